Source: an optimization exercise on an open RTL-to-GDS flow (aim: a short achievable clock period and few clock cycles). Production flows keep margins and buffers that such runs may drop.
Only simulation tests tie the RTL to the original design; equivalence was not proved.
The runs stand in the order in which they began. Some may have run side by side, so a run need not build on the results above it, and the first need not be the original design.
Not every run is shown, and edits may drop behaviour that the tests do not exercise.
Power is estimated from default activity; no workload was simulated.

--- flow/design.v ---
`default_nettype none
package acc_pkg;
  localparam int LANES  = 4;
  localparam int LANE_W = 16;
  localparam int ACC_W  = 32;
  localparam int DATA_W = LANES * LANE_W;
  typedef struct packed {
    logic [LANES-1:0][LANE_W-1:0] lane;
  } lane_vec_t;
  typedef struct packed {
    lane_vec_t ifm;
    lane_vec_t wgt;
  } op_pair_t;
  typedef struct packed {
    logic [LANES-1:0][ACC_W-1:0] acc;
  } acc_vec_t;
  typedef struct packed {
    logic [15:0] ci;
    logic [15:0] co;
  } job_cfg_t;
  typedef enum logic {
    C_IDLE,
    C_RUN
  } ctrl_state_e;
  typedef enum logic {
    F_IDLE,
    F_FETCH
  } fetch_state_e;
  typedef enum logic {
    M_ACCUM,
    M_EMIT
  } mac_state_e;
endpackage
`default_nettype wire
`default_nettype none
`timescale 1ns/1ns
module acc_ctrl (
  input  logic              ap_clk,
  input  logic              ap_rst_n,
  input  logic              ap_start,
  input  acc_pkg::job_cfg_t cfg,
  input  logic              job_end,
  output acc_pkg::job_cfg_t job_cfg,
  output logic              run,
  output logic              ap_idle,
  output logic              ap_done
);
  acc_pkg::ctrl_state_e state;
  acc_pkg::job_cfg_t    cfg_q;
  logic                 done_q;
  logic start_acc;
  assign start_acc = ap_start && (state == acc_pkg::C_IDLE);
  always_ff @(posedge ap_clk) begin
    if (!ap_rst_n) begin
      state  <= acc_pkg::C_IDLE;
      done_q <= 1'b0;
    end else begin
      done_q <= 1'b0;
      case (state)
        acc_pkg::C_IDLE: begin
          if (start_acc) begin
            state <= acc_pkg::C_RUN;
          end
        end
        acc_pkg::C_RUN: begin
          if (job_end) begin
            state  <= acc_pkg::C_IDLE;
            done_q <= 1'b1;
          end
        end
        default: state <= acc_pkg::C_IDLE;
      endcase
    end
  end
  always_ff @(posedge ap_clk) begin
    if (start_acc) begin
      cfg_q <= cfg;
    end
  end
  assign job_cfg = cfg_q;
  assign run     = (state == acc_pkg::C_RUN);
  assign ap_idle = (state == acc_pkg::C_IDLE);
  assign ap_done = done_q;
endmodule
`default_nettype wire
`default_nettype none
`timescale 1ns/1ns
module operand_fetch #(
  parameter int FIFO_DEPTH = 4
) (
  input  logic               ap_clk,
  input  logic               ap_rst_n,
  input  logic               run,
  input  acc_pkg::job_cfg_t  job_cfg,
  input  logic               ifm_valid,
  output logic               ifm_ready,
  input  acc_pkg::lane_vec_t ifm_data,
  input  logic               wgt_valid,
  output logic               wgt_ready,
  input  acc_pkg::lane_vec_t wgt_data,
  input  logic               credit,
  output logic               push,
  output acc_pkg::op_pair_t  push_pair
);
  localparam int CRD_W = $clog2(FIFO_DEPTH + 1);
  localparam int DW    = acc_pkg::DATA_W;
  acc_pkg::fetch_state_e state;
  logic [CRD_W-1:0]      credits;
  logic [31:0]           pairs_left;
  logic                  run_q;
  logic                  take;
  logic [DW-1:0]         ifm_swap;
  logic [DW-1:0]         wgt_swap;
  always_comb begin
    for (int b = 0; b < DW / 8; b++) begin
      ifm_swap[b*8 +: 8] = ifm_data[(DW/8 - 1 - b)*8 +: 8];
      wgt_swap[b*8 +: 8] = wgt_data[(DW/8 - 1 - b)*8 +: 8];
    end
  end
  assign take = (state == acc_pkg::F_FETCH) && (credits != '0) && ifm_valid && wgt_valid;
  assign ifm_ready = take;
  assign wgt_ready = take;
  assign push          = take;
  assign push_pair.ifm = ifm_swap;
  assign push_pair.wgt = wgt_swap;
  always_ff @(posedge ap_clk) begin
    if (!ap_rst_n) begin
      state      <= acc_pkg::F_IDLE;
      pairs_left <= '0;
      run_q      <= 1'b0;
    end else begin
      run_q <= run;
      case (state)
        acc_pkg::F_IDLE: begin
          if (run && !run_q) begin
            pairs_left <= job_cfg.ci * job_cfg.co;
            state      <= acc_pkg::F_FETCH;
          end
        end
        acc_pkg::F_FETCH: begin
          if (take) begin
            pairs_left <= pairs_left - 32'd1;
            if (pairs_left == 32'd1) begin
              state <= acc_pkg::F_IDLE;
            end
          end
        end
        default: state <= acc_pkg::F_IDLE;
      endcase
    end
  end
  always_ff @(posedge ap_clk) begin
    if (!ap_rst_n) begin
      credits <= CRD_W'(FIFO_DEPTH);
    end else if (take && !credit) begin
      credits <= credits - 1'b1;
    end else if (!take && credit) begin
      credits <= credits + 1'b1;
    end
  end
endmodule
`default_nettype wire
`default_nettype none
`timescale 1ns/1ns
module operand_fifo #(
  parameter int FIFO_DEPTH = 4
) (
  input  logic              ap_clk,
  input  logic              ap_rst_n,
  input  logic              push,
  input  acc_pkg::op_pair_t push_pair,
  output logic              pop_valid,
  output acc_pkg::op_pair_t pop_pair,
  input  logic              pop,
  output logic              credit
);
  localparam int PTR_W = $clog2(FIFO_DEPTH);
  localparam int CNT_W = $clog2(FIFO_DEPTH + 1);
  logic [2*acc_pkg::DATA_W-1:0] mem [0:FIFO_DEPTH-1];
  logic [PTR_W-1:0]  wr_ptr;
  logic [PTR_W-1:0]  rd_ptr;
  logic [CNT_W-1:0]  count;
  logic              do_pop;
  logic              credit_q;
  assign do_pop = pop && pop_valid;
  always_ff @(posedge ap_clk) begin
    if (push) begin
      mem[wr_ptr] <= push_pair;
    end
  end
  always_ff @(posedge ap_clk) begin
    if (!ap_rst_n) begin
      wr_ptr   <= '0;
      rd_ptr   <= '0;
      count    <= '0;
      credit_q <= 1'b0;
    end else begin
      credit_q <= do_pop;
      if (push) begin
        wr_ptr <= (wr_ptr == PTR_W'(FIFO_DEPTH - 1)) ? '0 : wr_ptr + 1'b1;
      end
      if (do_pop) begin
        rd_ptr <= (rd_ptr == PTR_W'(FIFO_DEPTH - 1)) ? '0 : rd_ptr + 1'b1;
      end
      if (push && !do_pop) begin
        count <= count + 1'b1;
      end else if (!push && do_pop) begin
        count <= count - 1'b1;
      end
    end
  end
  assign pop_valid = (count != '0);
  assign pop_pair  = mem[rd_ptr];
  assign credit    = credit_q;
endmodule
`default_nettype wire
`default_nettype none
`timescale 1ns/1ns
module mac_engine (
  input  logic              ap_clk,
  input  logic              ap_rst_n,
  input  logic              run,
  input  acc_pkg::job_cfg_t job_cfg,
  input  logic              pop_valid,
  input  acc_pkg::op_pair_t pop_pair,
  output logic              pop,
  output logic              ofm_valid,
  input  logic              ofm_ready,
  output acc_pkg::acc_vec_t ofm_data,
  output logic              job_end
);
  acc_pkg::mac_state_e                          state;
  logic [acc_pkg::LANES-1:0][acc_pkg::ACC_W-1:0] acc;
  logic [acc_pkg::LANES-1:0][acc_pkg::ACC_W-1:0] acc_sum;
  logic [acc_pkg::LANES-1:0][acc_pkg::ACC_W-1:0] acc_swap;
  logic [15:0]                                  pair_cnt;
  logic [15:0]                                  word_cnt;
  logic                                         last_pair;
  logic                                         last_word;
  logic                                         emit_fire;
  assign pop       = (state == acc_pkg::M_ACCUM) && run && pop_valid;
  assign last_pair = (pair_cnt == job_cfg.ci - 16'd1);
  assign last_word = (word_cnt == job_cfg.co - 16'd1);
  assign emit_fire = (state == acc_pkg::M_EMIT) && ofm_ready;
  always_comb begin
    for (int l = 0; l < acc_pkg::LANES; l++) begin
      acc_sum[l] = acc[l] + acc_pkg::ACC_W'(pop_pair.ifm.lane[l]) *
                            acc_pkg::ACC_W'(pop_pair.wgt.lane[l]);
    end
  end
  always_comb begin
    for (int l = 0; l < acc_pkg::LANES; l++) begin
      for (int b = 0; b < acc_pkg::ACC_W / 8; b++) begin
        acc_swap[l][b*8 +: 8] = acc[l][(acc_pkg::ACC_W/8 - 1 - b)*8 +: 8];
      end
    end
  end
  always_ff @(posedge ap_clk) begin
    if (!ap_rst_n) begin
      state    <= acc_pkg::M_ACCUM;
      acc      <= '0;
      pair_cnt <= '0;
      word_cnt <= '0;
    end else begin
      case (state)
        acc_pkg::M_ACCUM: begin
          if (pop) begin
            acc <= acc_sum;
            if (last_pair) begin
              pair_cnt <= '0;
              state    <= acc_pkg::M_EMIT;
            end else begin
              pair_cnt <= pair_cnt + 16'd1;
            end
          end
        end
        acc_pkg::M_EMIT: begin
          if (emit_fire) begin
            acc      <= '0;
            state    <= acc_pkg::M_ACCUM;
            word_cnt <= last_word ? '0 : word_cnt + 16'd1;
          end
        end
        default: state <= acc_pkg::M_ACCUM;
      endcase
    end
  end
  assign ofm_valid    = (state == acc_pkg::M_EMIT);
  assign ofm_data.acc = acc_swap;
  assign job_end = emit_fire && last_word;
endmodule
`default_nettype wire
`default_nettype none
`timescale 1ns/1ns
module krnl_acc #(
  parameter int FIFO_DEPTH = 4
) (
  input  logic               ap_clk,
  input  logic               ap_rst_n,
  input  logic               ap_start,
  input  logic [31:0]        cfg,
  output logic               ap_idle,
  output logic               ap_done,
  input  logic               ifm_valid,
  output logic               ifm_ready,
  input  logic [63:0]        ifm_data,
  input  logic               wgt_valid,
  output logic               wgt_ready,
  input  logic [63:0]        wgt_data,
  output logic               ofm_valid,
  input  logic               ofm_ready,
  output logic [127:0]       ofm_data
);
  acc_pkg::job_cfg_t  cfg_s;
  acc_pkg::lane_vec_t ifm_data_s;
  acc_pkg::lane_vec_t wgt_data_s;
  acc_pkg::acc_vec_t  ofm_data_s;
  assign cfg_s      = cfg;
  assign ifm_data_s = ifm_data;
  assign wgt_data_s = wgt_data;
  assign ofm_data   = ofm_data_s;
  acc_pkg::job_cfg_t job_cfg;
  logic              run;
  logic              job_end;
  logic              push;
  acc_pkg::op_pair_t push_pair;
  logic              credit;
  logic              pop_valid;
  acc_pkg::op_pair_t pop_pair;
  logic              pop;
  acc_ctrl i_acc_ctrl (
    .ap_clk   (ap_clk),
    .ap_rst_n (ap_rst_n),
    .ap_start (ap_start),
    .cfg      (cfg_s),
    .job_end  (job_end),
    .job_cfg  (job_cfg),
    .run      (run),
    .ap_idle  (ap_idle),
    .ap_done  (ap_done)
  );
  operand_fetch #(
    .FIFO_DEPTH (FIFO_DEPTH)
  ) i_operand_fetch (
    .ap_clk    (ap_clk),
    .ap_rst_n  (ap_rst_n),
    .run       (run),
    .job_cfg   (job_cfg),
    .ifm_valid (ifm_valid),
    .ifm_ready (ifm_ready),
    .ifm_data  (ifm_data_s),
    .wgt_valid (wgt_valid),
    .wgt_ready (wgt_ready),
    .wgt_data  (wgt_data_s),
    .credit    (credit),
    .push      (push),
    .push_pair (push_pair)
  );
  operand_fifo #(
    .FIFO_DEPTH (FIFO_DEPTH)
  ) i_operand_fifo (
    .ap_clk    (ap_clk),
    .ap_rst_n  (ap_rst_n),
    .push      (push),
    .push_pair (push_pair),
    .pop_valid (pop_valid),
    .pop_pair  (pop_pair),
    .pop       (pop),
    .credit    (credit)
  );
  mac_engine i_mac_engine (
    .ap_clk    (ap_clk),
    .ap_rst_n  (ap_rst_n),
    .run       (run),
    .job_cfg   (job_cfg),
    .pop_valid (pop_valid),
    .pop_pair  (pop_pair),
    .pop       (pop),
    .ofm_valid (ofm_valid),
    .ofm_ready (ofm_ready),
    .ofm_data  (ofm_data_s),
    .job_end   (job_end)
  );
endmodule
`default_nettype wire
--- flow/run.sh ---
#!/bin/bash
# synth_recipe.tcl (not shown) runs the flow's synth.tcl, then flattens the netlist and writes it again
# the make line also repeats each setting of config.mk as NAME=value (left out here)
make -C /OpenROAD-flow-scripts/flow DESIGN_CONFIG=/design/flow/config.mk WORK_HOME=/design/flow/orfs CLKGATE_MAP_FILE= SYNTH_SCRIPT=/design/flow/synth_recipe.tcl finish
--- flow/config.mk ---
export PLATFORM = sky130hd
export DESIGN_NAME = krnl_acc
export DESIGN_NICKNAME = krnl_acc
export VERILOG_FILES = /design/flow/design.v
export SDC_FILE = /design/flow/constraint.sdc
export NUM_CORES = 4
export LEC_CHECK = 0
export CAP_MARGIN = 20
export CORE_MARGIN = 2
export CORE_UTILIZATION = 40
export SLEW_MARGIN = 20
--- flow/constraint.sdc ---
create_clock -name core_clock -period 9.0 [get_ports {ap_clk}]
set_input_delay 1.8000 -clock core_clock [delete_from_list [all_inputs] [get_ports {ap_clk}]]
set_output_delay 1.8000 -clock core_clock [all_outputs]
set_load 0.01 [all_outputs]
==> results of run 1 <==
-- layout make-up --
cell class,count,area [sq um]
clock buffers,122,2480
inverters,1672,6280
flip-flops and latches,754,20500
fillers,17929,102000
clock inverters,43,493
repair buffers,370,3610
diodes,14,35.0
well taps,2480,3100
multi-input cells,4791,46800
-- per-stage QoR --
stage	worst slack (ps)	area, sq um	instances	util	hold WS, ps
after CTS	776	83300	10232	0.449	473
after detailed placement	821	80400	10067	0.433	465
after global placement	815	80400	10067	0.433	466
after floorplan	1660	74700	7504	-	450
final	764	83400	10246	0.450	473
after global routing	298	83400	10245	0.450	506
-- registers in the layout, summed over array words and instances (netlist names), 2 cells and up, named ones only --
| register | count |
|---|---|
| i_mac_engine.acc | 128 |
| i_operand_fifo.count | 3 |
| i_operand_fetch.credits | 3 |
| i_operand_fifo.rd_ptr | 2 |
| i_mac_engine.word_cnt | 16 |
| i_acc_ctrl.cfg_q | 32 |
| i_operand_fetch.pairs_left | 32 |
| i_mac_engine.pair_cnt | 16 |
| i_operand_fifo.mem | 512 |
| i_operand_fifo.wr_ptr | 2 |
-- logic make-up after synthesis --
| logic type | after synthesis | share of synthesized area |
|---|---|---|
| compound gates | 770 | 0.0644 |
| buf+inv | 1959 | 0.0990 |
| fa+ha+maj | 1609 | 0.380 |
| xor+xnor | 206 | 0.0241 |
| mux | 201 | 0.0389 |
| simple gates | 2005 | 0.119 |
| flops | 754 | 0.275 |
-- path summary, 6_finish.rpt --
check | from | to | slack (ps) | cells past startpoint
worst max-delay path | flip-flop | i_mac_engine.acc[30] | 760 | 24
worst max register to register | flip-flop | i_mac_engine.acc[30] | 760 | 24
worst min-delay path | i_operand_fetch.pairs_left[13] | i_operand_fetch.pairs_left[13] | 470 | 2
worst min register to register | i_operand_fetch.pairs_left[13] | i_operand_fetch.pairs_left[13] | 470 | 2
-- layer usage --
metal,GRT usage,routed length (microns)
met5,0,35
met4,0.0680,6100
met3,0.0307,10400
met2,0.375,102000
met1,0.282,84900
-- synthesized netlist by cell type, drive strengths merged, types with 83 or more instances --
cell type,instances
nor2,450
and2,258
edfxtp,544
dfxtp,210
xnor2,123
clkbuf,237
inv,1672
fa,1096
nand3,83
a21oi,205
nand2,980
xor2,83
o21ai,236
ha,513
-- worst min-delay path, delay by kind of cell (launching register included) --
family             cells  cell delay, ps
DFF                    1             300
AOI/OAI and AO/OA      2             120
==> run_results.csv, run 1 <==
group,metric,value,unit
synth,synth-edff-count,544,
route,drt_iter0_markers,3456,
cts,postCtsHoldBufs,0,
setup_path,end_kind,"flip-flop",
route,drcViolationCount,0,
finish,nets,9453,
floorplanning,die_h,436,microns
run,max-cap-violations,0,
finish,layout_common_cells,"inv_1 (1668), fa_1 (1096), nand2_1 (976)",
synth,netlist_instances,7504,
route,wl_per_cell,19.8,microns
timing,timing.fmax,0.121,GHz
synth,syn-cell-area,74700,sq um
route,wl,203000,microns
setup_path,cpLargestDelayFamily,"adder cells",
synth,synth_area_leader_cell,"fa_1",
status,status,"timing/DRC/antenna clean",
timing,tightest_slew,1100,ps
setup_path,crit_chain,"buf_4 -> mux2_2 -> o21ai_0 -> nor2_1 -> fa_1 -> inv_1 -> fa_1 -> fa_1 -> inv_1 -> fa_1 -> fa_1 -> inv_1 -> fa_1 -> inv_1 -> ha_1 -> nand4_1 -> a211oi_1 -> a21oi_1 -> o21a_1 -> o21ai_0 -> a31oi_1 -> a21oi_1 -> xnor2_1 -> o21ai_0",
timing,fin_crit,8240,ps
synth,synth_top_flop_cell,"edfxtp_1",
floorplanning,pin_count,299,
placement,dp_hpwl,157000,microns
setup_path,crit_top_cell,"fa_1",
timing,finalCritPeriodShare,0.915,
cts,cts_buffer_depth,3,
floorplanning,die_w,436,microns
cts,cts_tree,"done",
timing,setup_viol,0,
route,vias,52293,
synth,ys_ff_latch,754,
setup_path,required,9570,ps
setup_path,cpPeakStageDelay,740,ps
cts,htree_levels,3,
cts,post_cts_resized,0,
synth,ys_top_cells_by_area,"fa_1 (29%), edfxtp_1 (22%), ha_1 (8.6%)",
placement,numPortBuffers,298,
global_route,grt_pass1_vias,55318,
global_route,grt_antenna_before_repair,41,
cts,clkTransAtPathRegs,60,ps
global_route,grt_max_degree,129,
global_route,globalRoute.totalOverflow,0,
finish,syn_to_final_growth,11.6,%
setup_path,cp.buffers_inverters,5,
route,via_per_inst,5.10,
synth,synth_cell_type_count,90,
global_route,grt_use_total,0.217,
setup_path,arrival,8810,ps
placement,gp_congestion,0.888,
synth,async_flop_share,0,
timing,maxSlewHeadroom,0.264,
setup_path,path_max_fanout,31,
route,drt_first_pass_iters,8,
cts,cts_buffers,89,
timing,rsz0062_at_grt,"false",
floorplanning,placementRows,158,
finish,drive_gt1_frac,0.0504,
setup_path,start_kind,"flip-flop",
finish,final_common_cell,"inv_1",
cts,postCtsSetupBuffers,0,
synth,seq_area_frac_synth,0.275,
cts,clk_latency,740,ps
worst_hold_path,hp-class,"reg -> reg",
cts,root_buffer,"clkbuf_16",
synth,postSynthAreaPerCell,9.96,sq um
cts,numClockSinks,754,
global_route,grt_pass1_wl,320000,microns
timing,clock_skew,38.9,ps
floorplanning,core_area,185000,sq um
synth,synth_top_area_share,0.294,
floorplanning,die_area,190000,sq um
route,antenna_left,0,
setup_path,crit_type,"reg -> reg",
timing,hold_violations,0,
synth,yosys_warnings,4,
timing,tns,0,ps
setup_path,cp_slowest_cell,"o21ai_0",
timing,drv_slew,0,
floorplanning,start_util,0.403,
Testbench counts, summed over its fixed seeds: cycles 11,695.
Power of run 1 is not shown: default switching activity piles up to over one toggle a cycle in this logic, so the estimate is an artifact.
==> inputs of run 2 (changes only) <==
==> flow/design.v (replaced) <==
`default_nettype none
package acc_pkg;
  localparam int LANES  = 4;
  localparam int LANE_W = 16;
  localparam int ACC_W  = 32;
  localparam int DATA_W = LANES * LANE_W;
endpackage
`default_nettype wire
`default_nettype none
`timescale 1ns/1ns
module acc_ctrl (
  input  logic        ap_clk,
  input  logic        ap_rst_n,
  input  logic        ap_start,
  input  logic [31:0] cfg,
  input  logic        ifm_valid,
  input  logic        wgt_valid,
  input  logic        out_fire,    
  output logic        take,        
  output logic        take_last,   
  output logic        ap_idle,
  output logic        ap_done
);
  logic        busy;
  logic        done_q;
  logic        en_q;       
  logic        more_q;     
  logic [15:0] ci_q;
  logic        ci1_q;
  logic [15:0] pc_q;       
  logic        lw_q;       
  logic [15:0] wc_q;       
  logic        lj_q;       
  logic [1:0]  w_q;        
  logic        start_acc;
  logic        word_end;
  logic        job_end;
  logic        more_nx;
  logic        lw_nx;
  logic [1:0]  w_nx;
  assign start_acc = ap_start && !busy;
  assign take      = ifm_valid && wgt_valid && en_q;
  assign take_last = lw_q;
  assign word_end  = take && lw_q;
  assign job_end   = out_fire && (w_q == 2'd1) && !more_q;
  assign w_nx    = w_q + {1'b0, word_end} - {1'b0, out_fire};
  assign more_nx = start_acc || (more_q && !(word_end && lj_q));
  always_comb begin
    if (start_acc)      lw_nx = (cfg[31:16] == 16'd1);
    else if (!take)     lw_nx = lw_q;
    else if (lw_q)      lw_nx = ci1_q;
    else                lw_nx = (pc_q == 16'd2);
  end
  always_ff @(posedge ap_clk) begin
    if (!ap_rst_n) begin
      busy   <= 1'b0;
      done_q <= 1'b0;
      en_q   <= 1'b0;
      more_q <= 1'b0;
      w_q    <= 2'd0;
    end else begin
      done_q <= job_end;
      w_q    <= w_nx;
      more_q <= more_nx;
      en_q   <= more_nx && (!lw_nx || (w_nx != 2'd3));
      if (start_acc)    busy <= 1'b1;
      else if (job_end) busy <= 1'b0;
    end
  end
  always_ff @(posedge ap_clk) begin
    lw_q <= lw_nx;
    if (start_acc) begin
      ci_q  <= cfg[31:16];
      ci1_q <= (cfg[31:16] == 16'd1);
      pc_q  <= cfg[31:16];
      wc_q  <= cfg[15:0];
      lj_q  <= (cfg[15:0] == 16'd1);
    end else if (take) begin
      if (lw_q) begin
        pc_q <= ci_q;
        wc_q <= wc_q - 16'd1;
        lj_q <= (wc_q == 16'd2);
      end else begin
        pc_q <= pc_q - 16'd1;
      end
    end
  end
  assign ap_idle = !busy;
  assign ap_done = done_q;
endmodule
`default_nettype wire
`default_nettype none
`timescale 1ns/1ns
module operand_fetch (
  input  logic        ap_clk,
  input  logic        ap_rst_n,
  input  logic        take,
  input  logic        take_last,
  input  logic [63:0] ifm_data,
  input  logic [63:0] wgt_data,
  output logic [63:0] a1,
  output logic [63:0] b1,
  output logic        v1,
  output logic        last1
);
  logic [63:0] ifm_swap;
  logic [63:0] wgt_swap;
  always_comb begin
    for (int b = 0; b < 8; b++) begin
      ifm_swap[b*8 +: 8] = ifm_data[(7 - b)*8 +: 8];
      wgt_swap[b*8 +: 8] = wgt_data[(7 - b)*8 +: 8];
    end
  end
  always_ff @(posedge ap_clk) begin
    a1 <= take ? ifm_swap : 64'd0;
    b1 <= wgt_swap;
  end
  always_ff @(posedge ap_clk) begin
    if (!ap_rst_n) begin
      v1    <= 1'b0;
      last1 <= 1'b0;
    end else begin
      v1    <= take;
      last1 <= take && take_last;
    end
  end
endmodule
`default_nettype wire
`default_nettype none
`timescale 1ns/1ns
module operand_fifo (
  input  logic         ap_clk,
  input  logic         ap_rst_n,
  input  logic         word_v,
  input  logic [127:0] word_s,
  input  logic [127:0] word_c,
  output logic         ofm_valid,
  input  logic         ofm_ready,
  output logic [127:0] ofm_data,
  output logic         out_fire
);
  logic         o_v;
  logic [127:0] o_s, o_c;
  logic         q0_v, q1_v;
  logic [127:0] q0_s, q0_c, q1_s, q1_c;
  logic         o_free;
  logic [127:0] sum;
  assign out_fire = o_v && ofm_ready;
  assign o_free   = !o_v || ofm_ready;
  always_ff @(posedge ap_clk) begin
    if (!ap_rst_n) begin
      o_v  <= 1'b0;
      q0_v <= 1'b0;
      q1_v <= 1'b0;
    end else if (o_free) begin
      if (q0_v) begin
        o_v  <= 1'b1;
        q0_v <= q1_v || word_v;
        q1_v <= q1_v && word_v;
      end else begin
        o_v  <= word_v;
      end
    end else if (word_v) begin
      if (!q0_v) q0_v <= 1'b1;
      else       q1_v <= 1'b1;
    end
  end
  always_ff @(posedge ap_clk) begin
    if (o_free) begin
      if (q0_v) begin
        o_s <= q0_s;
        o_c <= q0_c;
      end else begin
        o_s <= word_s;
        o_c <= word_c;
      end
    end
    if (o_free ? (q0_v && !q1_v) : (word_v && !q0_v)) begin
      q0_s <= word_s;
      q0_c <= word_c;
    end else if (o_free && q1_v) begin
      q0_s <= q1_s;
      q0_c <= q1_c;
    end
    if (word_v && (o_free ? q1_v : q0_v)) begin
      q1_s <= word_s;
      q1_c <= word_c;
    end
  end
  for (genvar l = 0; l < 4; l++) begin : g_lane
    assign sum[32*l +: 32] = o_s[32*l +: 32] + o_c[32*l +: 32];
    for (genvar b = 0; b < 4; b++) begin : g_byte
      assign ofm_data[32*l + 8*b +: 8] = sum[32*l + 8*(3-b) +: 8];
    end
  end
  assign ofm_valid = o_v;
endmodule
`default_nettype wire
`default_nettype none
`timescale 1ns/1ns
module mac_engine (
  input  logic         ap_clk,
  input  logic         ap_rst_n,
  input  logic [63:0]  a1,
  input  logic [63:0]  b1,
  input  logic         v1,
  input  logic         last1,
  output logic         word_v,     
  output logic [127:0] word_s,
  output logic [127:0] word_c
);
  logic [127:0] acc_s;
  logic [127:0] acc_c;
  logic [127:0] acc_gs;
  logic [127:0] acc_gc;
  logic [127:0] ts;
  logic [127:0] tc;
  logic         clr;    
  assign acc_gs = clr ? 128'd0 : acc_s;
  assign acc_gc = clr ? 128'd0 : acc_c;
  for (genvar l = 0; l < 4; l++) begin : g_lane
    mac_tree i_tree (
      .a  (a1[16*l +: 16]),
      .b  (b1[16*l +: 16]),
      .s  (acc_gs[32*l +: 32]),
      .c  (acc_gc[32*l +: 32]),
      .ts (ts[32*l +: 32]),
      .tc (tc[32*l +: 32])
    );
  end
  always_ff @(posedge ap_clk) begin
    acc_s <= ts;
    acc_c <= tc;
  end
  always_ff @(posedge ap_clk) begin
    if (!ap_rst_n) begin
      clr <= 1'b1;
    end else if (v1) begin
      clr <= last1;
    end
  end
  assign word_v = v1 && last1;
  assign word_s = ts;
  assign word_c = tc;
endmodule
`default_nettype wire
`default_nettype none
module mac_tree (
  input  logic [15:0] a,
  input  logic [15:0] b,
  input  logic [31:0] s,
  input  logic [31:0] c,
  output logic [31:0] ts,
  output logic [31:0] tc
);
  logic hs0, hc0;
  logic hs1, hc1;
  logic fs0, fc0;
  logic hs2, hc2;
  logic fs1, fc1;
  logic fs2, fc2;
  logic hs3, hc3;
  logic fs3, fc3;
  logic fs4, fc4;
  logic fs5, fc5;
  logic hs4, hc4;
  logic fs6, fc6;
  logic fs7, fc7;
  logic fs8, fc8;
  logic fs9, fc9;
  logic hs5, hc5;
  logic fs10, fc10;
  logic fs11, fc11;
  logic fs12, fc12;
  logic fs13, fc13;
  logic fs14, fc14;
  logic hs6, hc6;
  logic fs15, fc15;
  logic fs16, fc16;
  logic fs17, fc17;
  logic fs18, fc18;
  logic fs19, fc19;
  logic fs20, fc20;
  logic hs7, hc7;
  logic fs21, fc21;
  logic fs22, fc22;
  logic fs23, fc23;
  logic fs24, fc24;
  logic fs25, fc25;
  logic fs26, fc26;
  logic fs27, fc27;
  logic hs8, hc8;
  logic fs28, fc28;
  logic fs29, fc29;
  logic fs30, fc30;
  logic fs31, fc31;
  logic fs32, fc32;
  logic fs33, fc33;
  logic fs34, fc34;
  logic fs35, fc35;
  logic hs9, hc9;
  logic fs36, fc36;
  logic fs37, fc37;
  logic fs38, fc38;
  logic fs39, fc39;
  logic fs40, fc40;
  logic fs41, fc41;
  logic fs42, fc42;
  logic fs43, fc43;
  logic fs44, fc44;
  logic hs10, hc10;
  logic fs45, fc45;
  logic fs46, fc46;
  logic fs47, fc47;
  logic fs48, fc48;
  logic fs49, fc49;
  logic fs50, fc50;
  logic fs51, fc51;
  logic fs52, fc52;
  logic fs53, fc53;
  logic fs54, fc54;
  logic hs11, hc11;
  logic fs55, fc55;
  logic fs56, fc56;
  logic fs57, fc57;
  logic fs58, fc58;
  logic fs59, fc59;
  logic fs60, fc60;
  logic fs61, fc61;
  logic fs62, fc62;
  logic fs63, fc63;
  logic fs64, fc64;
  logic fs65, fc65;
  logic hs12, hc12;
  logic fs66, fc66;
  logic fs67, fc67;
  logic fs68, fc68;
  logic fs69, fc69;
  logic fs70, fc70;
  logic fs71, fc71;
  logic fs72, fc72;
  logic fs73, fc73;
  logic fs74, fc74;
  logic fs75, fc75;
  logic fs76, fc76;
  logic fs77, fc77;
  logic hs13, hc13;
  logic fs78, fc78;
  logic fs79, fc79;
  logic fs80, fc80;
  logic fs81, fc81;
  logic fs82, fc82;
  logic fs83, fc83;
  logic fs84, fc84;
  logic fs85, fc85;
  logic fs86, fc86;
  logic fs87, fc87;
  logic fs88, fc88;
  logic fs89, fc89;
  logic fs90, fc90;
  logic hs14, hc14;
  logic fs91, fc91;
  logic fs92, fc92;
  logic fs93, fc93;
  logic fs94, fc94;
  logic fs95, fc95;
  logic fs96, fc96;
  logic fs97, fc97;
  logic fs98, fc98;
  logic fs99, fc99;
  logic fs100, fc100;
  logic fs101, fc101;
  logic fs102, fc102;
  logic fs103, fc103;
  logic fs104, fc104;
  logic hs15, hc15;
  logic fs105, fc105;
  logic fs106, fc106;
  logic fs107, fc107;
  logic fs108, fc108;
  logic fs109, fc109;
  logic fs110, fc110;
  logic fs111, fc111;
  logic fs112, fc112;
  logic fs113, fc113;
  logic fs114, fc114;
  logic fs115, fc115;
  logic fs116, fc116;
  logic fs117, fc117;
  logic fs118, fc118;
  logic fs119, fc119;
  logic hs16, hc16;
  logic fs120, fc120;
  logic fs121, fc121;
  logic fs122, fc122;
  logic fs123, fc123;
  logic fs124, fc124;
  logic fs125, fc125;
  logic fs126, fc126;
  logic fs127, fc127;
  logic fs128, fc128;
  logic fs129, fc129;
  logic fs130, fc130;
  logic fs131, fc131;
  logic fs132, fc132;
  logic fs133, fc133;
  logic fs134, fc134;
  logic fs135, fc135;
  logic fs136, fc136;
  logic fs137, fc137;
  logic fs138, fc138;
  logic fs139, fc139;
  logic fs140, fc140;
  logic fs141, fc141;
  logic fs142, fc142;
  logic fs143, fc143;
  logic fs144, fc144;
  logic fs145, fc145;
  logic fs146, fc146;
  logic fs147, fc147;
  logic fs148, fc148;
  logic fs149, fc149;
  logic fs150, fc150;
  logic fs151, fc151;
  logic fs152, fc152;
  logic fs153, fc153;
  logic fs154, fc154;
  logic fs155, fc155;
  logic fs156, fc156;
  logic fs157, fc157;
  logic fs158, fc158;
  logic fs159, fc159;
  logic fs160, fc160;
  logic fs161, fc161;
  logic fs162, fc162;
  logic fs163, fc163;
  logic fs164, fc164;
  logic fs165, fc165;
  logic fs166, fc166;
  logic fs167, fc167;
  logic fs168, fc168;
  logic fs169, fc169;
  logic fs170, fc170;
  logic fs171, fc171;
  logic fs172, fc172;
  logic fs173, fc173;
  logic fs174, fc174;
  logic fs175, fc175;
  logic fs176, fc176;
  logic fs177, fc177;
  logic fs178, fc178;
  logic fs179, fc179;
  logic fs180, fc180;
  logic fs181, fc181;
  logic fs182, fc182;
  logic fs183, fc183;
  logic fs184, fc184;
  logic fs185, fc185;
  logic fs186, fc186;
  logic fs187, fc187;
  logic fs188, fc188;
  logic fs189, fc189;
  logic fs190, fc190;
  logic fs191, fc191;
  logic fs192, fc192;
  logic fs193, fc193;
  logic fs194, fc194;
  logic fs195, fc195;
  logic fs196, fc196;
  logic fs197, fc197;
  logic fs198, fc198;
  logic fs199, fc199;
  logic fs200, fc200;
  logic fs201, fc201;
  logic fs202, fc202;
  logic fs203, fc203;
  logic fs204, fc204;
  logic fs205, fc205;
  logic fs206, fc206;
  logic fs207, fc207;
  logic fs208, fc208;
  logic fs209, fc209;
  logic fs210, fc210;
  logic fs211, fc211;
  logic fs212, fc212;
  logic fs213, fc213;
  logic fs214, fc214;
  logic fs215, fc215;
  logic fs216, fc216;
  logic fs217, fc217;
  logic fs218, fc218;
  logic fs219, fc219;
  logic fs220, fc220;
  logic fs221, fc221;
  logic fs222, fc222;
  logic fs223, fc223;
  logic fs224, fc224;
  logic fs225, fc225;
  logic fs226, fc226;
  logic fs227, fc227;
  logic fs228, fc228;
  logic fs229, fc229;
  logic fs230, fc230;
  logic fs231, fc231;
  logic fs232, fc232;
  logic fs233, fc233;
  logic fs234, fc234;
  logic fs235, fc235;
  logic fs236, fc236;
  logic fs237, fc237;
  logic fs238, fc238;
  logic fs239, fc239;
  logic fs240, fc240;
  logic fs241, fc241;
  logic fs242, fc242;
  logic fs243, fc243;
  logic fs244, fc244;
  logic fs245, fc245;
  logic fs246, fc246;
  logic fs247, fc247;
  logic fs248, fc248;
  logic fs249, fc249;
  logic fs250, fc250;
  logic fs251, fc251;
  logic fs252, fc252;
  logic fs253, fc253;
  logic fs254, fc254;
  assign hs0 = s[0] ^ c[0];
  assign hc0 = s[0] & c[0];
  assign hs1 = s[1] ^ c[1];
  assign hc1 = s[1] & c[1];
  assign fs0 = (a[0] & b[1]) ^ (a[1] & b[0]) ^ hc0;
  assign fc0 = ((a[0] & b[1]) & (a[1] & b[0])) | ((a[0] & b[1]) & hc0) | ((a[1] & b[0]) & hc0);
  assign hs2 = s[2] ^ c[2];
  assign hc2 = s[2] & c[2];
  assign fs1 = (a[0] & b[2]) ^ (a[1] & b[1]) ^ (a[2] & b[0]);
  assign fc1 = ((a[0] & b[2]) & (a[1] & b[1])) | ((a[0] & b[2]) & (a[2] & b[0])) | ((a[1] & b[1]) & (a[2] & b[0]));
  assign fs2 = hc1 ^ hs2 ^ fs1;
  assign fc2 = (hc1 & hs2) | (hc1 & fs1) | (hs2 & fs1);
  assign hs3 = s[3] ^ c[3];
  assign hc3 = s[3] & c[3];
  assign fs3 = (a[0] & b[3]) ^ (a[1] & b[2]) ^ (a[2] & b[1]);
  assign fc3 = ((a[0] & b[3]) & (a[1] & b[2])) | ((a[0] & b[3]) & (a[2] & b[1])) | ((a[1] & b[2]) & (a[2] & b[1]));
  assign fs4 = (a[3] & b[0]) ^ hc2 ^ hs3;
  assign fc4 = ((a[3] & b[0]) & hc2) | ((a[3] & b[0]) & hs3) | (hc2 & hs3);
  assign fs5 = fc1 ^ fs3 ^ fs4;
  assign fc5 = (fc1 & fs3) | (fc1 & fs4) | (fs3 & fs4);
  assign hs4 = s[4] ^ c[4];
  assign hc4 = s[4] & c[4];
  assign fs6 = (a[0] & b[4]) ^ (a[1] & b[3]) ^ (a[2] & b[2]);
  assign fc6 = ((a[0] & b[4]) & (a[1] & b[3])) | ((a[0] & b[4]) & (a[2] & b[2])) | ((a[1] & b[3]) & (a[2] & b[2]));
  assign fs7 = (a[3] & b[1]) ^ (a[4] & b[0]) ^ hc3;
  assign fc7 = ((a[3] & b[1]) & (a[4] & b[0])) | ((a[3] & b[1]) & hc3) | ((a[4] & b[0]) & hc3);
  assign fs8 = hs4 ^ fc3 ^ fs6;
  assign fc8 = (hs4 & fc3) | (hs4 & fs6) | (fc3 & fs6);
  assign fs9 = fc4 ^ fs7 ^ fs8;
  assign fc9 = (fc4 & fs7) | (fc4 & fs8) | (fs7 & fs8);
  assign hs5 = s[5] ^ c[5];
  assign hc5 = s[5] & c[5];
  assign fs10 = (a[0] & b[5]) ^ (a[1] & b[4]) ^ (a[2] & b[3]);
  assign fc10 = ((a[0] & b[5]) & (a[1] & b[4])) | ((a[0] & b[5]) & (a[2] & b[3])) | ((a[1] & b[4]) & (a[2] & b[3]));
  assign fs11 = (a[3] & b[2]) ^ (a[4] & b[1]) ^ (a[5] & b[0]);
  assign fc11 = ((a[3] & b[2]) & (a[4] & b[1])) | ((a[3] & b[2]) & (a[5] & b[0])) | ((a[4] & b[1]) & (a[5] & b[0]));
  assign fs12 = hc4 ^ hs5 ^ fc6;
  assign fc12 = (hc4 & hs5) | (hc4 & fc6) | (hs5 & fc6);
  assign fs13 = fs10 ^ fs11 ^ fc7;
  assign fc13 = (fs10 & fs11) | (fs10 & fc7) | (fs11 & fc7);
  assign fs14 = fc8 ^ fs12 ^ fs13;
  assign fc14 = (fc8 & fs12) | (fc8 & fs13) | (fs12 & fs13);
  assign hs6 = s[6] ^ c[6];
  assign hc6 = s[6] & c[6];
  assign fs15 = (a[0] & b[6]) ^ (a[1] & b[5]) ^ (a[2] & b[4]);
  assign fc15 = ((a[0] & b[6]) & (a[1] & b[5])) | ((a[0] & b[6]) & (a[2] & b[4])) | ((a[1] & b[5]) & (a[2] & b[4]));
  assign fs16 = (a[3] & b[3]) ^ (a[4] & b[2]) ^ (a[5] & b[1]);
  assign fc16 = ((a[3] & b[3]) & (a[4] & b[2])) | ((a[3] & b[3]) & (a[5] & b[1])) | ((a[4] & b[2]) & (a[5] & b[1]));
  assign fs17 = (a[6] & b[0]) ^ hc5 ^ hs6;
  assign fc17 = ((a[6] & b[0]) & hc5) | ((a[6] & b[0]) & hs6) | (hc5 & hs6);
  assign fs18 = fc10 ^ fc11 ^ fs15;
  assign fc18 = (fc10 & fc11) | (fc10 & fs15) | (fc11 & fs15);
  assign fs19 = fs16 ^ fs17 ^ fc12;
  assign fc19 = (fs16 & fs17) | (fs16 & fc12) | (fs17 & fc12);
  assign fs20 = fc13 ^ fs18 ^ fs19;
  assign fc20 = (fc13 & fs18) | (fc13 & fs19) | (fs18 & fs19);
  assign hs7 = s[7] ^ c[7];
  assign hc7 = s[7] & c[7];
  assign fs21 = (a[0] & b[7]) ^ (a[1] & b[6]) ^ (a[2] & b[5]);
  assign fc21 = ((a[0] & b[7]) & (a[1] & b[6])) | ((a[0] & b[7]) & (a[2] & b[5])) | ((a[1] & b[6]) & (a[2] & b[5]));
  assign fs22 = (a[3] & b[4]) ^ (a[4] & b[3]) ^ (a[5] & b[2]);
  assign fc22 = ((a[3] & b[4]) & (a[4] & b[3])) | ((a[3] & b[4]) & (a[5] & b[2])) | ((a[4] & b[3]) & (a[5] & b[2]));
  assign fs23 = (a[6] & b[1]) ^ (a[7] & b[0]) ^ hc6;
  assign fc23 = ((a[6] & b[1]) & (a[7] & b[0])) | ((a[6] & b[1]) & hc6) | ((a[7] & b[0]) & hc6);
  assign fs24 = hs7 ^ fc15 ^ fc16;
  assign fc24 = (hs7 & fc15) | (hs7 & fc16) | (fc15 & fc16);
  assign fs25 = fs21 ^ fs22 ^ fc17;
  assign fc25 = (fs21 & fs22) | (fs21 & fc17) | (fs22 & fc17);
  assign fs26 = fs23 ^ fc18 ^ fs24;
  assign fc26 = (fs23 & fc18) | (fs23 & fs24) | (fc18 & fs24);
  assign fs27 = fs25 ^ fc19 ^ fs26;
  assign fc27 = (fs25 & fc19) | (fs25 & fs26) | (fc19 & fs26);
  assign hs8 = s[8] ^ c[8];
  assign hc8 = s[8] & c[8];
  assign fs28 = (a[0] & b[8]) ^ (a[1] & b[7]) ^ (a[2] & b[6]);
  assign fc28 = ((a[0] & b[8]) & (a[1] & b[7])) | ((a[0] & b[8]) & (a[2] & b[6])) | ((a[1] & b[7]) & (a[2] & b[6]));
  assign fs29 = (a[3] & b[5]) ^ (a[4] & b[4]) ^ (a[5] & b[3]);
  assign fc29 = ((a[3] & b[5]) & (a[4] & b[4])) | ((a[3] & b[5]) & (a[5] & b[3])) | ((a[4] & b[4]) & (a[5] & b[3]));
  assign fs30 = (a[6] & b[2]) ^ (a[7] & b[1]) ^ (a[8] & b[0]);
  assign fc30 = ((a[6] & b[2]) & (a[7] & b[1])) | ((a[6] & b[2]) & (a[8] & b[0])) | ((a[7] & b[1]) & (a[8] & b[0]));
  assign fs31 = hc7 ^ hs8 ^ fc21;
  assign fc31 = (hc7 & hs8) | (hc7 & fc21) | (hs8 & fc21);
  assign fs32 = fc22 ^ fs28 ^ fs29;
  assign fc32 = (fc22 & fs28) | (fc22 & fs29) | (fs28 & fs29);
  assign fs33 = fs30 ^ fc23 ^ fc24;
  assign fc33 = (fs30 & fc23) | (fs30 & fc24) | (fc23 & fc24);
  assign fs34 = fs31 ^ fc25 ^ fs32;
  assign fc34 = (fs31 & fc25) | (fs31 & fs32) | (fc25 & fs32);
  assign fs35 = fc26 ^ fs33 ^ fs34;
  assign fc35 = (fc26 & fs33) | (fc26 & fs34) | (fs33 & fs34);
  assign hs9 = s[9] ^ c[9];
  assign hc9 = s[9] & c[9];
  assign fs36 = (a[0] & b[9]) ^ (a[1] & b[8]) ^ (a[2] & b[7]);
  assign fc36 = ((a[0] & b[9]) & (a[1] & b[8])) | ((a[0] & b[9]) & (a[2] & b[7])) | ((a[1] & b[8]) & (a[2] & b[7]));
  assign fs37 = (a[3] & b[6]) ^ (a[4] & b[5]) ^ (a[5] & b[4]);
  assign fc37 = ((a[3] & b[6]) & (a[4] & b[5])) | ((a[3] & b[6]) & (a[5] & b[4])) | ((a[4] & b[5]) & (a[5] & b[4]));
  assign fs38 = (a[6] & b[3]) ^ (a[7] & b[2]) ^ (a[8] & b[1]);
  assign fc38 = ((a[6] & b[3]) & (a[7] & b[2])) | ((a[6] & b[3]) & (a[8] & b[1])) | ((a[7] & b[2]) & (a[8] & b[1]));
  assign fs39 = (a[9] & b[0]) ^ hc8 ^ hs9;
  assign fc39 = ((a[9] & b[0]) & hc8) | ((a[9] & b[0]) & hs9) | (hc8 & hs9);
  assign fs40 = fc28 ^ fc29 ^ fc30;
  assign fc40 = (fc28 & fc29) | (fc28 & fc30) | (fc29 & fc30);
  assign fs41 = fs36 ^ fs37 ^ fs38;
  assign fc41 = (fs36 & fs37) | (fs36 & fs38) | (fs37 & fs38);
  assign fs42 = fs39 ^ fc31 ^ fc32;
  assign fc42 = (fs39 & fc31) | (fs39 & fc32) | (fc31 & fc32);
  assign fs43 = fs40 ^ fs41 ^ fc33;
  assign fc43 = (fs40 & fs41) | (fs40 & fc33) | (fs41 & fc33);
  assign fs44 = fc34 ^ fs42 ^ fs43;
  assign fc44 = (fc34 & fs42) | (fc34 & fs43) | (fs42 & fs43);
  assign hs10 = s[10] ^ c[10];
  assign hc10 = s[10] & c[10];
  assign fs45 = (a[0] & b[10]) ^ (a[1] & b[9]) ^ (a[2] & b[8]);
  assign fc45 = ((a[0] & b[10]) & (a[1] & b[9])) | ((a[0] & b[10]) & (a[2] & b[8])) | ((a[1] & b[9]) & (a[2] & b[8]));
  assign fs46 = (a[3] & b[7]) ^ (a[4] & b[6]) ^ (a[5] & b[5]);
  assign fc46 = ((a[3] & b[7]) & (a[4] & b[6])) | ((a[3] & b[7]) & (a[5] & b[5])) | ((a[4] & b[6]) & (a[5] & b[5]));
  assign fs47 = (a[6] & b[4]) ^ (a[7] & b[3]) ^ (a[8] & b[2]);
  assign fc47 = ((a[6] & b[4]) & (a[7] & b[3])) | ((a[6] & b[4]) & (a[8] & b[2])) | ((a[7] & b[3]) & (a[8] & b[2]));
  assign fs48 = (a[9] & b[1]) ^ (a[10] & b[0]) ^ hc9;
  assign fc48 = ((a[9] & b[1]) & (a[10] & b[0])) | ((a[9] & b[1]) & hc9) | ((a[10] & b[0]) & hc9);
  assign fs49 = hs10 ^ fc36 ^ fc37;
  assign fc49 = (hs10 & fc36) | (hs10 & fc37) | (fc36 & fc37);
  assign fs50 = fc38 ^ fs45 ^ fs46;
  assign fc50 = (fc38 & fs45) | (fc38 & fs46) | (fs45 & fs46);
  assign fs51 = fs47 ^ fc39 ^ fs48;
  assign fc51 = (fs47 & fc39) | (fs47 & fs48) | (fc39 & fs48);
  assign fs52 = fc40 ^ fc41 ^ fs49;
  assign fc52 = (fc40 & fc41) | (fc40 & fs49) | (fc41 & fs49);
  assign fs53 = fs50 ^ fs51 ^ fc42;
  assign fc53 = (fs50 & fs51) | (fs50 & fc42) | (fs51 & fc42);
  assign fs54 = fs52 ^ fc43 ^ fs53;
  assign fc54 = (fs52 & fc43) | (fs52 & fs53) | (fc43 & fs53);
  assign hs11 = s[11] ^ c[11];
  assign hc11 = s[11] & c[11];
  assign fs55 = (a[0] & b[11]) ^ (a[1] & b[10]) ^ (a[2] & b[9]);
  assign fc55 = ((a[0] & b[11]) & (a[1] & b[10])) | ((a[0] & b[11]) & (a[2] & b[9])) | ((a[1] & b[10]) & (a[2] & b[9]));
  assign fs56 = (a[3] & b[8]) ^ (a[4] & b[7]) ^ (a[5] & b[6]);
  assign fc56 = ((a[3] & b[8]) & (a[4] & b[7])) | ((a[3] & b[8]) & (a[5] & b[6])) | ((a[4] & b[7]) & (a[5] & b[6]));
  assign fs57 = (a[6] & b[5]) ^ (a[7] & b[4]) ^ (a[8] & b[3]);
  assign fc57 = ((a[6] & b[5]) & (a[7] & b[4])) | ((a[6] & b[5]) & (a[8] & b[3])) | ((a[7] & b[4]) & (a[8] & b[3]));
  assign fs58 = (a[9] & b[2]) ^ (a[10] & b[1]) ^ (a[11] & b[0]);
  assign fc58 = ((a[9] & b[2]) & (a[10] & b[1])) | ((a[9] & b[2]) & (a[11] & b[0])) | ((a[10] & b[1]) & (a[11] & b[0]));
  assign fs59 = hc10 ^ hs11 ^ fc45;
  assign fc59 = (hc10 & hs11) | (hc10 & fc45) | (hs11 & fc45);
  assign fs60 = fc46 ^ fc47 ^ fs55;
  assign fc60 = (fc46 & fc47) | (fc46 & fs55) | (fc47 & fs55);
  assign fs61 = fs56 ^ fs57 ^ fs58;
  assign fc61 = (fs56 & fs57) | (fs56 & fs58) | (fs57 & fs58);
  assign fs62 = fc48 ^ fc49 ^ fc50;
  assign fc62 = (fc48 & fc49) | (fc48 & fc50) | (fc49 & fc50);
  assign fs63 = fs59 ^ fs60 ^ fs61;
  assign fc63 = (fs59 & fs60) | (fs59 & fs61) | (fs60 & fs61);
  assign fs64 = fc51 ^ fc52 ^ fs62;
  assign fc64 = (fc51 & fc52) | (fc51 & fs62) | (fc52 & fs62);
  assign fs65 = fs63 ^ fc53 ^ fs64;
  assign fc65 = (fs63 & fc53) | (fs63 & fs64) | (fc53 & fs64);
  assign hs12 = s[12] ^ c[12];
  assign hc12 = s[12] & c[12];
  assign fs66 = (a[0] & b[12]) ^ (a[1] & b[11]) ^ (a[2] & b[10]);
  assign fc66 = ((a[0] & b[12]) & (a[1] & b[11])) | ((a[0] & b[12]) & (a[2] & b[10])) | ((a[1] & b[11]) & (a[2] & b[10]));
  assign fs67 = (a[3] & b[9]) ^ (a[4] & b[8]) ^ (a[5] & b[7]);
  assign fc67 = ((a[3] & b[9]) & (a[4] & b[8])) | ((a[3] & b[9]) & (a[5] & b[7])) | ((a[4] & b[8]) & (a[5] & b[7]));
  assign fs68 = (a[6] & b[6]) ^ (a[7] & b[5]) ^ (a[8] & b[4]);
  assign fc68 = ((a[6] & b[6]) & (a[7] & b[5])) | ((a[6] & b[6]) & (a[8] & b[4])) | ((a[7] & b[5]) & (a[8] & b[4]));
  assign fs69 = (a[9] & b[3]) ^ (a[10] & b[2]) ^ (a[11] & b[1]);
  assign fc69 = ((a[9] & b[3]) & (a[10] & b[2])) | ((a[9] & b[3]) & (a[11] & b[1])) | ((a[10] & b[2]) & (a[11] & b[1]));
  assign fs70 = (a[12] & b[0]) ^ hc11 ^ hs12;
  assign fc70 = ((a[12] & b[0]) & hc11) | ((a[12] & b[0]) & hs12) | (hc11 & hs12);
  assign fs71 = fc55 ^ fc56 ^ fc57;
  assign fc71 = (fc55 & fc56) | (fc55 & fc57) | (fc56 & fc57);
  assign fs72 = fc58 ^ fs66 ^ fs67;
  assign fc72 = (fc58 & fs66) | (fc58 & fs67) | (fs66 & fs67);
  assign fs73 = fs68 ^ fs69 ^ fs70;
  assign fc73 = (fs68 & fs69) | (fs68 & fs70) | (fs69 & fs70);
  assign fs74 = fc59 ^ fc60 ^ fc61;
  assign fc74 = (fc59 & fc60) | (fc59 & fc61) | (fc60 & fc61);
  assign fs75 = fs71 ^ fs72 ^ fs73;
  assign fc75 = (fs71 & fs72) | (fs71 & fs73) | (fs72 & fs73);
  assign fs76 = fc62 ^ fc63 ^ fs74;
  assign fc76 = (fc62 & fc63) | (fc62 & fs74) | (fc63 & fs74);
  assign fs77 = fs75 ^ fc64 ^ fs76;
  assign fc77 = (fs75 & fc64) | (fs75 & fs76) | (fc64 & fs76);
  assign hs13 = s[13] ^ c[13];
  assign hc13 = s[13] & c[13];
  assign fs78 = (a[0] & b[13]) ^ (a[1] & b[12]) ^ (a[2] & b[11]);
  assign fc78 = ((a[0] & b[13]) & (a[1] & b[12])) | ((a[0] & b[13]) & (a[2] & b[11])) | ((a[1] & b[12]) & (a[2] & b[11]));
  assign fs79 = (a[3] & b[10]) ^ (a[4] & b[9]) ^ (a[5] & b[8]);
  assign fc79 = ((a[3] & b[10]) & (a[4] & b[9])) | ((a[3] & b[10]) & (a[5] & b[8])) | ((a[4] & b[9]) & (a[5] & b[8]));
  assign fs80 = (a[6] & b[7]) ^ (a[7] & b[6]) ^ (a[8] & b[5]);
  assign fc80 = ((a[6] & b[7]) & (a[7] & b[6])) | ((a[6] & b[7]) & (a[8] & b[5])) | ((a[7] & b[6]) & (a[8] & b[5]));
  assign fs81 = (a[9] & b[4]) ^ (a[10] & b[3]) ^ (a[11] & b[2]);
  assign fc81 = ((a[9] & b[4]) & (a[10] & b[3])) | ((a[9] & b[4]) & (a[11] & b[2])) | ((a[10] & b[3]) & (a[11] & b[2]));
  assign fs82 = (a[12] & b[1]) ^ (a[13] & b[0]) ^ hc12;
  assign fc82 = ((a[12] & b[1]) & (a[13] & b[0])) | ((a[12] & b[1]) & hc12) | ((a[13] & b[0]) & hc12);
  assign fs83 = hs13 ^ fc66 ^ fc67;
  assign fc83 = (hs13 & fc66) | (hs13 & fc67) | (fc66 & fc67);
  assign fs84 = fc68 ^ fc69 ^ fs78;
  assign fc84 = (fc68 & fc69) | (fc68 & fs78) | (fc69 & fs78);
  assign fs85 = fs79 ^ fs80 ^ fs81;
  assign fc85 = (fs79 & fs80) | (fs79 & fs81) | (fs80 & fs81);
  assign fs86 = fc70 ^ fs82 ^ fc71;
  assign fc86 = (fc70 & fs82) | (fc70 & fc71) | (fs82 & fc71);
  assign fs87 = fc72 ^ fs83 ^ fs84;
  assign fc87 = (fc72 & fs83) | (fc72 & fs84) | (fs83 & fs84);
  assign fs88 = fs85 ^ fc73 ^ fc74;
  assign fc88 = (fs85 & fc73) | (fs85 & fc74) | (fc73 & fc74);
  assign fs89 = fs86 ^ fs87 ^ fc75;
  assign fc89 = (fs86 & fs87) | (fs86 & fc75) | (fs87 & fc75);
  assign fs90 = fc76 ^ fs88 ^ fs89;
  assign fc90 = (fc76 & fs88) | (fc76 & fs89) | (fs88 & fs89);
  assign hs14 = s[14] ^ c[14];
  assign hc14 = s[14] & c[14];
  assign fs91 = (a[0] & b[14]) ^ (a[1] & b[13]) ^ (a[2] & b[12]);
  assign fc91 = ((a[0] & b[14]) & (a[1] & b[13])) | ((a[0] & b[14]) & (a[2] & b[12])) | ((a[1] & b[13]) & (a[2] & b[12]));
  assign fs92 = (a[3] & b[11]) ^ (a[4] & b[10]) ^ (a[5] & b[9]);
  assign fc92 = ((a[3] & b[11]) & (a[4] & b[10])) | ((a[3] & b[11]) & (a[5] & b[9])) | ((a[4] & b[10]) & (a[5] & b[9]));
  assign fs93 = (a[6] & b[8]) ^ (a[7] & b[7]) ^ (a[8] & b[6]);
  assign fc93 = ((a[6] & b[8]) & (a[7] & b[7])) | ((a[6] & b[8]) & (a[8] & b[6])) | ((a[7] & b[7]) & (a[8] & b[6]));
  assign fs94 = (a[9] & b[5]) ^ (a[10] & b[4]) ^ (a[11] & b[3]);
  assign fc94 = ((a[9] & b[5]) & (a[10] & b[4])) | ((a[9] & b[5]) & (a[11] & b[3])) | ((a[10] & b[4]) & (a[11] & b[3]));
  assign fs95 = (a[12] & b[2]) ^ (a[13] & b[1]) ^ (a[14] & b[0]);
  assign fc95 = ((a[12] & b[2]) & (a[13] & b[1])) | ((a[12] & b[2]) & (a[14] & b[0])) | ((a[13] & b[1]) & (a[14] & b[0]));
  assign fs96 = hc13 ^ hs14 ^ fc78;
  assign fc96 = (hc13 & hs14) | (hc13 & fc78) | (hs14 & fc78);
  assign fs97 = fc79 ^ fc80 ^ fc81;
  assign fc97 = (fc79 & fc80) | (fc79 & fc81) | (fc80 & fc81);
  assign fs98 = fs91 ^ fs92 ^ fs93;
  assign fc98 = (fs91 & fs92) | (fs91 & fs93) | (fs92 & fs93);
  assign fs99 = fs94 ^ fs95 ^ fc82;
  assign fc99 = (fs94 & fs95) | (fs94 & fc82) | (fs95 & fc82);
  assign fs100 = fc83 ^ fc84 ^ fc85;
  assign fc100 = (fc83 & fc84) | (fc83 & fc85) | (fc84 & fc85);
  assign fs101 = fs96 ^ fs97 ^ fs98;
  assign fc101 = (fs96 & fs97) | (fs96 & fs98) | (fs97 & fs98);
  assign fs102 = fs99 ^ fc86 ^ fc87;
  assign fc102 = (fs99 & fc86) | (fs99 & fc87) | (fc86 & fc87);
  assign fs103 = fs100 ^ fs101 ^ fc88;
  assign fc103 = (fs100 & fs101) | (fs100 & fc88) | (fs101 & fc88);
  assign fs104 = fs102 ^ fc89 ^ fs103;
  assign fc104 = (fs102 & fc89) | (fs102 & fs103) | (fc89 & fs103);
  assign hs15 = s[15] ^ c[15];
  assign hc15 = s[15] & c[15];
  assign fs105 = (a[0] & b[15]) ^ (a[1] & b[14]) ^ (a[2] & b[13]);
  assign fc105 = ((a[0] & b[15]) & (a[1] & b[14])) | ((a[0] & b[15]) & (a[2] & b[13])) | ((a[1] & b[14]) & (a[2] & b[13]));
  assign fs106 = (a[3] & b[12]) ^ (a[4] & b[11]) ^ (a[5] & b[10]);
  assign fc106 = ((a[3] & b[12]) & (a[4] & b[11])) | ((a[3] & b[12]) & (a[5] & b[10])) | ((a[4] & b[11]) & (a[5] & b[10]));
  assign fs107 = (a[6] & b[9]) ^ (a[7] & b[8]) ^ (a[8] & b[7]);
  assign fc107 = ((a[6] & b[9]) & (a[7] & b[8])) | ((a[6] & b[9]) & (a[8] & b[7])) | ((a[7] & b[8]) & (a[8] & b[7]));
  assign fs108 = (a[9] & b[6]) ^ (a[10] & b[5]) ^ (a[11] & b[4]);
  assign fc108 = ((a[9] & b[6]) & (a[10] & b[5])) | ((a[9] & b[6]) & (a[11] & b[4])) | ((a[10] & b[5]) & (a[11] & b[4]));
  assign fs109 = (a[12] & b[3]) ^ (a[13] & b[2]) ^ (a[14] & b[1]);
  assign fc109 = ((a[12] & b[3]) & (a[13] & b[2])) | ((a[12] & b[3]) & (a[14] & b[1])) | ((a[13] & b[2]) & (a[14] & b[1]));
  assign fs110 = (a[15] & b[0]) ^ hc14 ^ hs15;
  assign fc110 = ((a[15] & b[0]) & hc14) | ((a[15] & b[0]) & hs15) | (hc14 & hs15);
  assign fs111 = fc91 ^ fc92 ^ fc93;
  assign fc111 = (fc91 & fc92) | (fc91 & fc93) | (fc92 & fc93);
  assign fs112 = fc94 ^ fc95 ^ fs105;
  assign fc112 = (fc94 & fc95) | (fc94 & fs105) | (fc95 & fs105);
  assign fs113 = fs106 ^ fs107 ^ fs108;
  assign fc113 = (fs106 & fs107) | (fs106 & fs108) | (fs107 & fs108);
  assign fs114 = fs109 ^ fs110 ^ fc96;
  assign fc114 = (fs109 & fs110) | (fs109 & fc96) | (fs110 & fc96);
  assign fs115 = fc97 ^ fc98 ^ fs111;
  assign fc115 = (fc97 & fc98) | (fc97 & fs111) | (fc98 & fs111);
  assign fs116 = fc99 ^ fs112 ^ fs113;
  assign fc116 = (fc99 & fs112) | (fc99 & fs113) | (fs112 & fs113);
  assign fs117 = fc100 ^ fs114 ^ fc101;
  assign fc117 = (fc100 & fs114) | (fc100 & fc101) | (fs114 & fc101);
  assign fs118 = fs115 ^ fs116 ^ fc102;
  assign fc118 = (fs115 & fs116) | (fs115 & fc102) | (fs116 & fc102);
  assign fs119 = fs117 ^ fc103 ^ fs118;
  assign fc119 = (fs117 & fc103) | (fs117 & fs118) | (fc103 & fs118);
  assign hs16 = s[16] ^ c[16];
  assign hc16 = s[16] & c[16];
  assign fs120 = (a[1] & b[15]) ^ (a[2] & b[14]) ^ (a[3] & b[13]);
  assign fc120 = ((a[1] & b[15]) & (a[2] & b[14])) | ((a[1] & b[15]) & (a[3] & b[13])) | ((a[2] & b[14]) & (a[3] & b[13]));
  assign fs121 = (a[4] & b[12]) ^ (a[5] & b[11]) ^ (a[6] & b[10]);
  assign fc121 = ((a[4] & b[12]) & (a[5] & b[11])) | ((a[4] & b[12]) & (a[6] & b[10])) | ((a[5] & b[11]) & (a[6] & b[10]));
  assign fs122 = (a[7] & b[9]) ^ (a[8] & b[8]) ^ (a[9] & b[7]);
  assign fc122 = ((a[7] & b[9]) & (a[8] & b[8])) | ((a[7] & b[9]) & (a[9] & b[7])) | ((a[8] & b[8]) & (a[9] & b[7]));
  assign fs123 = (a[10] & b[6]) ^ (a[11] & b[5]) ^ (a[12] & b[4]);
  assign fc123 = ((a[10] & b[6]) & (a[11] & b[5])) | ((a[10] & b[6]) & (a[12] & b[4])) | ((a[11] & b[5]) & (a[12] & b[4]));
  assign fs124 = (a[13] & b[3]) ^ (a[14] & b[2]) ^ (a[15] & b[1]);
  assign fc124 = ((a[13] & b[3]) & (a[14] & b[2])) | ((a[13] & b[3]) & (a[15] & b[1])) | ((a[14] & b[2]) & (a[15] & b[1]));
  assign fs125 = hc15 ^ hs16 ^ fc105;
  assign fc125 = (hc15 & hs16) | (hc15 & fc105) | (hs16 & fc105);
  assign fs126 = fc106 ^ fc107 ^ fc108;
  assign fc126 = (fc106 & fc107) | (fc106 & fc108) | (fc107 & fc108);
  assign fs127 = fc109 ^ fs120 ^ fs121;
  assign fc127 = (fc109 & fs120) | (fc109 & fs121) | (fs120 & fs121);
  assign fs128 = fs122 ^ fs123 ^ fs124;
  assign fc128 = (fs122 & fs123) | (fs122 & fs124) | (fs123 & fs124);
  assign fs129 = fc110 ^ fc111 ^ fc112;
  assign fc129 = (fc110 & fc111) | (fc110 & fc112) | (fc111 & fc112);
  assign fs130 = fc113 ^ fs125 ^ fs126;
  assign fc130 = (fc113 & fs125) | (fc113 & fs126) | (fs125 & fs126);
  assign fs131 = fs127 ^ fs128 ^ fc114;
  assign fc131 = (fs127 & fs128) | (fs127 & fc114) | (fs128 & fc114);
  assign fs132 = fc115 ^ fc116 ^ fs129;
  assign fc132 = (fc115 & fc116) | (fc115 & fs129) | (fc116 & fs129);
  assign fs133 = fs130 ^ fs131 ^ fc117;
  assign fc133 = (fs130 & fs131) | (fs130 & fc117) | (fs131 & fc117);
  assign fs134 = fs132 ^ fc118 ^ fs133;
  assign fc134 = (fs132 & fc118) | (fs132 & fs133) | (fc118 & fs133);
  assign fs135 = s[17] ^ c[17] ^ (a[2] & b[15]);
  assign fc135 = (s[17] & c[17]) | (s[17] & (a[2] & b[15])) | (c[17] & (a[2] & b[15]));
  assign fs136 = (a[3] & b[14]) ^ (a[4] & b[13]) ^ (a[5] & b[12]);
  assign fc136 = ((a[3] & b[14]) & (a[4] & b[13])) | ((a[3] & b[14]) & (a[5] & b[12])) | ((a[4] & b[13]) & (a[5] & b[12]));
  assign fs137 = (a[6] & b[11]) ^ (a[7] & b[10]) ^ (a[8] & b[9]);
  assign fc137 = ((a[6] & b[11]) & (a[7] & b[10])) | ((a[6] & b[11]) & (a[8] & b[9])) | ((a[7] & b[10]) & (a[8] & b[9]));
  assign fs138 = (a[9] & b[8]) ^ (a[10] & b[7]) ^ (a[11] & b[6]);
  assign fc138 = ((a[9] & b[8]) & (a[10] & b[7])) | ((a[9] & b[8]) & (a[11] & b[6])) | ((a[10] & b[7]) & (a[11] & b[6]));
  assign fs139 = (a[12] & b[5]) ^ (a[13] & b[4]) ^ (a[14] & b[3]);
  assign fc139 = ((a[12] & b[5]) & (a[13] & b[4])) | ((a[12] & b[5]) & (a[14] & b[3])) | ((a[13] & b[4]) & (a[14] & b[3]));
  assign fs140 = (a[15] & b[2]) ^ hc16 ^ fc120;
  assign fc140 = ((a[15] & b[2]) & hc16) | ((a[15] & b[2]) & fc120) | (hc16 & fc120);
  assign fs141 = fc121 ^ fc122 ^ fc123;
  assign fc141 = (fc121 & fc122) | (fc121 & fc123) | (fc122 & fc123);
  assign fs142 = fc124 ^ fs135 ^ fs136;
  assign fc142 = (fc124 & fs135) | (fc124 & fs136) | (fs135 & fs136);
  assign fs143 = fs137 ^ fs138 ^ fs139;
  assign fc143 = (fs137 & fs138) | (fs137 & fs139) | (fs138 & fs139);
  assign fs144 = fc125 ^ fc126 ^ fc127;
  assign fc144 = (fc125 & fc126) | (fc125 & fc127) | (fc126 & fc127);
  assign fs145 = fc128 ^ fs140 ^ fs141;
  assign fc145 = (fc128 & fs140) | (fc128 & fs141) | (fs140 & fs141);
  assign fs146 = fs142 ^ fs143 ^ fc129;
  assign fc146 = (fs142 & fs143) | (fs142 & fc129) | (fs143 & fc129);
  assign fs147 = fc130 ^ fs144 ^ fs145;
  assign fc147 = (fc130 & fs144) | (fc130 & fs145) | (fs144 & fs145);
  assign fs148 = fc131 ^ fc132 ^ fs146;
  assign fc148 = (fc131 & fc132) | (fc131 & fs146) | (fc132 & fs146);
  assign fs149 = fs147 ^ fc133 ^ fs148;
  assign fc149 = (fs147 & fc133) | (fs147 & fs148) | (fc133 & fs148);
  assign fs150 = s[18] ^ c[18] ^ (a[3] & b[15]);
  assign fc150 = (s[18] & c[18]) | (s[18] & (a[3] & b[15])) | (c[18] & (a[3] & b[15]));
  assign fs151 = (a[4] & b[14]) ^ (a[5] & b[13]) ^ (a[6] & b[12]);
  assign fc151 = ((a[4] & b[14]) & (a[5] & b[13])) | ((a[4] & b[14]) & (a[6] & b[12])) | ((a[5] & b[13]) & (a[6] & b[12]));
  assign fs152 = (a[7] & b[11]) ^ (a[8] & b[10]) ^ (a[9] & b[9]);
  assign fc152 = ((a[7] & b[11]) & (a[8] & b[10])) | ((a[7] & b[11]) & (a[9] & b[9])) | ((a[8] & b[10]) & (a[9] & b[9]));
  assign fs153 = (a[10] & b[8]) ^ (a[11] & b[7]) ^ (a[12] & b[6]);
  assign fc153 = ((a[10] & b[8]) & (a[11] & b[7])) | ((a[10] & b[8]) & (a[12] & b[6])) | ((a[11] & b[7]) & (a[12] & b[6]));
  assign fs154 = (a[13] & b[5]) ^ (a[14] & b[4]) ^ (a[15] & b[3]);
  assign fc154 = ((a[13] & b[5]) & (a[14] & b[4])) | ((a[13] & b[5]) & (a[15] & b[3])) | ((a[14] & b[4]) & (a[15] & b[3]));
  assign fs155 = fc135 ^ fc136 ^ fc137;
  assign fc155 = (fc135 & fc136) | (fc135 & fc137) | (fc136 & fc137);
  assign fs156 = fc138 ^ fc139 ^ fs150;
  assign fc156 = (fc138 & fc139) | (fc138 & fs150) | (fc139 & fs150);
  assign fs157 = fs151 ^ fs152 ^ fs153;
  assign fc157 = (fs151 & fs152) | (fs151 & fs153) | (fs152 & fs153);
  assign fs158 = fs154 ^ fc140 ^ fc141;
  assign fc158 = (fs154 & fc140) | (fs154 & fc141) | (fc140 & fc141);
  assign fs159 = fc142 ^ fc143 ^ fs155;
  assign fc159 = (fc142 & fc143) | (fc142 & fs155) | (fc143 & fs155);
  assign fs160 = fs156 ^ fs157 ^ fc144;
  assign fc160 = (fs156 & fs157) | (fs156 & fc144) | (fs157 & fc144);
  assign fs161 = fc145 ^ fs158 ^ fs159;
  assign fc161 = (fc145 & fs158) | (fc145 & fs159) | (fs158 & fs159);
  assign fs162 = fc146 ^ fc147 ^ fs160;
  assign fc162 = (fc146 & fc147) | (fc146 & fs160) | (fc147 & fs160);
  assign fs163 = fs161 ^ fc148 ^ fs162;
  assign fc163 = (fs161 & fc148) | (fs161 & fs162) | (fc148 & fs162);
  assign fs164 = s[19] ^ c[19] ^ (a[4] & b[15]);
  assign fc164 = (s[19] & c[19]) | (s[19] & (a[4] & b[15])) | (c[19] & (a[4] & b[15]));
  assign fs165 = (a[5] & b[14]) ^ (a[6] & b[13]) ^ (a[7] & b[12]);
  assign fc165 = ((a[5] & b[14]) & (a[6] & b[13])) | ((a[5] & b[14]) & (a[7] & b[12])) | ((a[6] & b[13]) & (a[7] & b[12]));
  assign fs166 = (a[8] & b[11]) ^ (a[9] & b[10]) ^ (a[10] & b[9]);
  assign fc166 = ((a[8] & b[11]) & (a[9] & b[10])) | ((a[8] & b[11]) & (a[10] & b[9])) | ((a[9] & b[10]) & (a[10] & b[9]));
  assign fs167 = (a[11] & b[8]) ^ (a[12] & b[7]) ^ (a[13] & b[6]);
  assign fc167 = ((a[11] & b[8]) & (a[12] & b[7])) | ((a[11] & b[8]) & (a[13] & b[6])) | ((a[12] & b[7]) & (a[13] & b[6]));
  assign fs168 = (a[14] & b[5]) ^ (a[15] & b[4]) ^ fc150;
  assign fc168 = ((a[14] & b[5]) & (a[15] & b[4])) | ((a[14] & b[5]) & fc150) | ((a[15] & b[4]) & fc150);
  assign fs169 = fc151 ^ fc152 ^ fc153;
  assign fc169 = (fc151 & fc152) | (fc151 & fc153) | (fc152 & fc153);
  assign fs170 = fc154 ^ fs164 ^ fs165;
  assign fc170 = (fc154 & fs164) | (fc154 & fs165) | (fs164 & fs165);
  assign fs171 = fs166 ^ fs167 ^ fc155;
  assign fc171 = (fs166 & fs167) | (fs166 & fc155) | (fs167 & fc155);
  assign fs172 = fc156 ^ fc157 ^ fs168;
  assign fc172 = (fc156 & fc157) | (fc156 & fs168) | (fc157 & fs168);
  assign fs173 = fs169 ^ fs170 ^ fc158;
  assign fc173 = (fs169 & fs170) | (fs169 & fc158) | (fs170 & fc158);
  assign fs174 = fc159 ^ fs171 ^ fs172;
  assign fc174 = (fc159 & fs171) | (fc159 & fs172) | (fs171 & fs172);
  assign fs175 = fc160 ^ fs173 ^ fc161;
  assign fc175 = (fc160 & fs173) | (fc160 & fc161) | (fs173 & fc161);
  assign fs176 = fs174 ^ fc162 ^ fs175;
  assign fc176 = (fs174 & fc162) | (fs174 & fs175) | (fc162 & fs175);
  assign fs177 = s[20] ^ c[20] ^ (a[5] & b[15]);
  assign fc177 = (s[20] & c[20]) | (s[20] & (a[5] & b[15])) | (c[20] & (a[5] & b[15]));
  assign fs178 = (a[6] & b[14]) ^ (a[7] & b[13]) ^ (a[8] & b[12]);
  assign fc178 = ((a[6] & b[14]) & (a[7] & b[13])) | ((a[6] & b[14]) & (a[8] & b[12])) | ((a[7] & b[13]) & (a[8] & b[12]));
  assign fs179 = (a[9] & b[11]) ^ (a[10] & b[10]) ^ (a[11] & b[9]);
  assign fc179 = ((a[9] & b[11]) & (a[10] & b[10])) | ((a[9] & b[11]) & (a[11] & b[9])) | ((a[10] & b[10]) & (a[11] & b[9]));
  assign fs180 = (a[12] & b[8]) ^ (a[13] & b[7]) ^ (a[14] & b[6]);
  assign fc180 = ((a[12] & b[8]) & (a[13] & b[7])) | ((a[12] & b[8]) & (a[14] & b[6])) | ((a[13] & b[7]) & (a[14] & b[6]));
  assign fs181 = (a[15] & b[5]) ^ fc164 ^ fc165;
  assign fc181 = ((a[15] & b[5]) & fc164) | ((a[15] & b[5]) & fc165) | (fc164 & fc165);
  assign fs182 = fc166 ^ fc167 ^ fs177;
  assign fc182 = (fc166 & fc167) | (fc166 & fs177) | (fc167 & fs177);
  assign fs183 = fs178 ^ fs179 ^ fs180;
  assign fc183 = (fs178 & fs179) | (fs178 & fs180) | (fs179 & fs180);
  assign fs184 = fc168 ^ fc169 ^ fc170;
  assign fc184 = (fc168 & fc169) | (fc168 & fc170) | (fc169 & fc170);
  assign fs185 = fs181 ^ fs182 ^ fs183;
  assign fc185 = (fs181 & fs182) | (fs181 & fs183) | (fs182 & fs183);
  assign fs186 = fc171 ^ fc172 ^ fs184;
  assign fc186 = (fc171 & fc172) | (fc171 & fs184) | (fc172 & fs184);
  assign fs187 = fs185 ^ fc173 ^ fc174;
  assign fc187 = (fs185 & fc173) | (fs185 & fc174) | (fc173 & fc174);
  assign fs188 = fs186 ^ fc175 ^ fs187;
  assign fc188 = (fs186 & fc175) | (fs186 & fs187) | (fc175 & fs187);
  assign fs189 = s[21] ^ c[21] ^ (a[6] & b[15]);
  assign fc189 = (s[21] & c[21]) | (s[21] & (a[6] & b[15])) | (c[21] & (a[6] & b[15]));
  assign fs190 = (a[7] & b[14]) ^ (a[8] & b[13]) ^ (a[9] & b[12]);
  assign fc190 = ((a[7] & b[14]) & (a[8] & b[13])) | ((a[7] & b[14]) & (a[9] & b[12])) | ((a[8] & b[13]) & (a[9] & b[12]));
  assign fs191 = (a[10] & b[11]) ^ (a[11] & b[10]) ^ (a[12] & b[9]);
  assign fc191 = ((a[10] & b[11]) & (a[11] & b[10])) | ((a[10] & b[11]) & (a[12] & b[9])) | ((a[11] & b[10]) & (a[12] & b[9]));
  assign fs192 = (a[13] & b[8]) ^ (a[14] & b[7]) ^ (a[15] & b[6]);
  assign fc192 = ((a[13] & b[8]) & (a[14] & b[7])) | ((a[13] & b[8]) & (a[15] & b[6])) | ((a[14] & b[7]) & (a[15] & b[6]));
  assign fs193 = fc177 ^ fc178 ^ fc179;
  assign fc193 = (fc177 & fc178) | (fc177 & fc179) | (fc178 & fc179);
  assign fs194 = fc180 ^ fs189 ^ fs190;
  assign fc194 = (fc180 & fs189) | (fc180 & fs190) | (fs189 & fs190);
  assign fs195 = fs191 ^ fs192 ^ fc181;
  assign fc195 = (fs191 & fs192) | (fs191 & fc181) | (fs192 & fc181);
  assign fs196 = fc182 ^ fc183 ^ fs193;
  assign fc196 = (fc182 & fc183) | (fc182 & fs193) | (fc183 & fs193);
  assign fs197 = fs194 ^ fc184 ^ fs195;
  assign fc197 = (fs194 & fc184) | (fs194 & fs195) | (fc184 & fs195);
  assign fs198 = fc185 ^ fs196 ^ fc186;
  assign fc198 = (fc185 & fs196) | (fc185 & fc186) | (fs196 & fc186);
  assign fs199 = fs197 ^ fc187 ^ fs198;
  assign fc199 = (fs197 & fc187) | (fs197 & fs198) | (fc187 & fs198);
  assign fs200 = s[22] ^ c[22] ^ (a[7] & b[15]);
  assign fc200 = (s[22] & c[22]) | (s[22] & (a[7] & b[15])) | (c[22] & (a[7] & b[15]));
  assign fs201 = (a[8] & b[14]) ^ (a[9] & b[13]) ^ (a[10] & b[12]);
  assign fc201 = ((a[8] & b[14]) & (a[9] & b[13])) | ((a[8] & b[14]) & (a[10] & b[12])) | ((a[9] & b[13]) & (a[10] & b[12]));
  assign fs202 = (a[11] & b[11]) ^ (a[12] & b[10]) ^ (a[13] & b[9]);
  assign fc202 = ((a[11] & b[11]) & (a[12] & b[10])) | ((a[11] & b[11]) & (a[13] & b[9])) | ((a[12] & b[10]) & (a[13] & b[9]));
  assign fs203 = (a[14] & b[8]) ^ (a[15] & b[7]) ^ fc189;
  assign fc203 = ((a[14] & b[8]) & (a[15] & b[7])) | ((a[14] & b[8]) & fc189) | ((a[15] & b[7]) & fc189);
  assign fs204 = fc190 ^ fc191 ^ fc192;
  assign fc204 = (fc190 & fc191) | (fc190 & fc192) | (fc191 & fc192);
  assign fs205 = fs200 ^ fs201 ^ fs202;
  assign fc205 = (fs200 & fs201) | (fs200 & fs202) | (fs201 & fs202);
  assign fs206 = fc193 ^ fc194 ^ fs203;
  assign fc206 = (fc193 & fc194) | (fc193 & fs203) | (fc194 & fs203);
  assign fs207 = fs204 ^ fs205 ^ fc195;
  assign fc207 = (fs204 & fs205) | (fs204 & fc195) | (fs205 & fc195);
  assign fs208 = fc196 ^ fs206 ^ fc197;
  assign fc208 = (fc196 & fs206) | (fc196 & fc197) | (fs206 & fc197);
  assign fs209 = fs207 ^ fc198 ^ fs208;
  assign fc209 = (fs207 & fc198) | (fs207 & fs208) | (fc198 & fs208);
  assign fs210 = s[23] ^ c[23] ^ (a[8] & b[15]);
  assign fc210 = (s[23] & c[23]) | (s[23] & (a[8] & b[15])) | (c[23] & (a[8] & b[15]));
  assign fs211 = (a[9] & b[14]) ^ (a[10] & b[13]) ^ (a[11] & b[12]);
  assign fc211 = ((a[9] & b[14]) & (a[10] & b[13])) | ((a[9] & b[14]) & (a[11] & b[12])) | ((a[10] & b[13]) & (a[11] & b[12]));
  assign fs212 = (a[12] & b[11]) ^ (a[13] & b[10]) ^ (a[14] & b[9]);
  assign fc212 = ((a[12] & b[11]) & (a[13] & b[10])) | ((a[12] & b[11]) & (a[14] & b[9])) | ((a[13] & b[10]) & (a[14] & b[9]));
  assign fs213 = (a[15] & b[8]) ^ fc200 ^ fc201;
  assign fc213 = ((a[15] & b[8]) & fc200) | ((a[15] & b[8]) & fc201) | (fc200 & fc201);
  assign fs214 = fc202 ^ fs210 ^ fs211;
  assign fc214 = (fc202 & fs210) | (fc202 & fs211) | (fs210 & fs211);
  assign fs215 = fs212 ^ fc203 ^ fc204;
  assign fc215 = (fs212 & fc203) | (fs212 & fc204) | (fc203 & fc204);
  assign fs216 = fc205 ^ fs213 ^ fs214;
  assign fc216 = (fc205 & fs213) | (fc205 & fs214) | (fs213 & fs214);
  assign fs217 = fc206 ^ fs215 ^ fs216;
  assign fc217 = (fc206 & fs215) | (fc206 & fs216) | (fs215 & fs216);
  assign fs218 = fc207 ^ fs217 ^ fc208;
  assign fc218 = (fc207 & fs217) | (fc207 & fc208) | (fs217 & fc208);
  assign fs219 = s[24] ^ c[24] ^ (a[9] & b[15]);
  assign fc219 = (s[24] & c[24]) | (s[24] & (a[9] & b[15])) | (c[24] & (a[9] & b[15]));
  assign fs220 = (a[10] & b[14]) ^ (a[11] & b[13]) ^ (a[12] & b[12]);
  assign fc220 = ((a[10] & b[14]) & (a[11] & b[13])) | ((a[10] & b[14]) & (a[12] & b[12])) | ((a[11] & b[13]) & (a[12] & b[12]));
  assign fs221 = (a[13] & b[11]) ^ (a[14] & b[10]) ^ (a[15] & b[9]);
  assign fc221 = ((a[13] & b[11]) & (a[14] & b[10])) | ((a[13] & b[11]) & (a[15] & b[9])) | ((a[14] & b[10]) & (a[15] & b[9]));
  assign fs222 = fc210 ^ fc211 ^ fc212;
  assign fc222 = (fc210 & fc211) | (fc210 & fc212) | (fc211 & fc212);
  assign fs223 = fs219 ^ fs220 ^ fs221;
  assign fc223 = (fs219 & fs220) | (fs219 & fs221) | (fs220 & fs221);
  assign fs224 = fc213 ^ fc214 ^ fs222;
  assign fc224 = (fc213 & fc214) | (fc213 & fs222) | (fc214 & fs222);
  assign fs225 = fs223 ^ fc215 ^ fc216;
  assign fc225 = (fs223 & fc215) | (fs223 & fc216) | (fc215 & fc216);
  assign fs226 = fs224 ^ fc217 ^ fs225;
  assign fc226 = (fs224 & fc217) | (fs224 & fs225) | (fc217 & fs225);
  assign fs227 = s[25] ^ c[25] ^ (a[10] & b[15]);
  assign fc227 = (s[25] & c[25]) | (s[25] & (a[10] & b[15])) | (c[25] & (a[10] & b[15]));
  assign fs228 = (a[11] & b[14]) ^ (a[12] & b[13]) ^ (a[13] & b[12]);
  assign fc228 = ((a[11] & b[14]) & (a[12] & b[13])) | ((a[11] & b[14]) & (a[13] & b[12])) | ((a[12] & b[13]) & (a[13] & b[12]));
  assign fs229 = (a[14] & b[11]) ^ (a[15] & b[10]) ^ fc219;
  assign fc229 = ((a[14] & b[11]) & (a[15] & b[10])) | ((a[14] & b[11]) & fc219) | ((a[15] & b[10]) & fc219);
  assign fs230 = fc220 ^ fc221 ^ fs227;
  assign fc230 = (fc220 & fc221) | (fc220 & fs227) | (fc221 & fs227);
  assign fs231 = fs228 ^ fc222 ^ fc223;
  assign fc231 = (fs228 & fc222) | (fs228 & fc223) | (fc222 & fc223);
  assign fs232 = fs229 ^ fs230 ^ fc224;
  assign fc232 = (fs229 & fs230) | (fs229 & fc224) | (fs230 & fc224);
  assign fs233 = fs231 ^ fc225 ^ fs232;
  assign fc233 = (fs231 & fc225) | (fs231 & fs232) | (fc225 & fs232);
  assign fs234 = s[26] ^ c[26] ^ (a[11] & b[15]);
  assign fc234 = (s[26] & c[26]) | (s[26] & (a[11] & b[15])) | (c[26] & (a[11] & b[15]));
  assign fs235 = (a[12] & b[14]) ^ (a[13] & b[13]) ^ (a[14] & b[12]);
  assign fc235 = ((a[12] & b[14]) & (a[13] & b[13])) | ((a[12] & b[14]) & (a[14] & b[12])) | ((a[13] & b[13]) & (a[14] & b[12]));
  assign fs236 = (a[15] & b[11]) ^ fc227 ^ fc228;
  assign fc236 = ((a[15] & b[11]) & fc227) | ((a[15] & b[11]) & fc228) | (fc227 & fc228);
  assign fs237 = fs234 ^ fs235 ^ fc229;
  assign fc237 = (fs234 & fs235) | (fs234 & fc229) | (fs235 & fc229);
  assign fs238 = fc230 ^ fs236 ^ fc231;
  assign fc238 = (fc230 & fs236) | (fc230 & fc231) | (fs236 & fc231);
  assign fs239 = fs237 ^ fc232 ^ fs238;
  assign fc239 = (fs237 & fc232) | (fs237 & fs238) | (fc232 & fs238);
  assign fs240 = s[27] ^ c[27] ^ (a[12] & b[15]);
  assign fc240 = (s[27] & c[27]) | (s[27] & (a[12] & b[15])) | (c[27] & (a[12] & b[15]));
  assign fs241 = (a[13] & b[14]) ^ (a[14] & b[13]) ^ (a[15] & b[12]);
  assign fc241 = ((a[13] & b[14]) & (a[14] & b[13])) | ((a[13] & b[14]) & (a[15] & b[12])) | ((a[14] & b[13]) & (a[15] & b[12]));
  assign fs242 = fc234 ^ fc235 ^ fs240;
  assign fc242 = (fc234 & fc235) | (fc234 & fs240) | (fc235 & fs240);
  assign fs243 = fs241 ^ fc236 ^ fs242;
  assign fc243 = (fs241 & fc236) | (fs241 & fs242) | (fc236 & fs242);
  assign fs244 = fc237 ^ fs243 ^ fc238;
  assign fc244 = (fc237 & fs243) | (fc237 & fc238) | (fs243 & fc238);
  assign fs245 = s[28] ^ c[28] ^ (a[13] & b[15]);
  assign fc245 = (s[28] & c[28]) | (s[28] & (a[13] & b[15])) | (c[28] & (a[13] & b[15]));
  assign fs246 = (a[14] & b[14]) ^ (a[15] & b[13]) ^ fc240;
  assign fc246 = ((a[14] & b[14]) & (a[15] & b[13])) | ((a[14] & b[14]) & fc240) | ((a[15] & b[13]) & fc240);
  assign fs247 = fc241 ^ fs245 ^ fc242;
  assign fc247 = (fc241 & fs245) | (fc241 & fc242) | (fs245 & fc242);
  assign fs248 = fs246 ^ fc243 ^ fs247;
  assign fc248 = (fs246 & fc243) | (fs246 & fs247) | (fc243 & fs247);
  assign fs249 = s[29] ^ c[29] ^ (a[14] & b[15]);
  assign fc249 = (s[29] & c[29]) | (s[29] & (a[14] & b[15])) | (c[29] & (a[14] & b[15]));
  assign fs250 = (a[15] & b[14]) ^ fc245 ^ fs249;
  assign fc250 = ((a[15] & b[14]) & fc245) | ((a[15] & b[14]) & fs249) | (fc245 & fs249);
  assign fs251 = fc246 ^ fs250 ^ fc247;
  assign fc251 = (fc246 & fs250) | (fc246 & fc247) | (fs250 & fc247);
  assign fs252 = s[30] ^ c[30] ^ (a[15] & b[15]);
  assign fc252 = (s[30] & c[30]) | (s[30] & (a[15] & b[15])) | (c[30] & (a[15] & b[15]));
  assign fs253 = fc249 ^ fs252 ^ fc250;
  assign fc253 = (fc249 & fs252) | (fc249 & fc250) | (fs252 & fc250);
  assign fs254 = s[31] ^ c[31] ^ fc252;
  assign fc254 = (s[31] & c[31]) | (s[31] & fc252) | (c[31] & fc252);
  assign ts[0] = (a[0] & b[0]);
  assign tc[0] = hs0;
  assign ts[1] = hs1;
  assign tc[1] = fs0;
  assign ts[2] = fc0;
  assign tc[2] = fs2;
  assign ts[3] = fc2;
  assign tc[3] = fs5;
  assign ts[4] = fc5;
  assign tc[4] = fs9;
  assign ts[5] = fc9;
  assign tc[5] = fs14;
  assign ts[6] = fc14;
  assign tc[6] = fs20;
  assign ts[7] = fc20;
  assign tc[7] = fs27;
  assign ts[8] = fc27;
  assign tc[8] = fs35;
  assign ts[9] = fc35;
  assign tc[9] = fs44;
  assign ts[10] = fc44;
  assign tc[10] = fs54;
  assign ts[11] = fc54;
  assign tc[11] = fs65;
  assign ts[12] = fc65;
  assign tc[12] = fs77;
  assign ts[13] = fc77;
  assign tc[13] = fs90;
  assign ts[14] = fc90;
  assign tc[14] = fs104;
  assign ts[15] = fc104;
  assign tc[15] = fs119;
  assign ts[16] = fc119;
  assign tc[16] = fs134;
  assign ts[17] = fc134;
  assign tc[17] = fs149;
  assign ts[18] = fc149;
  assign tc[18] = fs163;
  assign ts[19] = fc163;
  assign tc[19] = fs176;
  assign ts[20] = fc176;
  assign tc[20] = fs188;
  assign ts[21] = fc188;
  assign tc[21] = fs199;
  assign ts[22] = fc199;
  assign tc[22] = fs209;
  assign ts[23] = fc209;
  assign tc[23] = fs218;
  assign ts[24] = fc218;
  assign tc[24] = fs226;
  assign ts[25] = fc226;
  assign tc[25] = fs233;
  assign ts[26] = fc233;
  assign tc[26] = fs239;
  assign ts[27] = fc239;
  assign tc[27] = fs244;
  assign ts[28] = fc244;
  assign tc[28] = fs248;
  assign ts[29] = fc248;
  assign tc[29] = fs251;
  assign ts[30] = fc251;
  assign tc[30] = fs253;
  assign ts[31] = fc253;
  assign tc[31] = fs254;
endmodule
`default_nettype wire
`default_nettype none
`timescale 1ns/1ns
module krnl_acc (
  input  logic               ap_clk,
  input  logic               ap_rst_n,
  input  logic               ap_start,
  input  logic [31:0]        cfg,
  output logic               ap_idle,
  output logic               ap_done,
  input  logic               ifm_valid,
  output logic               ifm_ready,
  input  logic [63:0]        ifm_data,
  input  logic               wgt_valid,
  output logic               wgt_ready,
  input  logic [63:0]        wgt_data,
  output logic               ofm_valid,
  input  logic               ofm_ready,
  output logic [127:0]       ofm_data
);
  logic         take;
  logic         take_last;
  logic         out_fire;
  logic [63:0]  a1;
  logic [63:0]  b1;
  logic         v1;
  logic         last1;
  logic         word_v;
  logic [127:0] word_s;
  logic [127:0] word_c;
  acc_ctrl i_acc_ctrl (
    .ap_clk    (ap_clk),
    .ap_rst_n  (ap_rst_n),
    .ap_start  (ap_start),
    .cfg       (cfg),
    .ifm_valid (ifm_valid),
    .wgt_valid (wgt_valid),
    .out_fire  (out_fire),
    .take      (take),
    .take_last (take_last),
    .ap_idle   (ap_idle),
    .ap_done   (ap_done)
  );
  assign ifm_ready = take;
  assign wgt_ready = take;
  operand_fetch i_operand_fetch (
    .ap_clk    (ap_clk),
    .ap_rst_n  (ap_rst_n),
    .take      (take),
    .take_last (take_last),
    .ifm_data  (ifm_data),
    .wgt_data  (wgt_data),
    .a1        (a1),
    .b1        (b1),
    .v1        (v1),
    .last1     (last1)
  );
  mac_engine i_mac_engine (
    .ap_clk   (ap_clk),
    .ap_rst_n (ap_rst_n),
    .a1       (a1),
    .b1       (b1),
    .v1       (v1),
    .last1    (last1),
    .word_v   (word_v),
    .word_s   (word_s),
    .word_c   (word_c)
  );
  operand_fifo i_operand_fifo (
    .ap_clk    (ap_clk),
    .ap_rst_n  (ap_rst_n),
    .word_v    (word_v),
    .word_s    (word_s),
    .word_c    (word_c),
    .ofm_valid (ofm_valid),
    .ofm_ready (ofm_ready),
    .ofm_data  (ofm_data),
    .out_fire  (out_fire)
  );
endmodule
`default_nettype wire
==> run_results.csv, run 2 <==
group,metric,value,unit
placement,dpl-instance-area,84700,sq um
route,wl_per_cell,20.2,microns
finish,final_common_cell,"fa_1",
cts,root_buffer,"clkbuf_16",
synth,synth_top_flop_cell,"edfxtp_1",
global_route,grt_antenna_before_repair,6,
synth,yosys_warnings,4,
floorplanning,pin_count,299,
synth,synth_cell_type_count,70,
route,via_per_inst,4.99,
setup_path,crit_chain,"ha_1 -> nand3_1 -> a21o_1 -> a311o_1 -> a21oi_1 -> a31oi_1 -> o41ai_1 -> a21oi_1 -> xnor2_1 -> clkdlybuf4s50_1",
timing,maxSlewHeadroom,0.249,
timing,rsz0062_at_grt,"false",
floorplanning,die_area,201000,sq um
cts,postCtsHoldBufs,0,
power_and_ir_drop,peakVddDrop,201,uV
power_and_ir_drop,finalPower,13.7,mW
placement,dp_hpwl,135000,microns
synth,seq_area_frac_synth,0.411,
cts,numClockSinks,1215,
floorplanning,die_w,448,microns
setup_path,crit_top_cell,"a21oi_1",
synth,synth_area_leader_cell,"edfxtp_1",
global_route,grt_pass1_vias,51943,
cts,cts_buffer_depth,3,
global_route,grt_use_total,0.196,
placement,dp_slack,2560,ps
cts,cts_tree,"done",
setup_path,crit_type,"reg -> out",
synth,netlist_instances,6552,
route,drt_first_pass_iters,6,
cts,postCtsSetupBuffers,0,
timing,timing.fmax,0.139,GHz
route,antenna_left,0,
timing,hold_slack,492,ps
floorplanning,die_h,448,microns
setup_path,cp_slowest_cell,"o41ai_1",
setup_path,required,7200,ps
finish,postLayoutCellArea,89700,sq um
cts,post_cts_resized,0,
cts,clk_latency,810,ps
setup_path,start_kind,"flip-flop",
route,vias,47596,
cts,htree_levels,4,
timing,tightest_slew,1120,ps
route,drcViolationCount,0,
finish,drive_gt1_frac,0.115,
synth,syn-cell-area,79000,sq um
synth,synth_top_area_share,0.311,
finish,syn_to_final_growth,13.6,%
synth,ys_ff_latch,1215,
global_route,grt_max_degree,119,
setup_path,cpPeakStageDelay,930,ps
route,drt_iter0_markers,2715,
floorplanning,start_util,0.402,
global_route,globalRoute.totalOverflow,0,
run,max-cap-violations,0,
finish,nets,8155,
status,status,"timing/DRC/antenna clean",
setup_path,path_max_fanout,4,
timing,clock_skew,29.5,ps
finish,layout_common_cells,"fa_1 (1020), inv_1 (1012), edfxtp_1 (818)",
synth,postSynthAreaPerCell,12.1,sq um
setup_path,cpLargestDelayFamily,"compound AO/OA/AOI/OAI gates",
placement,gp_congestion,0.918,
timing,drv_slew,0,
synth,ys_top_cells_by_area,"edfxtp_1 (31%), fa_1 (26%), dfxtp_1 (10%)",
synth,synth.most_common_cell,"fa_1",
synth,ys_top_cells_by_count,"fa_1 (1020), inv_1 (1014), edfxtp_1 (818)",
synth,synth-edff-count,818,
cts,cts_buffers,143,
setup_path,arrival,5390,ps
timing,setup_viol,0,
floorplanning,core_area,197000,sq um
route,wl,192000,microns
synth,async_flop_share,0,
setup_path,end_kind,"primary output",
setup_path,cp.buffers_inverters,1,
global_route,grt_pass1_wl,303000,microns
cts,clkTransAtPathRegs,60,ps
placement,numPortBuffers,298,
timing,hold_violations,0,
timing,fin_crit,7190,ps
timing,fin_ws,1810,ps
worst_hold_path,hp-class,"reg -> reg",
floorplanning,placementRows,163,
timing,finalCritPeriodShare,0.798,
power_and_ir_drop,p_per_area,153,nW/um^2
power_and_ir_drop,total_leakage_power,38.0,nW
==> run 2: cell count changes in the layout (fill, tap and decap cells not counted), sizes merged, moves of 315 or more <==
cell / previous run / this run
inv: 1679 / 1025
mux2: 63 / 504
nand2: 980 / 624
nor2: 450 / 98
ha: 513 / 198
and2: 258 / 611
==> run 2: cell type report <==
class / count / area (sq um)
antenna: 3 / 7.51
clock buffer: 194 / 4100
clock inverter: 72 / 947
fill: 17756 / 107000
inverter: 1015 / 3810
multi-input combinational: 4062 / 41800
sequential: 1215 / 32500
tap: 2640 / 3300
timing repair buffer: 334 / 3300
==> run 2: stage by stage <==
| step | util | cells | setup TNS [ps] |
|---|---|---|---|
| floorplan | - | 6552 | -209220 |
| global placement | 0.430 | 9266 | 0 |
| detailed placement | 0.430 | 9266 | 0 |
| CTS | 0.456 | 9532 | 0 |
| global route | 0.456 | 9535 | 0 |
| finish | 0.456 | 9535 | 0 |
==> run 2: kinds of logic after synthesis <==
family	count (synthesis)	share of synthesized area
AO/OA/AOI/OAI	450	0.0352
XOR/XNOR	144	0.0160
adder cells (fa/ha/maj)	1218	0.290
buffers and inverters	1275	0.0609
flip-flops	1215	0.411
multiplexers	505	0.0719
AND/OR/NAND/NOR	1745	0.115
==> run 2: layer usage <==
metal / vias up / global-route usage / routed length, microns
met5: - / 0 / 0
met4: 0 / 0.0728 / 6310
met3: 342 / 0.0301 / 9260
met2: 1207 / 0.325 / 92900
met1: 24625 / 0.260 / 83700
li1: 21422 / - / -
==> run 2: where the power goes <==
part | internal, mW | switching [mW]
registers | 6.13 | 0.192
logic | 0.552 | 0.648
clock network | 3.72 | 2.46
total | 10.4 | 3.30
==> run 2: worst register-to-register path, delay by kind of cell (launching register included) <==
kind	cells	cell delay, ps
simple gates	1	500
fa+ha+maj	6	2860
buf+inv	3	580
mux	1	290
flops	1	760
==> run 2: final timing paths <==
path / from / end / slack (ps) / cells past startpoint
hold reg to reg: i_acc_ctrl.w_q[0] / i_acc_ctrl.done_q / 490 / 2
setup / recovery: i_operand_fifo.o_s[34] / ofm_data[39] / 1810 / 10
hold / removal: i_acc_ctrl.w_q[0] / i_acc_ctrl.done_q / 490 / 2
setup reg to reg: i_mac_engine.clr / i_operand_fifo.q0_c[84] / 3800 / 11
Testbench counts for the RTL of run 2, summed over its fixed seeds: cycles 10,837.
==> inputs of run 3 (changes only) <==
==> flow/design.v (replaced) <==
`default_nettype none
package acc_pkg;
  localparam int LANES  = 4;
  localparam int LANE_W = 16;
  localparam int ACC_W  = 32;
  localparam int DATA_W = LANES * LANE_W;
endpackage
`default_nettype wire
`default_nettype none
`timescale 1ns/1ns
module acc_ctrl (
  input  logic        ap_clk,
  input  logic        ap_rst_n,
  input  logic        ap_start,
  input  logic [31:0] cfg,
  input  logic        ifm_valid,
  input  logic        wgt_valid,
  input  logic        out_fire,    
  output logic        take,        
  output logic        take_last,   
  output logic        ap_idle,
  output logic        ap_done
);
  logic        busy;
  logic        done_q;
  logic        en_q;       
  logic        more_q;     
  logic [15:0] ci_q;
  logic        ci1_q;
  logic [15:0] pc_q;       
  logic        lw_q;       
  logic [15:0] wc_q;       
  logic        lj_q;       
  logic [1:0]  w_q;        
  logic        start_acc;
  logic        word_end;
  logic        job_end;
  logic        more_nx;
  logic        lw_nx;
  logic [1:0]  w_nx;
  assign start_acc = ap_start && !busy;
  assign take      = ifm_valid && wgt_valid && en_q;
  assign take_last = lw_q;
  assign word_end  = take && lw_q;
  assign job_end   = out_fire && (w_q == 2'd1) && !more_q;
  assign w_nx    = w_q + {1'b0, word_end} - {1'b0, out_fire};
  assign more_nx = start_acc || (more_q && !(word_end && lj_q));
  always_comb begin
    if (start_acc)      lw_nx = (cfg[31:16] == 16'd1);
    else if (!take)     lw_nx = lw_q;
    else if (lw_q)      lw_nx = ci1_q;
    else                lw_nx = (pc_q == 16'd2);
  end
  always_ff @(posedge ap_clk) begin
    if (!ap_rst_n) begin
      busy   <= 1'b0;
      done_q <= 1'b0;
      en_q   <= 1'b0;
      more_q <= 1'b0;
      w_q    <= 2'd0;
    end else begin
      done_q <= job_end;
      w_q    <= w_nx;
      more_q <= more_nx;
      en_q   <= more_nx && (!lw_nx || (w_nx != 2'd3));
      if (start_acc)    busy <= 1'b1;
      else if (job_end) busy <= 1'b0;
    end
  end
  always_ff @(posedge ap_clk) begin
    lw_q <= lw_nx;
    if (start_acc) begin
      ci_q  <= cfg[31:16];
      ci1_q <= (cfg[31:16] == 16'd1);
      pc_q  <= cfg[31:16];
      wc_q  <= cfg[15:0];
      lj_q  <= (cfg[15:0] == 16'd1);
    end else if (take) begin
      if (lw_q) begin
        pc_q <= ci_q;
        wc_q <= wc_q - 16'd1;
        lj_q <= (wc_q == 16'd2);
      end else begin
        pc_q <= pc_q - 16'd1;
      end
    end
  end
  assign ap_idle = !busy;
  assign ap_done = done_q;
endmodule
`default_nettype wire
`default_nettype none
`timescale 1ns/1ns
module operand_fetch (
  input  logic         ap_clk,
  input  logic         ap_rst_n,
  input  logic         take,
  input  logic         take_last,
  input  logic [63:0]  ifm_data,
  input  logic [63:0]  wgt_data,
  output logic [127:0] r0,
  output logic [127:0] r1,
  output logic [127:0] r2,
  output logic         v1,
  output logic         last1
);
  logic [63:0]  ifm_swap;
  logic [63:0]  wgt_swap;
  logic [127:0] p0, p1, p2;
  always_comb begin
    for (int b = 0; b < 8; b++) begin
      ifm_swap[b*8 +: 8] = ifm_data[(7 - b)*8 +: 8];
      wgt_swap[b*8 +: 8] = wgt_data[(7 - b)*8 +: 8];
    end
  end
  for (genvar l = 0; l < 4; l++) begin : g_lane
    pp_tree i_pp (
      .a  (ifm_swap[16*l +: 16]),
      .b  (wgt_swap[16*l +: 16]),
      .r0 (p0[32*l +: 32]),
      .r1 (p1[32*l +: 32]),
      .r2 (p2[32*l +: 32])
    );
  end
  always_ff @(posedge ap_clk) begin
    r0 <= p0;
    r1 <= p1;
    r2 <= p2;
  end
  always_ff @(posedge ap_clk) begin
    if (!ap_rst_n) begin
      v1    <= 1'b0;
      last1 <= 1'b0;
    end else begin
      v1    <= take;
      last1 <= take && take_last;
    end
  end
endmodule
module pp_tree (
  input  logic [15:0] a,
  input  logic [15:0] b,
  output logic [31:0] r0,
  output logic [31:0] r1,
  output logic [31:0] r2
);
  logic phs0, phc0;
  logic phs1, phc1;
  logic pfs0, pfc0;
  logic phs2, phc2;
  logic pfs1, pfc1;
  logic pfs2, pfc2;
  logic phs3, phc3;
  logic pfs3, pfc3;
  logic pfs4, pfc4;
  logic pfs5, pfc5;
  logic phs4, phc4;
  logic pfs6, pfc6;
  logic pfs7, pfc7;
  logic pfs8, pfc8;
  logic pfs9, pfc9;
  logic phs5, phc5;
  logic pfs10, pfc10;
  logic pfs11, pfc11;
  logic pfs12, pfc12;
  logic pfs13, pfc13;
  logic pfs14, pfc14;
  logic phs6, phc6;
  logic pfs15, pfc15;
  logic pfs16, pfc16;
  logic pfs17, pfc17;
  logic pfs18, pfc18;
  logic pfs19, pfc19;
  logic pfs20, pfc20;
  logic phs7, phc7;
  logic pfs21, pfc21;
  logic pfs22, pfc22;
  logic pfs23, pfc23;
  logic pfs24, pfc24;
  logic pfs25, pfc25;
  logic pfs26, pfc26;
  logic pfs27, pfc27;
  logic phs8, phc8;
  logic pfs28, pfc28;
  logic pfs29, pfc29;
  logic pfs30, pfc30;
  logic pfs31, pfc31;
  logic pfs32, pfc32;
  logic pfs33, pfc33;
  logic pfs34, pfc34;
  logic pfs35, pfc35;
  logic phs9, phc9;
  logic pfs36, pfc36;
  logic pfs37, pfc37;
  logic pfs38, pfc38;
  logic pfs39, pfc39;
  logic pfs40, pfc40;
  logic pfs41, pfc41;
  logic pfs42, pfc42;
  logic pfs43, pfc43;
  logic pfs44, pfc44;
  logic phs10, phc10;
  logic pfs45, pfc45;
  logic pfs46, pfc46;
  logic pfs47, pfc47;
  logic pfs48, pfc48;
  logic pfs49, pfc49;
  logic pfs50, pfc50;
  logic pfs51, pfc51;
  logic pfs52, pfc52;
  logic pfs53, pfc53;
  logic pfs54, pfc54;
  logic phs11, phc11;
  logic pfs55, pfc55;
  logic pfs56, pfc56;
  logic pfs57, pfc57;
  logic pfs58, pfc58;
  logic pfs59, pfc59;
  logic pfs60, pfc60;
  logic pfs61, pfc61;
  logic pfs62, pfc62;
  logic pfs63, pfc63;
  logic pfs64, pfc64;
  logic pfs65, pfc65;
  logic phs12, phc12;
  logic pfs66, pfc66;
  logic pfs67, pfc67;
  logic pfs68, pfc68;
  logic pfs69, pfc69;
  logic pfs70, pfc70;
  logic pfs71, pfc71;
  logic pfs72, pfc72;
  logic pfs73, pfc73;
  logic pfs74, pfc74;
  logic pfs75, pfc75;
  logic pfs76, pfc76;
  logic pfs77, pfc77;
  logic phs13, phc13;
  logic pfs78, pfc78;
  logic pfs79, pfc79;
  logic pfs80, pfc80;
  logic pfs81, pfc81;
  logic pfs82, pfc82;
  logic pfs83, pfc83;
  logic pfs84, pfc84;
  logic pfs85, pfc85;
  logic pfs86, pfc86;
  logic pfs87, pfc87;
  logic pfs88, pfc88;
  logic pfs89, pfc89;
  logic pfs90, pfc90;
  logic pfs91, pfc91;
  logic pfs92, pfc92;
  logic pfs93, pfc93;
  logic pfs94, pfc94;
  logic pfs95, pfc95;
  logic pfs96, pfc96;
  logic pfs97, pfc97;
  logic pfs98, pfc98;
  logic pfs99, pfc99;
  logic pfs100, pfc100;
  logic pfs101, pfc101;
  logic pfs102, pfc102;
  logic pfs103, pfc103;
  logic pfs104, pfc104;
  logic pfs105, pfc105;
  logic pfs106, pfc106;
  logic pfs107, pfc107;
  logic pfs108, pfc108;
  logic pfs109, pfc109;
  logic pfs110, pfc110;
  logic pfs111, pfc111;
  logic pfs112, pfc112;
  logic pfs113, pfc113;
  logic pfs114, pfc114;
  logic pfs115, pfc115;
  logic pfs116, pfc116;
  logic pfs117, pfc117;
  logic pfs118, pfc118;
  logic pfs119, pfc119;
  logic pfs120, pfc120;
  logic pfs121, pfc121;
  logic pfs122, pfc122;
  logic pfs123, pfc123;
  logic pfs124, pfc124;
  logic pfs125, pfc125;
  logic pfs126, pfc126;
  logic pfs127, pfc127;
  logic pfs128, pfc128;
  logic pfs129, pfc129;
  logic pfs130, pfc130;
  logic pfs131, pfc131;
  logic pfs132, pfc132;
  logic pfs133, pfc133;
  logic pfs134, pfc134;
  logic pfs135, pfc135;
  logic pfs136, pfc136;
  logic pfs137, pfc137;
  logic pfs138, pfc138;
  logic pfs139, pfc139;
  logic pfs140, pfc140;
  logic pfs141, pfc141;
  logic pfs142, pfc142;
  logic pfs143, pfc143;
  logic pfs144, pfc144;
  logic pfs145, pfc145;
  logic pfs146, pfc146;
  logic pfs147, pfc147;
  logic pfs148, pfc148;
  logic pfs149, pfc149;
  logic pfs150, pfc150;
  logic pfs151, pfc151;
  logic pfs152, pfc152;
  logic pfs153, pfc153;
  logic pfs154, pfc154;
  logic pfs155, pfc155;
  logic pfs156, pfc156;
  logic pfs157, pfc157;
  logic pfs158, pfc158;
  logic pfs159, pfc159;
  logic pfs160, pfc160;
  logic pfs161, pfc161;
  logic pfs162, pfc162;
  logic pfs163, pfc163;
  logic pfs164, pfc164;
  logic pfs165, pfc165;
  logic pfs166, pfc166;
  logic pfs167, pfc167;
  assign phs0 = (a[0] & b[3]) ^ (a[1] & b[2]);
  assign phc0 = (a[0] & b[3]) & (a[1] & b[2]);
  assign phs1 = (a[0] & b[4]) ^ (a[1] & b[3]);
  assign phc1 = (a[0] & b[4]) & (a[1] & b[3]);
  assign pfs0 = (a[2] & b[2]) ^ (a[3] & b[1]) ^ (a[4] & b[0]);
  assign pfc0 = ((a[2] & b[2]) & (a[3] & b[1])) | ((a[2] & b[2]) & (a[4] & b[0])) | ((a[3] & b[1]) & (a[4] & b[0]));
  assign phs2 = (a[0] & b[5]) ^ (a[1] & b[4]);
  assign phc2 = (a[0] & b[5]) & (a[1] & b[4]);
  assign pfs1 = (a[2] & b[3]) ^ (a[3] & b[2]) ^ (a[4] & b[1]);
  assign pfc1 = ((a[2] & b[3]) & (a[3] & b[2])) | ((a[2] & b[3]) & (a[4] & b[1])) | ((a[3] & b[2]) & (a[4] & b[1]));
  assign pfs2 = (a[5] & b[0]) ^ phc1 ^ phs2;
  assign pfc2 = ((a[5] & b[0]) & phc1) | ((a[5] & b[0]) & phs2) | (phc1 & phs2);
  assign phs3 = (a[0] & b[6]) ^ (a[1] & b[5]);
  assign phc3 = (a[0] & b[6]) & (a[1] & b[5]);
  assign pfs3 = (a[2] & b[4]) ^ (a[3] & b[3]) ^ (a[4] & b[2]);
  assign pfc3 = ((a[2] & b[4]) & (a[3] & b[3])) | ((a[2] & b[4]) & (a[4] & b[2])) | ((a[3] & b[3]) & (a[4] & b[2]));
  assign pfs4 = (a[5] & b[1]) ^ (a[6] & b[0]) ^ phc2;
  assign pfc4 = ((a[5] & b[1]) & (a[6] & b[0])) | ((a[5] & b[1]) & phc2) | ((a[6] & b[0]) & phc2);
  assign pfs5 = phs3 ^ pfc1 ^ pfs3;
  assign pfc5 = (phs3 & pfc1) | (phs3 & pfs3) | (pfc1 & pfs3);
  assign phs4 = (a[0] & b[7]) ^ (a[1] & b[6]);
  assign phc4 = (a[0] & b[7]) & (a[1] & b[6]);
  assign pfs6 = (a[2] & b[5]) ^ (a[3] & b[4]) ^ (a[4] & b[3]);
  assign pfc6 = ((a[2] & b[5]) & (a[3] & b[4])) | ((a[2] & b[5]) & (a[4] & b[3])) | ((a[3] & b[4]) & (a[4] & b[3]));
  assign pfs7 = (a[5] & b[2]) ^ (a[6] & b[1]) ^ (a[7] & b[0]);
  assign pfc7 = ((a[5] & b[2]) & (a[6] & b[1])) | ((a[5] & b[2]) & (a[7] & b[0])) | ((a[6] & b[1]) & (a[7] & b[0]));
  assign pfs8 = phc3 ^ phs4 ^ pfc3;
  assign pfc8 = (phc3 & phs4) | (phc3 & pfc3) | (phs4 & pfc3);
  assign pfs9 = pfs6 ^ pfs7 ^ pfc4;
  assign pfc9 = (pfs6 & pfs7) | (pfs6 & pfc4) | (pfs7 & pfc4);
  assign phs5 = (a[0] & b[8]) ^ (a[1] & b[7]);
  assign phc5 = (a[0] & b[8]) & (a[1] & b[7]);
  assign pfs10 = (a[2] & b[6]) ^ (a[3] & b[5]) ^ (a[4] & b[4]);
  assign pfc10 = ((a[2] & b[6]) & (a[3] & b[5])) | ((a[2] & b[6]) & (a[4] & b[4])) | ((a[3] & b[5]) & (a[4] & b[4]));
  assign pfs11 = (a[5] & b[3]) ^ (a[6] & b[2]) ^ (a[7] & b[1]);
  assign pfc11 = ((a[5] & b[3]) & (a[6] & b[2])) | ((a[5] & b[3]) & (a[7] & b[1])) | ((a[6] & b[2]) & (a[7] & b[1]));
  assign pfs12 = (a[8] & b[0]) ^ phc4 ^ phs5;
  assign pfc12 = ((a[8] & b[0]) & phc4) | ((a[8] & b[0]) & phs5) | (phc4 & phs5);
  assign pfs13 = pfc6 ^ pfc7 ^ pfs10;
  assign pfc13 = (pfc6 & pfc7) | (pfc6 & pfs10) | (pfc7 & pfs10);
  assign pfs14 = pfs11 ^ pfc8 ^ pfs12;
  assign pfc14 = (pfs11 & pfc8) | (pfs11 & pfs12) | (pfc8 & pfs12);
  assign phs6 = (a[0] & b[9]) ^ (a[1] & b[8]);
  assign phc6 = (a[0] & b[9]) & (a[1] & b[8]);
  assign pfs15 = (a[2] & b[7]) ^ (a[3] & b[6]) ^ (a[4] & b[5]);
  assign pfc15 = ((a[2] & b[7]) & (a[3] & b[6])) | ((a[2] & b[7]) & (a[4] & b[5])) | ((a[3] & b[6]) & (a[4] & b[5]));
  assign pfs16 = (a[5] & b[4]) ^ (a[6] & b[3]) ^ (a[7] & b[2]);
  assign pfc16 = ((a[5] & b[4]) & (a[6] & b[3])) | ((a[5] & b[4]) & (a[7] & b[2])) | ((a[6] & b[3]) & (a[7] & b[2]));
  assign pfs17 = (a[8] & b[1]) ^ (a[9] & b[0]) ^ phc5;
  assign pfc17 = ((a[8] & b[1]) & (a[9] & b[0])) | ((a[8] & b[1]) & phc5) | ((a[9] & b[0]) & phc5);
  assign pfs18 = phs6 ^ pfc10 ^ pfc11;
  assign pfc18 = (phs6 & pfc10) | (phs6 & pfc11) | (pfc10 & pfc11);
  assign pfs19 = pfs15 ^ pfs16 ^ pfc12;
  assign pfc19 = (pfs15 & pfs16) | (pfs15 & pfc12) | (pfs16 & pfc12);
  assign pfs20 = pfs17 ^ pfc13 ^ pfs18;
  assign pfc20 = (pfs17 & pfc13) | (pfs17 & pfs18) | (pfc13 & pfs18);
  assign phs7 = (a[0] & b[10]) ^ (a[1] & b[9]);
  assign phc7 = (a[0] & b[10]) & (a[1] & b[9]);
  assign pfs21 = (a[2] & b[8]) ^ (a[3] & b[7]) ^ (a[4] & b[6]);
  assign pfc21 = ((a[2] & b[8]) & (a[3] & b[7])) | ((a[2] & b[8]) & (a[4] & b[6])) | ((a[3] & b[7]) & (a[4] & b[6]));
  assign pfs22 = (a[5] & b[5]) ^ (a[6] & b[4]) ^ (a[7] & b[3]);
  assign pfc22 = ((a[5] & b[5]) & (a[6] & b[4])) | ((a[5] & b[5]) & (a[7] & b[3])) | ((a[6] & b[4]) & (a[7] & b[3]));
  assign pfs23 = (a[8] & b[2]) ^ (a[9] & b[1]) ^ (a[10] & b[0]);
  assign pfc23 = ((a[8] & b[2]) & (a[9] & b[1])) | ((a[8] & b[2]) & (a[10] & b[0])) | ((a[9] & b[1]) & (a[10] & b[0]));
  assign pfs24 = phc6 ^ phs7 ^ pfc15;
  assign pfc24 = (phc6 & phs7) | (phc6 & pfc15) | (phs7 & pfc15);
  assign pfs25 = pfc16 ^ pfs21 ^ pfs22;
  assign pfc25 = (pfc16 & pfs21) | (pfc16 & pfs22) | (pfs21 & pfs22);
  assign pfs26 = pfs23 ^ pfc17 ^ pfc18;
  assign pfc26 = (pfs23 & pfc17) | (pfs23 & pfc18) | (pfc17 & pfc18);
  assign pfs27 = pfs24 ^ pfs25 ^ pfc19;
  assign pfc27 = (pfs24 & pfs25) | (pfs24 & pfc19) | (pfs25 & pfc19);
  assign phs8 = (a[0] & b[11]) ^ (a[1] & b[10]);
  assign phc8 = (a[0] & b[11]) & (a[1] & b[10]);
  assign pfs28 = (a[2] & b[9]) ^ (a[3] & b[8]) ^ (a[4] & b[7]);
  assign pfc28 = ((a[2] & b[9]) & (a[3] & b[8])) | ((a[2] & b[9]) & (a[4] & b[7])) | ((a[3] & b[8]) & (a[4] & b[7]));
  assign pfs29 = (a[5] & b[6]) ^ (a[6] & b[5]) ^ (a[7] & b[4]);
  assign pfc29 = ((a[5] & b[6]) & (a[6] & b[5])) | ((a[5] & b[6]) & (a[7] & b[4])) | ((a[6] & b[5]) & (a[7] & b[4]));
  assign pfs30 = (a[8] & b[3]) ^ (a[9] & b[2]) ^ (a[10] & b[1]);
  assign pfc30 = ((a[8] & b[3]) & (a[9] & b[2])) | ((a[8] & b[3]) & (a[10] & b[1])) | ((a[9] & b[2]) & (a[10] & b[1]));
  assign pfs31 = (a[11] & b[0]) ^ phc7 ^ phs8;
  assign pfc31 = ((a[11] & b[0]) & phc7) | ((a[11] & b[0]) & phs8) | (phc7 & phs8);
  assign pfs32 = pfc21 ^ pfc22 ^ pfc23;
  assign pfc32 = (pfc21 & pfc22) | (pfc21 & pfc23) | (pfc22 & pfc23);
  assign pfs33 = pfs28 ^ pfs29 ^ pfs30;
  assign pfc33 = (pfs28 & pfs29) | (pfs28 & pfs30) | (pfs29 & pfs30);
  assign pfs34 = pfc24 ^ pfs31 ^ pfc25;
  assign pfc34 = (pfc24 & pfs31) | (pfc24 & pfc25) | (pfs31 & pfc25);
  assign pfs35 = pfs32 ^ pfs33 ^ pfc26;
  assign pfc35 = (pfs32 & pfs33) | (pfs32 & pfc26) | (pfs33 & pfc26);
  assign phs9 = (a[0] & b[12]) ^ (a[1] & b[11]);
  assign phc9 = (a[0] & b[12]) & (a[1] & b[11]);
  assign pfs36 = (a[2] & b[10]) ^ (a[3] & b[9]) ^ (a[4] & b[8]);
  assign pfc36 = ((a[2] & b[10]) & (a[3] & b[9])) | ((a[2] & b[10]) & (a[4] & b[8])) | ((a[3] & b[9]) & (a[4] & b[8]));
  assign pfs37 = (a[5] & b[7]) ^ (a[6] & b[6]) ^ (a[7] & b[5]);
  assign pfc37 = ((a[5] & b[7]) & (a[6] & b[6])) | ((a[5] & b[7]) & (a[7] & b[5])) | ((a[6] & b[6]) & (a[7] & b[5]));
  assign pfs38 = (a[8] & b[4]) ^ (a[9] & b[3]) ^ (a[10] & b[2]);
  assign pfc38 = ((a[8] & b[4]) & (a[9] & b[3])) | ((a[8] & b[4]) & (a[10] & b[2])) | ((a[9] & b[3]) & (a[10] & b[2]));
  assign pfs39 = (a[11] & b[1]) ^ (a[12] & b[0]) ^ phc8;
  assign pfc39 = ((a[11] & b[1]) & (a[12] & b[0])) | ((a[11] & b[1]) & phc8) | ((a[12] & b[0]) & phc8);
  assign pfs40 = phs9 ^ pfc28 ^ pfc29;
  assign pfc40 = (phs9 & pfc28) | (phs9 & pfc29) | (pfc28 & pfc29);
  assign pfs41 = pfc30 ^ pfs36 ^ pfs37;
  assign pfc41 = (pfc30 & pfs36) | (pfc30 & pfs37) | (pfs36 & pfs37);
  assign pfs42 = pfs38 ^ pfc31 ^ pfs39;
  assign pfc42 = (pfs38 & pfc31) | (pfs38 & pfs39) | (pfc31 & pfs39);
  assign pfs43 = pfc32 ^ pfc33 ^ pfs40;
  assign pfc43 = (pfc32 & pfc33) | (pfc32 & pfs40) | (pfc33 & pfs40);
  assign pfs44 = pfs41 ^ pfs42 ^ pfc34;
  assign pfc44 = (pfs41 & pfs42) | (pfs41 & pfc34) | (pfs42 & pfc34);
  assign phs10 = (a[0] & b[13]) ^ (a[1] & b[12]);
  assign phc10 = (a[0] & b[13]) & (a[1] & b[12]);
  assign pfs45 = (a[2] & b[11]) ^ (a[3] & b[10]) ^ (a[4] & b[9]);
  assign pfc45 = ((a[2] & b[11]) & (a[3] & b[10])) | ((a[2] & b[11]) & (a[4] & b[9])) | ((a[3] & b[10]) & (a[4] & b[9]));
  assign pfs46 = (a[5] & b[8]) ^ (a[6] & b[7]) ^ (a[7] & b[6]);
  assign pfc46 = ((a[5] & b[8]) & (a[6] & b[7])) | ((a[5] & b[8]) & (a[7] & b[6])) | ((a[6] & b[7]) & (a[7] & b[6]));
  assign pfs47 = (a[8] & b[5]) ^ (a[9] & b[4]) ^ (a[10] & b[3]);
  assign pfc47 = ((a[8] & b[5]) & (a[9] & b[4])) | ((a[8] & b[5]) & (a[10] & b[3])) | ((a[9] & b[4]) & (a[10] & b[3]));
  assign pfs48 = (a[11] & b[2]) ^ (a[12] & b[1]) ^ (a[13] & b[0]);
  assign pfc48 = ((a[11] & b[2]) & (a[12] & b[1])) | ((a[11] & b[2]) & (a[13] & b[0])) | ((a[12] & b[1]) & (a[13] & b[0]));
  assign pfs49 = phc9 ^ phs10 ^ pfc36;
  assign pfc49 = (phc9 & phs10) | (phc9 & pfc36) | (phs10 & pfc36);
  assign pfs50 = pfc37 ^ pfc38 ^ pfs45;
  assign pfc50 = (pfc37 & pfc38) | (pfc37 & pfs45) | (pfc38 & pfs45);
  assign pfs51 = pfs46 ^ pfs47 ^ pfs48;
  assign pfc51 = (pfs46 & pfs47) | (pfs46 & pfs48) | (pfs47 & pfs48);
  assign pfs52 = pfc39 ^ pfc40 ^ pfc41;
  assign pfc52 = (pfc39 & pfc40) | (pfc39 & pfc41) | (pfc40 & pfc41);
  assign pfs53 = pfs49 ^ pfs50 ^ pfs51;
  assign pfc53 = (pfs49 & pfs50) | (pfs49 & pfs51) | (pfs50 & pfs51);
  assign pfs54 = pfc42 ^ pfc43 ^ pfs52;
  assign pfc54 = (pfc42 & pfc43) | (pfc42 & pfs52) | (pfc43 & pfs52);
  assign phs11 = (a[0] & b[14]) ^ (a[1] & b[13]);
  assign phc11 = (a[0] & b[14]) & (a[1] & b[13]);
  assign pfs55 = (a[2] & b[12]) ^ (a[3] & b[11]) ^ (a[4] & b[10]);
  assign pfc55 = ((a[2] & b[12]) & (a[3] & b[11])) | ((a[2] & b[12]) & (a[4] & b[10])) | ((a[3] & b[11]) & (a[4] & b[10]));
  assign pfs56 = (a[5] & b[9]) ^ (a[6] & b[8]) ^ (a[7] & b[7]);
  assign pfc56 = ((a[5] & b[9]) & (a[6] & b[8])) | ((a[5] & b[9]) & (a[7] & b[7])) | ((a[6] & b[8]) & (a[7] & b[7]));
  assign pfs57 = (a[8] & b[6]) ^ (a[9] & b[5]) ^ (a[10] & b[4]);
  assign pfc57 = ((a[8] & b[6]) & (a[9] & b[5])) | ((a[8] & b[6]) & (a[10] & b[4])) | ((a[9] & b[5]) & (a[10] & b[4]));
  assign pfs58 = (a[11] & b[3]) ^ (a[12] & b[2]) ^ (a[13] & b[1]);
  assign pfc58 = ((a[11] & b[3]) & (a[12] & b[2])) | ((a[11] & b[3]) & (a[13] & b[1])) | ((a[12] & b[2]) & (a[13] & b[1]));
  assign pfs59 = (a[14] & b[0]) ^ phc10 ^ phs11;
  assign pfc59 = ((a[14] & b[0]) & phc10) | ((a[14] & b[0]) & phs11) | (phc10 & phs11);
  assign pfs60 = pfc45 ^ pfc46 ^ pfc47;
  assign pfc60 = (pfc45 & pfc46) | (pfc45 & pfc47) | (pfc46 & pfc47);
  assign pfs61 = pfc48 ^ pfs55 ^ pfs56;
  assign pfc61 = (pfc48 & pfs55) | (pfc48 & pfs56) | (pfs55 & pfs56);
  assign pfs62 = pfs57 ^ pfs58 ^ pfc49;
  assign pfc62 = (pfs57 & pfs58) | (pfs57 & pfc49) | (pfs58 & pfc49);
  assign pfs63 = pfs59 ^ pfc50 ^ pfc51;
  assign pfc63 = (pfs59 & pfc50) | (pfs59 & pfc51) | (pfc50 & pfc51);
  assign pfs64 = pfs60 ^ pfs61 ^ pfc52;
  assign pfc64 = (pfs60 & pfs61) | (pfs60 & pfc52) | (pfs61 & pfc52);
  assign pfs65 = pfs62 ^ pfc53 ^ pfs63;
  assign pfc65 = (pfs62 & pfc53) | (pfs62 & pfs63) | (pfc53 & pfs63);
  assign phs12 = (a[0] & b[15]) ^ (a[1] & b[14]);
  assign phc12 = (a[0] & b[15]) & (a[1] & b[14]);
  assign pfs66 = (a[2] & b[13]) ^ (a[3] & b[12]) ^ (a[4] & b[11]);
  assign pfc66 = ((a[2] & b[13]) & (a[3] & b[12])) | ((a[2] & b[13]) & (a[4] & b[11])) | ((a[3] & b[12]) & (a[4] & b[11]));
  assign pfs67 = (a[5] & b[10]) ^ (a[6] & b[9]) ^ (a[7] & b[8]);
  assign pfc67 = ((a[5] & b[10]) & (a[6] & b[9])) | ((a[5] & b[10]) & (a[7] & b[8])) | ((a[6] & b[9]) & (a[7] & b[8]));
  assign pfs68 = (a[8] & b[7]) ^ (a[9] & b[6]) ^ (a[10] & b[5]);
  assign pfc68 = ((a[8] & b[7]) & (a[9] & b[6])) | ((a[8] & b[7]) & (a[10] & b[5])) | ((a[9] & b[6]) & (a[10] & b[5]));
  assign pfs69 = (a[11] & b[4]) ^ (a[12] & b[3]) ^ (a[13] & b[2]);
  assign pfc69 = ((a[11] & b[4]) & (a[12] & b[3])) | ((a[11] & b[4]) & (a[13] & b[2])) | ((a[12] & b[3]) & (a[13] & b[2]));
  assign pfs70 = (a[14] & b[1]) ^ (a[15] & b[0]) ^ phc11;
  assign pfc70 = ((a[14] & b[1]) & (a[15] & b[0])) | ((a[14] & b[1]) & phc11) | ((a[15] & b[0]) & phc11);
  assign pfs71 = phs12 ^ pfc55 ^ pfc56;
  assign pfc71 = (phs12 & pfc55) | (phs12 & pfc56) | (pfc55 & pfc56);
  assign pfs72 = pfc57 ^ pfc58 ^ pfs66;
  assign pfc72 = (pfc57 & pfc58) | (pfc57 & pfs66) | (pfc58 & pfs66);
  assign pfs73 = pfs67 ^ pfs68 ^ pfs69;
  assign pfc73 = (pfs67 & pfs68) | (pfs67 & pfs69) | (pfs68 & pfs69);
  assign pfs74 = pfc59 ^ pfs70 ^ pfc60;
  assign pfc74 = (pfc59 & pfs70) | (pfc59 & pfc60) | (pfs70 & pfc60);
  assign pfs75 = pfc61 ^ pfs71 ^ pfs72;
  assign pfc75 = (pfc61 & pfs71) | (pfc61 & pfs72) | (pfs71 & pfs72);
  assign pfs76 = pfs73 ^ pfc62 ^ pfc63;
  assign pfc76 = (pfs73 & pfc62) | (pfs73 & pfc63) | (pfc62 & pfc63);
  assign pfs77 = pfs74 ^ pfs75 ^ pfc64;
  assign pfc77 = (pfs74 & pfs75) | (pfs74 & pfc64) | (pfs75 & pfc64);
  assign phs13 = (a[1] & b[15]) ^ (a[2] & b[14]);
  assign phc13 = (a[1] & b[15]) & (a[2] & b[14]);
  assign pfs78 = (a[3] & b[13]) ^ (a[4] & b[12]) ^ (a[5] & b[11]);
  assign pfc78 = ((a[3] & b[13]) & (a[4] & b[12])) | ((a[3] & b[13]) & (a[5] & b[11])) | ((a[4] & b[12]) & (a[5] & b[11]));
  assign pfs79 = (a[6] & b[10]) ^ (a[7] & b[9]) ^ (a[8] & b[8]);
  assign pfc79 = ((a[6] & b[10]) & (a[7] & b[9])) | ((a[6] & b[10]) & (a[8] & b[8])) | ((a[7] & b[9]) & (a[8] & b[8]));
  assign pfs80 = (a[9] & b[7]) ^ (a[10] & b[6]) ^ (a[11] & b[5]);
  assign pfc80 = ((a[9] & b[7]) & (a[10] & b[6])) | ((a[9] & b[7]) & (a[11] & b[5])) | ((a[10] & b[6]) & (a[11] & b[5]));
  assign pfs81 = (a[12] & b[4]) ^ (a[13] & b[3]) ^ (a[14] & b[2]);
  assign pfc81 = ((a[12] & b[4]) & (a[13] & b[3])) | ((a[12] & b[4]) & (a[14] & b[2])) | ((a[13] & b[3]) & (a[14] & b[2]));
  assign pfs82 = (a[15] & b[1]) ^ phc12 ^ phs13;
  assign pfc82 = ((a[15] & b[1]) & phc12) | ((a[15] & b[1]) & phs13) | (phc12 & phs13);
  assign pfs83 = pfc66 ^ pfc67 ^ pfc68;
  assign pfc83 = (pfc66 & pfc67) | (pfc66 & pfc68) | (pfc67 & pfc68);
  assign pfs84 = pfc69 ^ pfs78 ^ pfs79;
  assign pfc84 = (pfc69 & pfs78) | (pfc69 & pfs79) | (pfs78 & pfs79);
  assign pfs85 = pfs80 ^ pfs81 ^ pfc70;
  assign pfc85 = (pfs80 & pfs81) | (pfs80 & pfc70) | (pfs81 & pfc70);
  assign pfs86 = pfc71 ^ pfs82 ^ pfc72;
  assign pfc86 = (pfc71 & pfs82) | (pfc71 & pfc72) | (pfs82 & pfc72);
  assign pfs87 = pfc73 ^ pfs83 ^ pfs84;
  assign pfc87 = (pfc73 & pfs83) | (pfc73 & pfs84) | (pfs83 & pfs84);
  assign pfs88 = pfs85 ^ pfc74 ^ pfc75;
  assign pfc88 = (pfs85 & pfc74) | (pfs85 & pfc75) | (pfc74 & pfc75);
  assign pfs89 = pfs86 ^ pfs87 ^ pfc76;
  assign pfc89 = (pfs86 & pfs87) | (pfs86 & pfc76) | (pfs87 & pfc76);
  assign pfs90 = (a[2] & b[15]) ^ (a[3] & b[14]) ^ (a[4] & b[13]);
  assign pfc90 = ((a[2] & b[15]) & (a[3] & b[14])) | ((a[2] & b[15]) & (a[4] & b[13])) | ((a[3] & b[14]) & (a[4] & b[13]));
  assign pfs91 = (a[5] & b[12]) ^ (a[6] & b[11]) ^ (a[7] & b[10]);
  assign pfc91 = ((a[5] & b[12]) & (a[6] & b[11])) | ((a[5] & b[12]) & (a[7] & b[10])) | ((a[6] & b[11]) & (a[7] & b[10]));
  assign pfs92 = (a[8] & b[9]) ^ (a[9] & b[8]) ^ (a[10] & b[7]);
  assign pfc92 = ((a[8] & b[9]) & (a[9] & b[8])) | ((a[8] & b[9]) & (a[10] & b[7])) | ((a[9] & b[8]) & (a[10] & b[7]));
  assign pfs93 = (a[11] & b[6]) ^ (a[12] & b[5]) ^ (a[13] & b[4]);
  assign pfc93 = ((a[11] & b[6]) & (a[12] & b[5])) | ((a[11] & b[6]) & (a[13] & b[4])) | ((a[12] & b[5]) & (a[13] & b[4]));
  assign pfs94 = (a[14] & b[3]) ^ (a[15] & b[2]) ^ phc13;
  assign pfc94 = ((a[14] & b[3]) & (a[15] & b[2])) | ((a[14] & b[3]) & phc13) | ((a[15] & b[2]) & phc13);
  assign pfs95 = pfc78 ^ pfc79 ^ pfc80;
  assign pfc95 = (pfc78 & pfc79) | (pfc78 & pfc80) | (pfc79 & pfc80);
  assign pfs96 = pfc81 ^ pfs90 ^ pfs91;
  assign pfc96 = (pfc81 & pfs90) | (pfc81 & pfs91) | (pfs90 & pfs91);
  assign pfs97 = pfs92 ^ pfs93 ^ pfc82;
  assign pfc97 = (pfs92 & pfs93) | (pfs92 & pfc82) | (pfs93 & pfc82);
  assign pfs98 = pfs94 ^ pfc83 ^ pfc84;
  assign pfc98 = (pfs94 & pfc83) | (pfs94 & pfc84) | (pfc83 & pfc84);
  assign pfs99 = pfs95 ^ pfs96 ^ pfc85;
  assign pfc99 = (pfs95 & pfs96) | (pfs95 & pfc85) | (pfs96 & pfc85);
  assign pfs100 = pfs97 ^ pfc86 ^ pfc87;
  assign pfc100 = (pfs97 & pfc86) | (pfs97 & pfc87) | (pfc86 & pfc87);
  assign pfs101 = pfs98 ^ pfs99 ^ pfc88;
  assign pfc101 = (pfs98 & pfs99) | (pfs98 & pfc88) | (pfs99 & pfc88);
  assign pfs102 = (a[3] & b[15]) ^ (a[4] & b[14]) ^ (a[5] & b[13]);
  assign pfc102 = ((a[3] & b[15]) & (a[4] & b[14])) | ((a[3] & b[15]) & (a[5] & b[13])) | ((a[4] & b[14]) & (a[5] & b[13]));
  assign pfs103 = (a[6] & b[12]) ^ (a[7] & b[11]) ^ (a[8] & b[10]);
  assign pfc103 = ((a[6] & b[12]) & (a[7] & b[11])) | ((a[6] & b[12]) & (a[8] & b[10])) | ((a[7] & b[11]) & (a[8] & b[10]));
  assign pfs104 = (a[9] & b[9]) ^ (a[10] & b[8]) ^ (a[11] & b[7]);
  assign pfc104 = ((a[9] & b[9]) & (a[10] & b[8])) | ((a[9] & b[9]) & (a[11] & b[7])) | ((a[10] & b[8]) & (a[11] & b[7]));
  assign pfs105 = (a[12] & b[6]) ^ (a[13] & b[5]) ^ (a[14] & b[4]);
  assign pfc105 = ((a[12] & b[6]) & (a[13] & b[5])) | ((a[12] & b[6]) & (a[14] & b[4])) | ((a[13] & b[5]) & (a[14] & b[4]));
  assign pfs106 = (a[15] & b[3]) ^ pfc90 ^ pfc91;
  assign pfc106 = ((a[15] & b[3]) & pfc90) | ((a[15] & b[3]) & pfc91) | (pfc90 & pfc91);
  assign pfs107 = pfc92 ^ pfc93 ^ pfs102;
  assign pfc107 = (pfc92 & pfc93) | (pfc92 & pfs102) | (pfc93 & pfs102);
  assign pfs108 = pfs103 ^ pfs104 ^ pfs105;
  assign pfc108 = (pfs103 & pfs104) | (pfs103 & pfs105) | (pfs104 & pfs105);
  assign pfs109 = pfc94 ^ pfc95 ^ pfc96;
  assign pfc109 = (pfc94 & pfc95) | (pfc94 & pfc96) | (pfc95 & pfc96);
  assign pfs110 = pfs106 ^ pfs107 ^ pfs108;
  assign pfc110 = (pfs106 & pfs107) | (pfs106 & pfs108) | (pfs107 & pfs108);
  assign pfs111 = pfc97 ^ pfc98 ^ pfs109;
  assign pfc111 = (pfc97 & pfc98) | (pfc97 & pfs109) | (pfc98 & pfs109);
  assign pfs112 = pfc99 ^ pfs110 ^ pfc100;
  assign pfc112 = (pfc99 & pfs110) | (pfc99 & pfc100) | (pfs110 & pfc100);
  assign pfs113 = (a[4] & b[15]) ^ (a[5] & b[14]) ^ (a[6] & b[13]);
  assign pfc113 = ((a[4] & b[15]) & (a[5] & b[14])) | ((a[4] & b[15]) & (a[6] & b[13])) | ((a[5] & b[14]) & (a[6] & b[13]));
  assign pfs114 = (a[7] & b[12]) ^ (a[8] & b[11]) ^ (a[9] & b[10]);
  assign pfc114 = ((a[7] & b[12]) & (a[8] & b[11])) | ((a[7] & b[12]) & (a[9] & b[10])) | ((a[8] & b[11]) & (a[9] & b[10]));
  assign pfs115 = (a[10] & b[9]) ^ (a[11] & b[8]) ^ (a[12] & b[7]);
  assign pfc115 = ((a[10] & b[9]) & (a[11] & b[8])) | ((a[10] & b[9]) & (a[12] & b[7])) | ((a[11] & b[8]) & (a[12] & b[7]));
  assign pfs116 = (a[13] & b[6]) ^ (a[14] & b[5]) ^ (a[15] & b[4]);
  assign pfc116 = ((a[13] & b[6]) & (a[14] & b[5])) | ((a[13] & b[6]) & (a[15] & b[4])) | ((a[14] & b[5]) & (a[15] & b[4]));
  assign pfs117 = pfc102 ^ pfc103 ^ pfc104;
  assign pfc117 = (pfc102 & pfc103) | (pfc102 & pfc104) | (pfc103 & pfc104);
  assign pfs118 = pfc105 ^ pfs113 ^ pfs114;
  assign pfc118 = (pfc105 & pfs113) | (pfc105 & pfs114) | (pfs113 & pfs114);
  assign pfs119 = pfs115 ^ pfs116 ^ pfc106;
  assign pfc119 = (pfs115 & pfs116) | (pfs115 & pfc106) | (pfs116 & pfc106);
  assign pfs120 = pfc107 ^ pfc108 ^ pfs117;
  assign pfc120 = (pfc107 & pfc108) | (pfc107 & pfs117) | (pfc108 & pfs117);
  assign pfs121 = pfs118 ^ pfc109 ^ pfs119;
  assign pfc121 = (pfs118 & pfc109) | (pfs118 & pfs119) | (pfc109 & pfs119);
  assign pfs122 = pfc110 ^ pfs120 ^ pfc111;
  assign pfc122 = (pfc110 & pfs120) | (pfc110 & pfc111) | (pfs120 & pfc111);
  assign pfs123 = (a[5] & b[15]) ^ (a[6] & b[14]) ^ (a[7] & b[13]);
  assign pfc123 = ((a[5] & b[15]) & (a[6] & b[14])) | ((a[5] & b[15]) & (a[7] & b[13])) | ((a[6] & b[14]) & (a[7] & b[13]));
  assign pfs124 = (a[8] & b[12]) ^ (a[9] & b[11]) ^ (a[10] & b[10]);
  assign pfc124 = ((a[8] & b[12]) & (a[9] & b[11])) | ((a[8] & b[12]) & (a[10] & b[10])) | ((a[9] & b[11]) & (a[10] & b[10]));
  assign pfs125 = (a[11] & b[9]) ^ (a[12] & b[8]) ^ (a[13] & b[7]);
  assign pfc125 = ((a[11] & b[9]) & (a[12] & b[8])) | ((a[11] & b[9]) & (a[13] & b[7])) | ((a[12] & b[8]) & (a[13] & b[7]));
  assign pfs126 = (a[14] & b[6]) ^ (a[15] & b[5]) ^ pfc113;
  assign pfc126 = ((a[14] & b[6]) & (a[15] & b[5])) | ((a[14] & b[6]) & pfc113) | ((a[15] & b[5]) & pfc113);
  assign pfs127 = pfc114 ^ pfc115 ^ pfc116;
  assign pfc127 = (pfc114 & pfc115) | (pfc114 & pfc116) | (pfc115 & pfc116);
  assign pfs128 = pfs123 ^ pfs124 ^ pfs125;
  assign pfc128 = (pfs123 & pfs124) | (pfs123 & pfs125) | (pfs124 & pfs125);
  assign pfs129 = pfc117 ^ pfc118 ^ pfs126;
  assign pfc129 = (pfc117 & pfc118) | (pfc117 & pfs126) | (pfc118 & pfs126);
  assign pfs130 = pfs127 ^ pfs128 ^ pfc119;
  assign pfc130 = (pfs127 & pfs128) | (pfs127 & pfc119) | (pfs128 & pfc119);
  assign pfs131 = pfc120 ^ pfs129 ^ pfc121;
  assign pfc131 = (pfc120 & pfs129) | (pfc120 & pfc121) | (pfs129 & pfc121);
  assign pfs132 = (a[6] & b[15]) ^ (a[7] & b[14]) ^ (a[8] & b[13]);
  assign pfc132 = ((a[6] & b[15]) & (a[7] & b[14])) | ((a[6] & b[15]) & (a[8] & b[13])) | ((a[7] & b[14]) & (a[8] & b[13]));
  assign pfs133 = (a[9] & b[12]) ^ (a[10] & b[11]) ^ (a[11] & b[10]);
  assign pfc133 = ((a[9] & b[12]) & (a[10] & b[11])) | ((a[9] & b[12]) & (a[11] & b[10])) | ((a[10] & b[11]) & (a[11] & b[10]));
  assign pfs134 = (a[12] & b[9]) ^ (a[13] & b[8]) ^ (a[14] & b[7]);
  assign pfc134 = ((a[12] & b[9]) & (a[13] & b[8])) | ((a[12] & b[9]) & (a[14] & b[7])) | ((a[13] & b[8]) & (a[14] & b[7]));
  assign pfs135 = (a[15] & b[6]) ^ pfc123 ^ pfc124;
  assign pfc135 = ((a[15] & b[6]) & pfc123) | ((a[15] & b[6]) & pfc124) | (pfc123 & pfc124);
  assign pfs136 = pfc125 ^ pfs132 ^ pfs133;
  assign pfc136 = (pfc125 & pfs132) | (pfc125 & pfs133) | (pfs132 & pfs133);
  assign pfs137 = pfs134 ^ pfc126 ^ pfc127;
  assign pfc137 = (pfs134 & pfc126) | (pfs134 & pfc127) | (pfc126 & pfc127);
  assign pfs138 = pfc128 ^ pfs135 ^ pfs136;
  assign pfc138 = (pfc128 & pfs135) | (pfc128 & pfs136) | (pfs135 & pfs136);
  assign pfs139 = pfc129 ^ pfs137 ^ pfs138;
  assign pfc139 = (pfc129 & pfs137) | (pfc129 & pfs138) | (pfs137 & pfs138);
  assign pfs140 = (a[7] & b[15]) ^ (a[8] & b[14]) ^ (a[9] & b[13]);
  assign pfc140 = ((a[7] & b[15]) & (a[8] & b[14])) | ((a[7] & b[15]) & (a[9] & b[13])) | ((a[8] & b[14]) & (a[9] & b[13]));
  assign pfs141 = (a[10] & b[12]) ^ (a[11] & b[11]) ^ (a[12] & b[10]);
  assign pfc141 = ((a[10] & b[12]) & (a[11] & b[11])) | ((a[10] & b[12]) & (a[12] & b[10])) | ((a[11] & b[11]) & (a[12] & b[10]));
  assign pfs142 = (a[13] & b[9]) ^ (a[14] & b[8]) ^ (a[15] & b[7]);
  assign pfc142 = ((a[13] & b[9]) & (a[14] & b[8])) | ((a[13] & b[9]) & (a[15] & b[7])) | ((a[14] & b[8]) & (a[15] & b[7]));
  assign pfs143 = pfc132 ^ pfc133 ^ pfc134;
  assign pfc143 = (pfc132 & pfc133) | (pfc132 & pfc134) | (pfc133 & pfc134);
  assign pfs144 = pfs140 ^ pfs141 ^ pfs142;
  assign pfc144 = (pfs140 & pfs141) | (pfs140 & pfs142) | (pfs141 & pfs142);
  assign pfs145 = pfc135 ^ pfc136 ^ pfs143;
  assign pfc145 = (pfc135 & pfc136) | (pfc135 & pfs143) | (pfc136 & pfs143);
  assign pfs146 = pfs144 ^ pfc137 ^ pfc138;
  assign pfc146 = (pfs144 & pfc137) | (pfs144 & pfc138) | (pfc137 & pfc138);
  assign pfs147 = (a[8] & b[15]) ^ (a[9] & b[14]) ^ (a[10] & b[13]);
  assign pfc147 = ((a[8] & b[15]) & (a[9] & b[14])) | ((a[8] & b[15]) & (a[10] & b[13])) | ((a[9] & b[14]) & (a[10] & b[13]));
  assign pfs148 = (a[11] & b[12]) ^ (a[12] & b[11]) ^ (a[13] & b[10]);
  assign pfc148 = ((a[11] & b[12]) & (a[12] & b[11])) | ((a[11] & b[12]) & (a[13] & b[10])) | ((a[12] & b[11]) & (a[13] & b[10]));
  assign pfs149 = (a[14] & b[9]) ^ (a[15] & b[8]) ^ pfc140;
  assign pfc149 = ((a[14] & b[9]) & (a[15] & b[8])) | ((a[14] & b[9]) & pfc140) | ((a[15] & b[8]) & pfc140);
  assign pfs150 = pfc141 ^ pfc142 ^ pfs147;
  assign pfc150 = (pfc141 & pfc142) | (pfc141 & pfs147) | (pfc142 & pfs147);
  assign pfs151 = pfs148 ^ pfc143 ^ pfc144;
  assign pfc151 = (pfs148 & pfc143) | (pfs148 & pfc144) | (pfc143 & pfc144);
  assign pfs152 = pfs149 ^ pfs150 ^ pfc145;
  assign pfc152 = (pfs149 & pfs150) | (pfs149 & pfc145) | (pfs150 & pfc145);
  assign pfs153 = (a[9] & b[15]) ^ (a[10] & b[14]) ^ (a[11] & b[13]);
  assign pfc153 = ((a[9] & b[15]) & (a[10] & b[14])) | ((a[9] & b[15]) & (a[11] & b[13])) | ((a[10] & b[14]) & (a[11] & b[13]));
  assign pfs154 = (a[12] & b[12]) ^ (a[13] & b[11]) ^ (a[14] & b[10]);
  assign pfc154 = ((a[12] & b[12]) & (a[13] & b[11])) | ((a[12] & b[12]) & (a[14] & b[10])) | ((a[13] & b[11]) & (a[14] & b[10]));
  assign pfs155 = (a[15] & b[9]) ^ pfc147 ^ pfc148;
  assign pfc155 = ((a[15] & b[9]) & pfc147) | ((a[15] & b[9]) & pfc148) | (pfc147 & pfc148);
  assign pfs156 = pfs153 ^ pfs154 ^ pfc149;
  assign pfc156 = (pfs153 & pfs154) | (pfs153 & pfc149) | (pfs154 & pfc149);
  assign pfs157 = pfc150 ^ pfs155 ^ pfc151;
  assign pfc157 = (pfc150 & pfs155) | (pfc150 & pfc151) | (pfs155 & pfc151);
  assign pfs158 = (a[10] & b[15]) ^ (a[11] & b[14]) ^ (a[12] & b[13]);
  assign pfc158 = ((a[10] & b[15]) & (a[11] & b[14])) | ((a[10] & b[15]) & (a[12] & b[13])) | ((a[11] & b[14]) & (a[12] & b[13]));
  assign pfs159 = (a[13] & b[12]) ^ (a[14] & b[11]) ^ (a[15] & b[10]);
  assign pfc159 = ((a[13] & b[12]) & (a[14] & b[11])) | ((a[13] & b[12]) & (a[15] & b[10])) | ((a[14] & b[11]) & (a[15] & b[10]));
  assign pfs160 = pfc153 ^ pfc154 ^ pfs158;
  assign pfc160 = (pfc153 & pfc154) | (pfc153 & pfs158) | (pfc154 & pfs158);
  assign pfs161 = pfs159 ^ pfc155 ^ pfs160;
  assign pfc161 = (pfs159 & pfc155) | (pfs159 & pfs160) | (pfc155 & pfs160);
  assign pfs162 = (a[11] & b[15]) ^ (a[12] & b[14]) ^ (a[13] & b[13]);
  assign pfc162 = ((a[11] & b[15]) & (a[12] & b[14])) | ((a[11] & b[15]) & (a[13] & b[13])) | ((a[12] & b[14]) & (a[13] & b[13]));
  assign pfs163 = (a[14] & b[12]) ^ (a[15] & b[11]) ^ pfc158;
  assign pfc163 = ((a[14] & b[12]) & (a[15] & b[11])) | ((a[14] & b[12]) & pfc158) | ((a[15] & b[11]) & pfc158);
  assign pfs164 = pfc159 ^ pfs162 ^ pfc160;
  assign pfc164 = (pfc159 & pfs162) | (pfc159 & pfc160) | (pfs162 & pfc160);
  assign pfs165 = (a[12] & b[15]) ^ (a[13] & b[14]) ^ (a[14] & b[13]);
  assign pfc165 = ((a[12] & b[15]) & (a[13] & b[14])) | ((a[12] & b[15]) & (a[14] & b[13])) | ((a[13] & b[14]) & (a[14] & b[13]));
  assign pfs166 = (a[15] & b[12]) ^ pfc162 ^ pfs165;
  assign pfc166 = ((a[15] & b[12]) & pfc162) | ((a[15] & b[12]) & pfs165) | (pfc162 & pfs165);
  assign pfs167 = (a[13] & b[15]) ^ (a[14] & b[14]) ^ (a[15] & b[13]);
  assign pfc167 = ((a[13] & b[15]) & (a[14] & b[14])) | ((a[13] & b[15]) & (a[15] & b[13])) | ((a[14] & b[14]) & (a[15] & b[13]));
  assign r0[0] = (a[0] & b[0]);
  assign r1[0] = 1'b0;
  assign r2[0] = 1'b0;
  assign r0[1] = (a[0] & b[1]);
  assign r1[1] = (a[1] & b[0]);
  assign r2[1] = 1'b0;
  assign r0[2] = (a[0] & b[2]);
  assign r1[2] = (a[1] & b[1]);
  assign r2[2] = (a[2] & b[0]);
  assign r0[3] = (a[2] & b[1]);
  assign r1[3] = (a[3] & b[0]);
  assign r2[3] = phs0;
  assign r0[4] = phc0;
  assign r1[4] = phs1;
  assign r2[4] = pfs0;
  assign r0[5] = pfc0;
  assign r1[5] = pfs1;
  assign r2[5] = pfs2;
  assign r0[6] = pfc2;
  assign r1[6] = pfs4;
  assign r2[6] = pfs5;
  assign r0[7] = pfc5;
  assign r1[7] = pfs8;
  assign r2[7] = pfs9;
  assign r0[8] = pfs13;
  assign r1[8] = pfc9;
  assign r2[8] = pfs14;
  assign r0[9] = pfc14;
  assign r1[9] = pfs19;
  assign r2[9] = pfs20;
  assign r0[10] = pfc20;
  assign r1[10] = pfs26;
  assign r2[10] = pfs27;
  assign r0[11] = pfs34;
  assign r1[11] = pfc27;
  assign r2[11] = pfs35;
  assign r0[12] = pfs43;
  assign r1[12] = pfc35;
  assign r2[12] = pfs44;
  assign r0[13] = pfs53;
  assign r1[13] = pfc44;
  assign r2[13] = pfs54;
  assign r0[14] = pfc54;
  assign r1[14] = pfs64;
  assign r2[14] = pfs65;
  assign r0[15] = pfc65;
  assign r1[15] = pfs76;
  assign r2[15] = pfs77;
  assign r0[16] = pfs88;
  assign r1[16] = pfc77;
  assign r2[16] = pfs89;
  assign r0[17] = pfs100;
  assign r1[17] = pfc89;
  assign r2[17] = pfs101;
  assign r0[18] = pfs111;
  assign r1[18] = pfc101;
  assign r2[18] = pfs112;
  assign r0[19] = pfs121;
  assign r1[19] = pfc112;
  assign r2[19] = pfs122;
  assign r0[20] = pfs130;
  assign r1[20] = pfc122;
  assign r2[20] = pfs131;
  assign r0[21] = pfc130;
  assign r1[21] = pfs139;
  assign r2[21] = pfc131;
  assign r0[22] = pfs145;
  assign r1[22] = pfc139;
  assign r2[22] = pfs146;
  assign r0[23] = pfs151;
  assign r1[23] = pfc146;
  assign r2[23] = pfs152;
  assign r0[24] = pfs156;
  assign r1[24] = pfc152;
  assign r2[24] = pfs157;
  assign r0[25] = pfc156;
  assign r1[25] = pfs161;
  assign r2[25] = pfc157;
  assign r0[26] = pfs163;
  assign r1[26] = pfc161;
  assign r2[26] = pfs164;
  assign r0[27] = pfc163;
  assign r1[27] = pfs166;
  assign r2[27] = pfc164;
  assign r0[28] = pfc165;
  assign r1[28] = pfs167;
  assign r2[28] = pfc166;
  assign r0[29] = (a[14] & b[15]);
  assign r1[29] = (a[15] & b[14]);
  assign r2[29] = pfc167;
  assign r0[30] = (a[15] & b[15]);
  assign r1[30] = 1'b0;
  assign r2[30] = 1'b0;
  assign r0[31] = 1'b0;
  assign r1[31] = 1'b0;
  assign r2[31] = 1'b0;
endmodule
`default_nettype wire
`default_nettype none
`timescale 1ns/1ns
module operand_fifo (
  input  logic         ap_clk,
  input  logic         ap_rst_n,
  input  logic         word_v,
  input  logic [127:0] word,
  output logic         ofm_valid,
  input  logic         ofm_ready,
  output logic [127:0] ofm_data,
  output logic         out_fire
);
  logic         o_v;
  logic [127:0] o_d;
  logic         q0_v, q1_v;
  logic [127:0] q0_d, q1_d;
  logic         o_free;
  assign out_fire = o_v && ofm_ready;
  assign o_free   = !o_v || ofm_ready;
  always_ff @(posedge ap_clk) begin
    if (!ap_rst_n) begin
      o_v  <= 1'b0;
      q0_v <= 1'b0;
      q1_v <= 1'b0;
    end else if (o_free) begin
      if (q0_v) begin
        o_v  <= 1'b1;
        q0_v <= q1_v || word_v;
        q1_v <= q1_v && word_v;
      end else begin
        o_v  <= word_v;
      end
    end else if (word_v) begin
      if (!q0_v) q0_v <= 1'b1;
      else       q1_v <= 1'b1;
    end
  end
  always_ff @(posedge ap_clk) begin
    if (o_free) begin
      o_d <= q0_v ? q0_d : word;
    end
    if (o_free ? (q0_v && !q1_v) : (word_v && !q0_v)) begin
      q0_d <= word;
    end else if (o_free && q1_v) begin
      q0_d <= q1_d;
    end
    if (word_v && (o_free ? q1_v : q0_v)) begin
      q1_d <= word;
    end
  end
  assign ofm_valid = o_v;
  assign ofm_data  = o_d;
endmodule
`default_nettype wire
`default_nettype none
`timescale 1ns/1ns
module mac_engine (
  input  logic         ap_clk,
  input  logic         ap_rst_n,
  input  logic [127:0] r0,
  input  logic [127:0] r1,
  input  logic [127:0] r2,
  input  logic         v1,
  input  logic         last1,
  output logic         word_v,     
  output logic [127:0] word        
);
  logic [127:0] acc;
  logic [127:0] acc_g;
  logic [127:0] ts;
  logic [127:0] tc;
  logic [127:0] sum;
  logic         clr;    
  assign acc_g = clr ? 128'd0 : acc;
  for (genvar l = 0; l < 4; l++) begin : g_lane
    acc_tree i_tree (
      .r0  (r0[32*l +: 32]),
      .r1  (r1[32*l +: 32]),
      .r2  (r2[32*l +: 32]),
      .acc (acc_g[32*l +: 32]),
      .s   (ts[32*l +: 32]),
      .c   (tc[32*l +: 32])
    );
    assign sum[32*l +: 32] = ts[32*l +: 32] + tc[32*l +: 32];
    for (genvar b = 0; b < 4; b++) begin : g_byte
      assign word[32*l + 8*b +: 8] = sum[32*l + 8*(3-b) +: 8];
    end
  end
  always_ff @(posedge ap_clk) begin
    if (v1) begin
      acc <= sum;
    end
  end
  always_ff @(posedge ap_clk) begin
    if (!ap_rst_n) begin
      clr <= 1'b1;
    end else if (v1) begin
      clr <= last1;
    end
  end
  assign word_v = v1 && last1;
endmodule
module acc_tree (
  input  logic [31:0] r0,
  input  logic [31:0] r1,
  input  logic [31:0] r2,
  input  logic [31:0] acc,
  output logic [31:0] s,
  output logic [31:0] c
);
  logic afs0, afc0;
  logic ahs0, ahc0;
  logic afs1, afc1;
  logic afs2, afc2;
  logic afs3, afc3;
  logic afs4, afc4;
  logic afs5, afc5;
  logic afs6, afc6;
  logic afs7, afc7;
  logic afs8, afc8;
  logic afs9, afc9;
  logic afs10, afc10;
  logic afs11, afc11;
  logic afs12, afc12;
  logic afs13, afc13;
  logic afs14, afc14;
  logic afs15, afc15;
  logic afs16, afc16;
  logic afs17, afc17;
  logic afs18, afc18;
  logic afs19, afc19;
  logic afs20, afc20;
  logic afs21, afc21;
  logic afs22, afc22;
  logic afs23, afc23;
  logic afs24, afc24;
  logic afs25, afc25;
  logic afs26, afc26;
  logic afs27, afc27;
  logic afs28, afc28;
  logic afs29, afc29;
  logic afs30, afc30;
  logic afs31, afc31;
  logic afs32, afc32;
  logic afs33, afc33;
  logic afs34, afc34;
  logic afs35, afc35;
  logic afs36, afc36;
  logic afs37, afc37;
  logic afs38, afc38;
  logic afs39, afc39;
  logic afs40, afc40;
  logic afs41, afc41;
  logic afs42, afc42;
  logic afs43, afc43;
  logic afs44, afc44;
  logic afs45, afc45;
  logic afs46, afc46;
  logic afs47, afc47;
  logic afs48, afc48;
  logic afs49, afc49;
  logic afs50, afc50;
  logic afs51, afc51;
  logic afs52, afc52;
  logic afs53, afc53;
  logic afs54, afc54;
  logic afs55, afc55;
  logic afs56, afc56;
  logic afs57, afc57;
  logic afs58, afc58;
  logic afs59, afc59;
  logic afs60, afc60;
  logic afs61, afc61;
  assign afs0 = r0[0] ^ r1[0] ^ r2[0];
  assign afc0 = (r0[0] & r1[0]) | (r0[0] & r2[0]) | (r1[0] & r2[0]);
  assign ahs0 = r0[1] ^ r1[1];
  assign ahc0 = r0[1] & r1[1];
  assign afs1 = r2[1] ^ acc[1] ^ ahs0;
  assign afc1 = (r2[1] & acc[1]) | (r2[1] & ahs0) | (acc[1] & ahs0);
  assign afs2 = r0[2] ^ r1[2] ^ r2[2];
  assign afc2 = (r0[2] & r1[2]) | (r0[2] & r2[2]) | (r1[2] & r2[2]);
  assign afs3 = acc[2] ^ ahc0 ^ afs2;
  assign afc3 = (acc[2] & ahc0) | (acc[2] & afs2) | (ahc0 & afs2);
  assign afs4 = r0[3] ^ r1[3] ^ r2[3];
  assign afc4 = (r0[3] & r1[3]) | (r0[3] & r2[3]) | (r1[3] & r2[3]);
  assign afs5 = acc[3] ^ afc2 ^ afs4;
  assign afc5 = (acc[3] & afc2) | (acc[3] & afs4) | (afc2 & afs4);
  assign afs6 = r0[4] ^ r1[4] ^ r2[4];
  assign afc6 = (r0[4] & r1[4]) | (r0[4] & r2[4]) | (r1[4] & r2[4]);
  assign afs7 = acc[4] ^ afc4 ^ afs6;
  assign afc7 = (acc[4] & afc4) | (acc[4] & afs6) | (afc4 & afs6);
  assign afs8 = r0[5] ^ r1[5] ^ r2[5];
  assign afc8 = (r0[5] & r1[5]) | (r0[5] & r2[5]) | (r1[5] & r2[5]);
  assign afs9 = acc[5] ^ afc6 ^ afs8;
  assign afc9 = (acc[5] & afc6) | (acc[5] & afs8) | (afc6 & afs8);
  assign afs10 = r0[6] ^ r1[6] ^ r2[6];
  assign afc10 = (r0[6] & r1[6]) | (r0[6] & r2[6]) | (r1[6] & r2[6]);
  assign afs11 = acc[6] ^ afc8 ^ afs10;
  assign afc11 = (acc[6] & afc8) | (acc[6] & afs10) | (afc8 & afs10);
  assign afs12 = r0[7] ^ r1[7] ^ r2[7];
  assign afc12 = (r0[7] & r1[7]) | (r0[7] & r2[7]) | (r1[7] & r2[7]);
  assign afs13 = acc[7] ^ afc10 ^ afs12;
  assign afc13 = (acc[7] & afc10) | (acc[7] & afs12) | (afc10 & afs12);
  assign afs14 = r0[8] ^ r1[8] ^ r2[8];
  assign afc14 = (r0[8] & r1[8]) | (r0[8] & r2[8]) | (r1[8] & r2[8]);
  assign afs15 = acc[8] ^ afc12 ^ afs14;
  assign afc15 = (acc[8] & afc12) | (acc[8] & afs14) | (afc12 & afs14);
  assign afs16 = r0[9] ^ r1[9] ^ r2[9];
  assign afc16 = (r0[9] & r1[9]) | (r0[9] & r2[9]) | (r1[9] & r2[9]);
  assign afs17 = acc[9] ^ afc14 ^ afs16;
  assign afc17 = (acc[9] & afc14) | (acc[9] & afs16) | (afc14 & afs16);
  assign afs18 = r0[10] ^ r1[10] ^ r2[10];
  assign afc18 = (r0[10] & r1[10]) | (r0[10] & r2[10]) | (r1[10] & r2[10]);
  assign afs19 = acc[10] ^ afc16 ^ afs18;
  assign afc19 = (acc[10] & afc16) | (acc[10] & afs18) | (afc16 & afs18);
  assign afs20 = r0[11] ^ r1[11] ^ r2[11];
  assign afc20 = (r0[11] & r1[11]) | (r0[11] & r2[11]) | (r1[11] & r2[11]);
  assign afs21 = acc[11] ^ afc18 ^ afs20;
  assign afc21 = (acc[11] & afc18) | (acc[11] & afs20) | (afc18 & afs20);
  assign afs22 = r0[12] ^ r1[12] ^ r2[12];
  assign afc22 = (r0[12] & r1[12]) | (r0[12] & r2[12]) | (r1[12] & r2[12]);
  assign afs23 = acc[12] ^ afc20 ^ afs22;
  assign afc23 = (acc[12] & afc20) | (acc[12] & afs22) | (afc20 & afs22);
  assign afs24 = r0[13] ^ r1[13] ^ r2[13];
  assign afc24 = (r0[13] & r1[13]) | (r0[13] & r2[13]) | (r1[13] & r2[13]);
  assign afs25 = acc[13] ^ afc22 ^ afs24;
  assign afc25 = (acc[13] & afc22) | (acc[13] & afs24) | (afc22 & afs24);
  assign afs26 = r0[14] ^ r1[14] ^ r2[14];
  assign afc26 = (r0[14] & r1[14]) | (r0[14] & r2[14]) | (r1[14] & r2[14]);
  assign afs27 = acc[14] ^ afc24 ^ afs26;
  assign afc27 = (acc[14] & afc24) | (acc[14] & afs26) | (afc24 & afs26);
  assign afs28 = r0[15] ^ r1[15] ^ r2[15];
  assign afc28 = (r0[15] & r1[15]) | (r0[15] & r2[15]) | (r1[15] & r2[15]);
  assign afs29 = acc[15] ^ afc26 ^ afs28;
  assign afc29 = (acc[15] & afc26) | (acc[15] & afs28) | (afc26 & afs28);
  assign afs30 = r0[16] ^ r1[16] ^ r2[16];
  assign afc30 = (r0[16] & r1[16]) | (r0[16] & r2[16]) | (r1[16] & r2[16]);
  assign afs31 = acc[16] ^ afc28 ^ afs30;
  assign afc31 = (acc[16] & afc28) | (acc[16] & afs30) | (afc28 & afs30);
  assign afs32 = r0[17] ^ r1[17] ^ r2[17];
  assign afc32 = (r0[17] & r1[17]) | (r0[17] & r2[17]) | (r1[17] & r2[17]);
  assign afs33 = acc[17] ^ afc30 ^ afs32;
  assign afc33 = (acc[17] & afc30) | (acc[17] & afs32) | (afc30 & afs32);
  assign afs34 = r0[18] ^ r1[18] ^ r2[18];
  assign afc34 = (r0[18] & r1[18]) | (r0[18] & r2[18]) | (r1[18] & r2[18]);
  assign afs35 = acc[18] ^ afc32 ^ afs34;
  assign afc35 = (acc[18] & afc32) | (acc[18] & afs34) | (afc32 & afs34);
  assign afs36 = r0[19] ^ r1[19] ^ r2[19];
  assign afc36 = (r0[19] & r1[19]) | (r0[19] & r2[19]) | (r1[19] & r2[19]);
  assign afs37 = acc[19] ^ afc34 ^ afs36;
  assign afc37 = (acc[19] & afc34) | (acc[19] & afs36) | (afc34 & afs36);
  assign afs38 = r0[20] ^ r1[20] ^ r2[20];
  assign afc38 = (r0[20] & r1[20]) | (r0[20] & r2[20]) | (r1[20] & r2[20]);
  assign afs39 = acc[20] ^ afc36 ^ afs38;
  assign afc39 = (acc[20] & afc36) | (acc[20] & afs38) | (afc36 & afs38);
  assign afs40 = r0[21] ^ r1[21] ^ r2[21];
  assign afc40 = (r0[21] & r1[21]) | (r0[21] & r2[21]) | (r1[21] & r2[21]);
  assign afs41 = acc[21] ^ afc38 ^ afs40;
  assign afc41 = (acc[21] & afc38) | (acc[21] & afs40) | (afc38 & afs40);
  assign afs42 = r0[22] ^ r1[22] ^ r2[22];
  assign afc42 = (r0[22] & r1[22]) | (r0[22] & r2[22]) | (r1[22] & r2[22]);
  assign afs43 = acc[22] ^ afc40 ^ afs42;
  assign afc43 = (acc[22] & afc40) | (acc[22] & afs42) | (afc40 & afs42);
  assign afs44 = r0[23] ^ r1[23] ^ r2[23];
  assign afc44 = (r0[23] & r1[23]) | (r0[23] & r2[23]) | (r1[23] & r2[23]);
  assign afs45 = acc[23] ^ afc42 ^ afs44;
  assign afc45 = (acc[23] & afc42) | (acc[23] & afs44) | (afc42 & afs44);
  assign afs46 = r0[24] ^ r1[24] ^ r2[24];
  assign afc46 = (r0[24] & r1[24]) | (r0[24] & r2[24]) | (r1[24] & r2[24]);
  assign afs47 = acc[24] ^ afc44 ^ afs46;
  assign afc47 = (acc[24] & afc44) | (acc[24] & afs46) | (afc44 & afs46);
  assign afs48 = r0[25] ^ r1[25] ^ r2[25];
  assign afc48 = (r0[25] & r1[25]) | (r0[25] & r2[25]) | (r1[25] & r2[25]);
  assign afs49 = acc[25] ^ afc46 ^ afs48;
  assign afc49 = (acc[25] & afc46) | (acc[25] & afs48) | (afc46 & afs48);
  assign afs50 = r0[26] ^ r1[26] ^ r2[26];
  assign afc50 = (r0[26] & r1[26]) | (r0[26] & r2[26]) | (r1[26] & r2[26]);
  assign afs51 = acc[26] ^ afc48 ^ afs50;
  assign afc51 = (acc[26] & afc48) | (acc[26] & afs50) | (afc48 & afs50);
  assign afs52 = r0[27] ^ r1[27] ^ r2[27];
  assign afc52 = (r0[27] & r1[27]) | (r0[27] & r2[27]) | (r1[27] & r2[27]);
  assign afs53 = acc[27] ^ afc50 ^ afs52;
  assign afc53 = (acc[27] & afc50) | (acc[27] & afs52) | (afc50 & afs52);
  assign afs54 = r0[28] ^ r1[28] ^ r2[28];
  assign afc54 = (r0[28] & r1[28]) | (r0[28] & r2[28]) | (r1[28] & r2[28]);
  assign afs55 = acc[28] ^ afc52 ^ afs54;
  assign afc55 = (acc[28] & afc52) | (acc[28] & afs54) | (afc52 & afs54);
  assign afs56 = r0[29] ^ r1[29] ^ r2[29];
  assign afc56 = (r0[29] & r1[29]) | (r0[29] & r2[29]) | (r1[29] & r2[29]);
  assign afs57 = acc[29] ^ afc54 ^ afs56;
  assign afc57 = (acc[29] & afc54) | (acc[29] & afs56) | (afc54 & afs56);
  assign afs58 = r0[30] ^ r1[30] ^ r2[30];
  assign afc58 = (r0[30] & r1[30]) | (r0[30] & r2[30]) | (r1[30] & r2[30]);
  assign afs59 = acc[30] ^ afc56 ^ afs58;
  assign afc59 = (acc[30] & afc56) | (acc[30] & afs58) | (afc56 & afs58);
  assign afs60 = r0[31] ^ r1[31] ^ r2[31];
  assign afc60 = (r0[31] & r1[31]) | (r0[31] & r2[31]) | (r1[31] & r2[31]);
  assign afs61 = acc[31] ^ afc58 ^ afs60;
  assign afc61 = (acc[31] & afc58) | (acc[31] & afs60) | (afc58 & afs60);
  assign s[0] = acc[0];
  assign c[0] = afs0;
  assign s[1] = afc0;
  assign c[1] = afs1;
  assign s[2] = afc1;
  assign c[2] = afs3;
  assign s[3] = afc3;
  assign c[3] = afs5;
  assign s[4] = afc5;
  assign c[4] = afs7;
  assign s[5] = afc7;
  assign c[5] = afs9;
  assign s[6] = afc9;
  assign c[6] = afs11;
  assign s[7] = afc11;
  assign c[7] = afs13;
  assign s[8] = afc13;
  assign c[8] = afs15;
  assign s[9] = afc15;
  assign c[9] = afs17;
  assign s[10] = afc17;
  assign c[10] = afs19;
  assign s[11] = afc19;
  assign c[11] = afs21;
  assign s[12] = afc21;
  assign c[12] = afs23;
  assign s[13] = afc23;
  assign c[13] = afs25;
  assign s[14] = afc25;
  assign c[14] = afs27;
  assign s[15] = afc27;
  assign c[15] = afs29;
  assign s[16] = afc29;
  assign c[16] = afs31;
  assign s[17] = afc31;
  assign c[17] = afs33;
  assign s[18] = afc33;
  assign c[18] = afs35;
  assign s[19] = afc35;
  assign c[19] = afs37;
  assign s[20] = afc37;
  assign c[20] = afs39;
  assign s[21] = afc39;
  assign c[21] = afs41;
  assign s[22] = afc41;
  assign c[22] = afs43;
  assign s[23] = afc43;
  assign c[23] = afs45;
  assign s[24] = afc45;
  assign c[24] = afs47;
  assign s[25] = afc47;
  assign c[25] = afs49;
  assign s[26] = afc49;
  assign c[26] = afs51;
  assign s[27] = afc51;
  assign c[27] = afs53;
  assign s[28] = afc53;
  assign c[28] = afs55;
  assign s[29] = afc55;
  assign c[29] = afs57;
  assign s[30] = afc57;
  assign c[30] = afs59;
  assign s[31] = afc59;
  assign c[31] = afs61;
endmodule
`default_nettype wire
`default_nettype none
`timescale 1ns/1ns
module krnl_acc (
  input  logic               ap_clk,
  input  logic               ap_rst_n,
  input  logic               ap_start,
  input  logic [31:0]        cfg,
  output logic               ap_idle,
  output logic               ap_done,
  input  logic               ifm_valid,
  output logic               ifm_ready,
  input  logic [63:0]        ifm_data,
  input  logic               wgt_valid,
  output logic               wgt_ready,
  input  logic [63:0]        wgt_data,
  output logic               ofm_valid,
  input  logic               ofm_ready,
  output logic [127:0]       ofm_data
);
  logic         take;
  logic         take_last;
  logic         out_fire;
  logic [127:0] r0;
  logic [127:0] r1;
  logic [127:0] r2;
  logic         v1;
  logic         last1;
  logic         word_v;
  logic [127:0] word;
  acc_ctrl i_acc_ctrl (
    .ap_clk    (ap_clk),
    .ap_rst_n  (ap_rst_n),
    .ap_start  (ap_start),
    .cfg       (cfg),
    .ifm_valid (ifm_valid),
    .wgt_valid (wgt_valid),
    .out_fire  (out_fire),
    .take      (take),
    .take_last (take_last),
    .ap_idle   (ap_idle),
    .ap_done   (ap_done)
  );
  assign ifm_ready = take;
  assign wgt_ready = take;
  operand_fetch i_operand_fetch (
    .ap_clk    (ap_clk),
    .ap_rst_n  (ap_rst_n),
    .take      (take),
    .take_last (take_last),
    .ifm_data  (ifm_data),
    .wgt_data  (wgt_data),
    .r0        (r0),
    .r1        (r1),
    .r2        (r2),
    .v1        (v1),
    .last1     (last1)
  );
  mac_engine i_mac_engine (
    .ap_clk   (ap_clk),
    .ap_rst_n (ap_rst_n),
    .r0       (r0),
    .r1       (r1),
    .r2       (r2),
    .v1       (v1),
    .last1    (last1),
    .word_v   (word_v),
    .word     (word)
  );
  operand_fifo i_operand_fifo (
    .ap_clk    (ap_clk),
    .ap_rst_n  (ap_rst_n),
    .word_v    (word_v),
    .word      (word),
    .ofm_valid (ofm_valid),
    .ofm_ready (ofm_ready),
    .ofm_data  (ofm_data),
    .out_fire  (out_fire)
  );
endmodule
`default_nettype wire
--- a/flow/config.mk
+++ b/flow/config.mk
@@ -5,7 +5,10 @@
 export SDC_FILE = /design/flow/constraint.sdc
 export NUM_CORES = 4
 export LEC_CHECK = 0
+export ABC_CLOCK_PERIOD_IN_PS = 3500
 export CAP_MARGIN = 20
 export CORE_MARGIN = 2
 export CORE_UTILIZATION = 40
+export SETUP_SLACK_MARGIN = 5
 export SLEW_MARGIN = 20
+export TNS_END_PERCENT = 100
==> run_results.csv, run 3 <==
group,metric,value,unit
global_route,met1_usage,0.277,
timing,hold_slack,492,ps
global_route,grt_pass1_vias,45166,
cts,clkTransAtPathRegs,60,ps
timing,drv_slew,0,
floorplanning,pin_count,299,
placement,dp_hpwl,117000,microns
global_route,grt_pass1_wl,262000,microns
placement,dp_slack,3190,ps
setup_path,r2r-start,"i_mac_engine.clr",
timing,rsz0062_at_grt,"true",
placement,dp.cells,8442,
global_route,grt_max_degree,129,
setup_path,cpLargestDelayFamily,"compound AO/OA/AOI/OAI gates",
setup_path,crit_chain,"buf_12 -> buf_12 -> nand2b_4 -> fa_1 -> inv_2 -> ha_4 -> and4_4 -> nand3_2 -> o31a_1 -> a211o_1 -> a21oi_4 -> nand4_1 -> a21boi_2 -> mux2i_2 -> o21ai_1",
route,vias,42732,
synth,synth_top_area_share,0.276,
setup_path,path_max_fanout,6,
synth,yosys_warnings,4,
cts,clk_latency,720,ps
timing,fin_crit,4080,ps
setup_path,arrival,4490,ps
synth,ys_top_cells_by_count,"inv_1 (1363), fa_1 (900), and2_1 (738)",
timing,tightest_slew,998,ps
cts,cts_buffers,104,
floorplanning,die_w,408,microns
floorplanning,die_area,167000,sq um
global_route,met2_usage,0.326,
cts,htree_levels,3,
timing,hold_violations,0,
timing,fin_ws,4920,ps
global_route,grt_antenna_before_repair,3,
setup_path,crit_top_cell,"buf_12",
setup_path,timing.rr.end,"i_operand_fifo.o_d[39]",
setup_path,end_kind,"flip-flop",
cts,postCtsHoldBufs,0,
synth,synth_area_leader_cell,"fa_1",
global_route,busiest_layer,"met2",
synth,synth.most_common_cell,"inv_1",
synth,seq_area_frac_synth,0.370,
cts,cts_buffer_depth,3,
global_route,grt_use_total,0.202,
setup_path,cp_slowest_cell,"fa_1",
synth,netlist_instances,6185,
global_route,globalRoute.totalOverflow,0,
synth,ys_ff_latch,927,
floorplanning,start_util,0.402,
setup_path,cp.buffers_inverters,3,
synth,synth-edff-count,562,
synth,postSynthAreaPerCell,10.6,sq um
cts,cts_tree,"done",
timing,maxSlewHeadroom,0.335,
synth,async_flop_share,0,
synth,synth_cell_type_count,72,
worst_hold_path,whs_endpoint,"i_operand_fifo.q0_d[96]",
synth,syn-cell-area,65400,sq um
route,drt_iter0_markers,2770,
route,drcViolationCount,0,
global_route,met3_usage,0.0402,
finish,nets,7715,
synth,ys_top_cells_by_area,"fa_1 (28%), edfxtp_1 (26%), dfxtp_1 (11%)",
cts,root_buffer,"clkbuf_16",
timing,tns,0,ps
finish,syn_to_final_growth,16.5,%
setup_path,start_kind,"flip-flop",
timing,setup_viol,0,
finish,layout_common_cells,"inv_1 (1337), fa_1 (859), and2_1 (731)",
finish,drive_gt1_frac,0.120,
timing,clock_skew,43.9,ps
floorplanning,core_area,163000,sq um
synth,synth_top_flop_cell,"edfxtp_1",
setup_path,required,9410,ps
setup_path,r2r_setup_slack,4920,ps
run,max-cap-violations,0,
placement,gp_congestion,0.885,
timing,finalCritPeriodShare,0.453,
worst_hold_path,holdPathStages,2,
route,wl_per_cell,19.2,microns
timing,timing.fmax,0.245,GHz
route,antenna_left,0,
worst_hold_path,hp-class,"reg -> reg",
route,via_per_inst,4.90,
setup_path,rr_worst_depth,15,
cts,numClockSinks,927,
floorplanning,die_h,408,microns
setup_path,crit_type,"reg -> reg",
route,wl,168000,microns
finish,layout.cells.non_filler,8722,
worst_hold_path,holdCritStartpoint,"i_operand_fifo.q1_d[96]",
status,status,"timing/DRC/antenna clean",
floorplanning,placementRows,148,
setup_path,cpPeakStageDelay,550,ps
route,drt_first_pass_iters,7,
finish,final_common_cell,"inv_1",
placement,numPortBuffers,298,
==> run 3: changes by cell type after synthesis, moves of 78 or more <==
cell      change
fa_1        -120
and2_1      +127
nor2b_1     -195
mux2_2      -446
edfxtp_1    -256
o21ai_0     +128
nand2b_1     +78
inv_1       +349
==> run 3: timing repair <==
action | in CTS | in global routing
setup buffers | 41 | 36
gates resized for setup | 607 | 374
hold endpoints to repair | 0 | 0
cloned | 4 | 1
pin swaps | 50 | 101
endpoints found under the setup margin | 740 | 313
==> run 3: layout make-up <==
class	count	area (sq um)
repair buffers	395	3410
well taps	2175	2720
repair inverters	1	5.00
multi-input cells	3663	37100
inverters	1363	5120
diodes	1	2.50
clock buffers	160	3160
fillers	15086	86500
clock inverters	37	390
flip-flops and latches	927	24200
==> run 3: layer usage <==
layer,vias up,share of wire,routed length [microns]
met5,-,0,0
met4,0,0.029,4850
met3,240,0.066,11100
met2,1151,0.46,77300
met1,21896,0.44,74300
li1,19445,-,-
==> run 3: cell families after synthesis <==
kind of cell / after synthesis / share of synthesized area
adder cells (fa/ha/maj): 1094 / 0.313
flip-flops: 927 / 0.370
AND/OR/NAND/NOR: 1766 / 0.141
multiplexers: 62 / 0.0106
XOR/XNOR: 137 / 0.0184
AO/OA/AOI/OAI: 603 / 0.0557
buffers and inverters: 1596 / 0.0917
==> run 3: worst register-to-register path: stages, from the launching register on <==
cell,delay [ps]
dfxtp_4,360
buf_12,160
buf_12,170
nand2b_4,150
fa_1,550
inv_2,50
ha_4,280
and4_4,250
nand3_2,70
o31a_1,350
a211o_1,350
a21oi_4,270
nand4_1,180
a21boi_2,200
mux2i_2,290
o21ai_1,100
==> run 3: how the worst max path moves through the flow <==
stage | from | endpoint | slack, ps | cells after the start
6_report | i_mac_engine.clr | i_operand_fifo.o_d[39] | 4920 | 15
2_1_floorplan | ofm_ready | i_operand_fifo.q1_d[0] | 2650 | 4
3_3_place_gp | ofm_ready | i_operand_fifo.q0_d[123] | 3210 | 7
3_5_place_dp | ofm_ready | i_operand_fifo.q0_d[124] | 3190 | 7
5_1_grt | i_mac_engine.clr | i_operand_fifo.o_d[39] | 4800 | 15
4_1_cts | i_mac_engine.clr | i_operand_fifo.o_d[39] | 4860 | 14
==> run 3: metrics by stage <==
step	area [sq um]	util
2_1_floorplan	66100	-
3_3_place_gp	70500	0.434
3_5_place_dp	70500	0.434
4_1_cts	75300	0.463
5_1_grt	76100	0.468
6_report	76100	0.468
Testbench counts for the RTL of run 3, summed over its fixed seeds: cycles 10,837.
Power of run 3 is not shown: the default activity estimate is doubtful for this run.
==> inputs of run 4 (changes only) <==
--- a/flow/design.v
+++ b/flow/design.v
@@ -794,17 +794,20 @@
   input  logic         ap_clk,
   input  logic         ap_rst_n,
   input  logic         word_v,
-  input  logic [127:0] word,
+  input  logic [127:0] word_p,
+  input  logic [127:0] word_cy,
   output logic         ofm_valid,
   input  logic         ofm_ready,
   output logic [127:0] ofm_data,
   output logic         out_fire
 );
   logic         o_v;
-  logic [127:0] o_d;
+  logic [255:0] o_d;
+  logic [255:0] word;
   logic         q0_v, q1_v;
-  logic [127:0] q0_d, q1_d;
+  logic [255:0] q0_d, q1_d;
   logic         o_free;
+  assign word     = {word_cy, word_p};
   assign out_fire = o_v && ofm_ready;
   assign o_free   = !o_v || ofm_ready;
   always_ff @(posedge ap_clk) begin
@@ -839,7 +842,7 @@
     end
   end
   assign ofm_valid = o_v;
-  assign ofm_data  = o_d;
+  assign ofm_data  = o_d[127:0] ^ o_d[255:128];
 endmodule
 `default_nettype wire
 `default_nettype none
@@ -853,39 +856,41 @@
   input  logic         v1,
   input  logic         last1,
   output logic         word_v,     
-  output logic [127:0] word        
+  output logic [127:0] word_p,     
+  output logic [127:0] word_cy
 );
-  logic [127:0] acc;
-  logic [127:0] acc_g;
+  logic [127:0] acc;    
   logic [127:0] ts;
   logic [127:0] tc;
   logic [127:0] sum;
-  logic         clr;    
-  assign acc_g = clr ? 128'd0 : acc;
+  logic [127:0] sp;
+  logic [127:0] sc;
   for (genvar l = 0; l < 4; l++) begin : g_lane
     acc_tree i_tree (
       .r0  (r0[32*l +: 32]),
       .r1  (r1[32*l +: 32]),
       .r2  (r2[32*l +: 32]),
-      .acc (acc_g[32*l +: 32]),
+      .acc (acc[32*l +: 32]),
       .s   (ts[32*l +: 32]),
       .c   (tc[32*l +: 32])
     );
-    assign sum[32*l +: 32] = ts[32*l +: 32] + tc[32*l +: 32];
+    cpa_carry i_cpa (
+      .s  (ts[32*l +: 32]),
+      .c  (tc[32*l +: 32]),
+      .p  (sp[32*l +: 32]),
+      .cy (sc[32*l +: 32])
+    );
+    assign sum[32*l +: 32] = sp[32*l +: 32] ^ sc[32*l +: 32];
     for (genvar b = 0; b < 4; b++) begin : g_byte
-      assign word[32*l + 8*b +: 8] = sum[32*l + 8*(3-b) +: 8];
-    end
-  end
-  always_ff @(posedge ap_clk) begin
-    if (v1) begin
-      acc <= sum;
+      assign word_p[32*l + 8*b +: 8]  = sp[32*l + 8*(3-b) +: 8];
+      assign word_cy[32*l + 8*b +: 8] = sc[32*l + 8*(3-b) +: 8];
     end
   end
   always_ff @(posedge ap_clk) begin
     if (!ap_rst_n) begin
-      clr <= 1'b1;
+      acc <= 128'd0;
     end else if (v1) begin
-      clr <= last1;
+      acc <= last1 ? 128'd0 : sum;
     end
   end
   assign word_v = v1 && last1;
@@ -1152,6 +1157,627 @@
   assign s[31] = afc59;
   assign c[31] = afs61;
 endmodule
+module cpa_carry (
+  input  logic [31:0] s,
+  input  logic [31:0] c,
+  output logic [31:0] p,
+  output logic [31:0] cy
+);
+  logic g0_0, q0_0;
+  assign g0_0 = s[0] & c[0];
+  assign q0_0 = s[0] ^ c[0];
+  assign p[0] = q0_0;
+  logic g0_1, q0_1;
+  assign g0_1 = s[1] & c[1];
+  assign q0_1 = s[1] ^ c[1];
+  assign p[1] = q0_1;
+  logic g0_2, q0_2;
+  assign g0_2 = s[2] & c[2];
+  assign q0_2 = s[2] ^ c[2];
+  assign p[2] = q0_2;
+  logic g0_3, q0_3;
+  assign g0_3 = s[3] & c[3];
+  assign q0_3 = s[3] ^ c[3];
+  assign p[3] = q0_3;
+  logic g0_4, q0_4;
+  assign g0_4 = s[4] & c[4];
+  assign q0_4 = s[4] ^ c[4];
+  assign p[4] = q0_4;
+  logic g0_5, q0_5;
+  assign g0_5 = s[5] & c[5];
+  assign q0_5 = s[5] ^ c[5];
+  assign p[5] = q0_5;
+  logic g0_6, q0_6;
+  assign g0_6 = s[6] & c[6];
+  assign q0_6 = s[6] ^ c[6];
+  assign p[6] = q0_6;
+  logic g0_7, q0_7;
+  assign g0_7 = s[7] & c[7];
+  assign q0_7 = s[7] ^ c[7];
+  assign p[7] = q0_7;
+  logic g0_8, q0_8;
+  assign g0_8 = s[8] & c[8];
+  assign q0_8 = s[8] ^ c[8];
+  assign p[8] = q0_8;
+  logic g0_9, q0_9;
+  assign g0_9 = s[9] & c[9];
+  assign q0_9 = s[9] ^ c[9];
+  assign p[9] = q0_9;
+  logic g0_10, q0_10;
+  assign g0_10 = s[10] & c[10];
+  assign q0_10 = s[10] ^ c[10];
+  assign p[10] = q0_10;
+  logic g0_11, q0_11;
+  assign g0_11 = s[11] & c[11];
+  assign q0_11 = s[11] ^ c[11];
+  assign p[11] = q0_11;
+  logic g0_12, q0_12;
+  assign g0_12 = s[12] & c[12];
+  assign q0_12 = s[12] ^ c[12];
+  assign p[12] = q0_12;
+  logic g0_13, q0_13;
+  assign g0_13 = s[13] & c[13];
+  assign q0_13 = s[13] ^ c[13];
+  assign p[13] = q0_13;
+  logic g0_14, q0_14;
+  assign g0_14 = s[14] & c[14];
+  assign q0_14 = s[14] ^ c[14];
+  assign p[14] = q0_14;
+  logic g0_15, q0_15;
+  assign g0_15 = s[15] & c[15];
+  assign q0_15 = s[15] ^ c[15];
+  assign p[15] = q0_15;
+  logic g0_16, q0_16;
+  assign g0_16 = s[16] & c[16];
+  assign q0_16 = s[16] ^ c[16];
+  assign p[16] = q0_16;
+  logic g0_17, q0_17;
+  assign g0_17 = s[17] & c[17];
+  assign q0_17 = s[17] ^ c[17];
+  assign p[17] = q0_17;
+  logic g0_18, q0_18;
+  assign g0_18 = s[18] & c[18];
+  assign q0_18 = s[18] ^ c[18];
+  assign p[18] = q0_18;
+  logic g0_19, q0_19;
+  assign g0_19 = s[19] & c[19];
+  assign q0_19 = s[19] ^ c[19];
+  assign p[19] = q0_19;
+  logic g0_20, q0_20;
+  assign g0_20 = s[20] & c[20];
+  assign q0_20 = s[20] ^ c[20];
+  assign p[20] = q0_20;
+  logic g0_21, q0_21;
+  assign g0_21 = s[21] & c[21];
+  assign q0_21 = s[21] ^ c[21];
+  assign p[21] = q0_21;
+  logic g0_22, q0_22;
+  assign g0_22 = s[22] & c[22];
+  assign q0_22 = s[22] ^ c[22];
+  assign p[22] = q0_22;
+  logic g0_23, q0_23;
+  assign g0_23 = s[23] & c[23];
+  assign q0_23 = s[23] ^ c[23];
+  assign p[23] = q0_23;
+  logic g0_24, q0_24;
+  assign g0_24 = s[24] & c[24];
+  assign q0_24 = s[24] ^ c[24];
+  assign p[24] = q0_24;
+  logic g0_25, q0_25;
+  assign g0_25 = s[25] & c[25];
+  assign q0_25 = s[25] ^ c[25];
+  assign p[25] = q0_25;
+  logic g0_26, q0_26;
+  assign g0_26 = s[26] & c[26];
+  assign q0_26 = s[26] ^ c[26];
+  assign p[26] = q0_26;
+  logic g0_27, q0_27;
+  assign g0_27 = s[27] & c[27];
+  assign q0_27 = s[27] ^ c[27];
+  assign p[27] = q0_27;
+  logic g0_28, q0_28;
+  assign g0_28 = s[28] & c[28];
+  assign q0_28 = s[28] ^ c[28];
+  assign p[28] = q0_28;
+  logic g0_29, q0_29;
+  assign g0_29 = s[29] & c[29];
+  assign q0_29 = s[29] ^ c[29];
+  assign p[29] = q0_29;
+  logic g0_30, q0_30;
+  assign g0_30 = s[30] & c[30];
+  assign q0_30 = s[30] ^ c[30];
+  assign p[30] = q0_30;
+  logic g0_31, q0_31;
+  assign g0_31 = s[31] & c[31];
+  assign q0_31 = s[31] ^ c[31];
+  assign p[31] = q0_31;
+  logic g1_1;
+  assign g1_1 = g0_1 | (q0_1 & g0_0);
+  logic g1_2;
+  assign g1_2 = g0_2 | (q0_2 & g0_1);
+  logic q1_2;
+  assign q1_2 = q0_2 & q0_1;
+  logic g1_3;
+  assign g1_3 = g0_3 | (q0_3 & g0_2);
+  logic q1_3;
+  assign q1_3 = q0_3 & q0_2;
+  logic g1_4;
+  assign g1_4 = g0_4 | (q0_4 & g0_3);
+  logic q1_4;
+  assign q1_4 = q0_4 & q0_3;
+  logic g1_5;
+  assign g1_5 = g0_5 | (q0_5 & g0_4);
+  logic q1_5;
+  assign q1_5 = q0_5 & q0_4;
+  logic g1_6;
+  assign g1_6 = g0_6 | (q0_6 & g0_5);
+  logic q1_6;
+  assign q1_6 = q0_6 & q0_5;
+  logic g1_7;
+  assign g1_7 = g0_7 | (q0_7 & g0_6);
+  logic q1_7;
+  assign q1_7 = q0_7 & q0_6;
+  logic g1_8;
+  assign g1_8 = g0_8 | (q0_8 & g0_7);
+  logic q1_8;
+  assign q1_8 = q0_8 & q0_7;
+  logic g1_9;
+  assign g1_9 = g0_9 | (q0_9 & g0_8);
+  logic q1_9;
+  assign q1_9 = q0_9 & q0_8;
+  logic g1_10;
+  assign g1_10 = g0_10 | (q0_10 & g0_9);
+  logic q1_10;
+  assign q1_10 = q0_10 & q0_9;
+  logic g1_11;
+  assign g1_11 = g0_11 | (q0_11 & g0_10);
+  logic q1_11;
+  assign q1_11 = q0_11 & q0_10;
+  logic g1_12;
+  assign g1_12 = g0_12 | (q0_12 & g0_11);
+  logic q1_12;
+  assign q1_12 = q0_12 & q0_11;
+  logic g1_13;
+  assign g1_13 = g0_13 | (q0_13 & g0_12);
+  logic q1_13;
+  assign q1_13 = q0_13 & q0_12;
+  logic g1_14;
+  assign g1_14 = g0_14 | (q0_14 & g0_13);
+  logic q1_14;
+  assign q1_14 = q0_14 & q0_13;
+  logic g1_15;
+  assign g1_15 = g0_15 | (q0_15 & g0_14);
+  logic q1_15;
+  assign q1_15 = q0_15 & q0_14;
+  logic g1_16;
+  assign g1_16 = g0_16 | (q0_16 & g0_15);
+  logic q1_16;
+  assign q1_16 = q0_16 & q0_15;
+  logic g1_17;
+  assign g1_17 = g0_17 | (q0_17 & g0_16);
+  logic q1_17;
+  assign q1_17 = q0_17 & q0_16;
+  logic g1_18;
+  assign g1_18 = g0_18 | (q0_18 & g0_17);
+  logic q1_18;
+  assign q1_18 = q0_18 & q0_17;
+  logic g1_19;
+  assign g1_19 = g0_19 | (q0_19 & g0_18);
+  logic q1_19;
+  assign q1_19 = q0_19 & q0_18;
+  logic g1_20;
+  assign g1_20 = g0_20 | (q0_20 & g0_19);
+  logic q1_20;
+  assign q1_20 = q0_20 & q0_19;
+  logic g1_21;
+  assign g1_21 = g0_21 | (q0_21 & g0_20);
+  logic q1_21;
+  assign q1_21 = q0_21 & q0_20;
+  logic g1_22;
+  assign g1_22 = g0_22 | (q0_22 & g0_21);
+  logic q1_22;
+  assign q1_22 = q0_22 & q0_21;
+  logic g1_23;
+  assign g1_23 = g0_23 | (q0_23 & g0_22);
+  logic q1_23;
+  assign q1_23 = q0_23 & q0_22;
+  logic g1_24;
+  assign g1_24 = g0_24 | (q0_24 & g0_23);
+  logic q1_24;
+  assign q1_24 = q0_24 & q0_23;
+  logic g1_25;
+  assign g1_25 = g0_25 | (q0_25 & g0_24);
+  logic q1_25;
+  assign q1_25 = q0_25 & q0_24;
+  logic g1_26;
+  assign g1_26 = g0_26 | (q0_26 & g0_25);
+  logic q1_26;
+  assign q1_26 = q0_26 & q0_25;
+  logic g1_27;
+  assign g1_27 = g0_27 | (q0_27 & g0_26);
+  logic q1_27;
+  assign q1_27 = q0_27 & q0_26;
+  logic g1_28;
+  assign g1_28 = g0_28 | (q0_28 & g0_27);
+  logic q1_28;
+  assign q1_28 = q0_28 & q0_27;
+  logic g1_29;
+  assign g1_29 = g0_29 | (q0_29 & g0_28);
+  logic q1_29;
+  assign q1_29 = q0_29 & q0_28;
+  logic g1_30;
+  assign g1_30 = g0_30 | (q0_30 & g0_29);
+  logic q1_30;
+  assign q1_30 = q0_30 & q0_29;
+  logic g1_31;
+  assign g1_31 = g0_31 | (q0_31 & g0_30);
+  logic q1_31;
+  assign q1_31 = q0_31 & q0_30;
+  logic g2_2;
+  assign g2_2 = g1_2 | (q1_2 & g0_0);
+  logic g2_3;
+  assign g2_3 = g1_3 | (q1_3 & g1_1);
+  logic g2_4;
+  assign g2_4 = g1_4 | (q1_4 & g1_2);
+  logic q2_4;
+  assign q2_4 = q1_4 & q1_2;
+  logic g2_5;
+  assign g2_5 = g1_5 | (q1_5 & g1_3);
+  logic q2_5;
+  assign q2_5 = q1_5 & q1_3;
+  logic g2_6;
+  assign g2_6 = g1_6 | (q1_6 & g1_4);
+  logic q2_6;
+  assign q2_6 = q1_6 & q1_4;
+  logic g2_7;
+  assign g2_7 = g1_7 | (q1_7 & g1_5);
+  logic q2_7;
+  assign q2_7 = q1_7 & q1_5;
+  logic g2_8;
+  assign g2_8 = g1_8 | (q1_8 & g1_6);
+  logic q2_8;
+  assign q2_8 = q1_8 & q1_6;
+  logic g2_9;
+  assign g2_9 = g1_9 | (q1_9 & g1_7);
+  logic q2_9;
+  assign q2_9 = q1_9 & q1_7;
+  logic g2_10;
+  assign g2_10 = g1_10 | (q1_10 & g1_8);
+  logic q2_10;
+  assign q2_10 = q1_10 & q1_8;
+  logic g2_11;
+  assign g2_11 = g1_11 | (q1_11 & g1_9);
+  logic q2_11;
+  assign q2_11 = q1_11 & q1_9;
+  logic g2_12;
+  assign g2_12 = g1_12 | (q1_12 & g1_10);
+  logic q2_12;
+  assign q2_12 = q1_12 & q1_10;
+  logic g2_13;
+  assign g2_13 = g1_13 | (q1_13 & g1_11);
+  logic q2_13;
+  assign q2_13 = q1_13 & q1_11;
+  logic g2_14;
+  assign g2_14 = g1_14 | (q1_14 & g1_12);
+  logic q2_14;
+  assign q2_14 = q1_14 & q1_12;
+  logic g2_15;
+  assign g2_15 = g1_15 | (q1_15 & g1_13);
+  logic q2_15;
+  assign q2_15 = q1_15 & q1_13;
+  logic g2_16;
+  assign g2_16 = g1_16 | (q1_16 & g1_14);
+  logic q2_16;
+  assign q2_16 = q1_16 & q1_14;
+  logic g2_17;
+  assign g2_17 = g1_17 | (q1_17 & g1_15);
+  logic q2_17;
+  assign q2_17 = q1_17 & q1_15;
+  logic g2_18;
+  assign g2_18 = g1_18 | (q1_18 & g1_16);
+  logic q2_18;
+  assign q2_18 = q1_18 & q1_16;
+  logic g2_19;
+  assign g2_19 = g1_19 | (q1_19 & g1_17);
+  logic q2_19;
+  assign q2_19 = q1_19 & q1_17;
+  logic g2_20;
+  assign g2_20 = g1_20 | (q1_20 & g1_18);
+  logic q2_20;
+  assign q2_20 = q1_20 & q1_18;
+  logic g2_21;
+  assign g2_21 = g1_21 | (q1_21 & g1_19);
+  logic q2_21;
+  assign q2_21 = q1_21 & q1_19;
+  logic g2_22;
+  assign g2_22 = g1_22 | (q1_22 & g1_20);
+  logic q2_22;
+  assign q2_22 = q1_22 & q1_20;
+  logic g2_23;
+  assign g2_23 = g1_23 | (q1_23 & g1_21);
+  logic q2_23;
+  assign q2_23 = q1_23 & q1_21;
+  logic g2_24;
+  assign g2_24 = g1_24 | (q1_24 & g1_22);
+  logic q2_24;
+  assign q2_24 = q1_24 & q1_22;
+  logic g2_25;
+  assign g2_25 = g1_25 | (q1_25 & g1_23);
+  logic q2_25;
+  assign q2_25 = q1_25 & q1_23;
+  logic g2_26;
+  assign g2_26 = g1_26 | (q1_26 & g1_24);
+  logic q2_26;
+  assign q2_26 = q1_26 & q1_24;
+  logic g2_27;
+  assign g2_27 = g1_27 | (q1_27 & g1_25);
+  logic q2_27;
+  assign q2_27 = q1_27 & q1_25;
+  logic g2_28;
+  assign g2_28 = g1_28 | (q1_28 & g1_26);
+  logic q2_28;
+  assign q2_28 = q1_28 & q1_26;
+  logic g2_29;
+  assign g2_29 = g1_29 | (q1_29 & g1_27);
+  logic q2_29;
+  assign q2_29 = q1_29 & q1_27;
+  logic g2_30;
+  assign g2_30 = g1_30 | (q1_30 & g1_28);
+  logic q2_30;
+  assign q2_30 = q1_30 & q1_28;
+  logic g2_31;
+  assign g2_31 = g1_31 | (q1_31 & g1_29);
+  logic q2_31;
+  assign q2_31 = q1_31 & q1_29;
+  logic g3_4;
+  assign g3_4 = g2_4 | (q2_4 & g0_0);
+  logic g3_5;
+  assign g3_5 = g2_5 | (q2_5 & g1_1);
+  logic g3_6;
+  assign g3_6 = g2_6 | (q2_6 & g2_2);
+  logic g3_7;
+  assign g3_7 = g2_7 | (q2_7 & g2_3);
+  logic g3_8;
+  assign g3_8 = g2_8 | (q2_8 & g2_4);
+  logic q3_8;
+  assign q3_8 = q2_8 & q2_4;
+  logic g3_9;
+  assign g3_9 = g2_9 | (q2_9 & g2_5);
+  logic q3_9;
+  assign q3_9 = q2_9 & q2_5;
+  logic g3_10;
+  assign g3_10 = g2_10 | (q2_10 & g2_6);
+  logic q3_10;
+  assign q3_10 = q2_10 & q2_6;
+  logic g3_11;
+  assign g3_11 = g2_11 | (q2_11 & g2_7);
+  logic q3_11;
+  assign q3_11 = q2_11 & q2_7;
+  logic g3_12;
+  assign g3_12 = g2_12 | (q2_12 & g2_8);
+  logic q3_12;
+  assign q3_12 = q2_12 & q2_8;
+  logic g3_13;
+  assign g3_13 = g2_13 | (q2_13 & g2_9);
+  logic q3_13;
+  assign q3_13 = q2_13 & q2_9;
+  logic g3_14;
+  assign g3_14 = g2_14 | (q2_14 & g2_10);
+  logic q3_14;
+  assign q3_14 = q2_14 & q2_10;
+  logic g3_15;
+  assign g3_15 = g2_15 | (q2_15 & g2_11);
+  logic q3_15;
+  assign q3_15 = q2_15 & q2_11;
+  logic g3_16;
+  assign g3_16 = g2_16 | (q2_16 & g2_12);
+  logic q3_16;
+  assign q3_16 = q2_16 & q2_12;
+  logic g3_17;
+  assign g3_17 = g2_17 | (q2_17 & g2_13);
+  logic q3_17;
+  assign q3_17 = q2_17 & q2_13;
+  logic g3_18;
+  assign g3_18 = g2_18 | (q2_18 & g2_14);
+  logic q3_18;
+  assign q3_18 = q2_18 & q2_14;
+  logic g3_19;
+  assign g3_19 = g2_19 | (q2_19 & g2_15);
+  logic q3_19;
+  assign q3_19 = q2_19 & q2_15;
+  logic g3_20;
+  assign g3_20 = g2_20 | (q2_20 & g2_16);
+  logic q3_20;
+  assign q3_20 = q2_20 & q2_16;
+  logic g3_21;
+  assign g3_21 = g2_21 | (q2_21 & g2_17);
+  logic q3_21;
+  assign q3_21 = q2_21 & q2_17;
+  logic g3_22;
+  assign g3_22 = g2_22 | (q2_22 & g2_18);
+  logic q3_22;
+  assign q3_22 = q2_22 & q2_18;
+  logic g3_23;
+  assign g3_23 = g2_23 | (q2_23 & g2_19);
+  logic q3_23;
+  assign q3_23 = q2_23 & q2_19;
+  logic g3_24;
+  assign g3_24 = g2_24 | (q2_24 & g2_20);
+  logic q3_24;
+  assign q3_24 = q2_24 & q2_20;
+  logic g3_25;
+  assign g3_25 = g2_25 | (q2_25 & g2_21);
+  logic q3_25;
+  assign q3_25 = q2_25 & q2_21;
+  logic g3_26;
+  assign g3_26 = g2_26 | (q2_26 & g2_22);
+  logic q3_26;
+  assign q3_26 = q2_26 & q2_22;
+  logic g3_27;
+  assign g3_27 = g2_27 | (q2_27 & g2_23);
+  logic q3_27;
+  assign q3_27 = q2_27 & q2_23;
+  logic g3_28;
+  assign g3_28 = g2_28 | (q2_28 & g2_24);
+  logic q3_28;
+  assign q3_28 = q2_28 & q2_24;
+  logic g3_29;
+  assign g3_29 = g2_29 | (q2_29 & g2_25);
+  logic q3_29;
+  assign q3_29 = q2_29 & q2_25;
+  logic g3_30;
+  assign g3_30 = g2_30 | (q2_30 & g2_26);
+  logic q3_30;
+  assign q3_30 = q2_30 & q2_26;
+  logic g3_31;
+  assign g3_31 = g2_31 | (q2_31 & g2_27);
+  logic q3_31;
+  assign q3_31 = q2_31 & q2_27;
+  logic g4_8;
+  assign g4_8 = g3_8 | (q3_8 & g0_0);
+  logic g4_9;
+  assign g4_9 = g3_9 | (q3_9 & g1_1);
+  logic g4_10;
+  assign g4_10 = g3_10 | (q3_10 & g2_2);
+  logic g4_11;
+  assign g4_11 = g3_11 | (q3_11 & g2_3);
+  logic g4_12;
+  assign g4_12 = g3_12 | (q3_12 & g3_4);
+  logic g4_13;
+  assign g4_13 = g3_13 | (q3_13 & g3_5);
+  logic g4_14;
+  assign g4_14 = g3_14 | (q3_14 & g3_6);
+  logic g4_15;
+  assign g4_15 = g3_15 | (q3_15 & g3_7);
+  logic g4_16;
+  assign g4_16 = g3_16 | (q3_16 & g3_8);
+  logic q4_16;
+  assign q4_16 = q3_16 & q3_8;
+  logic g4_17;
+  assign g4_17 = g3_17 | (q3_17 & g3_9);
+  logic q4_17;
+  assign q4_17 = q3_17 & q3_9;
+  logic g4_18;
+  assign g4_18 = g3_18 | (q3_18 & g3_10);
+  logic q4_18;
+  assign q4_18 = q3_18 & q3_10;
+  logic g4_19;
+  assign g4_19 = g3_19 | (q3_19 & g3_11);
+  logic q4_19;
+  assign q4_19 = q3_19 & q3_11;
+  logic g4_20;
+  assign g4_20 = g3_20 | (q3_20 & g3_12);
+  logic q4_20;
+  assign q4_20 = q3_20 & q3_12;
+  logic g4_21;
+  assign g4_21 = g3_21 | (q3_21 & g3_13);
+  logic q4_21;
+  assign q4_21 = q3_21 & q3_13;
+  logic g4_22;
+  assign g4_22 = g3_22 | (q3_22 & g3_14);
+  logic q4_22;
+  assign q4_22 = q3_22 & q3_14;
+  logic g4_23;
+  assign g4_23 = g3_23 | (q3_23 & g3_15);
+  logic q4_23;
+  assign q4_23 = q3_23 & q3_15;
+  logic g4_24;
+  assign g4_24 = g3_24 | (q3_24 & g3_16);
+  logic q4_24;
+  assign q4_24 = q3_24 & q3_16;
+  logic g4_25;
+  assign g4_25 = g3_25 | (q3_25 & g3_17);
+  logic q4_25;
+  assign q4_25 = q3_25 & q3_17;
+  logic g4_26;
+  assign g4_26 = g3_26 | (q3_26 & g3_18);
+  logic q4_26;
+  assign q4_26 = q3_26 & q3_18;
+  logic g4_27;
+  assign g4_27 = g3_27 | (q3_27 & g3_19);
+  logic q4_27;
+  assign q4_27 = q3_27 & q3_19;
+  logic g4_28;
+  assign g4_28 = g3_28 | (q3_28 & g3_20);
+  logic q4_28;
+  assign q4_28 = q3_28 & q3_20;
+  logic g4_29;
+  assign g4_29 = g3_29 | (q3_29 & g3_21);
+  logic q4_29;
+  assign q4_29 = q3_29 & q3_21;
+  logic g4_30;
+  assign g4_30 = g3_30 | (q3_30 & g3_22);
+  logic q4_30;
+  assign q4_30 = q3_30 & q3_22;
+  logic g4_31;
+  assign g4_31 = g3_31 | (q3_31 & g3_23);
+  logic q4_31;
+  assign q4_31 = q3_31 & q3_23;
+  logic g5_16;
+  assign g5_16 = g4_16 | (q4_16 & g0_0);
+  logic g5_17;
+  assign g5_17 = g4_17 | (q4_17 & g1_1);
+  logic g5_18;
+  assign g5_18 = g4_18 | (q4_18 & g2_2);
+  logic g5_19;
+  assign g5_19 = g4_19 | (q4_19 & g2_3);
+  logic g5_20;
+  assign g5_20 = g4_20 | (q4_20 & g3_4);
+  logic g5_21;
+  assign g5_21 = g4_21 | (q4_21 & g3_5);
+  logic g5_22;
+  assign g5_22 = g4_22 | (q4_22 & g3_6);
+  logic g5_23;
+  assign g5_23 = g4_23 | (q4_23 & g3_7);
+  logic g5_24;
+  assign g5_24 = g4_24 | (q4_24 & g4_8);
+  logic g5_25;
+  assign g5_25 = g4_25 | (q4_25 & g4_9);
+  logic g5_26;
+  assign g5_26 = g4_26 | (q4_26 & g4_10);
+  logic g5_27;
+  assign g5_27 = g4_27 | (q4_27 & g4_11);
+  logic g5_28;
+  assign g5_28 = g4_28 | (q4_28 & g4_12);
+  logic g5_29;
+  assign g5_29 = g4_29 | (q4_29 & g4_13);
+  logic g5_30;
+  assign g5_30 = g4_30 | (q4_30 & g4_14);
+  logic g5_31;
+  assign g5_31 = g4_31 | (q4_31 & g4_15);
+  assign cy[0] = 1'b0;
+  assign cy[1] = g0_0;
+  assign cy[2] = g1_1;
+  assign cy[3] = g2_2;
+  assign cy[4] = g2_3;
+  assign cy[5] = g3_4;
+  assign cy[6] = g3_5;
+  assign cy[7] = g3_6;
+  assign cy[8] = g3_7;
+  assign cy[9] = g4_8;
+  assign cy[10] = g4_9;
+  assign cy[11] = g4_10;
+  assign cy[12] = g4_11;
+  assign cy[13] = g4_12;
+  assign cy[14] = g4_13;
+  assign cy[15] = g4_14;
+  assign cy[16] = g4_15;
+  assign cy[17] = g5_16;
+  assign cy[18] = g5_17;
+  assign cy[19] = g5_18;
+  assign cy[20] = g5_19;
+  assign cy[21] = g5_20;
+  assign cy[22] = g5_21;
+  assign cy[23] = g5_22;
+  assign cy[24] = g5_23;
+  assign cy[25] = g5_24;
+  assign cy[26] = g5_25;
+  assign cy[27] = g5_26;
+  assign cy[28] = g5_27;
+  assign cy[29] = g5_28;
+  assign cy[30] = g5_29;
+  assign cy[31] = g5_30;
+endmodule
 `default_nettype wire
 `default_nettype none
 `timescale 1ns/1ns
@@ -1181,7 +1807,8 @@
   logic         v1;
   logic         last1;
   logic         word_v;
-  logic [127:0] word;
+  logic [127:0] word_p;
+  logic [127:0] word_cy;
   acc_ctrl i_acc_ctrl (
     .ap_clk    (ap_clk),
     .ap_rst_n  (ap_rst_n),
@@ -1219,13 +1846,15 @@
     .v1       (v1),
     .last1    (last1),
     .word_v   (word_v),
-    .word     (word)
+    .word_p   (word_p),
+    .word_cy  (word_cy)
   );
   operand_fifo i_operand_fifo (
     .ap_clk    (ap_clk),
     .ap_rst_n  (ap_rst_n),
     .word_v    (word_v),
-    .word      (word),
+    .word_p    (word_p),
+    .word_cy   (word_cy),
     .ofm_valid (ofm_valid),
     .ofm_ready (ofm_ready),
     .ofm_data  (ofm_data),
==> run_results.csv, run 4 <==
group,metric,value,unit
timing,finalCritPeriodShare,0.448,
synth,ys_ff_latch,1298,
floorplanning,die_area,204000,sq um
cts,clk_latency,790,ps
setup_path,cp.buffers_inverters,3,
synth,syn-cell-area,80300,sq um
placement,gp_congestion,0.895,
route,vias,50918,
finish,n_fill_cell,18295,
route,wl,201000,microns
finish,final_common_cell,"inv_1",
worst_hold_path,holdPathStages,2,
global_route,grt_pass1_vias,54458,
timing,maxSlewHeadroom,0.325,
cts,cts_buffer_depth,3,
route,wl_per_cell,19.4,microns
setup_path,rr_worst_depth,14,
setup_path,cpLargestDelayFamily,"compound AO/OA/AOI/OAI gates",
global_route,grt_max_degree,168,
synth,synth_top_area_share,0.302,
synth,seq_area_frac_synth,0.424,
finish,nets,8851,
global_route,grt_antenna_before_repair,7,
finish,multi_input_area,41900,sq um
synth,synth_top_flop_cell,"edfxtp_1",
timing,timing.fmax,0.248,GHz
status,status,"timing/DRC/antenna clean",
route,drcViolationCount,0,
synth,synth_area_leader_cell,"edfxtp_1",
setup_path,crit_chain,"fa_1 -> inv_2 -> fa_1 -> inv_2 -> ha_4 -> a21oi_2 -> buf_4 -> o221ai_4 -> a22oi_2 -> o21ai_4 -> a2111oi_4 -> o21ai_2 -> a221o_1 -> mux2_4",
setup_path,cp_slowest_cell,"fa_1",
setup_path,arrival,4570,ps
route,drt_iter0_markers,3258,
cts,numClockSinks,1298,
floorplanning,die_w,452,microns
timing,tightest_slew,1010,ps
cts,root_buffer,"clkbuf_16",
timing,drv_slew,0,
synth,synth_cell_type_count,80,
setup_path,cpPeakStageDelay,550,ps
global_route,grt_use_total,0.199,
finish,regArea,34100,sq um
worst_hold_path,hp-class,"reg -> reg",
timing,tns,0,ps
synth,postSynthAreaPerCell,10.9,sq um
global_route,met3_usage,0.0287,
finish,syn_to_final_growth,15.4,%
finish,drive_gt1_frac,0.126,
cts,cts_buffers,146,
floorplanning,die_h,452,microns
floorplanning,placementRows,164,
floorplanning,pin_count,299,
global_route,met1_usage,0.261,
route,via_per_inst,4.91,
route,antenna_left,0,
synth,async_flop_share,0,
timing,setup_viol,0,
setup_path,path_max_fanout,4,
setup_path,required,9540,ps
synth,ys_top_cells_by_count,"inv_1 (1344), fa_1 (900), nand2_1 (900)",
floorplanning,core_area,200000,sq um
timing,fin_crit,4030,ps
setup_path,worstSetupPathDepth,14,
cts,cts_tree,"done",
setup_path,end_kind,"flip-flop",
synth,synth.most_common_cell,"inv_1",
placement,numPortBuffers,298,
synth,netlist_instances,7367,
timing,clock_skew,29.7,ps
run,max-cap-violations,0,
synth,ys_top_cells_by_area,"edfxtp_1 (30%), fa_1 (22%), dfxtp_1 (12%)",
cts,clkTransAtPathRegs,60,ps
synth,yosys_warnings,4,
setup_path,crit_type,"reg -> reg",
timing,hold_violations,0,
finish,layout_common_cells,"inv_1 (1323), nand2_1 (896), fa_1 (893)",
setup_path,start_kind,"flip-flop",
floorplanning,start_util,0.402,
cts,htree_levels,4,
placement,dp_hpwl,139000,microns
global_route,grt_pass1_wl,318000,microns
route,drt_first_pass_iters,5,
synth,synth-edff-count,806,
global_route,globalRoute.totalOverflow,0,
global_route,met2_usage,0.335,
timing,rsz0062_at_grt,"true",
finish,top_regs,"i_operand_fifo.o_d: 252 flops, i_operand_fifo.q0_d: 252 flops, i_operand_fifo.q1_d: 252 flops",
global_route,busiest_layer,"met2",
-- run 4: cell count changes after synthesis, sizes merged, moves of 89 or more --
cell / before / now
edfxtp: 562 / 806
nor2: 107 / 312
mux2: 58 / 239
nand2: 627 / 900
dfxtp: 365 / 492
xor2: 48 / 137
nand2b: 125 / 13
-- run 4: final cells by class --
class / instances / area share
repair buffers: 401 / 0.0364
clock inverters: 72 / 0.00936
multi-input cells: 4399 / 0.452
inverters: 1345 / 0.0547
flip-flops and latches: 1298 / 0.368
clock buffers: 199 / 0.0439
diodes: 1 / 0.0000270
well taps: 2656 / 0.0359
-- run 4: routing by layer --
metal	share of wire	wire length [microns]
met5	0	0
met4	0.036	7270
met3	0.050	10000
met2	0.48	97600
met1	0.43	86500
-- run 4: worst paths after layout --
| check | slack [ps] | to | from |
|---|---|---|---|
| worst min register to register | 450 | i_mac_engine.acc[119] | i_mac_engine.acc[119] |
| worst max register to register | 4970 | i_operand_fifo.o_d[129] | i_operand_fetch.r2[4] |
| worst max-delay path | 4970 | i_operand_fifo.o_d[129] | i_operand_fetch.r2[4] |
| worst min-delay path | 450 | i_mac_engine.acc[119] | i_mac_engine.acc[119] |
-- run 4: cells by family after synthesis --
family	share of synthesized area
XOR/XNOR	0.0283
buffers and inverters	0.0785
multiplexers	0.0340
adder cells (fa/ha/maj)	0.255
AND/OR/NAND/NOR	0.132
flip-flops	0.424
AO/OA/AOI/OAI	0.0479
-- run 4: what timing repair did --
item / 4_1_cts / 5_1_grt
cloned: 2 / 2
hold buffers: 0 / 0
gates resized for setup: 693 / 341
setup buffers: 44 / 29
pin swaps: 97 / 75
setup endpoints to repair: 548 / 477
-- run 4: worst register-to-register path, cell delays in order (launching register included) --
cell and delay [ps]:
dfxtp_2 330, fa_1 550, inv_2 50, fa_1 490
inv_2 50, ha_4 230, a21oi_2 150, buf_4 140
o221ai_4 110, a22oi_2 230, o21ai_4 130, a2111oi_4 410
o21ai_2 170, a221o_1 450, mux2_4 300
-- run 4: metrics by stage --
stage               area [sq um]  hold slack [ps]  utilization  cells  setup slack, ps
floorplan                  80300              425            -   7367             -702
global placement           85700              434        0.429  10022             3560
detailed placement         85700              443        0.429  10022             3540
CTS                        92400              457        0.463  10339             4950
global route               92600              474        0.464  10371             4840
finish                     92600              454        0.464  10371             4970
Testbench counts for the RTL of run 4, summed over its fixed seeds: cycles 10,837.
Power of run 4 is not shown: the default activity estimate is doubtful for this run.
==> inputs of run 5 (changes only) <==
--- a/flow/design.v
+++ b/flow/design.v
@@ -832,12 +832,10 @@
     if (o_free) begin
       o_d <= q0_v ? q0_d : word;
     end
-    if (o_free ? (q0_v && !q1_v) : (word_v && !q0_v)) begin
-      q0_d <= word;
-    end else if (o_free && q1_v) begin
-      q0_d <= q1_d;
+    if (o_free || !q0_v) begin
+      q0_d <= q1_v ? q1_d : word;
     end
-    if (word_v && (o_free ? q1_v : q0_v)) begin
+    if (word_v && q0_v) begin
       q1_d <= word;
     end
   end
==> run_results.csv, run 5 <==
group,metric,value,unit
status,status,"timing/DRC/antenna clean",
timing,tns,0,ps
floorplanning,core_area,200000,sq um
synth,synth_compound_area_frac,0.0473,
floorplanning,die_area,205000,sq um
synth,netlist_instances,6950,
setup_path,required,9540,ps
finish,syn_to_final_growth,16.5,%
timing,setup_viol,0,
route,drt_first_pass_iters,7,
placement,dp_hpwl,135000,microns
synth,synth.most_common_cell,"inv_1",
finish,top_regs,"i_operand_fifo.o_d: 252 flops, i_operand_fifo.q0_d: 252 flops, i_operand_fifo.q1_d: 252 flops",
cts,clk_latency,800,ps
floorplanning,die_w,452,microns
synth,synth-edff-count,806,
floorplanning,die_h,452,microns
synth,synth_top_flop_cell,"edfxtp_1",
floorplanning,start_util,0.403,
synth,synth_area_leader_cell,"edfxtp_1",
placement,numPortBuffers,298,
timing,timing.fmax,0.237,GHz
finish,nets,8479,
floorplanning,placementRows,164,
cts,cts_buffer_depth,3,
setup_path,path_max_fanout,4,
synth,postSynthAreaPerCell,11.6,sq um
route,antenna_left,0,
timing,hold_violations,0,
finish,final_common_cell,"inv_1",
global_route,grt_pass1_wl,305000,microns
cts,cts_buffers,148,
route,drt_iter0_markers,2668,
route,via_per_inst,4.91,
synth,ys_top_cells_by_count,"inv_1 (1334), fa_1 (900), edfxtp_1 (806)",
global_route,grt_use_total,0.192,
setup_path,end_kind,"flip-flop",
global_route,grt_max_degree,178,
timing,clock_skew,37.4,ps
synth,syn-cell-area,80400,sq um
setup_path,arrival,4750,ps
placement,gp_congestion,0.869,
cts,clkTransAtPathRegs,60,ps
setup_path,cp_slowest_cell,"fa_1",
route,wl_per_cell,19.5,microns
timing,tightest_slew,1050,ps
global_route,globalRoute.totalOverflow,0,
synth,async_flop_share,0,
synth,synth_cell_type_count,84,
synth,synth_comb_area_leader,"adder cells",
setup_path,crit_chain,"inv_2 -> fa_1 -> fa_1 -> inv_2 -> ha_4 -> a31o_4 -> a2111oi_4 -> or2_4 -> o31ai_4 -> a221o_2 -> a31o_4 -> a221o_1 -> mux2_4",
timing,fin_crit,4210,ps
synth,yosys_warnings,4,
synth,synth_top_area_share,0.301,
synth,synth_simple_gate_area_frac,0.105,
timing,finalCritPeriodShare,0.468,
synth,seq_area_frac_synth,0.424,
cts,numClockSinks,1298,
synth,synth_xor_area_frac,0.0288,
finish,layout_common_cells,"inv_1 (1283), edfxtp_1 (806), fa_1 (749)",
run,max-cap-violations,0,
cts,htree_levels,4,
route,vias,49137,
setup_path,cpPeakStageDelay,580,ps
synth,ys_top_cells_by_area,"edfxtp_1 (30%), fa_1 (22%), dfxtp_1 (12%)",
timing,drv_slew,0,
setup_path,cpLargestDelayFamily,"compound AO/OA/AOI/OAI gates",
route,wl,195000,microns
synth,synthAdderAreaFrac,0.254,
global_route,grt_antenna_before_repair,7,
finish,drive_gt1_frac,0.201,
cts,root_buffer,"clkbuf_16",
timing,rsz0062_at_grt,"true",
cts,cts_tree,"done",
setup_path,crit_type,"reg -> reg",
worst_hold_path,hp-class,"reg -> reg",
route,drcViolationCount,0,
synth,synth_mux_area_frac,0.0642,
setup_path,cp.buffers_inverters,2,
synth,ys_ff_latch,1298,
timing,maxSlewHeadroom,0.301,
global_route,grt_pass1_vias,52581,
setup_path,start_kind,"flip-flop",
floorplanning,pin_count,299,
[run 5: changes by cell type in the layout (fill, tap and decap cells not counted), sizes merged, moves of 8 or more]
cell	change
dlygate4sd2	-15
and3	+8
nor2	-252
a21oi	-25
buf	-33
o21ai	-8
nand2	-358
clkdlybuf4s15	+61
a21o	+13
nand4	-10
mux2	+214
clkdlybuf4s50	+14
[run 5: logic make-up after synthesis]
| kind of cell | Yosys count |
|---|---|
| flops | 1298 |
| mux | 459 |
| fa+ha+maj | 1094 |
| compound gates | 607 |
| xor+xnor | 264 |
| buf+inv | 1646 |
| simple gates | 1582 |
[run 5: area by class of cell]
class	count	area [sq um]
Antenna cell	4	10.0
Timing Repair Buffer	426	3820
Fill cell	18003	106000
Multi-Input combinational cell	4006	42600
Clock buffer	201	4080
Sequential cell	1298	34100
Clock inverter	75	727
Inverter	1339	5040
Tap cell	2656	3320
[run 5: through the flow]
step	hold WS [ps]	worst slack (ps)	util	cell area, sq um	instances
after CTS	451	4820	0.465	92900	9946
after detailed placement	443	3500	0.433	86400	9626
after global routing	468	4740	0.469	93700	10005
after global placement	436	3590	0.433	86400	9626
after floorplan	425	2870	-	81900	6950
final	446	4790	0.469	93700	10005
[run 5: layer usage]
layer  GRT usage  vias to the layer above  part of all wire
met5           0                        -                 0
met4      0.0798                        0             0.043
met3      0.0290                      350             0.042
met2       0.324                     1079              0.49
met1       0.248                    25229              0.42
li1            -                    22479                 -
[run 5: worst paths after layout]
| check | startpoint | endpoint | slack (ps) | cells past startpoint |
|---|---|---|---|---|
| setup / recovery | i_operand_fetch.r2[98] | i_operand_fifo.o_d[229] | 4790 | 13 |
| hold / removal | i_mac_engine.acc[125] | i_mac_engine.acc[125] | 450 | 2 |
| setup reg to reg | i_operand_fetch.r2[98] | i_operand_fifo.o_d[229] | 4790 | 13 |
| hold reg to reg | i_mac_engine.acc[125] | i_mac_engine.acc[125] | 450 | 2 |
[run 5: worst register-to-register path: stages (launching register included)]
cell,delay [ps]
dfxtp_2,320
inv_2,30
fa_1,500
fa_1,580
inv_2,50
ha_4,220
a31o_4,230
a2111oi_4,360
or2_4,220
o31ai_4,80
a221o_2,420
a31o_4,280
a221o_1,390
mux2_4,290
[run 5: what timing repair did]
action	CTS	global route
hold buffers	0	0
setup buffers	44	54
pin swaps	100	87
resized for setup	629	221
endpoints found under the setup margin	387	144
Testbench counts for the RTL of run 5, summed over its fixed seeds: cycles 10,837.
Power of run 5 is not shown: the default activity estimate is doubtful for this run.
==> inputs of run 6 (changes only) <==
--- a/flow/design.v
+++ b/flow/design.v
@@ -802,12 +802,10 @@
   output logic         out_fire
 );
   logic         o_v;
-  logic [255:0] o_d;
-  logic [255:0] word;
+  logic [127:0] o_p, o_c;
   logic         q0_v, q1_v;
-  logic [255:0] q0_d, q1_d;
+  logic [127:0] q0_p, q0_c, q1_p, q1_c;
   logic         o_free;
-  assign word     = {word_cy, word_p};
   assign out_fire = o_v && ofm_ready;
   assign o_free   = !o_v || ofm_ready;
   always_ff @(posedge ap_clk) begin
@@ -830,17 +828,20 @@
   end
   always_ff @(posedge ap_clk) begin
     if (o_free) begin
-      o_d <= q0_v ? q0_d : word;
+      o_p <= q0_v ? (q0_p ^ q0_c) : word_p;
+      o_c <= q0_v ? 128'd0 : word_cy;
     end
     if (o_free || !q0_v) begin
-      q0_d <= q1_v ? q1_d : word;
+      q0_p <= q1_v ? (q1_p ^ q1_c) : word_p;
+      q0_c <= q1_v ? 128'd0 : word_cy;
     end
     if (word_v && q0_v) begin
-      q1_d <= word;
+      q1_p <= word_p;
+      q1_c <= word_cy;
     end
   end
   assign ofm_valid = o_v;
-  assign ofm_data  = o_d[127:0] ^ o_d[255:128];
+  assign ofm_data  = o_p ^ o_c;
 endmodule
 `default_nettype wire
 `default_nettype none
==> run_results.csv, run 6 <==
group,metric,value,unit
status,status,"timing/DRC/antenna clean",
worst_hold_path,holdCritStartpoint,"i_mac_engine.acc[29]",
synth,synth_top_flop_cell,"edfxtp_1",
finish,nets,9033,
timing,setup_viol,0,
route,drt_first_pass_iters,6,
synth,synth.most_common_cell,"inv_1",
global_route,grt_max_degree,211,
finish,n_fill_cell,18577,
timing,finalCritPeriodShare,0.447,
route,drt_iter0_markers,3296,
route,drcViolationCount,0,
cts,cts_buffer_depth,3,
finish,syn_to_final_growth,15.4,%
synth,syn-cell-area,81100,sq um
timing,tns,0,ps
cts,cts_buffers,147,
floorplanning,start_util,0.402,
finish,final_common_cell,"inv_1",
setup_path,path_max_fanout,16,
synth,yosys_warnings,4,
finish,layout_common_cells,"inv_1 (1403), edfxtp_1 (806), fa_1 (742)",
worst_hold_path,holdPathStages,2,
synth,async_flop_share,0,
global_route,grt_pass1_vias,53370,
route,vias,51100,
finish,drive_gt1_frac,0.123,
global_route,grt_antenna_before_repair,11,
synth,synth_top_area_share,0.298,
synth,ys_top_cells_by_area,"edfxtp_1 (30%), fa_1 (22%), dfxtp_1 (12%)",
floorplanning,pin_count,299,
cts,cts_tree,"done",
placement,gp_congestion,0.853,
setup_path,arrival,4730,ps
run,max-cap-violations,0,
synth,seq_area_frac_synth,0.420,
setup_path,required,9710,ps
route,wl,199000,microns
route,wl_per_cell,18.9,microns
synth,synth_cell_type_count,97,
floorplanning,core_area,202000,sq um
placement,numPortBuffers,298,
setup_path,timing.rr.end,"i_mac_engine.acc[61]",
global_route,globalRoute.totalOverflow,0,
setup_path,crit_type,"in -> reg",
timing,maxSlewHeadroom,0.201,
finish,post-route-util,0.464,
cts,clkTransAtPathRegs,60,ps
floorplanning,die_w,454,microns
setup_path,r2r_setup_slack,4980,ps
cts,clk_latency,780,ps
timing,drv_slew,0,
floorplanning,die_area,206000,sq um
floorplanning,placementRows,165,
worst_hold_path,whs_endpoint,"i_mac_engine.acc[29]",
synth,synth_area_leader_cell,"edfxtp_1",
setup_path,end_kind,"flip-flop",
route,via_per_inst,4.83,
global_route,grt_pass1_wl,311000,microns
timing,clock_skew,29.2,ps
setup_path,r2r-start,"i_operand_fetch.r1[34]",
cts,root_buffer,"clkbuf_16",
timing,rsz0062_at_grt,"true",
synth,synth-edff-count,806,
route,antenna_left,0,
synth,ys_top_cells_by_count,"inv_1 (1438), fa_1 (900), edfxtp_1 (806)",
cts,htree_levels,4,
timing,hold_violations,0,
timing,tightest_slew,1200,ps
synth,postSynthAreaPerCell,10.7,sq um
setup_path,rr_worst_depth,15,
timing,timing.fmax,0.249,GHz
timing,fin_crit,4020,ps
global_route,grt_use_total,0.195,
synth,netlist_instances,7569,
setup_path,start_kind,"input port",
placement,dp_hpwl,141000,microns
floorplanning,die_h,454,microns
worst_hold_path,hp-class,"reg -> reg",
cts,numClockSinks,1298,
synth,ys_ff_latch,1298,
## run 6: what timing repair did
action                     in CTS  in global routing
resized for setup             569                238
setup buffers                  36                 36
cloned                          0                  0
pin swaps                      72                 63
hold buffers                    0                  0
setup endpoints to repair     396                186
## run 6: worst max-delay path by stage
stage                     cells past startpoint                    from                endpoint  slack [ps]
after floorplan                               2               ofm_ready   i_operand_fifo.o_c[0]        2870
after global placement                        8            ifm_data[45]  i_operand_fetch.r2[50]        3590
after detailed placement                      9            ifm_data[42]  i_operand_fetch.r2[49]        3560
after CTS                                    16  i_operand_fetch.r0[36]    i_mac_engine.acc[60]        4960
after global routing                         15  i_operand_fetch.r1[34]    i_mac_engine.acc[61]        4850
final                                         9            wgt_data[51]  i_operand_fetch.r2[17]        4980
## run 6: area by class of cell
type,count,area [sq um],share of cell area
Timing Repair Buffer,398,3530,0.0377
Tap cell,2672,3340,0.0357
Sequential cell,1298,34100,0.364
Clock inverter,61,596,0.00636
Antenna cell,7,17.5,0.000187
Clock buffer,207,4130,0.0442
Multi-Input combinational cell,4480,42500,0.454
Inverter,1448,5450,0.0582
## run 6: critical path: stages
cell and delay, ps:
clkdlybuf4s15_2 340, and2_1 250, fa_1 480, inv_1 50
fa_2 520, inv_1 50, fa_2 350, fa_2 350
fa_2 520
## run 6: metal layers
layer,vias to the layer above,part of all wire,global-route usage
met5,-,0.000035,0
met4,2,0.025,0.0523
met3,266,0.044,0.0272
met2,1127,0.49,0.327
met1,25897,0.44,0.265
li1,23808,-,-
## run 6: logic make-up (layout without fill, tap and decap cells)
| group | after synthesis | in the layout | share of synthesized area |
|---|---|---|---|
| buf+inv | 1791 | 2114 | 0.0840 |
| fa+ha+maj | 1094 | 1094 | 0.252 |
| compound gates | 835 | 835 | 0.0619 |
| simple gates | 2028 | 2028 | 0.125 |
| flops | 1298 | 1298 | 0.420 |
| other cells | 0 | 7 | 0 |
| mux | 14 | 14 | 0.00202 |
| xor+xnor | 509 | 509 | 0.0550 |
## run 6: through the flow
stage / area [sq um] / hold WS, ps / setup WS [ps] / instances
final: 93600 / 448 / 4980 / 10571
after global routing: 93600 / 458 / 4850 / 10565
after CTS: 93000 / 448 / 4960 / 10527
after detailed placement: 87000 / 440 / 3560 / 10223
after global placement: 87000 / 437 / 3590 / 10223
after floorplan: 82600 / 425 / 2870 / 7569
Testbench counts for the RTL of run 6, summed over its fixed seeds: cycles 10,837.
Power of run 6 is not shown: the default activity estimate is doubtful for this run.
==> inputs of run 7 (changes only) <==
--- a/flow/design.v
+++ b/flow/design.v
@@ -17,6 +17,8 @@
   input  logic        wgt_valid,
   input  logic        out_fire,    
   output logic        take,        
+  output logic        ifm_ready,   
+  output logic        wgt_ready,
   output logic        take_last,   
   output logic        ap_idle,
   output logic        ap_done
@@ -24,6 +26,8 @@
   logic        busy;
   logic        done_q;
   logic        en_q;       
+  logic        en_i_q;     
+  logic        en_w_q;
   logic        more_q;     
   logic [15:0] ci_q;
   logic        ci1_q;
@@ -40,6 +44,8 @@
   logic [1:0]  w_nx;
   assign start_acc = ap_start && !busy;
   assign take      = ifm_valid && wgt_valid && en_q;
+  assign ifm_ready = ifm_valid && wgt_valid && en_i_q;
+  assign wgt_ready = ifm_valid && wgt_valid && en_w_q;
   assign take_last = lw_q;
   assign word_end  = take && lw_q;
   assign job_end   = out_fire && (w_q == 2'd1) && !more_q;
@@ -56,6 +62,8 @@
       busy   <= 1'b0;
       done_q <= 1'b0;
       en_q   <= 1'b0;
+      en_i_q <= 1'b0;
+      en_w_q <= 1'b0;
       more_q <= 1'b0;
       w_q    <= 2'd0;
     end else begin
@@ -63,6 +71,8 @@
       w_q    <= w_nx;
       more_q <= more_nx;
       en_q   <= more_nx && (!lw_nx || (w_nx != 2'd3));
+      en_i_q <= more_nx && !(lw_nx && (w_nx == 2'd3));
+      en_w_q <= !(!more_nx || (lw_nx && w_nx[0] && w_nx[1]));
       if (start_acc)    busy <= 1'b1;
       else if (job_end) busy <= 1'b0;
     end
@@ -1817,12 +1827,12 @@
     .wgt_valid (wgt_valid),
     .out_fire  (out_fire),
     .take      (take),
+    .ifm_ready (ifm_ready),
+    .wgt_ready (wgt_ready),
     .take_last (take_last),
     .ap_idle   (ap_idle),
     .ap_done   (ap_done)
   );
-  assign ifm_ready = take;
-  assign wgt_ready = take;
   operand_fetch i_operand_fetch (
     .ap_clk    (ap_clk),
     .ap_rst_n  (ap_rst_n),
--- a/flow/config.mk
+++ b/flow/config.mk
@@ -11,4 +11,5 @@
 export CORE_UTILIZATION = 40
 export SETUP_SLACK_MARGIN = 5
 export SLEW_MARGIN = 20
+export SYNTH_HIERARCHICAL = 1
 export TNS_END_PERCENT = 100
==> run_results.csv, run 7 <==
group,metric,value,unit
status,status,"timing/DRC/antenna clean",
route,antenna_left,0,
route,drt_first_pass_iters,6,
cts,root_buffer,"clkbuf_16",
synth,synth_top_area_share,0.281,
timing,clock_skew,37.3,ps
synth,seq_area_frac_synth,0.401,
placement,dpl-instance-area,86200,sq um
global_route,grt_antenna_before_repair,11,
synth,synth_top_flop_cell,"edfxtp_1",
synth,synth-edff-count,818,
setup_path,r2r_setup_slack,5040,ps
finish,drive_gt1_frac,0.113,
global_route,globalRoute.totalOverflow,0,
worst_hold_path,hp-class,"reg -> reg",
timing,hold_violations,0,
setup_path,cp.buffers_inverters,3,
global_route,grt_pass1_vias,52552,
finish,final_common_cell,"edfxtp_1",
timing,hold_slack,478,ps
synth,ys_top_cells_by_count,"fa_1 (912), buf_4 (895), edfxtp_1 (818)",
setup_path,path_max_fanout,16,
setup_path,cpLargestDelayFamily,"adder cells",
floorplanning,start_util,0.402,
setup_path,r2r-start,"i_operand_fetch.r0[99]",
setup_path,start_kind,"input port",
setup_path,end_kind,"flip-flop",
setup_path,cpPeakStageDelay,660,ps
route,vias,48864,
finish,layout_common_cells,"edfxtp_1 (818), fa_1 (798), inv_1 (711)",
synth,async_flop_share,0,
placement,gp_congestion,0.868,
placement,numPortBuffers,298,
setup_path,arrival,4740,ps
setup_path,cp_slowest_cell,"dlygate4sd2_1",
route,drcViolationCount,0,
floorplanning,die_h,471,microns
synth,yosys_warnings,10,
timing,finalCritPeriodShare,0.445,
cts,cts_tree,"done",
setup_path,timing.rr.end,"i_operand_fifo.q0_c[105]",
run,max-cap-violations,0,
route,via_per_inst,4.84,
timing,maxSlewHeadroom,0.303,
floorplanning,die_w,471,microns
setup_path,crit_type,"in -> reg",
setup_path,crit_start,"ifm_data[4]",
route,wl_per_cell,19.4,microns
route,drt_iter0_markers,3156,
floorplanning,core_area,217000,sq um
cts,postCtsHoldBufs,0,
worst_hold_path,holdPathStages,2,
cts,htree_levels,4,
finish,postLayoutCellArea,92300,sq um
timing,tightest_slew,1040,ps
finish,nets,8374,
setup_path,required,9730,ps
cts,clkTransAtPathRegs,60,ps
setup_path,worstSetupPathDepth,8,
cts,clk_latency,780,ps
cts,cts_buffers,153,
global_route,grt_max_degree,157,
global_route,grt_use_total,0.177,
timing,timing.fmax,0.250,GHz
synth,synth_cell_type_count,67,
synth,synth.most_common_cell,"fa_1",
timing,drv_slew,0,
synth,ys_ff_latch,1343,
cts,cts_buffer_depth,3,
placement,dp_hpwl,139000,microns
synth,syn-cell-area,87400,sq um
timing,fin_crit,4000,ps
finish,syn_to_final_growth,5.65,%
global_route,grt_pass1_wl,306000,microns
floorplanning,pin_count,299,
route,wl,196000,microns
setup_path,endpoint,"i_operand_fetch.r2[114]",
setup_path,crit_top_cell,"fa_1",
timing,rsz0062_at_grt,"true",
synth,ys_top_cells_by_area,"edfxtp_1 (28%), fa_1 (21%), dfxtp_1 (12%)",
synth,postSynthAreaPerCell,11.4,sq um
timing,setup_viol,0,
setup_path,crit_chain,"dlygate4sd2_1 -> and2_1 -> fa_1 -> inv_1 -> fa_1 -> fa_1 -> inv_1 -> fa_2",
synth,synth_area_leader_cell,"edfxtp_1",
setup_path,rr_worst_depth,10,
synth,netlist_instances,7682,
floorplanning,die_area,222000,sq um
cts,numClockSinks,1343,
floorplanning,placementRows,171,
[run 7: cell count changes in the layout (fill, tap and decap cells not counted), moves of 38 or more]
cell | previous run | this run
o21ai_0 | 151 | 93
nor2_1 | 527 | 330
nand3b_1 | 3 | 143
o21ai_1 | 15 | 146
o22ai_1 | 42 | 3
and2_1 | 711 | 589
inv_1 | 1403 | 711
nor2b_1 | 72 | 243
buf_4 | 93 | 44
xnor2_1 | 330 | 401
fa_1 | 742 | 798
ha_1 | 148 | 186
fa_2 | 158 | 114
[run 7: kinds of logic after synthesis]
| logic type | after synthesis | share of synthesized area |
|---|---|---|
| other | 8 | 0.000344 |
| adders and majority gates | 1102 | 0.236 |
| DFF | 1343 | 0.401 |
| xor gates and xnor gates | 552 | 0.0559 |
| AOI/OAI and AO/OA | 802 | 0.0524 |
| buffers and inverters | 1882 | 0.131 |
| muxes | 4 | 0.000472 |
| and+or+nand+nor | 1989 | 0.122 |
[run 7: cell type report]
| cell class | count | area, sq um |
|---|---|---|
| clock buffer | 216 | 4380 |
| inverter | 763 | 2870 |
| multi-input combinational | 4486 | 42400 |
| tap | 2854 | 3570 |
| antenna | 7 | 17.5 |
| timing repair buffer | 359 | 3240 |
| fill | 20159 | 125000 |
| clock inverter | 68 | 757 |
| sequential | 1343 | 35100 |
[run 7: per-module statistics from Yosys (local to each module, per instance), a selection]
module         flip-flops and latches  area (sq um)  cells
operand_fetch                     386          7740    388
pp_tree                             0          6520    722
acc_ctrl                           58          3010    283
cpa_carry                           0          1740    248
acc_tree                            0          1770    138
operand_fifo                      771         31000   2023
mac_engine                        128          5570    556
[run 7: worst min path at each step]
stage                                    start                   end  slack [ps]
after floorplan            i_mac_engine.acc[2]   i_mac_engine.acc[2]         450
after global placement    i_mac_engine.acc[66]  i_mac_engine.acc[66]         460
after detailed placement  i_mac_engine.acc[97]  i_mac_engine.acc[97]         470
after CTS                 i_mac_engine.acc[97]  i_mac_engine.acc[97]         480
after global routing      i_mac_engine.acc[97]  i_mac_engine.acc[97]         490
final                     i_mac_engine.acc[97]  i_mac_engine.acc[97]         480
[run 7: metrics by stage]
stage	utilization	TNS [ps]	worst slack [ps]	std cells
floorplan	-	-252190	-985	7710
global placement	0.397	0	3420	9782
detailed placement	0.397	0	3510	9782
CTS	0.425	0	4960	10076
global route	0.425	0	4850	10091
finish	0.425	0	5000	10096
[run 7: what timing repair did]
action	CTS	global route
setup endpoints to repair	300	224
hold endpoints to repair	0	0
pin swaps	36	16
setup buffers	9	11
resized for setup	531	218
cloned	1	2
[run 7: layer usage]
layer,global-route usage,wire length (microns),vias to the layer above
met3,0.0295,9690,306
met4,0.0597,6640,0
met5,0.000649,0,-
li1,-,-,22485
met1,0.235,86200,24873
met2,0.293,93500,1200
[run 7: worst register-to-register path: stages, from the launching register on]
cell and delay (ps):
dfxtp_1 310, fa_1 570, fa_1 440, ha_1 420, a2111oi_2 370, o21ai_1 160
a21oi_2 330, o21bai_2 210, a21oi_1 380, o21ai_0 290, nor2b_1 200
Testbench counts for the RTL of run 7, summed over its fixed seeds: cycles 10,837.
Power of run 7 is not shown: the default activity estimate is doubtful for this run.
==> inputs of run 8 (changes only) <==
--- a/flow/design.v
+++ b/flow/design.v
@@ -17,8 +17,6 @@
   input  logic        wgt_valid,
   input  logic        out_fire,    
   output logic        take,        
-  output logic        ifm_ready,   
-  output logic        wgt_ready,
   output logic        take_last,   
   output logic        ap_idle,
   output logic        ap_done
@@ -26,8 +24,6 @@
   logic        busy;
   logic        done_q;
   logic        en_q;       
-  logic        en_i_q;     
-  logic        en_w_q;
   logic        more_q;     
   logic [15:0] ci_q;
   logic        ci1_q;
@@ -44,8 +40,6 @@
   logic [1:0]  w_nx;
   assign start_acc = ap_start && !busy;
   assign take      = ifm_valid && wgt_valid && en_q;
-  assign ifm_ready = ifm_valid && wgt_valid && en_i_q;
-  assign wgt_ready = ifm_valid && wgt_valid && en_w_q;
   assign take_last = lw_q;
   assign word_end  = take && lw_q;
   assign job_end   = out_fire && (w_q == 2'd1) && !more_q;
@@ -62,8 +56,6 @@
       busy   <= 1'b0;
       done_q <= 1'b0;
       en_q   <= 1'b0;
-      en_i_q <= 1'b0;
-      en_w_q <= 1'b0;
       more_q <= 1'b0;
       w_q    <= 2'd0;
     end else begin
@@ -71,8 +63,6 @@
       w_q    <= w_nx;
       more_q <= more_nx;
       en_q   <= more_nx && (!lw_nx || (w_nx != 2'd3));
-      en_i_q <= more_nx && !(lw_nx && (w_nx == 2'd3));
-      en_w_q <= !(!more_nx || (lw_nx && w_nx[0] && w_nx[1]));
       if (start_acc)    busy <= 1'b1;
       else if (job_end) busy <= 1'b0;
     end
@@ -1827,12 +1817,12 @@
     .wgt_valid (wgt_valid),
     .out_fire  (out_fire),
     .take      (take),
-    .ifm_ready (ifm_ready),
-    .wgt_ready (wgt_ready),
     .take_last (take_last),
     .ap_idle   (ap_idle),
     .ap_done   (ap_done)
   );
+  assign ifm_ready = take;
+  assign wgt_ready = take;
   operand_fetch i_operand_fetch (
     .ap_clk    (ap_clk),
     .ap_rst_n  (ap_rst_n),
==> run_results.csv, run 8 <==
group,metric,value,unit
timing,timing.fmax,0.247,GHz
synth,synth_cell_type_count,65,
setup_path,end_kind,"primary output",
synth,ys_top_cells_by_count,"fa_1 (912), buf_4 (895), edfxtp_1 (818)",
finish,final_common_cell,"edfxtp_1",
global_route,met2_usage,0.280,
floorplanning,die_area,222000,sq um
synth,synth_top_area_share,0.281,
finish,n_fill_cell,20177,
synth,syn-cell-area,87300,sq um
setup_path,cp.buffers_inverters,2,
route,drt_first_pass_iters,6,
setup_path,path_max_fanout,3,
setup_path,cpPeakStageDelay,260,ps
floorplanning,core_area,217000,sq um
synth,ys_top_cells_by_area,"edfxtp_1 (28%), fa_1 (21%), dfxtp_1 (12%)",
timing,drv_slew,0,
synth,synth_area_leader_cell,"edfxtp_1",
synth,yosys_warnings,10,
synth,seq_area_frac_synth,0.401,
floorplanning,start_util,0.402,
setup_path,cp_slowest_cell,"and3_4",
route,wl,189000,microns
synth,synth.most_common_cell,"fa_1",
global_route,busiest_layer,"met2",
setup_path,crit_chain,"buf_6 -> and3_4 -> buf_6",
synth,ys_ff_latch,1342,
placement,dpl-instance-area,86100,sq um
floorplanning,die_w,471,microns
floorplanning,placementRows,171,
finish,postLayoutCellArea,91900,sq um
cts,numClockSinks,1342,
route,drcViolationCount,0,
placement,dp_hpwl,134000,microns
synth,synth_top_flop_cell,"edfxtp_1",
global_route,met3_usage,0.0292,
synth,synth-edff-count,818,
cts,cts_buffers,149,
global_route,grt_pass1_vias,52266,
finish,syn_to_final_growth,5.28,%
timing,fin_crit,4050,ps
global_route,grt_antenna_before_repair,36,
timing,tightest_slew,1020,ps
cts,clk_latency,810,ps
setup_path,required,7200,ps
cts,postCtsHoldBufs,0,
global_route,globalRoute.totalOverflow,0,
setup_path,crit_type,"in -> out",
timing,maxSlewHeadroom,0.322,
setup_path,start_kind,"input port",
worst_hold_path,hp-class,"reg -> reg",
global_route,grt_use_total,0.173,
route,drt_iter0_markers,2898,
timing,clock_skew,39.5,ps
floorplanning,pin_count,299,
finish,layout_common_cells,"edfxtp_1 (818), fa_1 (809), inv_1 (712)",
route,via_per_inst,4.84,
placement,numPortBuffers,298,
status,status,"timing/DRC/antenna clean",
timing,finalCritPeriodShare,0.451,
finish,nets,8328,
timing,rsz0062_at_grt,"true",
setup_path,arrival,2250,ps
timing,hold_violations,0,
cts,htree_levels,4,
cts,root_buffer,"clkbuf_16",
synth,postSynthAreaPerCell,11.4,sq um
placement,gp_congestion,0.848,
global_route,grt_pass1_wl,301000,microns
floorplanning,die_h,471,microns
synth,netlist_instances,7671,
synth,async_flop_share,0,
route,vias,48671,
setup_path,cpLargestDelayFamily,"simple AND/OR/NAND/NOR gates",
run,max-cap-violations,0,
timing,setup_viol,0,
route,antenna_left,0,
cts,cts_tree,"done",
setup_path,crit_top_cell,"buf_6",
finish,drive_gt1_frac,0.109,
cts,cts_buffer_depth,3,
global_route,grt_max_degree,194,
global_route,met1_usage,0.235,
route,wl_per_cell,18.8,microns
cts,clkTransAtPathRegs,60,ps
## run 8: cell count changes after synthesis, sizes merged, moves of 2 or more
cell and delta:
nand2 -2, a221o +2, nand3 -2, inv -3
a21oi -3, and3 +2, nand4 +2, or3 -3
nand3b -2, xnor2 +4, nor4b -2, clkbuf +2
## run 8: cell type report
| cell class | count | area, sq um | share of cell area |
|---|---|---|---|
| flip-flops and latches | 1342 | 35100 | 0.381 |
| repair buffers | 330 | 2950 | 0.0321 |
| clock buffers | 201 | 4130 | 0.0449 |
| well taps | 2854 | 3570 | 0.0388 |
| multi-input cells | 4477 | 42400 | 0.461 |
| inverters | 760 | 2850 | 0.0310 |
| clock inverters | 78 | 917 | 0.00997 |
| diodes | 17 | 42.5 | 0.000463 |
## run 8: kinds of logic after synthesis
family / after synthesis / share of synthesized area
flip-flops: 1342 / 0.401
adder cells (fa/ha/maj): 1102 / 0.236
multiplexers: 5 / 0.000587
buffers and inverters: 1880 / 0.131
XOR/XNOR: 555 / 0.0563
AO/OA/AOI/OAI: 797 / 0.0522
other: 8 / 0.000344
AND/OR/NAND/NOR: 1982 / 0.122
## run 8: path summary, 6_finish.rpt
check	slack, ps	depth (start not counted)	endpoint	start
worst max-delay path	4950	3	wgt_ready	ifm_valid
worst min register to register	470	2	i_mac_engine.acc[97]	i_mac_engine.acc[97]
worst max register to register	5100	10	i_operand_fifo.o_c[98]	i_operand_fetch.r0[109]
worst min-delay path	470	2	i_mac_engine.acc[97]	i_mac_engine.acc[97]
## run 8: repair_timing
action | 4_1_cts | 5_1_grt
setup buffers | 5 | 2
setup endpoints to repair | 297 | 191
gates cloned | 0 | 0
gates resized for setup | 496 | 214
pin swaps | 46 | 12
## run 8: worst register-to-register path, delay by kind of cell, from the launching register on
| kind | cells | cell delay, ps |
|---|---|---|
| compound gates | 6 | 1690 |
| flops | 1 | 320 |
| fa+ha+maj | 3 | 1430 |
| simple gates | 1 | 190 |
## run 8: through the flow
| step | utilization | setup WS, ps | TNS (ps) | hold slack (ps) | cells |
|---|---|---|---|---|---|
| 5_1_grt | 0.423 | 4930 | 0 | 498 | 10053 |
| 3_5_place_dp | 0.396 | 3600 | 0 | 464 | 9756 |
| 2_1_floorplan | - | -985 | -252190 | 449 | 7699 |
| 6_report | 0.423 | 4950 | 0 | 474 | 10059 |
| 3_3_place_gp | 0.396 | 3610 | 0 | 462 | 9756 |
| 4_1_cts | 0.424 | 4890 | 0 | 474 | 10040 |
## run 8: routing by layer
layer | vias to the layer above | share of wire
met2 | 1309 | 0.47
met5 | - | 0
met1 | 24630 | 0.45
met4 | 0 | 0.029
met3 | 339 | 0.053
li1 | 22393 | -
## run 8: modules after synthesis, one instance, submodules excluded
module	copies in the design	flip-flops and latches
operand_fifo	1	771
operand_fetch	1	386
mac_engine	1	128
krnl_acc	1	0
acc_tree	4	0
cpa_carry	4	0
acc_ctrl	1	57
pp_tree	4	0
Testbench counts for the RTL of run 8, summed over its fixed seeds: cycles 10,837.
Power of run 8 is not shown: the default activity estimate is doubtful for this run.
==> inputs of run 9 (changes only) <==
==> flow/flow/run.sh (new file) <==
#!/bin/bash
# The standard layout (standard.sh), with the port buffers and pins chosen:
#  - every port gets a sky130_fd_sc_hd__buf_8 buffer (buffer_ports -buffer_cell)
#    instead of the placer's default pick;
#  - the operand handshake pins (both valids, both readys) are placed as a group,
#    since the readys depend on the valids combinationally.
# Synthesis is standard.sh's own, unchanged. Each step's full output goes to a
# log here; ORFS's own per-step logs stay under orfs/logs/.
set -euo pipefail
bash standard.sh synth > synth.log 2>&1
bash standard.sh \
  "BUFFER_PORTS_ARGS=-buffer_cell sky130_fd_sc_hd__buf_8" \
  "PLACE_PINS_ARGS=-group_pins {ifm_valid wgt_valid ifm_ready wgt_ready}" \
  finish > layout.log 2>&1
==> flow/standard.sh (new file) <==
#!/bin/bash
# synth_recipe.tcl (not shown) runs the flow's synth.tcl, then flattens the netlist and writes it again
# the make line also repeats each setting of config.mk as NAME=value (left out here)
make -C /OpenROAD-flow-scripts/flow DESIGN_CONFIG=/design/flow/config.mk WORK_HOME=/design/flow/orfs CLKGATE_MAP_FILE= SYNTH_SCRIPT=/design/flow/synth_recipe.tcl "${@:-finish}"
removed: flow/run.sh
==> run_results.csv, run 9 <==
group,metric,value,unit
status,status,"timing/DRC/antenna clean",
synth,yosys_warnings,10,
cts,cts_tree,"done",
synth,ys_top_cells_by_area,"edfxtp_1 (28%), fa_1 (21%), dfxtp_1 (12%)",
setup_path,arrival,2200,ps
cts,htree_levels,4,
synth,netlist_instances,7671,
setup_path,required,7200,ps
run,max-cap-violations,0,
setup_path,cpPeakStageDelay,190,ps
timing,tns,0,ps
global_route,grt_pass1_vias,52264,
synth,synth-edff-count,818,
route,antenna_left,0,
timing,timing.fmax,0.250,GHz
timing,rsz0062_at_grt,"true",
route,wl_per_cell,19.1,microns
placement,dp_hpwl,137000,microns
cts,clkTransAtPathRegs,60,ps
synth,seq_area_frac_synth,0.401,
setup_path,end_kind,"primary output",
global_route,globalRoute.totalOverflow,0,
floorplanning,placementRows,171,
synth,async_flop_share,0,
timing,maxSlewHeadroom,0.301,
floorplanning,start_util,0.402,
finish,syn_to_final_growth,6.55,%
cts,cts_buffers,155,
synth,ys_ff_latch,1342,
setup_path,start_kind,"input port",
synth,synth.most_common_cell,"fa_1",
synth,synth_area_leader_cell,"edfxtp_1",
synth,synth_top_area_share,0.281,
finish,multi_input_area,41800,sq um
finish,final_common_cell,"edfxtp_1",
route,wl,192000,microns
placement,numPortBuffers,298,
global_route,grt_use_total,0.175,
floorplanning,pin_count,299,
finish,n_fill_cell,20003,
cts,cts_buffer_depth,3,
route,drt_first_pass_iters,5,
finish,nets,8334,
placement,gp_congestion,0.864,
route,drcViolationCount,0,
cts,clk_latency,800,ps
synth,ys_top_cells_by_count,"fa_1 (912), buf_4 (895), edfxtp_1 (818)",
finish,regArea,35100,sq um
route,via_per_inst,4.82,
timing,finalCritPeriodShare,0.444,
finish,layout_common_cells,"edfxtp_1 (818), fa_1 (811), inv_1 (713)",
timing,fin_crit,4000,ps
finish,drive_gt1_frac,0.124,
timing,hold_slack,478,ps
setup_path,crit_chain,"buf_8 -> and3_4 -> buf_8",
cts,root_buffer,"clkbuf_16",
timing,drv_slew,0,
synth,postSynthAreaPerCell,11.4,sq um
global_route,grt_max_degree,185,
floorplanning,die_h,471,microns
timing,hold_violations,0,
global_route,grt_antenna_before_repair,2,
floorplanning,die_area,222000,sq um
synth,synth_cell_type_count,65,
timing,tightest_slew,1050,ps
timing,setup_viol,0,
placement,dpl-instance-area,87600,sq um
floorplanning,core_area,217000,sq um
route,vias,48427,
setup_path,path_max_fanout,3,
cts,numClockSinks,1342,
finish,postLayoutCellArea,93100,sq um
worst_hold_path,hp-class,"reg -> reg",
timing,clock_skew,30.9,ps
setup_path,crit_top_cell,"buf_8",
synth,synth_top_flop_cell,"edfxtp_1",
route,drt_iter0_markers,2956,
synth,syn-cell-area,87300,sq um
global_route,grt_pass1_wl,303000,microns
floorplanning,die_w,471,microns
setup_path,crit_type,"in -> out",
setup_path,cp_slowest_cell,"and3_4",
run 9: cell count changes in the layout (fill, tap and decap cells not counted), sizes merged:
cell,previous run,this run
clkbuf,233,220
clkinv,50,47
clkdlybuf4s18,5,0
buf,79,330
bufinv,14,6
clkdlybuf4s15,42,0
clkdlybuf4s50,115,0
diode,17,1
dlygate4sd2,51,0
inv,770,772
dlymetal6s2s,6,0
run 9: repair_timing:
| action | CTS | global route |
|---|---|---|
| setup buffers | 5 | 2 |
| gates resized for setup | 36 | 65 |
| hold buffers | 0 | 0 |
| pin swaps | 7 | 12 |
| hold endpoints to repair | 0 | 0 |
| endpoints found under the setup margin | 121 | 180 |
run 9: modules after synthesis (local to each module, per instance):
module         cell area [sq um]  cells inside  flip-flops and latches
acc_ctrl                    2940           271                      57
acc_tree                    1770           138                       0
cpa_carry                   1740           248                       0
krnl_acc                    7.51             1                       0
mac_engine                  5570           556                     128
operand_fetch               7740           388                     386
operand_fifo               31000          2023                     771
pp_tree                     6520           722                       0
run 9: routing by layer:
layer  wire (microns)  track usage
met2            90000        0.283
met5                0            0
met4             5550       0.0560
met1            86600        0.238
met3             9490       0.0302
run 9: area by class of cell:
type | instances | share of cell area
antenna | 1 | 0.0000269
inverter | 760 | 0.0307
sequential | 1342 | 0.377
multi-input combinational | 4477 | 0.449
clock buffer | 220 | 0.0472
tap | 2854 | 0.0384
clock inverter | 69 | 0.00694
timing repair buffer | 330 | 0.0514
run 9: worst max-delay path: cells and delay by family:
kind          cells  cell delay (ps)
simple gates      1              190
buf+inv           2              210
run 9: cells by family after synthesis:
logic type / Yosys count / synth area share
compound gates: 797 / 0.0522
xor+xnor: 555 / 0.0563
fa+ha+maj: 1102 / 0.236
buf+inv: 1880 / 0.131
flops: 1342 / 0.401
mux: 5 / 0.000587
other cells: 8 / 0.000344
simple gates: 1982 / 0.122
run 9: worst paths after layout:
check                                to  slack, ps                     from  depth (start not counted)
hold reg to reg    i_mac_engine.acc[65]        480     i_mac_engine.acc[65]                          2
setup reg to reg  i_mac_engine.acc[126]       5070  i_operand_fetch.r0[107]                         11
setup / recovery              wgt_ready       5000                ifm_valid                          3
hold / removal     i_mac_engine.acc[65]        480     i_mac_engine.acc[65]                          2
run 9: through the flow:
stage                     setup WS [ps]  cells   util
final                              5000  10053  0.429
after global routing               4990  10053  0.429
after CTS                          4990  10050  0.427
after detailed placement           4190   9756  0.403
after global placement             4210   9756  0.403
after floorplan                    -985   7699      -
Power of run 9 is not shown: the default activity estimate is doubtful for this run.

==> what the ideal ports hide <==
How much do the figures lean on ideal ports? The routed layouts below were timed once more, with nothing changed but the port constraints. Step 1, drivers: a clkbuf_16 drives ap_clk and a buf_2 each remaining input, both assumed. Step 2, shift: input delay + t, output delay - t, t = (earliest + latest rising clock arrival at the registers) / 2. This alone moves slack from input paths to output paths. a / b / c = no drivers / after step 1 / after step 2; a / b = the first two.
run	shift t [ns]	setup slack, ns	worst setup path at the end
run 1	0.815	0.764 / 0.764 / 0.764	register to register
run 2	0.870	1.815 / 1.738 / 2.608	register to output
run 3	0.774	4.925 / 4.925 / 4.293	input to register
run 4	0.869	4.966 / 4.962 / 4.179	input to register
run 5	0.863	4.789 / 4.789 / 4.174	input to register
run 6	0.849	4.981 / 4.966 / 4.191	input to register
run 7	0.854	4.998 / 4.992 / 4.199	input to register
run 8	0.880	4.945 / 4.908 / 4.123	input to register
run 9	0.870	5.003 / 4.964 / 4.406	input to register
After both steps setup and hold are still met in every run listed. For run 8, which loses most, drivers alone change the setup slack by -0.037 ns; drivers and shift together by -0.822 ns.
